Source: an optimization exercise on an open RTL-to-GDS flow (aim: small area). Production flows keep margins and buffers that such runs may drop. RTL that was checked went through simulation tests only; none was proved equivalent to the original. The runs stand in the order in which they began. Some may have run side by side, so a run need not build on the results above it, and the first need not be the original design. Not every run is shown, and edits may drop behaviour that the tests do not exercise. Only the layout flow was run in runs 2 to 6, 9 and 11 to 15; the RTL was not checked for function there.

<file path="run.sh">
#!/bin/bash
# synth_recipe.tcl (not shown) runs the flow's synth.tcl, then flattens the netlist and writes it again
# the make line also repeats each setting of config.mk as NAME=value (left out here)
make -C /OpenROAD-flow-scripts/flow DESIGN_CONFIG=/design/flow/config.mk WORK_HOME=/design/flow/orfs CLKGATE_MAP_FILE= SYNTH_SCRIPT=/design/flow/synth_recipe.tcl finish
</file>
<file path="config.mk">
export PLATFORM = sky130hd
export DESIGN_NAME = game_video_top
export DESIGN_NICKNAME = game_video_top
export VERILOG_FILES = /design/flow/design.v
export SDC_FILE = /design/flow/constraint.sdc
export NUM_CORES = 4
export LEC_CHECK = 0
export CAP_MARGIN = 20
export CORE_MARGIN = 2
export CORE_UTILIZATION = 40
export SLEW_MARGIN = 20
</file>
<file path="constraint.sdc">
create_clock -name core_clock -period 12.5 [get_ports {pxl_clk}]
set_input_delay 2.5000 -clock core_clock [delete_from_list [all_inputs] [get_ports {pxl_clk}]]
set_output_delay 2.5000 -clock core_clock [all_outputs]
set_load 0.01 [all_outputs]
</file>
<file path="design.v">
`timescale 1ns/1ps
`default_nettype none
module rc_add #(parameter int W = 10) (
  input  logic [W-1:0] a,
  input  logic [W-1:0] b,
  input  logic         ci,
  output logic [W-1:0] s,
  output logic         co
);
  logic [W:0] c;
  assign c[0] = ci;
  for (genvar i = 0; i < W; i++) begin : g_b
    assign s[i]   = a[i] ^ b[i] ^ c[i];
    assign c[i+1] = (a[i] & b[i]) | (c[i] & (a[i] ^ b[i]));
  end
  assign co = c[W];
endmodule
module rc_inc #(parameter int W = 10) (
  input  logic [W-1:0] a,
  input  logic         ci,
  output logic [W-1:0] s
);
  logic [W:0] c;
  assign c[0] = ci;
  for (genvar i = 0; i < W; i++) begin : g_b
    assign s[i]   = a[i] ^ c[i];
    assign c[i+1] = a[i] & c[i];
  end
endmodule
module rc_carry #(parameter int W = 10) (
  input  logic [W-1:0] a,
  input  logic [W-1:0] b,
  input  logic         ci,
  output logic         co
);
  logic [W:0] c;
  assign c[0] = ci;
  for (genvar i = 0; i < W; i++) begin : g_b
    assign c[i+1] = (a[i] & b[i]) | (c[i] & (a[i] | b[i]));
  end
  assign co = c[W];
endmodule
module rc_absdiff #(parameter int W = 10) (
  input  logic [W-1:0] a,
  input  logic [W-1:0] b,
  output logic [W-1:0] d
);
  logic [W-1:0] e;
  logic         nc;
  logic [W:0]   c;
  rc_add #(W) u_sub (.a(a), .b(~b), .ci(1'b1), .s(e), .co(nc));
  assign c[0] = ~nc;
  for (genvar i = 0; i < W; i++) begin : g_n
    assign d[i]   = (e[i] ^ ~nc) ^ c[i];
    assign c[i+1] = (e[i] ^ ~nc) & c[i];
  end
endmodule
module target_eval (
  input  logic [9:0] px,
  input  logic [9:0] py,
  input  logic [9:0] tx,
  input  logic [9:0] ty,
  input  logic [7:0] tt,
  input  logic [7:0] ct,
  input  logic       active,
  output logic       hit,
  output logic       tcol
);
  logic [9:0] dx, dy;
  logic       far;
  logic [9:0] s, t1, diag;
  logic [7:0] delta;
  logic [9:0] k1, k5;
  logic       u0, u1, u2, u3;
  logic       x_ge, y_ge, d_ge, x_gt5, y_gt5, d_gt5;
  logic       core, rim, in_ring;
  rc_absdiff #(10) u_dx (.a(px), .b(tx), .d(dx));
  rc_absdiff #(10) u_dy (.a(py), .b(ty), .d(dy));
  assign far = dx[9] | dy[9];
  rc_add #(10) u_s (.a({1'b0, dx[8:0]}), .b({1'b0, dy[8:0]}), .ci(1'b0), .s(s), .co(u0));
  rc_add #(10) u_d1 (.a(s), .b(~{2'b00, s[9:2]}), .ci(1'b1), .s(t1), .co(u1));
  rc_add #(10) u_d2 (.a(t1), .b(~{5'b00000, s[9:5]}), .ci(1'b1), .s(diag), .co(u2));
  rc_add #(8)  u_dt (.a(tt), .b(~ct), .ci(1'b1), .s(delta), .co(u3));
  assign k1 = ~({2'b00, delta} + 10'd25);
  assign k5 = ~({2'b00, delta} + 10'd29);
  rc_carry #(10) c0 (.a({1'b0, dx[8:0]}), .b(k1), .ci(1'b0), .co(x_ge));
  rc_carry #(10) c1 (.a({1'b0, dx[8:0]}), .b(k5), .ci(1'b0), .co(x_gt5));
  rc_carry #(10) c2 (.a({1'b0, dy[8:0]}), .b(k1), .ci(1'b0), .co(y_ge));
  rc_carry #(10) c3 (.a({1'b0, dy[8:0]}), .b(k5), .ci(1'b0), .co(y_gt5));
  rc_carry #(10) c4 (.a(diag), .b(k1), .ci(1'b0), .co(d_ge));
  rc_carry #(10) c5 (.a(diag), .b(k5), .ci(1'b0), .co(d_gt5));
  assign in_ring = (x_ge | y_ge | d_ge) & ~x_gt5 & ~y_gt5 & ~d_gt5;
  assign core = dx[8:0] < 9'd25 & dy[8:0] < 9'd25 & diag < 10'd25;
  assign rim  = dx[8:0] < 9'd30 & dy[8:0] < 9'd30 & diag < 10'd30;
  assign hit  = active & ~far & (in_ring | rim);
  assign tcol = in_ring | core;
endmodule
`default_nettype wire
`timescale 1ns/1ps
`default_nettype none
module game_video_top (
  input  logic       pxl_clk,
  input  logic       reset,
  input  logic       sck,
  input  logic       sdi,
  input  logic       fsync,
  output logic       hsync,
  output logic       vsync,
  output logic       sync_b,
  output logic [7:0] r,
  output logic [7:0] g,
  output logic [7:0] b
);
  logic [2:0]  pin_meta;
  logic [2:0]  pin_sync;
  logic        sck_prev;
  logic [4:0]  bit_cnt;
  logic        word_valid;
  logic [31:0] shift;
  logic        sck_rise;
  assign sck_rise = pin_sync[1] & ~sck_prev;
  always_ff @(posedge pxl_clk) begin
    pin_meta <= {fsync, sck, sdi};
    pin_sync <= pin_meta;
  end
  always_ff @(posedge pxl_clk) begin
    if (reset) begin
      sck_prev   <= 1'b0;
      bit_cnt    <= '0;
      word_valid <= 1'b0;
    end else begin
      sck_prev   <= pin_sync[1];
      word_valid <= pin_sync[2] & sck_rise & (&bit_cnt);
      if (!pin_sync[2]) begin
        bit_cnt <= '0;
      end else if (sck_rise) begin
        bit_cnt <= bit_cnt + 1'b1;
      end
    end
  end
  always_ff @(posedge pxl_clk) begin
    if (pin_sync[2] && sck_rise) begin
      shift <= {shift[30:0], pin_sync[0]};
    end
  end
  logic       is_restart;
  logic       push;
  logic       clear;
  logic [7:0] health;
  logic [7:0] cur_time;
  logic [9:0] mouse_x;
  logic [9:0] mouse_y;
  assign is_restart = (shift == 32'h8000_0000);
  assign push       = word_valid & (shift[31:30] == 2'b11);
  always_ff @(posedge pxl_clk) begin
    if (reset) begin
      clear    <= 1'b0;
      health   <= '0;
      cur_time <= '0;
      mouse_x  <= '0;
      mouse_y  <= '0;
    end else begin
      clear <= word_valid & is_restart;
      if (word_valid && shift[31:30] == 2'b00) begin
        health <= shift[29:22];
      end
      if (word_valid && shift[31:30] == 2'b01) begin
        cur_time <= shift[29:22];
        mouse_x  <= shift[21:12];
        mouse_y  <= shift[11:2];
      end
    end
  end
  logic [7:0] active;
  logic [9:0] tx [8];
  logic [9:0] ty [8];
  logic [7:0] tt [8];
  logic [2:0] start_ptr;
  logic [2:0] end_ptr;
  always_ff @(posedge pxl_clk) begin
    if (reset || clear) begin
      active    <= '0;
      start_ptr <= '0;
      end_ptr   <= '0;
    end else if (push) begin
      if (shift[29]) begin
        active[end_ptr] <= 1'b1;
        end_ptr         <= end_ptr + 1'b1;
      end else begin
        active[start_ptr] <= 1'b0;
        start_ptr         <= start_ptr + 1'b1;
      end
    end
  end
  always_ff @(posedge pxl_clk) begin
    if (push && shift[29]) begin
      tx[end_ptr] <= shift[28:19];
      ty[end_ptr] <= shift[18:9];
      tt[end_ptr] <= cur_time + 8'd60;
    end
  end
  logic [9:0] px;
  logic [9:0] py;
  logic       in_active;
  always_ff @(posedge pxl_clk) begin
    if (reset) begin
      px <= 10'd872;
      py <= 10'd987;
    end else if (px == 10'd647) begin
      px <= 10'd872;
      py <= (py == 10'd487) ? 10'd987 : py + 1'b1;
    end else begin
      px <= px + 1'b1;
    end
  end
  assign in_active = (px < 10'd640) && (py < 10'd480);
  logic [7:0] hit;
  logic [7:0] tcol;
  for (genvar k = 0; k < 8; k++) begin : g_t
    target_eval u_ev (
      .px(px), .py(py), .tx(tx[k]), .ty(ty[k]), .tt(tt[k]), .ct(cur_time),
      .active(active[k]), .hit(hit[k]), .tcol(tcol[k])
    );
  end
  logic [7:0] hit_r, tcol_r;
  logic       any_hit, win_tcol;
  assign hit_r  = 8'({hit, hit} >> start_ptr);
  assign tcol_r = 8'({tcol, tcol} >> start_ptr);
  always_comb begin
    any_hit  = 1'b0;
    win_tcol = 1'b0;
    for (int k = 7; k >= 0; k--) begin
      if (hit_r[k]) begin
        any_hit  = 1'b1;
        win_tcol = tcol_r[k];
      end
    end
  end
  logic [10:0] cx, cy;
  logic        on_cursor, in_bar, bar_filled;
  assign cx = {1'b0, px} + 11'd6 - {1'b0, mouse_x};
  assign cy = {1'b0, py} + 11'd6 - {1'b0, mouse_y};
  assign on_cursor = (cx <= 11'd12 && cy >= 11'd5 && cy <= 11'd7) ||
                     (cy <= 11'd12 && cx >= 11'd5 && cx <= 11'd7);
  assign in_bar = px >= 10'd50 && px < 10'd305 && py >= 10'd20 && py < 10'd30;
  assign bar_filled = px < 10'd50 + {2'b00, health};
  logic c_black, c_tgt, c_white, c_cur;
  always_comb begin
    c_black = 1'b0; c_tgt = 1'b0; c_white = 1'b0; c_cur = 1'b0;
    if (!in_active)       c_black = 1'b1;
    else if (on_cursor)   c_cur = 1'b1;
    else if (in_bar)      begin c_white = bar_filled; c_black = ~bar_filled; end
    else if (any_hit)     begin c_tgt = win_tcol; c_white = ~win_tcol; end
  end
  logic r7, rl, g7, g6, gl, b7, b6, bl;
  always_ff @(posedge pxl_clk) begin
    if (reset) begin
      hsync  <= 1'b1;
      vsync  <= 1'b1;
      sync_b <= 1'b1;
      {r7, rl, g7, g6, gl, b7, b6, bl} <= '0;
    end else begin
      hsync  <= ~(px >= 10'd880 && px < 10'd976);
      vsync  <= ~(py >= 10'd989 && py < 10'd991);
      sync_b <= ~(px >= 10'd880 && px < 10'd976) & ~(py >= 10'd989 && py < 10'd991);
      r7 <= ~c_black;
      rl <= c_white | c_cur;
      g7 <= ~c_black & ~c_cur;
      g6 <= c_white | c_cur;
      gl <= c_white;
      b7 <= ~c_black & ~c_cur;
      b6 <= c_white | c_cur | c_tgt;
      bl <= c_white | c_tgt;
    end
  end
  assign r = {r7, {7{rl}}};
  assign g = {g7, g6, {6{gl}}};
  assign b = {b7, b6, {6{bl}}};
endmodule
`default_nettype wire
</file>
==> notes.md, run 1 <==
Worst setup EP type flop; Max Clock Freq 82.6 MHz; ant diodes 0; share of layout cells above drive strength 1 0.160; Crit Path Category flop to flop; HPWL after DPL 84.0 mm; final core occ 0.466; cell family with most CP delay adder cells; via/cell ratio around 5.7; clock latency (worst-skew pair) ~0.57 ns; most used cell, CP fa_1; Initial Util 0.404; CTS buffer count 42; GRT Util Overall 0.236; slowest stage delay, CP 0.54 ns; register area share after synthesis 0.263; endpoints failing hold 0; commonest non-fill, non-tap cell in the layout inv_1; clk buf depth 3; Mapped Cells 3657; fin. max-slew vios 0; Vert. Die Dim 305 um; Final period util 0.968; Syn Nets 4296; hold buffers post-CTS 0; warnings from Yosys 1; Worst Max-Slew Pin Slew 1.16 ns; CTS tree done; GR Overflow Total 0; WL/cell 22.0 um; Synth cell types 93; Die ar. ~93000 um2; initial antenna violation count 5; nets ~4500; clk sink count 349; Critical Path AT 12.57 ns; final setup skew ~0.02 ns; # rows 110; Worst-path clk slew 0.06 ns; I/O Buffers 31; core area 90000 um2; die width 305 um; # DRC 0; count of final setup violators 0; Startpoint Class flop; Area Overhead vs Synth 15.5%; Post-synth EDFFs 256; worst min path class flop to flop; top_reg_cell synth edfxtp_1; first-pass GRT wire length between 150 and 200 mm; Max-slew headroom 0.229; slowest library cell on the worst path fa_2; DR pass1 iterations 6; Post-synth ARST share 0; gpl congestion 0.934; Mapped Area 36300 um2; H-tree depth 2; number of global-route vias before repair 28100; status complete, no violations; max_cap viols 0; Tmin final 12.10 ns; I/O Pins 32; root buffer cell clkbuf_16; largest net degree at the start of global routing 50; routed wire length 112 mm; Worst Path Max Fanout 8; Worst Path Buf+Inv 7; Routed Antenna Nets 0; FF+latch count, synth between 300 and 400; DR iter-0 viols between 2000 and 3000; most frequent cells in the layout 478 x inv_1, 279 x ha_1, 271 x buf_4, 256 x edfxtp_1, 222 x fa_1; Via Count 28700; Worst Path Required 12.97 ns; Avg Cell Area, Syn just under 10 um2
[synth_stat cells, types with 57 or more instances]
| master | instances | area (um2) |
|---|---|---|
| nor3_1 | 82 | 410 |
| nand3_1 | 57 | 285 |
| xor2_1 | 152 | 1330 |
| nor2_1 | 179 | 672 |
| dfxtp_1 | 93 | 1860 |
| xnor2_1 | 165 | 1450 |
| o21ai_0 | 88 | 440 |
| inv_1 | 489 | 1840 |
| edfxtp_1 | 256 | 7690 |
| nand2_1 | 214 | 803 |
| fa_1 | 346 | 6930 |
| a21oi_1 | 151 | 756 |
| clkbuf_1 | 85 | 319 |
| maj3_1 | 66 | 661 |
| ha_1 | 288 | 3600 |
[logic make-up (layout without fill, tap and decap cells)]
| logic type | count (synthesis) | after routing | share of synthesized area |
|---|---|---|---|
| adders and majority gates | 714 | 714 | 0.312 |
| xor gates and xnor gates | 324 | 324 | 0.0808 |
| and+or+nand+nor | 872 | 872 | 0.122 |
| buffers and inverters | 632 | 880 | 0.0685 |
| muxes | 41 | 41 | 0.0116 |
| DFF | 349 | 349 | 0.263 |
| AOI/OAI and AO/OA | 725 | 725 | 0.142 |
[per-layer routing]
layer	wire length [um]	up-vias	GRT usage
met5	0	-	0
met4	3780	0	0.0788
met3	6920	186	0.0284
met2	52600	1024	0.388
met1	48500	14200	0.324
li1	-	13300	-
[final timing paths]
path / to / depth (start not counted) / startpoint / slack (ns)
min reg2reg: pin_sync[2] / 0 / pin_meta[2] / 0.33
max reg2reg: g6 / 44 / px[0] / 0.40
max: g6 / 44 / px[0] / 0.40
min: pin_sync[2] / 0 / pin_meta[2] / 0.33
[timing repair]
action                                  4_1_cts  5_1_grt
setup buffers                                 6       22
gates resized for setup                      32      210
pin swaps                                    13       75
endpoints found under the setup margin        4        4
[worst register-to-register path, delay by kind of cell (launching register included)]
kind	cells	cell delay, ns
buf+inv	7	0.69
compound gates	11	2.28
fa+ha+maj	23	8.18
simple gates	3	0.55
flops	1	0.32
[flip-flops by register name, indices dropped and copies added (netlist names), 3 cells and up]
name       count
start_ptr      3
bit_cnt        5
ty            80
tt            64
active         8
pin_sync       3
cur_time       8
pin_meta       3
tx            80
mouse_x       10
py            10
shift         32
health         8
mouse_y       10
px            10
end_ptr        3
[metrics by stage]
| stage | cells | instance area (um2) | hold WS, ns | TNS, ns | setup WS (ns) |
|---|---|---|---|---|---|
| 2_1_floorplan | 3657 | 36300 | 0.310 | 0 | 0.251 |
| 3_3_place_gp | 4974 | 39400 | 0.314 | -0.770 | -0.349 |
| 5_1_grt | 5081 | 42000 | 0.342 | -0.147 | -0.0680 |
| 6_report | 5081 | 42000 | 0.329 | 0 | 0.397 |
| 4_1_cts | 5058 | 40900 | 0.331 | 0 | 0.00260 |
| 3_5_place_dp | 4976 | 39500 | 0.317 | -1.17 | -0.418 |
[area by class of cell]
type / instances / area, um2
well taps: 1176 / 1470
inverters: 491 / 1840
repair buffers: 312 / 2490
flip-flops and latches: 349 / 9550
fillers: 8531 / 48100
clock inverters: 25 / 209
multi-input cells: 2676 / 25300
clock buffers: 52 / 1140
Power of run 1 is not shown: the default activity estimate is doubtful for this run.
==> inputs of run 2 (changes only) <==
--- a/design.v
+++ b/design.v
@@ -154,22 +154,19 @@
   assign push       = word_valid & (shift[31:30] == 2'b11);
-  always_ff @(posedge pxl_clk) begin
-    if (reset) begin
-      clear    <= 1'b0;
-      health   <= '0;
-      cur_time <= '0;
-      mouse_x  <= '0;
-      mouse_y  <= '0;
-    end else begin
-      clear <= word_valid & is_restart;
-      if (word_valid && shift[31:30] == 2'b00) begin
-        health <= shift[29:22];
-      end
-      if (word_valid && shift[31:30] == 2'b01) begin
-        cur_time <= shift[29:22];
-        mouse_x  <= shift[21:12];
-        mouse_y  <= shift[11:2];
-      end
-    end
-  end
-  logic [7:0] active;
+  logic       ld_status, ld_timer;
+  logic [7:0] health_n, cur_time_n;
+  logic [9:0] mouse_x_n, mouse_y_n;
+  assign ld_status  = word_valid & (shift[31:30] == 2'b00);
+  assign ld_timer   = word_valid & (shift[31:30] == 2'b01);
+  assign health_n   = reset ? 8'd0  : ld_status ? shift[29:22] : health;
+  assign cur_time_n = reset ? 8'd0  : ld_timer  ? shift[29:22] : cur_time;
+  assign mouse_x_n  = reset ? 10'd0 : ld_timer  ? shift[21:12] : mouse_x;
+  assign mouse_y_n  = reset ? 10'd0 : ld_timer  ? shift[11:2]  : mouse_y;
+  always_ff @(posedge pxl_clk) begin
+    clear    <= ~reset & word_valid & is_restart;
+    health   <= health_n;
+    cur_time <= cur_time_n;
+    mouse_x  <= mouse_x_n;
+    mouse_y  <= mouse_y_n;
+  end
+  logic [7:0] active, active_n;
   logic [9:0] tx [8];
@@ -177,48 +174,76 @@
   logic [7:0] tt [8];
-  logic [2:0] start_ptr;
-  logic [2:0] end_ptr;
-  always_ff @(posedge pxl_clk) begin
+  logic [9:0] tx_n [8];
+  logic [9:0] ty_n [8];
+  logic [7:0] tt_n [8];
+  logic [2:0] start_ptr, start_ptr_n;
+  logic [2:0] end_ptr, end_ptr_n;
+  logic       append, retire;
+  logic [7:0] tt_new;
+  assign append = push & shift[29];
+  assign retire = push & ~shift[29];
+  assign tt_new = cur_time + 8'd60;
+  always_comb begin
+    active_n    = active;
+    start_ptr_n = start_ptr;
+    end_ptr_n   = end_ptr;
     if (reset || clear) begin
-      active    <= '0;
-      start_ptr <= '0;
-      end_ptr   <= '0;
-    end else if (push) begin
-      if (shift[29]) begin
-        active[end_ptr] <= 1'b1;
-        end_ptr         <= end_ptr + 1'b1;
-      end else begin
-        active[start_ptr] <= 1'b0;
-        start_ptr         <= start_ptr + 1'b1;
-      end
-    end
-  end
-  always_ff @(posedge pxl_clk) begin
-    if (push && shift[29]) begin
-      tx[end_ptr] <= shift[28:19];
-      ty[end_ptr] <= shift[18:9];
-      tt[end_ptr] <= cur_time + 8'd60;
-    end
-  end
-  logic [9:0] px;
-  logic [9:0] py;
+      active_n    = '0;
+      start_ptr_n = '0;
+      end_ptr_n   = '0;
+    end else if (append) begin
+      active_n[end_ptr] = 1'b1;
+      end_ptr_n         = end_ptr + 1'b1;
+    end else if (retire) begin
+      active_n[start_ptr] = 1'b0;
+      start_ptr_n         = start_ptr + 1'b1;
+    end
+  end
+  for (genvar k = 0; k < 8; k++) begin : g_slot
+    logic we;
+    assign we      = append & (end_ptr == 3'(k));
+    assign tx_n[k] = we ? shift[28:19] : tx[k];
+    assign ty_n[k] = we ? shift[18:9]  : ty[k];
+    assign tt_n[k] = we ? tt_new       : tt[k];
+    always_ff @(posedge pxl_clk) begin
+      tx[k] <= tx_n[k];
+      ty[k] <= ty_n[k];
+      tt[k] <= tt_n[k];
+    end
+  end
+  always_ff @(posedge pxl_clk) begin
+    active    <= active_n;
+    start_ptr <= start_ptr_n;
+    end_ptr   <= end_ptr_n;
+  end
+  logic [9:0] px, px_n;
+  logic [9:0] py, py_n;
   logic       in_active;
-  always_ff @(posedge pxl_clk) begin
+  always_comb begin
     if (reset) begin
-      px <= 10'd872;
-      py <= 10'd987;
+      px_n = 10'd872;
+      py_n = 10'd987;
     end else if (px == 10'd647) begin
-      px <= 10'd872;
-      py <= (py == 10'd487) ? 10'd987 : py + 1'b1;
+      px_n = 10'd872;
+      py_n = (py == 10'd487) ? 10'd987 : py + 1'b1;
     end else begin
-      px <= px + 1'b1;
-    end
+      px_n = px + 1'b1;
+      py_n = py;
+    end
+  end
+  always_ff @(posedge pxl_clk) begin
+    px <= px_n;
+    py <= py_n;
   end
   assign in_active = (px < 10'd640) && (py < 10'd480);
-  logic [7:0] hit;
-  logic [7:0] tcol;
+  logic [7:0] hit_n, tcol_n;
+  logic [7:0] hit, tcol;
   for (genvar k = 0; k < 8; k++) begin : g_t
     target_eval u_ev (
-      .px(px), .py(py), .tx(tx[k]), .ty(ty[k]), .tt(tt[k]), .ct(cur_time),
-      .active(active[k]), .hit(hit[k]), .tcol(tcol[k])
+      .px(px_n), .py(py_n), .tx(tx_n[k]), .ty(ty_n[k]), .tt(tt_n[k]), .ct(cur_time_n),
+      .active(active_n[k]), .hit(hit_n[k]), .tcol(tcol_n[k])
     );
+  end
+  always_ff @(posedge pxl_clk) begin
+    hit  <= hit_n;
+    tcol <= tcol_n;
   end
==> notes.md, run 2 <==
status complete, no violations; Die ar. 92500 um2 (-0.77%); area fraction of the dominant cell type after synthesis 0.192 (-0.0194); CTS tree done; clock latency (worst-skew pair) 0.59 ns (+0.02 ns); FF-to-FF Start shift[30]; ranking of synthesized cells by area fa_1 19%, dfxtp_1 18%, ha_1 10%, inv_1 5.6%, xnor2_1 4.9%; WL/cell 19.8 um (-10%); clk sink count 365 (+4.6%); top-count cell post-synth inv_1; Vert. Die Dim 304 um (-0.39%); core area 89600 um2 (-0.46%); Worst-path clk slew 0.06 ns (about the same); Worst Max-Slew Pin Slew 1.14 ns (-0.0115 ns); # DRC 0 (unchanged); Critical Path AT 12.63 ns (+0.06 ns); most frequent cells in the layout 527 x inv_1, 364 x nand2_1, 333 x dfxtp_1, 288 x ha_1, 287 x fa_1; HPWL after DPL 81.8 mm (-2.7%); GR Overflow Total 0 (unchanged); max_cap viols 0 (unchanged); Routed Antenna Nets 0 (unchanged); Worst setup EP type flop; hold path cells 0 (unchanged); first-pass GRT wire length 163 mm (-3.9%); Worst Path Required 12.97 ns (about the same); Area Overhead vs Synth 14.3%; Tmin final 12.16 ns (+0.0577 ns); fin. max-slew vios 0 (unchanged); Max Clock Freq 82.2 MHz (-0.47%); count of final setup violators 0 (unchanged); DR pass1 iterations 6 (unchanged); Startpoint Class input pin; worst reg2reg path depth 42 (-4.5%); met2 WL 48.9 mm (-7.0%); # rows 110 (unchanged); Post-synth top cells 537 x inv_1, 365 x nand2_1, 346 x fa_1; register area share after synthesis 0.212 (-0.0512); Avg Cell Area, Syn 9.18 um2 (-7.6%); final-layout fill cell count 8477 (-0.63%); reg-to-reg slack, setup 0.87 ns (+0.47 ns); Syn Nets 4573 (+6.4%); Crit Path Category input pin to flop; H-tree depth 2 (unchanged); via/cell ratio 5.35 (-5.4%); final setup skew 0.0252 ns (+0.00525 ns); clk buf depth 3 (unchanged); Post-synth ARST share 0 (unchanged); FF+latch count, synth 365 (+4.6%); die width 304 um (-0.39%); gpl congestion 0.896 (-4.0%); final core occ 0.460 (-0.00613); RSZ-0062 raised after global routing true; register area 7630 um2 (-20%); Final WS setup 0.340 ns (-0.0577 ns); Initial Util 0.402 (-0.00131); CTS buffer count 44 (+4.8%); number of global-route vias before repair 28100 (+0.15%); Final period util 0.973 (+0.00461); Mapped Area 36000 um2 (-0.78%); largest registers tx x80, ty x80, tt x64; min-delay src pin_meta[2]; slowest library cell on the worst path fa_1; Worst Path Max Fanout 5 (-3); root buffer cell clkbuf_16; slowest stage delay, CP 0.56 ns (+0.02 ns); met3 WL 6.57 mm (-5.1%); initial antenna violation count 3 (-2); GRT Util Overall 0.226 (-0.0106); most used cell, CP fa_1; top_reg_cell synth dfxtp_1; leading area contributor after synthesis fa_1; largest net degree at the start of global routing 33 (-34%); Max-slew headroom 0.236 (+0.00684); Metal-1 WL 46.4 mm (-4.4%); DR iter-0 viols 2104 (-27%); commonest non-fill, non-tap cell in the layout inv_1; nets 4757 (+5.5%); Mapped Cells 3928 (+7.4%); worst min path class flop to flop; warnings from Yosys 13 (+12); Top Metal Used met4; share of layout cells above drive strength 1 0.143 (-0.0163); hold buffers post-CTS 0 (unchanged); pre-CTS setup slack -0.529 ns (-0.110 ns); Post-synth EDFFs 32 (-88%); Synth cell types 89 (-4.3%); routed wire length 105 mm (-5.9%); reg-to-reg endpoint hit[0]; hold path endpoint pin_sync[2]; I/O Buffers 31 (unchanged); I/O Pins 32 (unchanged); Multi-input gate area 26100 um2 (+3.3%); endpoints failing hold 0 (unchanged); Via Count 28500 (-0.88%)
## run 2: cell count changes after synthesis, sizes merged, moves of 32 or more
| cell | change |
|---|---|
| dfxtp | +240 |
| xnor2 | +42 |
| clkbuf | +35 |
| mux2 | +51 |
| nand2 | +151 |
| edfxtp | -224 |
| mux2i | +68 |
| xor2 | -32 |
| inv | +47 |
## run 2: area by class of cell
class,instances,share of cell area
Clock buffer,57,0.0294
Tap cell,1176,0.0357
Multi-Input combinational cell,2856,0.633
Timing Repair Buffer,308,0.0616
Antenna cell,3,0.000182
Inverter,537,0.0489
Sequential cell,365,0.185
Clock inverter,24,0.00604
## run 2: per-layer routing
layer / track usage / up-vias
met4: 0.0658 / 0
li1: - / 13700
met1: 0.303 / 13800
met2: 0.376 / 742
met3: 0.0357 / 172
met5: 0 / -
## run 2: critical path, delay by kind of cell
| family | cells | cell delay [ns] |
|---|---|---|
| fa+ha+maj | 23 | 7.49 |
| buf+inv | 11 | 0.93 |
| compound gates | 6 | 0.93 |
| simple gates | 2 | 0.59 |
| xor+xnor | 1 | 0.16 |
## run 2: kinds of logic after synthesis
group | Yosys count | synth area share
DFF | 365 | 0.212
buffers and inverters | 707 | 0.0767
adders and majority gates | 737 | 0.321
xor gates and xnor gates | 328 | 0.0820
AOI/OAI and AO/OA | 669 | 0.127
and+or+nand+nor | 946 | 0.125
muxes | 176 | 0.0568
## run 2: worst max-delay path by stage
stage	start	depth (start not counted)	slack, ns	end
CTS	reset	44	0.07	hit[6]
global placement	reset	44	-0.31	hit[6]
detailed placement	reset	44	-0.53	hit[6]
finish	reset	43	0.34	hit[3]
global route	reset	47	-0.06	hit[6]
floorplan	reset	40	0.01	hit[2]
## run 2: what timing repair did
action,CTS,global route
endpoints found under the setup margin,0,16
resized for setup,0,76
hold endpoints to repair,0,0
setup buffers,0,7
## run 2: metrics by stage
stage	area [um2]	setup TNS, ns	hold WS [ns]	cells
after floorplan	36300	0	0.310	3928
after global placement	39400	-3.19	0.313	5232
after detailed placement	39400	-6.67	0.313	5234
after CTS	40900	0	0.328	5315
after global routing	41200	-0.0873	0.329	5323
final	41200	0	0.326	5326
Power of run 2 is not shown: the default activity estimate is doubtful for this run.
==> inputs of run 3 (changes only) <==
--- a/config.mk
+++ b/config.mk
@@ -10,2 +10,4 @@
 export CORE_UTILIZATION = 40
+export CTS_BUF_LIST = sky130_fd_sc_hd__clkbuf_4
+export GPL_TIMING_DRIVEN = 0
 export SLEW_MARGIN = 20
==> notes.md, run 3 <==
largest net degree at the start of global routing 33 (unchanged); Post-synth EDFFs 32 (unchanged); slowest library cell on the worst path fa_2; area fraction of the dominant cell type after synthesis 0.192 (unchanged); hold path cells 0 (unchanged); Syn Nets 4573 (unchanged); Via Count 28900 (+1.6%); clk sink count 365 (unchanged); root buffer cell clkbuf_4; reg-to-reg slack, setup 0.54 ns (-0.33 ns); via/cell ratio 5.36 (+0.31%); clk buf depth 3 (unchanged); Post-synth top cells 537 x inv_1, 365 x nand2_1, 346 x fa_1; Worst-path clk slew 0.06 ns (about the same); DR iter-0 viols 2089 (-0.71%); Worst Max-Slew Pin Slew 1.37 ns (+0.223 ns); HPWL after DPL 77.0 mm (-5.8%); slowest stage delay, CP 0.56 ns (about the same); initial antenna violation count 2 (-1); gpl congestion 0.899 (+0.33%); largest registers tx x80, ty x80, tt x64; final setup skew 0.104 ns (+0.0785 ns); die width 304 um (unchanged); fin. max-slew vios 0 (unchanged); # DRC 0 (unchanged); DR pass1 iterations 6 (unchanged); GR Overflow Total 0 (unchanged); Worst Path Max Fanout 10 (+5); worst reg2reg path depth 46 (+9.5%); Post-synth ARST share 0 (unchanged); cell family with most CP delay adder cells; hold buffers post-CTS 0 (unchanged); Critical Path AT 12.94 ns (+0.31 ns); DP Cell Count 5143 (-1.7%); routed wire length 104 mm (-1.2%); number of global-route vias before repair 28000 (-0.60%); Avg Cell Area, Syn 9.18 um2 (unchanged); Worst Path Buf+Inv 14 (+3); Area Overhead vs Synth 13.1%; Synth cell types 89 (unchanged); ranking of synthesized cells by area fa_1 19%, dfxtp_1 18%, ha_1 10%, inv_1 5.6%, xnor2_1 4.9%; H-tree depth 3 (+1); share of layout cells above drive strength 1 0.142 (-0.00102); CTS tree done; I/O Buffers 31 (unchanged); status complete, no violations; worst min path class flop to flop; Vert. Die Dim 304 um (unchanged); Routed Antenna Nets 0 (unchanged); top-count cell post-synth inv_1; Max-slew headroom 0.0882 (-0.148); nets 4793 (+0.76%); Mapped Area 36000 um2 (unchanged); WL/cell 19.3 um (-2.5%); Min Hold Slack 0.327 ns (+0.00142 ns); pre-CTS setup slack -2.46 ns (-1.93 ns); top_reg_cell synth dfxtp_1; Final WS setup 0.315 ns (-0.0246 ns); Die ar. 92500 um2 (unchanged); Initial Util 0.402 (unchanged); most frequent cells in the layout 528 x inv_1, 358 x nand2_1, 333 x dfxtp_1, 279 x ha_1, 271 x fa_1; max_cap viols 0 (unchanged); I/O Pins 32 (unchanged); GRT Util Overall 0.224 (-0.00144); CTS buffer count 101 (+130%); reg-to-reg endpoint hit[0]; core area 89600 um2 (unchanged); count of final setup violators 0 (unchanged); leading area contributor after synthesis fa_1; most used cell, CP fa_1; hold path endpoint pin_sync[2]; register area share after synthesis 0.212 (unchanged); Final period util 0.975 (+0.00197); Setup TNS 0 ns (unchanged); FF-to-FF Start shift[30]; Mapped Cells 3928 (unchanged); endpoints failing hold 0 (unchanged); first-pass GRT wire length 162 mm (-0.77%); Worst Path Required 13.26 ns (+0.29 ns); min-delay src pin_meta[2]; FF+latch count, synth 365 (unchanged); # rows 110 (unchanged); commonest non-fill, non-tap cell in the layout inv_1; Worst setup EP type flop; Crit Path Category input pin to flop; Startpoint Class input pin; fin cells 5396 (+1.3%); warnings from Yosys 13 (unchanged); Max Clock Freq 82.1 MHz (-0.20%); Tmin final 12.18 ns (+0.0246 ns); clock latency (worst-skew pair) 0.89 ns (+0.30 ns)
## run 3: worst max-delay path by stage
| stage | start | endpoint | slack, ns | depth (start not counted) |
|---|---|---|---|---|
| floorplan | reset | hit[2] | 0.01 | 40 |
| global placement | reset | hit[3] | -2.36 | 34 |
| detailed placement | reset | hit[7] | -2.46 | 43 |
| CTS | reset | hit[0] | 0.01 | 47 |
| global route | reset | hit[4] | -0.03 | 48 |
| finish | reset | hit[5] | 0.32 | 46 |
## run 3: kinds of logic after synthesis
logic type,synth area share
AND/OR/NAND/NOR,0.125
adder cells (fa/ha/maj),0.321
buffers and inverters,0.0767
AO/OA/AOI/OAI,0.127
flip-flops,0.212
XOR/XNOR,0.0820
multiplexers,0.0568
## run 3: metrics by stage
stage | instance area [um2] | util
finish | 40800 | 0.455
floorplan | 36300 | -
global placement | 38000 | 0.425
CTS | 39900 | 0.445
detailed placement | 38300 | 0.427
global route | 40800 | 0.455
## run 3: layout make-up
cell class / count / area [um2]
Fill cell: 8755 / 48800
Sequential cell: 365 / 7630
Multi-Input combinational cell: 2856 / 26400
Timing Repair Buffer: 127 / 1230
Buffer: 160 / 816
Inverter: 537 / 2030
Clock inverter: 26 / 118
Tap cell: 1176 / 1470
Clock buffer: 148 / 1110
Antenna cell: 1 / 2.50
## run 3: what timing repair did
item | 4_1_cts | 5_1_grt
setup endpoints to repair | 16 | 16
gates resized for setup | 47 | 116
pin swaps | 10 | 61
gates cloned | 0 | 0
setup buffers | 20 | 67
## run 3: routing by layer
layer  GRT usage  wire (um)
met3      0.0294       6090
met1       0.317      48200
met4      0.0687       3010
met5           0          0
met2       0.358      46700
Power of run 3 is not shown: the default activity estimate is doubtful for this run.
==> inputs of run 4 (changes only) <==
--- a/design.v
+++ b/design.v
@@ -119,4 +119,8 @@
   logic [31:0] shift;
-  logic        sck_rise;
-  assign sck_rise = pin_sync[1] & ~sck_prev;
+  logic        shift_en;
+  logic        word_done;
+  logic [31:0] next_word;
+  assign shift_en  = pin_sync[2] & pin_sync[1] & ~sck_prev;
+  assign word_done = shift_en & (&bit_cnt);
+  assign next_word = {shift[30:0], pin_sync[0]};
   always_ff @(posedge pxl_clk) begin
@@ -132,6 +136,6 @@
       sck_prev   <= pin_sync[1];
-      word_valid <= pin_sync[2] & sck_rise & (&bit_cnt);
+      word_valid <= word_done;
       if (!pin_sync[2]) begin
         bit_cnt <= '0;
-      end else if (sck_rise) begin
+      end else if (shift_en) begin
         bit_cnt <= bit_cnt + 1'b1;
@@ -141,9 +145,7 @@
   always_ff @(posedge pxl_clk) begin
-    if (pin_sync[2] && sck_rise) begin
-      shift <= {shift[30:0], pin_sync[0]};
+    if (shift_en) begin
+      shift <= next_word;
     end
   end
-  logic       is_restart;
-  logic       push;
-  logic       clear;
+  logic       e_word, e_status, e_timer, e_append, e_retire, e_clear;
   logic [7:0] health;
@@ -152,21 +154,3 @@
   logic [9:0] mouse_y;
-  assign is_restart = (shift == 32'h8000_0000);
-  assign push       = word_valid & (shift[31:30] == 2'b11);
-  logic       ld_status, ld_timer;
-  logic [7:0] health_n, cur_time_n;
-  logic [9:0] mouse_x_n, mouse_y_n;
-  assign ld_status  = word_valid & (shift[31:30] == 2'b00);
-  assign ld_timer   = word_valid & (shift[31:30] == 2'b01);
-  assign health_n   = reset ? 8'd0  : ld_status ? shift[29:22] : health;
-  assign cur_time_n = reset ? 8'd0  : ld_timer  ? shift[29:22] : cur_time;
-  assign mouse_x_n  = reset ? 10'd0 : ld_timer  ? shift[21:12] : mouse_x;
-  assign mouse_y_n  = reset ? 10'd0 : ld_timer  ? shift[11:2]  : mouse_y;
-  always_ff @(posedge pxl_clk) begin
-    clear    <= ~reset & word_valid & is_restart;
-    health   <= health_n;
-    cur_time <= cur_time_n;
-    mouse_x  <= mouse_x_n;
-    mouse_y  <= mouse_y_n;
-  end
-  logic [7:0] active, active_n;
+  logic [7:0] active;
   logic [9:0] tx [8];
@@ -174,38 +158,25 @@
   logic [7:0] tt [8];
-  logic [9:0] tx_n [8];
-  logic [9:0] ty_n [8];
-  logic [7:0] tt_n [8];
-  logic [2:0] start_ptr, start_ptr_n;
-  logic [2:0] end_ptr, end_ptr_n;
-  logic       append, retire;
-  logic [7:0] tt_new;
-  assign append = push & shift[29];
-  assign retire = push & ~shift[29];
-  assign tt_new = cur_time + 8'd60;
-  always_comb begin
-    active_n    = active;
-    start_ptr_n = start_ptr;
-    end_ptr_n   = end_ptr;
-    if (reset || clear) begin
-      active_n    = '0;
-      start_ptr_n = '0;
-      end_ptr_n   = '0;
-    end else if (append) begin
-      active_n[end_ptr] = 1'b1;
-      end_ptr_n         = end_ptr + 1'b1;
-    end else if (retire) begin
-      active_n[start_ptr] = 1'b0;
-      start_ptr_n         = start_ptr + 1'b1;
-    end
-  end
-  for (genvar k = 0; k < 8; k++) begin : g_slot
-    logic we;
-    assign we      = append & (end_ptr == 3'(k));
-    assign tx_n[k] = we ? shift[28:19] : tx[k];
-    assign ty_n[k] = we ? shift[18:9]  : ty[k];
-    assign tt_n[k] = we ? tt_new       : tt[k];
-    always_ff @(posedge pxl_clk) begin
-      tx[k] <= tx_n[k];
-      ty[k] <= ty_n[k];
-      tt[k] <= tt_n[k];
+  logic [2:0] start_ptr;
+  logic [2:0] end_ptr;
+  assign e_word   = word_done & ~reset;
+  assign e_status = e_word & (next_word[31:30] == 2'b00);
+  assign e_timer  = e_word & (next_word[31:30] == 2'b01);
+  assign e_append = e_word & (next_word[31:29] == 3'b111);
+  assign e_retire = e_word & (next_word[31:29] == 3'b110);
+  assign e_clear  = word_valid & (shift == 32'h8000_0000);
+  always_ff @(posedge pxl_clk) begin
+    if (reset) begin
+      health   <= '0;
+      cur_time <= '0;
+      mouse_x  <= '0;
+      mouse_y  <= '0;
+    end else begin
+      if (e_status) begin
+        health <= next_word[29:22];
+      end
+      if (e_timer) begin
+        cur_time <= next_word[29:22];
+        mouse_x  <= next_word[21:12];
+        mouse_y  <= next_word[11:2];
+      end
     end
@@ -213,37 +184,65 @@
   always_ff @(posedge pxl_clk) begin
-    active    <= active_n;
-    start_ptr <= start_ptr_n;
-    end_ptr   <= end_ptr_n;
-  end
-  logic [9:0] px, px_n;
-  logic [9:0] py, py_n;
-  logic       in_active;
-  always_comb begin
+    if (reset || e_clear) begin
+      active    <= '0;
+      start_ptr <= '0;
+      end_ptr   <= '0;
+    end else if (e_append) begin
+      active[end_ptr] <= 1'b1;
+      end_ptr         <= end_ptr + 1'b1;
+    end else if (e_retire) begin
+      active[start_ptr] <= 1'b0;
+      start_ptr         <= start_ptr + 1'b1;
+    end
+  end
+  always_ff @(posedge pxl_clk) begin
+    if (e_append) begin
+      tx[end_ptr] <= next_word[28:19];
+      ty[end_ptr] <= next_word[18:9];
+      tt[end_ptr] <= cur_time + 8'd60;
+    end
+  end
+  logic [9:0] px;
+  logic [9:0] py;
+  always_ff @(posedge pxl_clk) begin
     if (reset) begin
-      px_n = 10'd872;
-      py_n = 10'd987;
+      px <= 10'd873;
+      py <= 10'd987;
     end else if (px == 10'd647) begin
-      px_n = 10'd872;
-      py_n = (py == 10'd487) ? 10'd987 : py + 1'b1;
+      px <= 10'd872;
+      py <= (py == 10'd487) ? 10'd987 : py + 1'b1;
     end else begin
-      px_n = px + 1'b1;
-      py_n = py;
+      px <= px + 1'b1;
     end
   end
-  always_ff @(posedge pxl_clk) begin
-    px <= px_n;
-    py <= py_n;
-  end
-  assign in_active = (px < 10'd640) && (py < 10'd480);
   logic [7:0] hit_n, tcol_n;
-  logic [7:0] hit, tcol;
   for (genvar k = 0; k < 8; k++) begin : g_t
     target_eval u_ev (
-      .px(px_n), .py(py_n), .tx(tx_n[k]), .ty(ty_n[k]), .tt(tt_n[k]), .ct(cur_time_n),
-      .active(active_n[k]), .hit(hit_n[k]), .tcol(tcol_n[k])
+      .px(px), .py(py), .tx(tx[k]), .ty(ty[k]), .tt(tt[k]), .ct(cur_time),
+      .active(active[k]), .hit(hit_n[k]), .tcol(tcol_n[k])
     );
   end
+  logic [10:0] cx, cy;
+  logic        on_cursor_n, in_bar_n, bar_filled_n, in_active_n, hs_n, vs_n;
+  assign cx = {1'b0, px} + 11'd6 - {1'b0, mouse_x};
+  assign cy = {1'b0, py} + 11'd6 - {1'b0, mouse_y};
+  assign on_cursor_n  = (cx <= 11'd12 && cy >= 11'd5 && cy <= 11'd7) ||
+                        (cy <= 11'd12 && cx >= 11'd5 && cx <= 11'd7);
+  assign in_bar_n     = px >= 10'd50 && px < 10'd305 && py >= 10'd20 && py < 10'd30;
+  assign bar_filled_n = px < 10'd50 + {2'b00, health};
+  assign in_active_n  = (px < 10'd640) && (py < 10'd480);
+  assign hs_n         = ~(px >= 10'd880 && px < 10'd976);
+  assign vs_n         = ~(py >= 10'd989 && py < 10'd991);
+  logic [7:0] hit, tcol;
+  logic [2:0] start_ptr_d;
+  logic       on_cursor, in_bar, bar_filled, in_active, hs, vs;
   always_ff @(posedge pxl_clk) begin
-    hit  <= hit_n;
-    tcol <= tcol_n;
+    hit         <= hit_n;
+    tcol        <= tcol_n;
+    start_ptr_d <= start_ptr;
+    on_cursor   <= on_cursor_n;
+    in_bar      <= in_bar_n;
+    bar_filled  <= bar_filled_n;
+    in_active   <= in_active_n & ~reset;
+    hs          <= hs_n | reset;
+    vs          <= vs_n | reset;
   end
@@ -251,4 +250,4 @@
   logic       any_hit, win_tcol;
-  assign hit_r  = 8'({hit, hit} >> start_ptr);
-  assign tcol_r = 8'({tcol, tcol} >> start_ptr);
+  assign hit_r  = 8'({hit, hit} >> start_ptr_d);
+  assign tcol_r = 8'({tcol, tcol} >> start_ptr_d);
   always_comb begin
@@ -263,10 +262,2 @@
   end
-  logic [10:0] cx, cy;
-  logic        on_cursor, in_bar, bar_filled;
-  assign cx = {1'b0, px} + 11'd6 - {1'b0, mouse_x};
-  assign cy = {1'b0, py} + 11'd6 - {1'b0, mouse_y};
-  assign on_cursor = (cx <= 11'd12 && cy >= 11'd5 && cy <= 11'd7) ||
-                     (cy <= 11'd12 && cx >= 11'd5 && cx <= 11'd7);
-  assign in_bar = px >= 10'd50 && px < 10'd305 && py >= 10'd20 && py < 10'd30;
-  assign bar_filled = px < 10'd50 + {2'b00, health};
   logic c_black, c_tgt, c_white, c_cur;
@@ -287,5 +278,5 @@
     end else begin
-      hsync  <= ~(px >= 10'd880 && px < 10'd976);
-      vsync  <= ~(py >= 10'd989 && py < 10'd991);
-      sync_b <= ~(px >= 10'd880 && px < 10'd976) & ~(py >= 10'd989 && py < 10'd991);
+      hsync  <= hs;
+      vsync  <= vs;
+      sync_b <= hs & vs;
       r7 <= ~c_black;
--- a/config.mk
+++ b/config.mk
@@ -10,4 +10,2 @@
 export CORE_UTILIZATION = 40
-export CTS_BUF_LIST = sky130_fd_sc_hd__clkbuf_4
-export GPL_TIMING_DRIVEN = 0
 export SLEW_MARGIN = 20
==> notes.md, run 4 <==
CTS tree done; DR iter-0 viols 2067 (-1.1%); count of final setup violators 0 (unchanged); worst min path class flop to flop; via/cell ratio 5.41 (+0.78%); CTS buffer count 42 (-58%); Mapped Cells 3337 (-15%); Crit Path Category flop to flop; Post-synth ARST share 0 (unchanged); top_reg_cell synth edfxtp_1; core area 85400 um2 (-4.7%); Critical Path End hit[0]; status complete, no violations; Max Clock Freq 84.3 MHz (+2.7%); H-tree depth 2 (-1); Critical Path AT 12.34 ns (-0.60 ns); # rows 107 (-2.7%); max_cap viols 0 (unchanged); endpoints failing hold 0 (unchanged); commonest non-fill, non-tap cell in the layout inv_1; Syn Nets 3977 (-13%); Final period util 0.949 (-0.0261); worst setup path start px[0]; Area Overhead vs Synth 9.02%; Setup Fix Bufs, Post-CTS 0 (-100%); I/O Pins 32 (unchanged); nets 4002 (-17%); clock latency (worst-skew pair) 0.59 ns (-0.30 ns); Startpoint Class flop; reg-to-reg endpoint hit[0]; hold buffers post-CTS 0 (unchanged); HPWL after DPL 70.4 mm (-8.6%); warnings from Yosys 1 (-12); fin. max-slew vios 0 (unchanged); ranking of synthesized cells by area edfxtp_1 22%, fa_1 20%, ha_1 10%, dfxtp_1 6.8%, inv_1 5.2%; GR Overflow Total 0 (unchanged); reg-to-reg slack, setup 0.64 ns (+0.10 ns); Worst Path Required 12.98 ns (-0.28 ns); # DRC 0 (unchanged); Worst-path clk slew 0.06 ns (about the same); Initial Util 0.405 (+0.00252); slowest library cell on the worst path fa_1; Mapped Area 34600 um2 (-4.1%); DR pass1 iterations 5 (-1); initial antenna violation count 2 (unchanged); Max-slew headroom 0.270 (+0.182); ant diodes 0 (-1); Tmin final 11.86 ns (-0.326 ns); largest registers tx x80, ty x80, tt x64; WL/cell 21.0 um (+9.1%); Vert. Die Dim 298 um (-2.0%); Worst setup EP type flop; Setup TNS 0 ns (unchanged); top-count cell post-synth inv_1; most frequent cells in the layout 480 x inv_1, 346 x fa_1, 289 x ha_1, 256 x edfxtp_1, 215 x nand2_1; area fraction of the dominant cell type after synthesis 0.222 (+0.0302); leading area contributor after synthesis edfxtp_1; root buffer cell clkbuf_16; largest net degree at the start of global routing 55 (+67%); I/O Buffers 31 (unchanged); routed wire length 95.5 mm (-8.2%); FF+latch count, synth 373 (+2.2%); FF-to-FF Start px[0]; Synth cell types 83 (-6.7%); Post-synth top cells 480 x inv_1, 346 x fa_1, 289 x ha_1; number of global-route vias before repair 24600 (-12%); Routed Antenna Nets 0 (unchanged); slowest stage delay, CP 0.59 ns (+0.03 ns); share of layout cells above drive strength 1 0.0480 (-0.0942); post_cts resized 0 (-100%); GRT Util Overall 0.216 (-0.00852); worst reg2reg path depth 39 (-15%); Via Count 24500 (-15%); Die ar. 88800 um2 (-4.0%); gpl congestion 0.890 (-1.0%); first-pass GRT wire length 148 mm (-8.7%); Worst Path Max Fanout 10 (unchanged); most used cell, CP fa_1; die width 298 um (-2.0%); RSZ-0062 raised after global routing false; clk buf depth 3 (unchanged); register area share after synthesis 0.290 (+0.0785); Worst Max-Slew Pin Slew 1.09 ns (-0.274 ns); clk sink count 373 (+2.2%); Post-synth EDFFs 256 (+700%); final setup skew 0.0327 ns (-0.0710 ns); Avg Cell Area, Syn 10.4 um2 (+13%)
-- run 4: cell families after synthesis --
group / after synthesis / synth area share
simple gates: 706 / 0.0988
mux: 34 / 0.0101
xor+xnor: 341 / 0.0868
flops: 373 / 0.290
fa+ha+maj: 772 / 0.345
buf+inv: 580 / 0.0656
compound gates: 531 / 0.104
-- run 4: worst max-delay path, delay by kind of cell (launching register included) --
kind	cells	cell delay [ns]
and+or+nand+nor	2	0.48
xor gates and xnor gates	1	0.21
buffers and inverters	6	0.42
adders and majority gates	23	8.69
AOI/OAI and AO/OA	7	1.60
DFF	1	0.34
-- run 4: final cells by class --
cell class | count | area, um2
inverter | 480 | 1800
multi-input combinational | 2384 | 22300
sequential | 373 | 10000
clock buffer | 54 | 1150
clock inverter | 24 | 278
timing repair buffer | 81 | 688
fill | 8190 | 47700
tap | 1144 | 1430
-- run 4: per-stage QoR --
stage                     worst slack [ns]  cells  hold slack (ns)  instance area (um2)  utilization
after CTS                            0.525   4540            0.331                37700        0.441
after floorplan                       1.05   3337            0.310                34600            -
after detailed placement             0.557   4462            0.316                36300        0.425
after global routing                0.0672   4540            0.344                37700        0.441
final                                0.641   4540            0.327                37700        0.441
after global placement               0.708   4461            0.313                36300        0.424
-- run 4: how the worst min path moves through the flow --
stage / from / to / slack, ns / cells after the start
2_1_floorplan: pin_meta[0] / pin_sync[0] / 0.31 / 0
3_3_place_gp: pin_meta[0] / pin_sync[0] / 0.31 / 0
3_5_place_dp: pin_meta[1] / pin_sync[1] / 0.32 / 0
4_1_cts: pin_meta[1] / pin_sync[1] / 0.33 / 0
5_1_grt: pin_meta[1] / pin_sync[1] / 0.34 / 0
6_report: pin_meta[1] / pin_sync[1] / 0.33 / 0
-- run 4: per-layer routing --
metal,up-vias,part of all wire,global-route usage
met2,789,0.46,0.351
met4,2,0.034,0.0730
met1,12100,0.44,0.301
met5,-,0.00016,0
li1,11500,-,-
met3,154,0.062,0.0235
Power of run 4 is not shown: the default activity estimate is doubtful for this run.
==> inputs of run 5 (changes only) <==
--- a/config.mk
+++ b/config.mk
@@ -9,3 +9,5 @@
 export CORE_MARGIN = 2
-export CORE_UTILIZATION = 40
+export CORE_UTILIZATION = 60
+export CTS_CLUSTER_DIAMETER = 80
+export CTS_CLUSTER_SIZE = 24
 export SLEW_MARGIN = 20
==> notes.md, run 5 <==
status complete, no violations; Final WS setup 0.595 ns (-0.0456 ns); Critical Path AT 12.35 ns (about the same); FF+latch count, synth 373 (unchanged); largest net degree at the start of global routing 54 (-1.8%); max_cap viols 0 (unchanged); via/cell ratio 6.13 (+13%); Max-slew headroom 0.271 (+0.000800); routed wire length 96.3 mm (+0.87%); I/O Buffers 31 (unchanged); share of layout cells above drive strength 1 0.0390 (-0.00897); top-count cell post-synth inv_1; Multi-input gate area 22300 um2 (about the same); nets 3981 (-0.52%); WL/cell 23.4 um (+11%); Syn Nets 3977 (unchanged); Mapped Cells 3337 (unchanged); initial antenna violation count 2 (unchanged); most used cell, CP fa_1; Post-synth top cells 480 x inv_1, 346 x fa_1, 289 x ha_1; final setup skew 0.0402 ns (+0.00746 ns); Die ar. 59600 um2 (-33%); Mapped Area 34600 um2 (unchanged); Worst Max-Slew Pin Slew 1.09 ns (-0.000278 ns); clk sink count 373 (unchanged); Worst Path Max Fanout 10 (unchanged); number of global-route vias before repair 25600 (+3.7%); ant diodes 0 (unchanged); Worst Path Buf+Inv 6 (unchanged); Post-synth ARST share 0 (unchanged); Setup Fix Bufs, Post-CTS 0 (unchanged); slowest stage delay, CP 0.60 ns (about the same); H-tree depth 1 (-1); HPWL after DPL 71.5 mm (+1.5%); Worst Path Required 12.94 ns (-0.04 ns); count of final setup violators 0 (unchanged); cell family with most CP delay adder cells; Tmin final 11.90 ns (+0.0456 ns); most frequent cells in the layout 480 x inv_1, 346 x fa_1, 289 x ha_1, 256 x edfxtp_1, 215 x nand2_1; DR pass1 iterations 5 (unchanged); largest registers tx x80, ty x80, tt x64; leading area contributor after synthesis edfxtp_1; top_reg_cell synth edfxtp_1; ranking of synthesized cells by area edfxtp_1 22%, fa_1 20%, ha_1 10%, dfxtp_1 6.8%, inv_1 5.2%; gpl congestion 0.929 (+4.5%); CTS tree done; Worst setup EP type flop; warnings from Yosys 1 (unchanged); DR iter-0 viols 2024 (-2.1%); fin. max-slew vios 0 (unchanged); Synth cell types 83 (unchanged); I/O Pins 32 (unchanged); die width 244 um (-18%); Startpoint Class flop; register area 10000 um2 (about the same); Final period util 0.952 (+0.00365); # DRC 0 (unchanged); register area share after synthesis 0.290 (unchanged); GRT Util Overall 0.328 (+0.112); area fraction of the dominant cell type after synthesis 0.222 (unchanged); endpoints failing hold 0 (unchanged); Via Count 25200 (+2.7%); commonest non-fill, non-tap cell in the layout inv_1; clock latency (worst-skew pair) 0.58 ns (about the same); Initial Util 0.610 (+0.205); worst min path class flop to flop; final-layout fill cell count 4576 (-44%); Setup TNS 0 ns (unchanged); Max Clock Freq 84.0 MHz (-0.38%); core area 56700 um2 (-34%); slowest library cell on the worst path fa_1; Post-synth EDFFs 256 (unchanged); GR Overflow Total 0 (unchanged); pre-CTS setup slack 0.541 ns (-0.0162 ns); CTS buffer count 23 (-45%); Routed Antenna Nets 0 (unchanged); # rows 87 (-19%); clk buf depth 3 (unchanged); Avg Cell Area, Syn 10.4 um2 (unchanged); RSZ-0062 raised after global routing false; Crit Path Category flop to flop; Vert. Die Dim 244 um (-18%); root buffer cell clkbuf_16; Area Overhead vs Synth 5.68%; Worst-path clk slew 0.09 ns (+0.03 ns); first-pass GRT wire length 149 mm (+0.75%)
==> run 5: cell counts after synthesis <==
No cell type changed its count.
==> run 5: cell families (layout without fill, tap and decap cells) <==
logic type	after synthesis	count (layout)	synth area share
AO/OA/AOI/OAI	531	531	0.104
XOR/XNOR	341	341	0.0868
adder cells (fa/ha/maj)	772	772	0.345
buffers and inverters	580	600	0.0656
flip-flops	373	373	0.290
multiplexers	34	34	0.0101
AND/OR/NAND/NOR	706	706	0.0988
==> run 5: per-layer routing <==
layer / vias to the layer above / share of wire / wire length (um) / GRT usage
li1: 11500 / - / - / -
met1: 12500 / 0.41 / 39700 / 0.435
met4: 0 / 0.043 / 4140 / 0.129
met3: 189 / 0.067 / 6420 / 0.0378
met5: - / 0 / 0 / 0
met2: 1010 / 0.48 / 46000 / 0.552
==> run 5: repair_timing <==
item	4_1_cts	5_1_grt
hold endpoints to repair	0	0
setup endpoints to repair	0	1
resized for setup	0	1
hold buffers	0	0
==> run 5: cell type report <==
cell class                      count  share of cell area
Clock buffer                       32              0.0169
Clock inverter                      9             0.00373
Inverter                          480              0.0493
Multi-Input combinational cell   2384               0.611
Sequential cell                   373               0.275
Tap cell                          756              0.0259
Timing Repair Buffer               79              0.0182
==> run 5: stage by stage <==
stage / util / instance area, um2 / std cells / hold slack (ns)
after floorplan: - / 34600 / 3337 / 0.310
after global placement: 0.631 / 35800 / 4072 / 0.317
after detailed placement: 0.631 / 35800 / 4072 / 0.314
after CTS: 0.644 / 36500 / 4113 / 0.331
after global routing: 0.644 / 36500 / 4113 / 0.335
final: 0.644 / 36500 / 4113 / 0.323
==> run 5: worst paths after layout <==
check	startpoint	endpoint	slack [ns]	cells after the start
hold reg to reg	pin_meta[0]	pin_sync[0]	0.32	0
setup reg to reg	px[0]	hit[0]	0.60	39
setup / recovery	px[0]	hit[0]	0.60	39
hold / removal	pin_meta[0]	pin_sync[0]	0.32	0
==> run 5: worst reg2reg max path, delay by kind of cell (launching register included) <==
| family | cells | cell delay, ns |
|---|---|---|
| compound gates | 7 | 1.60 |
| xor+xnor | 1 | 0.22 |
| fa+ha+maj | 23 | 8.80 |
| buf+inv | 6 | 0.42 |
| flops | 1 | 0.36 |
| simple gates | 2 | 0.40 |
Power of run 5 is not shown: the default activity estimate is doubtful for this run.
==> inputs of run 6 (changes only) <==
--- a/config.mk
+++ b/config.mk
@@ -9,3 +9,3 @@
 export CORE_MARGIN = 2
-export CORE_UTILIZATION = 60
+export CORE_UTILIZATION = 40
 export CTS_CLUSTER_DIAMETER = 80
==> notes.md, run 6 <==
fin. max-slew vios 0 (unchanged); CTS tree done; Post-synth EDFFs 256 (unchanged); WL/cell 21.0 um (-10%); I/O Buffers 31 (unchanged); largest registers tx x80, ty x80, tt x64; status complete, no violations; Max-slew headroom 0.249 (-0.0219); FF+latch count, synth 373 (unchanged); Startpoint Class flop; Crit Path Category flop to flop; largest net degree at the start of global routing 55 (+1.9%); slowest library cell on the worst path fa_1; warnings from Yosys 1 (unchanged); Vert. Die Dim 298 um (+22%); DP Cell Count 4462 (+9.6%); FF-to-FF Start px[0]; Setup Fix Bufs, Post-CTS 0 (unchanged); clk sink count 373 (unchanged); Initial Util 0.405 (-0.205); fin cells 4506 (+9.6%); Max Clock Freq 84.4 MHz (+0.50%); Mapped Area 34600 um2 (unchanged); ant diodes 0 (unchanged); Post-synth top cells 480 x inv_1, 346 x fa_1, 289 x ha_1; die width 298 um (+22%); # rows 107 (+23%); slowest stage delay, CP 0.59 ns (about the same); ranking of synthesized cells by area edfxtp_1 22%, fa_1 20%, ha_1 10%, dfxtp_1 6.8%, inv_1 5.2%; Setup TNS 0 ns (unchanged); GR Overflow Total 0 (unchanged); routed wire length 94.6 mm (-1.8%); endpoints failing hold 0 (unchanged); top_reg_cell synth edfxtp_1; clk buf depth 3 (unchanged); Final period util 0.948 (-0.00471); Critical Path End hit[0]; clock latency (worst-skew pair) 0.58 ns (about the same); Via Count 24400 (-3.1%); Critical Path AT 12.33 ns (-0.02 ns); count of final setup violators 0 (unchanged); initial antenna violation count 1 (-1); reg-to-reg slack, setup 0.65 ns (+0.06 ns); top-count cell post-synth inv_1; reg-to-reg endpoint hit[0]; CTS buffer count 24 (+4.3%); Die ar. 88800 um2 (+49%); H-tree depth 1 (unchanged); most used cell, CP fa_1; register area share after synthesis 0.290 (unchanged); number of global-route vias before repair 24400 (-4.8%); HPWL after DPL 70.4 mm (-1.5%); Worst Max-Slew Pin Slew 1.13 ns (+0.0318 ns); Routed Antenna Nets 0 (unchanged); GRT Util Overall 0.213 (-0.115); # DRC 0 (unchanged); gpl congestion 0.890 (-4.3%); root buffer cell clkbuf_16; first-pass GRT wire length 146 mm (-1.8%); worst min path class flop to flop; Worst-path clk slew 0.10 ns (about the same); core area 85400 um2 (+51%); DR iter-0 viols 1973 (-2.5%); Min Hold Slack 0.333 ns (+0.0101 ns); DR pass1 iterations 6 (+1); Worst Path Required 12.98 ns (+0.04 ns); max_cap viols 0 (unchanged); worst reg2reg path depth 39 (unchanged); Tmin final 11.85 ns (-0.0589 ns); via/cell ratio 5.42 (-12%); RSZ-0062 raised after global routing false; Area Overhead vs Synth 7.32%; Avg Cell Area, Syn 10.4 um2 (unchanged); Worst setup EP type flop; nets 3984 (+0.075%); Synth cell types 83 (unchanged); most frequent cells in the layout 480 x inv_1, 346 x fa_1, 289 x ha_1, 256 x edfxtp_1, 215 x nand2_1; final setup skew 0.0297 ns (-0.0105 ns); commonest non-fill, non-tap cell in the layout inv_1; worst setup path start px[0]; area fraction of the dominant cell type after synthesis 0.222 (unchanged); share of layout cells above drive strength 1 0.0413 (+0.00232); leading area contributor after synthesis edfxtp_1; I/O Pins 32 (unchanged); Syn Nets 3977 (unchanged); Worst Path Max Fanout 10 (unchanged); Post-synth ARST share 0 (unchanged); Mapped Cells 3337 (unchanged)
[run 6: changes by cell type in the layout (fill, tap and decap cells not counted), sizes merged]
cell    delta
buf        +2
inv        +3
clkbuf     -3
clkinv     +2
bufinv     +1
[run 6: logic make-up after synthesis]
logic type      Yosys count  share of synthesized area
xor+xnor                341                     0.0868
simple gates            706                     0.0988
fa+ha+maj               772                      0.345
flops                   373                      0.290
buf+inv                 580                     0.0656
mux                      34                     0.0101
compound gates          531                      0.104
[run 6: how the worst min path moves through the flow]
| stage | start | to | slack (ns) | cells past startpoint |
|---|---|---|---|---|
| CTS | pin_meta[1] | pin_sync[1] | 0.34 | 0 |
| global route | pin_meta[1] | pin_sync[1] | 0.35 | 0 |
| floorplan | pin_meta[0] | pin_sync[0] | 0.31 | 0 |
| global placement | pin_meta[0] | pin_sync[0] | 0.31 | 0 |
| finish | pin_meta[1] | pin_sync[1] | 0.33 | 0 |
| detailed placement | pin_meta[1] | pin_sync[1] | 0.32 | 0 |
[run 6: cell type report]
cell class | count | area (um2)
inverters | 480 | 1800
repair buffers | 81 | 688
fillers | 8235 | 48300
clock inverters | 15 | 175
clock buffers | 29 | 662
multi-input cells | 2384 | 22300
well taps | 1144 | 1430
flip-flops and latches | 373 | 10000
[run 6: worst max-delay path: cells and delay by family (launching register included)]
family | cells | cell delay, ns
buffers and inverters | 6 | 0.42
XOR/XNOR | 1 | 0.21
AND/OR/NAND/NOR | 2 | 0.49
adder cells (fa/ha/maj) | 23 | 8.68
AO/OA/AOI/OAI | 7 | 1.57
flip-flops | 1 | 0.36
[run 6: repair_timing]
action	4_1_cts	5_1_grt
endpoints found under the setup margin	0	2
hold buffers	0	0
gates resized for setup	0	1
[run 6: metal layers]
metal / global-route usage / part of all wire / up-vias
li1: - / - / 11500
met1: 0.297 / 0.45 / 12000
met2: 0.349 / 0.46 / 769
met3: 0.0241 / 0.060 / 145
met4: 0.0609 / 0.032 / 0
met5: 0 / 0 / -
[run 6: through the flow]
stage,cell area (um2),setup slack [ns],utilization
5_1_grt,37100,0.0623,0.434
3_3_place_gp,36300,0.708,0.424
2_1_floorplan,34600,1.05,-
6_report,37100,0.654,0.434
3_5_place_dp,36300,0.557,0.425
4_1_cts,37100,0.519,0.434
Power of run 6 is not shown: the default activity estimate is doubtful for this run.
==> inputs of run 7 (changes only) <==
--- a/design.v
+++ b/design.v
@@ -57,2 +57,17 @@
 endmodule
+module rc_absdiff6 #(parameter int W = 10) (
+  input  logic [W-1:0] a,
+  input  logic [W-1:0] b,
+  output logic [W-1:0] d
+);
+  logic [W-1:0] e;
+  logic         c;
+  logic [W:0]   p;
+  rc_add #(W) u_sub (.a(a), .b(~b), .ci(1'b1), .s(e), .co(c));
+  assign p[0] = 1'b0;
+  for (genvar i = 0; i < W; i++) begin : g_n
+    assign d[i]   = e[i] ^ (~c & p[i]);
+    assign p[i+1] = p[i] | e[i];
+  end
+endmodule
 module target_eval (
@@ -72,8 +87,6 @@
   logic [7:0] delta;
-  logic [9:0] k1, k5;
   logic       u0, u1, u2, u3;
-  logic       x_ge, y_ge, d_ge, x_gt5, y_gt5, d_gt5;
   logic       core, rim, in_ring;
-  rc_absdiff #(10) u_dx (.a(px), .b(tx), .d(dx));
-  rc_absdiff #(10) u_dy (.a(py), .b(ty), .d(dy));
+  rc_absdiff6 #(10) u_dx (.a(px), .b(tx), .d(dx));
+  rc_absdiff6 #(10) u_dy (.a(py), .b(ty), .d(dy));
   assign far = dx[9] | dy[9];
@@ -83,11 +96,9 @@
   rc_add #(8)  u_dt (.a(tt), .b(~ct), .ci(1'b1), .s(delta), .co(u3));
-  assign k1 = ~({2'b00, delta} + 10'd25);
-  assign k5 = ~({2'b00, delta} + 10'd29);
-  rc_carry #(10) c0 (.a({1'b0, dx[8:0]}), .b(k1), .ci(1'b0), .co(x_ge));
-  rc_carry #(10) c1 (.a({1'b0, dx[8:0]}), .b(k5), .ci(1'b0), .co(x_gt5));
-  rc_carry #(10) c2 (.a({1'b0, dy[8:0]}), .b(k1), .ci(1'b0), .co(y_ge));
-  rc_carry #(10) c3 (.a({1'b0, dy[8:0]}), .b(k5), .ci(1'b0), .co(y_gt5));
-  rc_carry #(10) c4 (.a(diag), .b(k1), .ci(1'b0), .co(d_ge));
-  rc_carry #(10) c5 (.a(diag), .b(k5), .ci(1'b0), .co(d_gt5));
-  assign in_ring = (x_ge | y_ge | d_ge) & ~x_gt5 & ~y_gt5 & ~d_gt5;
+  logic [9:0] kn, rx, ry, rd;
+  logic       cx, cy, cd;
+  assign kn = ~({2'b00, delta} + 10'd26);
+  rc_add #(10) u_rx (.a({1'b0, dx[8:0]}), .b(kn), .ci(1'b1), .s(rx), .co(cx));
+  rc_add #(10) u_ry (.a({1'b0, dy[8:0]}), .b(kn), .ci(1'b1), .s(ry), .co(cy));
+  rc_add #(10) u_rd (.a(diag), .b(kn), .ci(1'b1), .s(rd), .co(cd));
+  assign in_ring = (cx | cy | cd) & ~(cx & |rx[9:2]) & ~(cy & |ry[9:2]) & ~(cd & |rd[9:2]);
   assign core = dx[8:0] < 9'd25 & dy[8:0] < 9'd25 & diag < 10'd25;
--- a/config.mk
+++ b/config.mk
@@ -9,5 +9,5 @@
 export CORE_MARGIN = 2
-export CORE_UTILIZATION = 40
-export CTS_CLUSTER_DIAMETER = 80
-export CTS_CLUSTER_SIZE = 24
+export CORE_UTILIZATION = 60
+export CTS_CLUSTER_DIAMETER = 90
+export CTS_CLUSTER_SIZE = 30
 export SLEW_MARGIN = 20
==> notes.md, run 7 <==
Setup Fix Bufs, Post-CTS 0 (unchanged); ranking of synthesized cells by area fa_1 31%, edfxtp_1 23%, ha_1 7.3%, dfxtp_1 7.0%, inv_1 5.7%; largest net degree at the start of global routing 54 (-1.8%); routed wire length 87.4 mm (-7.6%); Worst-path clk slew 0.11 ns (about the same); busiest grt layer met2; FF-to-FF Start px[0]; number of global-route vias before repair 22800 (-6.4%); Worst Max-Slew Pin Slew 1.13 ns (+0.00448 ns); core area 55000 um2 (-36%); Setup TNS 0 ns (unchanged); register area share after synthesis 0.301 (+0.0114); final setup skew 0.0306 ns (+0.000864 ns); Max-slew headroom 0.246 (-0.00318); min-delay src pin_meta[0]; Startpoint Class flop; FF+latch count, synth 373 (unchanged); first-pass GRT wire length 135 mm (-7.8%); # DRC 0 (unchanged); reg-to-reg endpoint hit[0]; endpoints failing hold 0 (unchanged); DR pass1 iterations 5 (-1); clk buf depth 3 (unchanged); Post-synth EDFFs 256 (unchanged); worst reg2reg path depth 44 (+13%); Worst Path Max Fanout 9 (-1); Syn Nets 3635 (-8.6%); post_cts resized 0 (unchanged); clk sink count 373 (unchanged); share of layout cells above drive strength 1 0.0580 (+0.0166); die width 240 um (-20%); Initial Util 0.605 (+0.200); I/O Pins 32 (unchanged); hold buffers post-CTS 0 (unchanged); met3 Usage GRT 0.0507 (+0.0266); Mapped Cells 2922 (-12%); nets 3663 (-8.1%); initial antenna violation count 4 (+3); Post-synth top cells 514 x fa_1, 506 x inv_1, 256 x edfxtp_1; Synth cell types 84 (+1.2%); max_cap viols 0 (unchanged); HPWL after DPL 67.0 mm (-4.9%); CTS buffer count 24 (unchanged); Tmin final 12.00 ns (+0.156 ns); Final period util 0.960 (+0.0124); hold path endpoint pin_sync[0]; slowest library cell on the worst path fa_1; reg-to-reg slack, setup 0.50 ns (-0.16 ns); Max Clock Freq 83.3 MHz (-1.3%); fin. max-slew vios 0 (unchanged); warnings from Yosys 1 (unchanged); Area Overhead vs Synth 6.81%; top_reg_cell synth edfxtp_1; GRT Util Overall 0.319 (+0.107); Avg Cell Area, Syn 11.4 um2 (+9.9%); Routed Antenna Nets 0 (unchanged); gpl congestion 0.916 (+3.0%); # rows 86 (-20%); slowest stage delay, CP 0.51 ns (-0.08 ns); hold path cells 0 (unchanged); Worst Path Required 13.00 ns (+0.02 ns); most frequent cells in the layout 514 x fa_1, 504 x inv_1, 256 x edfxtp_1, 207 x nand2_1, 194 x ha_1; Via Count 21700 (-11%); I/O Buffers 31 (unchanged); Worst setup EP type flop; root buffer cell clkbuf_16; via/cell ratio 5.84 (+7.8%); largest registers tx x80, ty x80, tt x64; commonest non-fill, non-tap cell in the layout fa_1; Mapped Area 33300 um2 (-3.8%); Post-synth ARST share 0 (unchanged); Crit Path Category flop to flop; count of final setup violators 0 (unchanged); grt met1 use 0.446 (+0.149); most used cell, CP fa_1; leading area contributor after synthesis fa_1; top-count cell post-synth fa_1; GR Util met2 0.509 (+0.160); CTS tree done; Vert. Die Dim 240 um (-20%); GR Overflow Total 0 (unchanged); worst min path class flop to flop; area fraction of the dominant cell type after synthesis 0.309 (+0.0869); status complete, no violations; clock latency (worst-skew pair) 0.60 ns (+0.02 ns); RSZ-0062 raised after global routing false; Critical Path AT 12.50 ns (+0.17 ns); Die ar. 57400 um2 (-35%); WL/cell 23.5 um (+12%); DR iter-0 viols 2032 (+3.0%); Min Hold Slack 0.339 ns (+0.00551 ns); H-tree depth 1 (unchanged)
[run 7: cells by family (layout without fill, tap and decap cells)]
logic type	count (synthesis)	after routing	synth area share
AO/OA/AOI/OAI	338	338	0.0669
XOR/XNOR	256	256	0.0676
adder cells (fa/ha/maj)	708	708	0.382
buffers and inverters	588	634	0.0693
flip-flops	373	373	0.301
multiplexers	26	26	0.0140
other	0	1	0
AND/OR/NAND/NOR	633	633	0.0987
[run 7: worst max-delay path, delay by kind of cell, from the launching register on]
kind / cells / cell delay, ns
compound gates: 2 / 0.23
xor+xnor: 1 / 0.20
fa+ha+maj: 26 / 9.11
buf+inv: 10 / 1.08
flops: 1 / 0.39
simple gates: 5 / 0.89
[run 7: how the worst max path moves through the flow]
stage,endpoint,startpoint,slack [ns],cells past startpoint
finish,hit[0],px[0],0.50,44
global route,hit[0],px[0],0.03,42
CTS,hit[0],px[0],0.36,44
detailed placement,hit[0],px[0],0.40,44
global placement,hit[0],px[0],0.60,41
floorplan,hit[7],px[0],1.59,44
[run 7: cell type report]
| type | instances | area (um2) |
|---|---|---|
| antenna | 1 | 2.50 |
| clock buffer | 26 | 629 |
| clock inverter | 18 | 324 |
| fill | 4300 | 19400 |
| inverter | 507 | 1910 |
| multi-input combinational | 1961 | 21000 |
| sequential | 373 | 10000 |
| tap | 748 | 936 |
| timing repair buffer | 83 | 703 |
[run 7: through the flow]
stage,instances,area (um2),utilization,setup slack (ns)
global route,3716,35500,0.646,0.0298
floorplan,2922,33300,-,1.59
finish,3717,35500,0.646,0.498
global placement,3671,34600,0.628,0.596
detailed placement,3671,34600,0.628,0.403
CTS,3715,35500,0.646,0.358
[run 7: per-layer routing]
metal	up-vias	wire length, um
met5	-	17
met1	11100	36300
li1	9700	-
met3	145	6830
met2	784	40900
met4	2	3300
Power of run 7 is not shown: the default activity estimate is doubtful for this run.
==> inputs of run 8 (changes only) <==
--- a/config.mk
+++ b/config.mk
@@ -10,4 +10,4 @@
 export CORE_UTILIZATION = 60
-export CTS_CLUSTER_DIAMETER = 90
-export CTS_CLUSTER_SIZE = 30
+export CTS_CLUSTER_DIAMETER = 80
+export CTS_CLUSTER_SIZE = 24
 export SLEW_MARGIN = 20
==> notes.md, run 8 <==
Area Overhead vs Synth 6.55%; Setup TNS 0 ns (unchanged); Mapped Area 33300 um2 (unchanged); reg-to-reg slack, setup 0.49 ns (about the same); GR Util met2 0.510 (+0.000966); I/O Pins 32 (unchanged); FF+latch count, synth 373 (unchanged); min-delay src pin_meta[0]; RSZ-0062 raised after global routing false; Worst-path clk slew 0.10 ns (about the same); CTS buffer count 25 (+4.2%); number of global-route vias before repair 22800 (+0.23%); Worst Path Required 12.98 ns (-0.02 ns); warnings from Yosys 1 (unchanged); Syn Nets 3635 (unchanged); most used cell, CP fa_1; Max-slew headroom 0.223 (-0.0236); count of final setup violators 0 (unchanged); Worst Path Buf+Inv 10 (unchanged); H-tree depth 1 (unchanged); reg-to-reg endpoint hit[0]; commonest non-fill, non-tap cell in the layout fa_1; clk buf depth 3 (unchanged); Startpoint Class flop; Mapped Cells 2922 (unchanged); FF-to-FF Start px[0]; final setup skew 0.0284 ns (-0.00218 ns); clock latency (worst-skew pair) 0.59 ns (about the same); Die ar. 57400 um2 (unchanged); Critical Path AT 12.49 ns (about the same); I/O Buffers 31 (unchanged); initial antenna violation count 3 (-1); nets 3664 (+0.027%); Crit Path Category flop to flop; area fraction of the dominant cell type after synthesis 0.309 (unchanged); GRT Util Overall 0.319 (about the same); met3 Usage GRT 0.0494 (-0.00127); final-layout fill cell count 4328 (+0.65%); largest net degree at the start of global routing 54 (unchanged); GR Overflow Total 0 (unchanged); # rows 86 (unchanged); hold path endpoint pin_sync[0]; Post-synth EDFFs 256 (unchanged); Routed Antenna Nets 0 (unchanged); cell family with most CP delay adder cells; Post-synth top cells 514 x fa_1, 506 x inv_1, 256 x edfxtp_1; ant diodes 0 (-1); Tmin final 12.01 ns (+0.00641 ns); top-count cell post-synth fa_1; worst reg2reg path depth 44 (unchanged); endpoints failing hold 0 (unchanged); status complete, no violations; Worst Path Max Fanout 9 (unchanged); gpl congestion 0.916 (unchanged); DR iter-0 viols 1913 (-5.9%); first-pass GRT wire length 135 mm (+0.13%); ranking of synthesized cells by area fa_1 31%, edfxtp_1 23%, ha_1 7.3%, dfxtp_1 7.0%, inv_1 5.7%; WL/cell 23.5 um (about the same); Via Count 21700 (+0.088%); register area share after synthesis 0.301 (unchanged); slowest stage delay, CP 0.52 ns (about the same); max_cap viols 0 (unchanged); core area 55000 um2 (unchanged); grt met1 use 0.444 (-0.00239); Worst setup EP type flop; leading area contributor after synthesis fa_1; most frequent cells in the layout 514 x fa_1, 504 x inv_1, 256 x edfxtp_1, 207 x nand2_1, 194 x ha_1; fin. max-slew vios 0 (unchanged); via/cell ratio 5.85 (about the same); Vert. Die Dim 240 um (unchanged); share of layout cells above drive strength 1 0.0576 (-0.000356); clk sink count 373 (unchanged); HPWL after DPL 67.0 mm (unchanged); largest registers tx x80, ty x80, tt x64; CTS tree done; # DRC 0 (unchanged); WP depth 44 (unchanged); routed wire length 87.4 mm (about the same); Initial Util 0.605 (unchanged); Final period util 0.961 (about the same); Worst Max-Slew Pin Slew 1.16 ns (+0.0309 ns); Post-synth ARST share 0 (unchanged); hold path cells 0 (unchanged); root buffer cell clkbuf_16; DR pass1 iterations 7 (+2); slowest library cell on the worst path fa_1; hold buffers post-CTS 0 (unchanged); Synth cell types 84 (unchanged); Avg Cell Area, Syn 11.4 um2 (unchanged); busiest grt layer met2; worst min path class flop to flop; top_reg_cell synth edfxtp_1; die width 240 um (unchanged); Max Clock Freq 83.3 MHz (about the same)
-- run 8: kinds of logic after synthesis --
kind of cell | Yosys count | synth area share
mux | 26 | 0.0140
xor+xnor | 256 | 0.0676
buf+inv | 588 | 0.0693
simple gates | 633 | 0.0987
compound gates | 338 | 0.0669
flops | 373 | 0.301
fa+ha+maj | 708 | 0.382
-- run 8: how the worst max path moves through the flow --
stage / start / end / slack [ns]
floorplan: px[0] / hit[7] / 1.59
CTS: px[0] / hit[0] / 0.35
detailed placement: px[0] / hit[0] / 0.40
global route: px[0] / hit[0] / 0.03
global placement: px[0] / hit[0] / 0.60
finish: px[0] / hit[0] / 0.49
-- run 8: what timing repair did --
action                     CTS  global route
setup buffers                0             0
setup endpoints to repair    0            10
resized for setup            0             3
-- run 8: layout make-up --
class / count / area, um2 / share of cell area
tap: 748 / 936 / 0.0264
clock inverter: 13 / 178 / 0.00501
clock buffer: 32 / 693 / 0.0195
multi-input combinational: 1961 / 21000 / 0.592
timing repair buffer: 83 / 703 / 0.0198
inverter: 507 / 1910 / 0.0539
sequential: 373 / 10000 / 0.283
-- run 8: stage by stage --
stage / cells / cell area (um2) / setup slack [ns] / util / hold WS [ns]
CTS: 3716 / 35400 / 0.349 / 0.644 / 0.334
global route: 3717 / 35500 / 0.0325 / 0.645 / 0.343
global placement: 3671 / 34600 / 0.596 / 0.628 / 0.310
detailed placement: 3671 / 34600 / 0.403 / 0.628 / 0.312
finish: 3717 / 35500 / 0.492 / 0.645 / 0.334
floorplan: 2922 / 33300 / 1.59 / - / 0.310
-- run 8: routing by layer --
layer,routed length (um),part of all wire,vias up
li1,-,-,9709
met1,36300,0.41,11100
met2,40900,0.47,765
met3,6590,0.075,159
met4,3650,0.042,0
met5,0,0,-
Power of run 8 is not shown: the default activity estimate is doubtful for this run.
==> inputs of run 9 (changes only) <==
--- a/design.v
+++ b/design.v
@@ -129,9 +129,10 @@
   logic        word_valid;
-  logic [31:0] shift;
+  logic [29:0] shift;
+  logic        zeros;
   logic        shift_en;
   logic        word_done;
-  logic [31:0] next_word;
-  assign shift_en  = pin_sync[2] & pin_sync[1] & ~sck_prev;
-  assign word_done = shift_en & (&bit_cnt);
-  assign next_word = {shift[30:0], pin_sync[0]};
+  logic        restart_done;
+  assign shift_en     = pin_sync[2] & pin_sync[1] & ~sck_prev;
+  assign word_done    = shift_en & (&bit_cnt);
+  assign restart_done = (shift[29:28] == 2'b10) & zeros;
   always_ff @(posedge pxl_clk) begin
@@ -156,4 +157,7 @@
   always_ff @(posedge pxl_clk) begin
+    if (shift_en && !(bit_cnt[4:1] == 4'b1111)) begin
+      shift <= {shift[28:0], pin_sync[0]};
+    end
     if (shift_en) begin
-      shift <= next_word;
+      zeros <= ~pin_sync[0] & (zeros | (bit_cnt == 5'd2));
     end
@@ -172,7 +176,7 @@
   assign e_word   = word_done & ~reset;
-  assign e_status = e_word & (next_word[31:30] == 2'b00);
-  assign e_timer  = e_word & (next_word[31:30] == 2'b01);
-  assign e_append = e_word & (next_word[31:29] == 3'b111);
-  assign e_retire = e_word & (next_word[31:29] == 3'b110);
-  assign e_clear  = word_valid & (shift == 32'h8000_0000);
+  assign e_status = e_word & (shift[29:28] == 2'b00);
+  assign e_timer  = e_word & (shift[29:28] == 2'b01);
+  assign e_append = e_word & (shift[29:27] == 3'b111);
+  assign e_retire = e_word & (shift[29:27] == 3'b110);
+  assign e_clear  = word_valid & restart_done;
   always_ff @(posedge pxl_clk) begin
@@ -185,8 +189,8 @@
       if (e_status) begin
-        health <= next_word[29:22];
+        health <= shift[27:20];
       end
       if (e_timer) begin
-        cur_time <= next_word[29:22];
-        mouse_x  <= next_word[21:12];
-        mouse_y  <= next_word[11:2];
+        cur_time <= shift[27:20];
+        mouse_x  <= shift[19:10];
+        mouse_y  <= shift[9:0];
       end
@@ -209,4 +213,4 @@
     if (e_append) begin
-      tx[end_ptr] <= next_word[28:19];
-      ty[end_ptr] <= next_word[18:9];
+      tx[end_ptr] <= shift[26:17];
+      ty[end_ptr] <= shift[16:7];
       tt[end_ptr] <= cur_time + 8'd60;
@@ -234,6 +238,10 @@
   end
-  logic [10:0] cx, cy;
+  logic [10:0] cx, cy, mx6, my6;
+  logic [9:0]  bar_end;
   logic        on_cursor_n, in_bar_n, bar_filled_n, in_active_n, hs_n, vs_n;
-  assign cx = {1'b0, px} + 11'd6 - {1'b0, mouse_x};
-  assign cy = {1'b0, py} + 11'd6 - {1'b0, mouse_y};
+  logic        u_c0, u_c1, u_c2, u_c3, u_b0, bar_lt;
+  rc_add #(11) u_mx6 (.a(~{1'b0, mouse_x}), .b(11'd6), .ci(1'b1), .s(mx6), .co(u_c0));
+  rc_add #(11) u_my6 (.a(~{1'b0, mouse_y}), .b(11'd6), .ci(1'b1), .s(my6), .co(u_c1));
+  rc_add #(11) u_cx (.a({1'b0, px}), .b(mx6), .ci(1'b0), .s(cx), .co(u_c2));
+  rc_add #(11) u_cy (.a({1'b0, py}), .b(my6), .ci(1'b0), .s(cy), .co(u_c3));
   assign on_cursor_n  = (cx <= 11'd12 && cy >= 11'd5 && cy <= 11'd7) ||
@@ -241,3 +249,5 @@
   assign in_bar_n     = px >= 10'd50 && px < 10'd305 && py >= 10'd20 && py < 10'd30;
-  assign bar_filled_n = px < 10'd50 + {2'b00, health};
+  rc_add #(10) u_be (.a({2'b00, health}), .b(10'd50), .ci(1'b0), .s(bar_end), .co(u_b0));
+  rc_carry #(10) u_bl (.a(bar_end), .b(~px), .ci(1'b0), .co(bar_lt));
+  assign bar_filled_n = bar_lt;
   assign in_active_n  = (px < 10'd640) && (py < 10'd480);
@@ -259,16 +269,15 @@
   end
-  logic [7:0] hit_r, tcol_r;
+  logic [7:0] after_start, hit_hi, hit_sel, first;
   logic       any_hit, win_tcol;
-  assign hit_r  = 8'({hit, hit} >> start_ptr_d);
-  assign tcol_r = 8'({tcol, tcol} >> start_ptr_d);
-  always_comb begin
-    any_hit  = 1'b0;
-    win_tcol = 1'b0;
-    for (int k = 7; k >= 0; k--) begin
-      if (hit_r[k]) begin
-        any_hit  = 1'b1;
-        win_tcol = tcol_r[k];
-      end
-    end
+  for (genvar k = 0; k < 8; k++) begin : g_pri
+    assign after_start[k] = (3'(k) >= start_ptr_d);
+  end
+  assign hit_hi  = hit & after_start;
+  assign hit_sel = (|hit_hi) ? hit_hi : hit;
+  assign first[0] = hit_sel[0];
+  for (genvar k = 1; k < 8; k++) begin : g_first
+    assign first[k] = hit_sel[k] & ~(|hit_sel[k-1:0]);
   end
+  assign any_hit  = |hit;
+  assign win_tcol = |(first & tcol);
   logic c_black, c_tgt, c_white, c_cur;
==> notes.md, run 9 <==
Via Count 21400 (-1.5%); Setup TNS 0 ns (unchanged); reg-to-reg slack, setup 0.49 ns (about the same); Finished Cell Area 35100 um2 (-0.92%); Vert. Die Dim 239 um (-0.36%); FF+latch count, synth 372 (-0.27%); warnings from Yosys 1 (unchanged); root buffer cell clkbuf_16; Worst Path Max Fanout 13 (+4); routed wire length 87.2 mm (-0.26%); WL/cell 23.8 um (+1.2%); Final period util 0.961 (about the same); RSZ-0062 raised after global routing false; Routed Antenna Nets 0 (unchanged); top-count cell post-synth fa_1; Mapped Cells 2927 (+0.17%); busiest grt layer met2; final setup skew 0.0295 ns (+0.00111 ns); grt met1 use 0.455 (+0.0114); core area 54100 um2 (-1.5%); count of final setup violators 0 (unchanged); CTS tree done; largest net degree at the start of global routing 47 (-13%); max_cap viols 0 (unchanged); Syn Nets 3637 (+0.055%); clk buf depth 3 (unchanged); commonest non-fill, non-tap cell in the layout fa_1; Tmin final 12.01 ns (+0.0000550 ns); Crit Path Category flop to flop; status complete, no violations; area of placed instances 34200 um2 (-0.95%); most used cell, CP fa_1; Worst Path Required 13.00 ns (+0.02 ns); worst setup path start px[0]; Post-synth top cells 530 x fa_1, 524 x inv_1, 255 x edfxtp_1; endpoints failing hold 0 (unchanged); largest registers tx x80, ty x80, tt x64; die width 239 um (-0.36%); most frequent cells in the layout 529 x fa_1, 523 x inv_1, 255 x edfxtp_1, 221 x nand2_1, 175 x ha_1; GR Overflow Total 0 (unchanged); I/O Buffers 31 (unchanged); CTS buffer count 25 (unchanged); HPWL after DPL 67.3 mm (+0.47%); slowest stage delay, CP 0.52 ns (about the same); ranking of synthesized cells by area fa_1 32%, edfxtp_1 23%, dfxtp_1 7.1%, ha_1 6.6%, inv_1 6.0%; met3 Usage GRT 0.0259 (-0.0236); worst reg2reg path depth 42 (-4.5%); share of layout cells above drive strength 1 0.0462 (-0.0114); clk sink count 372 (-0.27%); GRT Util Overall 0.319 (+0.000476); Initial Util 0.610 (+0.00502); DR iter-0 viols 1892 (-1.1%); WP depth 42 (-4.5%); top_reg_cell synth edfxtp_1; register area share after synthesis 0.303 (+0.00132); via/cell ratio 5.84 (about the same); FF-to-FF Start px[0]; Die ar. 56900 um2 (-0.72%); Setup Fix Bufs, Post-CTS 0 (unchanged); first-pass GRT wire length 134 mm (-0.73%); Synth cell types 73 (-13%); reg-to-reg endpoint hit[6]; H-tree depth 1 (unchanged); slowest library cell on the worst path fa_1; nets 3656 (-0.22%); # rows 85 (-1.2%); # DRC 0 (unchanged); Max-slew headroom 0.184 (-0.0381); cell family with most CP delay adder cells; leading area contributor after synthesis fa_1; Startpoint Class flop; Critical Path AT 12.51 ns (+0.02 ns); Max Clock Freq 83.3 MHz (about the same); Worst setup EP type flop; I/O Pins 32 (unchanged); hold buffers post-CTS 0 (unchanged); area fraction of the dominant cell type after synthesis 0.321 (+0.0120); Mapped Area 33000 um2 (-0.73%); Area Overhead vs Synth 6.35%; initial antenna violation count 3 (unchanged); Post-synth EDFFs 255 (-0.39%); Avg Cell Area, Syn 11.3 um2 (-0.90%); clock latency (worst-skew pair) 0.59 ns (about the same); Worst-path clk slew 0.10 ns (about the same); GR Util met2 0.531 (+0.0210); DR pass1 iterations 5 (-2); worst min path class flop to flop; Worst Path Buf+Inv 10 (unchanged); number of global-route vias before repair 22000 (-3.9%); Worst Max-Slew Pin Slew 1.22 ns (+0.0619 ns); fin. max-slew vios 0 (unchanged); Critical Path End hit[6]; gpl congestion 0.914 (-0.23%); post_cts resized 0 (unchanged); Post-synth ARST share 0 (unchanged)
[run 9: changes by cell type after synthesis, moves of 7 or more]
cell	change
nand2_1	+14
a21o_1	-7
xnor2_1	+7
inv_1	+18
o21ai_0	+8
nand3_1	-9
mux4_2	-16
fa_1	+16
xor2_1	-12
nand4_1	+8
clkbuf_1	+8
ha_1	-19
[run 9: how the worst min path moves through the flow]
stage                     start  cells after the start           to  slack [ns]
floorplan           pin_meta[0]                      0  pin_sync[0]        0.31
global placement    pin_meta[2]                      0  pin_sync[2]        0.31
detailed placement  pin_meta[0]                      0  pin_sync[0]        0.31
CTS                 pin_meta[0]                      0  pin_sync[0]        0.33
global route        pin_meta[1]                      0  pin_sync[1]        0.34
finish              pin_meta[0]                      0  pin_sync[0]        0.33
[run 9: kinds of logic after synthesis]
kind of cell,Yosys count,synth area share
AOI/OAI and AO/OA,320,0.0625
xor gates and xnor gates,250,0.0663
adders and majority gates,707,0.388
buffers and inverters,608,0.0719
DFF,372,0.303
muxes,11,0.00337
and+or+nand+nor,659,0.105
[run 9: layout make-up]
type | count | area, um2
Fill cell | 4300 | 19000
Inverter | 524 | 1970
Antenna cell | 2 | 5.00
Tap cell | 696 | 871
Timing Repair Buffer | 76 | 661
Clock buffer | 29 | 652
Sequential cell | 372 | 10000
Clock inverter | 17 | 231
Multi-Input combinational cell | 1947 | 20700
[run 9: through the flow]
| stage | util | setup slack, ns | std cells | hold slack (ns) |
|---|---|---|---|---|
| 2_1_floorplan | - | 1.42 | 2927 | 0.310 |
| 3_3_place_gp | 0.632 | 0.586 | 3615 | 0.311 |
| 3_5_place_dp | 0.632 | 0.381 | 3615 | 0.312 |
| 4_1_cts | 0.649 | 0.357 | 3661 | 0.333 |
| 5_1_grt | 0.649 | 0.0164 | 3661 | 0.340 |
| 6_report | 0.649 | 0.492 | 3663 | 0.334 |
[run 9: routing by layer]
layer  vias to the layer above  routed length (um)  part of all wire
met5                         -                   0                 0
li1                       9624                   -                 -
met3                       127                5300             0.061
met2                       701               41700              0.48
met4                         0                2970             0.034
met1                     10900               37200              0.43
Power of run 9 is not shown: the default activity estimate is doubtful for this run.
==> inputs of run 10 (changes only) <==
--- a/design.v
+++ b/design.v
@@ -83,3 +83,4 @@
 );
-  logic [9:0] dx, dy;
+  logic [9:0] ex, dxo, dy;
+  logic       gx, sx;
   logic       far;
@@ -89,6 +90,8 @@
   logic       core, rim, in_ring;
-  rc_absdiff6 #(10) u_dx (.a(px), .b(tx), .d(dx));
+  rc_add #(10) u_ex (.a(px), .b(~tx), .ci(1'b1), .s(ex), .co(gx));
+  assign sx  = ~gx;
+  assign dxo = ex ^ {10{sx}};
   rc_absdiff6 #(10) u_dy (.a(py), .b(ty), .d(dy));
-  assign far = dx[9] | dy[9];
-  rc_add #(10) u_s (.a({1'b0, dx[8:0]}), .b({1'b0, dy[8:0]}), .ci(1'b0), .s(s), .co(u0));
+  assign far = dxo[9] | dy[9];
+  rc_add #(10) u_s (.a({1'b0, dxo[8:0]}), .b({1'b0, dy[8:0]}), .ci(sx), .s(s), .co(u0));
   rc_add #(10) u_d1 (.a(s), .b(~{2'b00, s[9:2]}), .ci(1'b1), .s(t1), .co(u1));
@@ -98,9 +101,9 @@
   logic       cx, cy, cd;
-  assign kn = ~({2'b00, delta} + 10'd26);
-  rc_add #(10) u_rx (.a({1'b0, dx[8:0]}), .b(kn), .ci(1'b1), .s(rx), .co(cx));
-  rc_add #(10) u_ry (.a({1'b0, dy[8:0]}), .b(kn), .ci(1'b1), .s(ry), .co(cy));
-  rc_add #(10) u_rd (.a(diag), .b(kn), .ci(1'b1), .s(rd), .co(cd));
+  assign kn = ~({2'b00, delta} + 10'd25);
+  rc_add #(10) u_rx (.a({1'b0, dxo[8:0]}), .b(kn), .ci(sx), .s(rx), .co(cx));
+  rc_add #(10) u_ry (.a({1'b0, dy[8:0]}), .b(kn), .ci(1'b0), .s(ry), .co(cy));
+  rc_add #(10) u_rd (.a(diag), .b(kn), .ci(1'b0), .s(rd), .co(cd));
   assign in_ring = (cx | cy | cd) & ~(cx & |rx[9:2]) & ~(cy & |ry[9:2]) & ~(cd & |rd[9:2]);
-  assign core = dx[8:0] < 9'd25 & dy[8:0] < 9'd25 & diag < 10'd25;
-  assign rim  = dx[8:0] < 9'd30 & dy[8:0] < 9'd30 & diag < 10'd30;
+  assign core = (sx ? dxo[8:0] < 9'd24 : dxo[8:0] < 9'd25) & dy[8:0] < 9'd25 & diag < 10'd25;
+  assign rim  = (sx ? dxo[8:0] < 9'd29 : dxo[8:0] < 9'd30) & dy[8:0] < 9'd30 & diag < 10'd30;
   assign hit  = active & ~far & (in_ring | rim);
==> notes.md, run 10 <==
# rows 84 (-1.2%); area of placed instances 33600 um2 (-2.0%); fin. max-slew vios 0 (unchanged); worst min path class flop to flop; share of layout cells above drive strength 1 0.0609 (+0.0147); top_reg_cell synth edfxtp_1; Tmin final 12.06 ns (+0.0507 ns); DR iter-0 viols 1854 (-2.0%); max_cap viols 0 (unchanged); root buffer cell clkbuf_16; largest net degree at the start of global routing 51 (+8.5%); slowest stage delay, CP 0.59 ns (+0.07 ns); clock latency (worst-skew pair) 0.60 ns (about the same); min-delay src pin_meta[2]; routed wire length 86.2 mm (-1.1%); Worst setup EP type flop; most used cell, CP fa_1; commonest non-fill, non-tap cell in the layout fa_1; Area Overhead vs Synth 7.41%; first-pass GRT wire length 131 mm (-1.8%); Vert. Die Dim 236 um (-1.2%); Worst Max-Slew Pin Slew 1.17 ns (-0.0573 ns); CTS tree done; H-tree depth 1 (unchanged); Post-synth top cells 530 x fa_1, 508 x inv_1, 255 x edfxtp_1; ranking of synthesized cells by area fa_1 33%, edfxtp_1 24%, dfxtp_1 7.3%, ha_1 6.4%, inv_1 5.9%; I/O Pins 32 (unchanged); slowest library cell on the worst path fa_1; Final period util 0.965 (+0.00406); largest registers tx x80, ty x80, tt x64; most frequent cells in the layout 523 x fa_1, 507 x inv_1, 255 x edfxtp_1, 182 x nand2_1, 166 x ha_1; Worst Path Max Fanout 9 (-4); Via Count 20700 (-3.4%); RSZ-0062 raised after global routing true; hold path cells 0 (unchanged); endpoints failing hold 0 (unchanged); nets 3507 (-4.1%); final setup skew 0.0326 ns (+0.00311 ns); reg-to-reg endpoint hit[4]; Crit Path Category flop to flop; status complete, no violations; via/cell ratio 5.88 (+0.62%); worst reg2reg path depth 41 (-2.4%); Critical Path AT 12.58 ns (+0.07 ns); pre-CTS setup slack 0.331 ns (-0.0495 ns); clk sink count 372 (unchanged); Routed Antenna Nets 0 (unchanged); FF+latch count, synth 372 (unchanged); Die ar. 55600 um2 (-2.4%); Finished Cell Area 34600 um2 (-1.4%); die width 236 um (-1.2%); register area share after synthesis 0.310 (+0.00742); area fraction of the dominant cell type after synthesis 0.329 (+0.00788); leading area contributor after synthesis fa_1; Synth cell types 82 (+12%); gpl congestion 0.914 (about the same); count of final setup violators 0 (unchanged); Syn Nets 3460 (-4.9%); Avg Cell Area, Syn 11.7 um2 (+3.5%); reg-to-reg slack, setup 0.44 ns (-0.05 ns); Post-synth ARST share 0 (unchanged); Final WS setup 0.441 ns (-0.0507 ns); GR Overflow Total 0 (unchanged); I/O Buffers 31 (unchanged); Mapped Cells 2759 (-5.7%); hold path endpoint pin_sync[2]; number of global-route vias before repair 21600 (-1.7%); Startpoint Class flop; fin cells 3515 (-4.0%); HPWL after DPL 66.0 mm (-1.9%); Mapped Area 32200 um2 (-2.4%); Worst-path clk slew 0.09 ns (about the same); Initial Util 0.610 (about the same); warnings from Yosys 1 (unchanged); clk buf depth 3 (unchanged); FF-to-FF Start py[0]; # DRC 0 (unchanged); Worst Path Required 13.02 ns (+0.02 ns); hold buffers post-CTS 0 (unchanged); CTS buffer count 27 (+8.0%); final core occ 0.655 (+0.00612); Post-synth EDFFs 255 (unchanged); initial antenna violation count 6 (+3); Max Clock Freq 82.9 MHz (-0.42%); core area 52900 um2 (-2.3%); DP Cell Count 3462 (-4.2%); top-count cell post-synth fa_1; DR pass1 iterations 6 (+1); GRT Util Overall 0.322 (+0.00219); Setup Fix Bufs, Post-CTS 0 (unchanged); WL/cell 24.5 um (+3.1%); Max-slew headroom 0.223 (+0.0389)
run 10: changes by cell type after synthesis, sizes merged, moves of 13 or more:
cell    before  now
o31ai       44   18
xnor2      122  105
a31o         1   14
o21ai       97   74
inv        524  508
nor2b       22    9
clkbuf      58   34
xor2       128  154
nand2      221  182
o41ai       19    3
run 10: layout make-up:
class / count / area [um2]
Antenna cell: 1 / 2.50
Clock buffer: 32 / 704
Clock inverter: 17 / 245
Fill cell: 4151 / 18200
Inverter: 508 / 1910
Multi-Input combinational cell: 1810 / 20100
Sequential cell: 372 / 10000
Tap cell: 688 / 861
Timing Repair Buffer: 87 / 768
run 10: how the worst max path moves through the flow:
stage                from     end  slack, ns
global placement    py[0]  hit[3]       0.49
finish              py[0]  hit[4]       0.44
CTS                 py[0]  hit[3]       0.29
detailed placement  py[0]  hit[6]       0.33
floorplan           py[0]  hit[7]       0.59
global route        py[0]  hit[3]      -0.06
run 10: worst max-delay path: cells and delay by family, from the launching register on:
kind                       cells  cell delay (ns)
adders and majority gates     26             9.27
xor gates and xnor gates       1             0.24
and+or+nand+nor                4             0.77
DFF                            1             0.40
buffers and inverters          8             0.79
AOI/OAI and AO/OA              2             0.48
run 10: what timing repair did:
action	in CTS	in global routing
endpoints found under the hold margin	0	0
resized for setup	0	16
endpoints found under the setup margin	0	11
run 10: metrics by stage:
step,hold slack [ns],setup TNS (ns)
finish,0.332,0
global route,0.346,-0.0601
CTS,0.335,0
detailed placement,0.313,0
global placement,0.312,0
floorplan,0.310,0
run 10: layer usage:
layer	vias up	wire [um]	GRT usage
met5	-	0	0
met4	0	4020	0.132
met3	180	7300	0.0660
met2	788	40300	0.508
met1	10600	34600	0.439
li1	9075	-	-
run 10: cell families (layout without fill, tap and decap cells):
| group | Yosys count | after routing | synth area share |
|---|---|---|---|
| compound gates | 285 | 285 | 0.0584 |
| xor+xnor | 259 | 259 | 0.0704 |
| fa+ha+maj | 696 | 696 | 0.394 |
| buf+inv | 577 | 644 | 0.0705 |
| flops | 372 | 372 | 0.310 |
| mux | 16 | 16 | 0.00501 |
| other cells | 0 | 1 | 0 |
| simple gates | 554 | 554 | 0.0921 |
Power of run 10 is not shown: the default activity estimate is doubtful for this run.
==> inputs of run 11 (changes only) <==
--- a/design.v
+++ b/design.v
@@ -241,12 +241,14 @@
   end
-  logic [10:0] cx, cy, mx6, my6;
-  logic [9:0]  bar_end;
+  logic [10:0] cx, cy;
   logic        on_cursor_n, in_bar_n, bar_filled_n, in_active_n, hs_n, vs_n;
-  logic        u_c0, u_c1, u_c2, u_c3, u_b0, bar_lt;
-  rc_add #(11) u_mx6 (.a(~{1'b0, mouse_x}), .b(11'd6), .ci(1'b1), .s(mx6), .co(u_c0));
-  rc_add #(11) u_my6 (.a(~{1'b0, mouse_y}), .b(11'd6), .ci(1'b1), .s(my6), .co(u_c1));
-  rc_add #(11) u_cx (.a({1'b0, px}), .b(mx6), .ci(1'b0), .s(cx), .co(u_c2));
-  rc_add #(11) u_cy (.a({1'b0, py}), .b(my6), .ci(1'b0), .s(cy), .co(u_c3));
-  assign on_cursor_n  = (cx <= 11'd12 && cy >= 11'd5 && cy <= 11'd7) ||
-                        (cy <= 11'd12 && cx >= 11'd5 && cx <= 11'd7);
+  logic        near6x, near1x, near6y, near1y;
+  logic        u_c2, u_c3, u_b0, bar_lt;
+  logic [9:0]  bar_end;
+  rc_add #(11) u_cx (.a({1'b0, px}), .b(~{1'b0, mouse_x}), .ci(1'b0), .s(cx), .co(u_c2));
+  rc_add #(11) u_cy (.a({1'b0, py}), .b(~{1'b0, mouse_y}), .ci(1'b0), .s(cy), .co(u_c3));
+  assign near6x = (&cx[10:3] & (|cx[2:0])) | (~|cx[10:3] & (cx[2:0] <= 3'd5));
+  assign near1x = (&cx[10:1]) | (cx == 11'd0);
+  assign near6y = (&cy[10:3] & (|cy[2:0])) | (~|cy[10:3] & (cy[2:0] <= 3'd5));
+  assign near1y = (&cy[10:1]) | (cy == 11'd0);
+  assign on_cursor_n = (near6x & near1y) | (near1x & near6y);
   assign in_bar_n     = px >= 10'd50 && px < 10'd305 && py >= 10'd20 && py < 10'd30;
==> notes.md, run 11 <==
status complete, no violations; FF-to-FF Start px[0]; I/O Buffers 31 (unchanged); initial antenna violation count 4 (-2); leading area contributor after synthesis fa_1; Initial Util 0.604 (-0.00587); Max-slew headroom 0.245 (+0.0217); # DRC 0 (unchanged); slowest stage delay, CP 0.58 ns (about the same); Max Clock Freq 83.8 MHz (+1.1%); top-count cell post-synth fa_1; CTS buffer count 25 (-7.4%); Worst-path clk slew 0.09 ns (about the same); Setup Fix Bufs, Post-CTS 0 (unchanged); most used cell, CP fa_1; Mapped Cells 2773 (+0.51%); I/O Pins 32 (unchanged); Syn Nets 3455 (-0.14%); Startpoint Class flop; Post-synth EDFFs 255 (unchanged); HPWL after DPL 66.4 mm (+0.61%); WL/cell 24.8 um (+1.2%); via/cell ratio 5.91 (+0.53%); Worst Path Max Fanout 11 (+2); largest registers tx x80, ty x80, tt x64; worst reg2reg path depth 42 (+2.4%); Routed Antenna Nets 0 (unchanged); nets 3493 (-0.40%); clk buf depth 3 (unchanged); Worst Path Required 12.97 ns (-0.05 ns); Via Count 20800 (+0.84%); largest net degree at the start of global routing 51 (unchanged); Setup TNS 0 ns (unchanged); number of global-route vias before repair 21500 (-0.54%); reg-to-reg endpoint hit[1]; share of layout cells above drive strength 1 0.0523 (-0.00855); worst min path class flop to flop; CTS tree done; register area share after synthesis 0.309 (-0.000673); die width 236 um (+0.11%); GRT Util Overall 0.327 (+0.00495); RSZ-0062 raised after global routing false; Post-synth top cells 530 x fa_1, 493 x inv_1, 255 x edfxtp_1; first-pass GRT wire length 133 mm (+1.5%); Synth cell types 84 (+2.4%); top_reg_cell synth edfxtp_1; ranking of synthesized cells by area fa_1 33%, edfxtp_1 24%, dfxtp_1 7.2%, inv_1 5.7%, ha_1 5.7%; Final period util 0.954 (-0.0105); slowest library cell on the worst path fa_1; min-delay src pin_meta[2]; commonest non-fill, non-tap cell in the layout fa_1; DR pass1 iterations 6 (unchanged); Post-synth ARST share 0 (unchanged); hold path endpoint pin_sync[2]; reg-to-reg slack, setup 0.57 ns (+0.13 ns); final-layout fill cell count 4219 (+1.6%); FF+latch count, synth 372 (unchanged); GR Overflow Total 0 (unchanged); Critical Path AT 12.40 ns (-0.18 ns); count of final setup violators 0 (unchanged); core area 53500 um2 (+1.2%); warnings from Yosys 1 (unchanged); clk sink count 372 (unchanged); clock latency (worst-skew pair) 0.59 ns (about the same); fin. max-slew vios 0 (unchanged); # rows 85 (+1.2%); final setup skew 0.0282 ns (-0.00445 ns); Vert. Die Dim 236 um (+0.11%); Avg Cell Area, Syn 11.7 um2 (-0.29%); Crit Path Category flop to flop; gpl congestion 0.925 (+1.3%); Worst Max-Slew Pin Slew 1.13 ns (-0.0338 ns); Tmin final 11.93 ns (-0.132 ns); most frequent cells in the layout 525 x fa_1, 492 x inv_1, 255 x edfxtp_1, 180 x nand2_1, 151 x xor2_1; H-tree depth 1 (unchanged); root buffer cell clkbuf_16; DR iter-0 viols 1900 (+2.5%); endpoints failing hold 0 (unchanged); hold path cells 0 (unchanged); max_cap viols 0 (unchanged); Area Overhead vs Synth 6.77%; Mapped Area 32300 um2 (+0.22%); routed wire length 87.5 mm (+1.5%); Worst setup EP type flop; Die ar. 55700 um2 (+0.22%); area fraction of the dominant cell type after synthesis 0.328 (-0.000714)
-- run 11: cell types whose count changed after synthesis, moves of 7 or more --
cell      delta
nor2b_1     +10
nor3b_1      -8
nor2_1       +8
and2_1       +7
nor3_1      -10
inv_1       -15
a21oi_1     +10
nand4b_1     +8
ha_1        -19
nor4_1       +8
or3_1       -11
-- run 11: timing repair --
action                     4_1_cts  5_1_grt
setup endpoints to repair        0        6
gates resized for setup          0        5
hold buffers                     0        0
-- run 11: cell type report --
type                       instances  area, um2  share of cell area
timing repair buffer              82        711              0.0206
inverter                         493       1850              0.0536
clock inverter                    14        210             0.00609
sequential                       372      10000               0.290
clock buffer                      31        679              0.0197
multi-input combinational       1837      20200               0.585
antenna                            1       2.50           0.0000725
tap                              696        871              0.0252
-- run 11: layer usage --
metal / vias up / share of wire / track usage
li1: 9150 / - / -
met3: 165 / 0.087 / 0.0474
met1: 10700 / 0.41 / 0.471
met2: 850 / 0.46 / 0.517
met5: - / 0 / 0
met4: 0 / 0.037 / 0.107
-- run 11: logic make-up (layout without fill, tap and decap cells) --
logic type      count (synthesis)  count (layout)  synth area share
flops                         372             372             0.309
fa+ha+maj                     681             681             0.387
other cells                     0               1                 0
xor+xnor                      259             259            0.0704
simple gates                  586             586            0.0988
mux                            20              20           0.00623
compound gates                291             291            0.0598
buf+inv                       564             620            0.0687
-- run 11: worst max path at each step --
stage | end | slack, ns | startpoint | cells past startpoint
2_1_floorplan | tcol[7] | 1.04 | px[0] | 40
3_3_place_gp | hit[3] | 0.69 | px[0] | 41
3_5_place_dp | tcol[6] | 0.55 | px[0] | 41
4_1_cts | tcol[6] | 0.49 | px[0] | 41
5_1_grt | tcol[6] | 0.03 | py[0] | 40
6_report | hit[1] | 0.57 | px[0] | 42
-- run 11: metrics by stage --
stage	cell area [um2]	instances	util	worst slack, ns	hold WS, ns
floorplan	32300	2773	-	1.04	0.310
global placement	33500	3477	0.627	0.687	0.316
detailed placement	33600	3479	0.628	0.549	0.318
CTS	34500	3524	0.644	0.494	0.341
global route	34500	3525	0.645	0.0280	0.351
finish	34500	3526	0.645	0.573	0.339
-- run 11: critical path: cells and delay by family (launching register included) --
family | cells | cell delay [ns]
DFF | 1 | 0.36
adders and majority gates | 26 | 9.32
AOI/OAI and AO/OA | 4 | 0.76
and+or+nand+nor | 4 | 0.55
buffers and inverters | 8 | 0.80
Power of run 11 is not shown: the default activity estimate is doubtful for this run.
==> inputs of run 12 (changes only) <==
--- a/config.mk
+++ b/config.mk
@@ -10,4 +10,4 @@
 export CORE_UTILIZATION = 60
-export CTS_CLUSTER_DIAMETER = 80
-export CTS_CLUSTER_SIZE = 24
+export CTS_CLUSTER_DIAMETER = 70
+export CTS_CLUSTER_SIZE = 28
 export SLEW_MARGIN = 20
==> notes.md, run 12 <==
Critical Path AT 12.45 ns (+0.05 ns); reg-to-reg endpoint hit[2]; largest registers tx x80, ty x80, tt x64; largest net degree at the start of global routing 51 (unchanged); Tmin final 11.94 ns (+0.0113 ns); area fraction of the dominant cell type after synthesis 0.328 (unchanged); Crit Path Category flop to flop; clk buf depth 3 (unchanged); final setup skew 0.0316 ns (+0.00345 ns); reg-to-reg slack, setup 0.56 ns (about the same); final-layout fill cell count 4203 (-0.38%); ranking of synthesized cells by area fa_1 33%, edfxtp_1 24%, dfxtp_1 7.2%, inv_1 5.7%, ha_1 5.7%; # DRC 0 (unchanged); FF+latch count, synth 372 (unchanged); worst setup path start py[0]; top-count cell post-synth fa_1; Routed Antenna Nets 0 (unchanged); max_cap viols 0 (unchanged); Area Overhead vs Synth 7.12%; HPWL after DPL 66.4 mm (unchanged); grt met1 use 0.468 (-0.00231); met3 Usage GRT 0.0495 (+0.00211); die width 236 um (unchanged); via/cell ratio 5.90 (-0.12%); Startpoint Class flop; number of global-route vias before repair 21500 (+0.38%); WL/cell 24.7 um (-0.37%); DR iter-0 viols 1850 (-2.6%); I/O Buffers 31 (unchanged); GR Util met2 0.514 (-0.00295); worst reg2reg path depth 41 (-2.4%); Syn Nets 3455 (unchanged); # rows 85 (unchanged); warnings from Yosys 1 (unchanged); most used cell, CP fa_1; H-tree depth 1 (unchanged); Worst setup EP type flop; Mapped Area 32300 um2 (unchanged); Setup Fix Bufs, Post-CTS 0 (unchanged); Synth cell types 84 (unchanged); Worst Path Required 13.02 ns (+0.05 ns); Mapped Cells 2773 (unchanged); share of layout cells above drive strength 1 0.0557 (+0.00340); register area 10000 um2 (unchanged); CTS tree done; GR Overflow Total 0 (unchanged); Setup TNS 0 ns (unchanged); clock latency (worst-skew pair) 0.61 ns (+0.02 ns); root buffer cell clkbuf_16; register area share after synthesis 0.309 (unchanged); Initial Util 0.604 (unchanged); leading area contributor after synthesis fa_1; Critical Path End hit[2]; Worst Path Max Fanout 9 (-2); first-pass GRT wire length 133 mm (-0.17%); nets 3496 (+0.086%); Vert. Die Dim 236 um (unchanged); status complete, no violations; Final period util 0.955 (about the same); DR pass1 iterations 6 (unchanged); Max-slew headroom 0.221 (-0.0238); commonest non-fill, non-tap cell in the layout fa_1; most frequent cells in the layout 525 x fa_1, 492 x inv_1, 255 x edfxtp_1, 180 x nand2_1, 151 x xor2_1; min-delay src pin_meta[0]; slowest library cell on the worst path fa_1; Worst-path clk slew 0.10 ns (about the same); busiest grt layer met2; Post-synth ARST share 0 (unchanged); Max Clock Freq 83.8 MHz (about the same); FF-to-FF Start py[0]; Via Count 20900 (+0.077%); RSZ-0062 raised after global routing false; Post-synth EDFFs 255 (unchanged); Multi-input gate area 20200 um2 (unchanged); worst min path class flop to flop; Avg Cell Area, Syn 11.7 um2 (unchanged); gpl congestion 0.925 (unchanged); slowest stage delay, CP 0.57 ns (about the same); GRT Util Overall 0.326 (-0.000425); core area 53500 um2 (unchanged); CTS buffer count 28 (+12%); clk sink count 372 (unchanged); Die ar. 55700 um2 (unchanged); top_reg_cell synth edfxtp_1; count of final setup violators 0 (unchanged); endpoints failing hold 0 (unchanged); I/O Pins 32 (unchanged); routed wire length 87.4 mm (-0.18%); Post-synth top cells 530 x fa_1, 493 x inv_1, 255 x edfxtp_1; Worst Max-Slew Pin Slew 1.17 ns (+0.0356 ns); initial antenna violation count 4 (unchanged); fin. max-slew vios 0 (unchanged)
run 12: cell counts after synthesis:
No cell type changed its count.
run 12: logic make-up after synthesis:
logic type,after synthesis,share of synthesized area
fa+ha+maj,681,0.387
buf+inv,564,0.0687
compound gates,291,0.0598
xor+xnor,259,0.0704
mux,20,0.00623
simple gates,586,0.0988
flops,372,0.309
run 12: worst min-delay path by stage:
stage	endpoint	cells past startpoint
2_1_floorplan	pin_sync[0]	0
3_3_place_gp	pin_sync[0]	0
3_5_place_dp	pin_sync[0]	0
4_1_cts	pin_sync[0]	0
5_1_grt	pin_sync[2]	0
6_report	pin_sync[0]	0
run 12: worst max-delay path: cells and delay by family (launching register included):
kind                       cells  cell delay, ns
xor gates and xnor gates       1            0.35
adders and majority gates     26            9.37
buffers and inverters          8            0.77
AOI/OAI and AO/OA              3            0.68
DFF                            1            0.41
and+or+nand+nor                3            0.27
run 12: metrics by stage:
step	worst slack, ns	instances	utilization	hold slack (ns)	area [um2]
finish	0.562	3533	0.647	0.335	34600
global route	0.0379	3532	0.647	0.348	34600
CTS	0.495	3531	0.646	0.338	34600
detailed placement	0.549	3479	0.628	0.318	33600
global placement	0.687	3477	0.627	0.316	33500
floorplan	1.04	2773	-	0.310	32300
run 12: routing by layer:
metal  wire length, um  vias to the layer above  share of wire
li1                  -                     9170              -
met1             36300                    10700           0.41
met2             40400                      825           0.46
met3              7290                      169          0.083
met4              3390                        2          0.039
met5                13                        -        0.00015
run 12: area by class of cell:
cell class / instances / area share
antenna: 1 / 0.0000723
clock buffer: 31 / 0.0215
clock inverter: 21 / 0.00745
inverter: 493 / 0.0535
multi-input combinational: 1837 / 0.583
sequential: 372 / 0.289
tap: 696 / 0.0252
timing repair buffer: 82 / 0.0205
run 12: timing repair:
item,4_1_cts,5_1_grt
hold buffers,0,0
endpoints found under the setup margin,0,5
resized for setup,0,5
Power of run 12 is not shown: the default activity estimate is doubtful for this run.
==> inputs of run 13 (changes only) <==
--- a/config.mk
+++ b/config.mk
@@ -9,5 +9,5 @@
 export CORE_MARGIN = 2
-export CORE_UTILIZATION = 60
-export CTS_CLUSTER_DIAMETER = 70
-export CTS_CLUSTER_SIZE = 28
+export CORE_UTILIZATION = 75
+export CTS_CLUSTER_DIAMETER = 80
+export CTS_CLUSTER_SIZE = 24
 export SLEW_MARGIN = 20
==> notes.md, run 13 <==
largest registers tx x80, ty x80, tt x64; Crit Path Category flop to flop; leading area contributor after synthesis fa_1; CTS buffer count 25 (-11%); fin. max-slew vios 0 (unchanged); H-tree depth 1 (unchanged); routed wire length 83.3 mm (-4.7%); worst min path class flop to flop; DR pass1 iterations 6 (unchanged); ant diodes 0 (-1); # rows 76 (-11%); Mapped Area 32300 um2 (unchanged); Worst Path Required 12.96 ns (-0.06 ns); Metal-1 WL 31.4 mm (-13%); WL/cell 24.7 um (about the same); DR iter-0 viols 2054 (+11%); GR Overflow Total 0 (unchanged); Tmin final 12.15 ns (+0.208 ns); share of layout cells above drive strength 1 0.0499 (-0.00578); GRT Util Overall 0.392 (+0.0658); Post-synth top cells 530 x fa_1, 493 x inv_1, 255 x edfxtp_1; area fraction of the dominant cell type after synthesis 0.328 (unchanged); top-count cell post-synth fa_1; I/O Pins 32 (unchanged); status complete, no violations; gpl congestion 0.968 (+4.6%); Worst setup EP type flop; Critical Path AT 12.61 ns (+0.16 ns); ranking of synthesized cells by area fa_1 33%, edfxtp_1 24%, dfxtp_1 7.2%, inv_1 5.7%, ha_1 5.7%; clock latency (worst-skew pair) 0.59 ns (-0.02 ns); via/cell ratio 6.31 (+6.9%); Max-slew headroom 0.158 (-0.0632); Area Overhead vs Synth 5.86%; # DRC 0 (unchanged); Final WS setup 0.354 ns (-0.208 ns); initial antenna violation count 2 (-2); Startpoint Class flop; die width 212 um (-10%); Worst Max-Slew Pin Slew 1.26 ns (+0.0951 ns); Worst Path Max Fanout 8 (-1); largest net degree at the start of global routing 51 (unchanged); met3 WL 7.79 mm (+6.8%); Finished Cell Area 34200 um2 (-1.2%); endpoints failing hold 0 (unchanged); max_cap viols 0 (unchanged); Synth cell types 84 (unchanged); warnings from Yosys 1 (unchanged); Vert. Die Dim 212 um (-10%); Via Count 21300 (+2.0%); FF+latch count, synth 372 (unchanged); Post-synth EDFFs 255 (unchanged); HPWL after DPL 63.8 mm (-3.8%); Worst-path clk slew 0.09 ns (about the same); nets 3487 (-0.26%); clk sink count 372 (unchanged); first-pass GRT wire length 128 mm (-3.9%); met2 WL 38.2 mm (-5.4%); top_reg_cell synth edfxtp_1; Avg Cell Area, Syn 11.7 um2 (unchanged); most frequent cells in the layout 527 x fa_1, 492 x inv_1, 255 x edfxtp_1, 180 x nand2_1, 151 x xor2_1; Routed Antenna Nets 0 (unchanged); hold buffers post-CTS 0 (unchanged); commonest non-fill, non-tap cell in the layout fa_1; slowest library cell on the worst path fa_1; I/O Buffers 31 (unchanged); final setup skew 0.0340 ns (+0.00236 ns); core area 42800 um2 (-20%); Max Clock Freq 82.3 MHz (-1.7%); Final period util 0.972 (+0.0166); number of global-route vias before repair 22400 (+4.1%); clk buf depth 3 (unchanged); Initial Util 0.755 (+0.151); pre-CTS setup slack 0.417 ns (-0.132 ns); slowest stage delay, CP 0.59 ns (+0.02 ns); most used cell, CP fa_1; count of final setup violators 0 (unchanged); CTS tree done; root buffer cell clkbuf_16; Die ar. 44800 um2 (-20%); Top Metal Used met4; register area share after synthesis 0.309 (unchanged); Syn Nets 3455 (unchanged); area of placed instances 33300 um2 (-0.76%); Post-synth ARST share 0 (unchanged); final-layout fill cell count 2625 (-38%); Mapped Cells 2773 (unchanged); final core occ 0.799 (+0.152)
run 13: worst paths after layout:
check	startpoint	to	slack [ns]	depth (start not counted)
worst max-delay path	px[0]	hit[3]	0.35	41
worst min-delay path	pin_meta[0]	pin_sync[0]	0.34	0
worst max register to register	px[0]	hit[3]	0.35	41
worst min register to register	pin_meta[0]	pin_sync[0]	0.34	0
run 13: timing repair:
item / in CTS / in global routing
endpoints found under the hold margin: 0 / 0
setup buffers: 0 / 0
resized for setup: 0 / 7
setup endpoints to repair: 0 / 8
run 13: layout make-up:
class	count	area, um2	share of cell area
Multi-Input combinational cell	1837	20200	0.590
Sequential cell	372	10000	0.292
Inverter	493	1850	0.0542
Tap cell	546	683	0.0200
Clock buffer	30	644	0.0188
Timing Repair Buffer	76	643	0.0188
Clock inverter	16	200	0.00585
run 13: cells by family after synthesis:
family,after synthesis,synth area share
XOR/XNOR,259,0.0704
adder cells (fa/ha/maj),681,0.387
buffers and inverters,564,0.0687
flip-flops,372,0.309
AO/OA/AOI/OAI,291,0.0598
AND/OR/NAND/NOR,586,0.0988
multiplexers,20,0.00623
run 13: critical path: cells and delay by family, from the launching register on:
family	cells	cell delay [ns]
adder cells (fa/ha/maj)	26	9.43
AND/OR/NAND/NOR	3	0.39
flip-flops	1	0.39
AO/OA/AOI/OAI	3	0.58
XOR/XNOR	1	0.30
buffers and inverters	8	0.93
run 13: through the flow:
step | setup TNS [ns] | hold slack [ns] | instances
after floorplan | 0 | 0.310 | 2773
after global placement | 0 | 0.312 | 3324
after detailed placement | 0 | 0.319 | 3324
after CTS | 0 | 0.340 | 3370
after global routing | -0.0315 | 0.349 | 3370
final | 0 | 0.338 | 3370
run 13: metal layers:
metal | global-route usage | vias to the layer above
li1 | - | 9138
met1 | 0.516 | 10800
met2 | 0.623 | 1043
met3 | 0.0762 | 295
met4 | 0.215 | 0
met5 | 0 | -
Power of run 13 is not shown: the default activity estimate is doubtful for this run.
==> inputs of run 14 (changes only) <==
--- a/design.v
+++ b/design.v
@@ -17,14 +17,2 @@
 endmodule
-module rc_inc #(parameter int W = 10) (
-  input  logic [W-1:0] a,
-  input  logic         ci,
-  output logic [W-1:0] s
-);
-  logic [W:0] c;
-  assign c[0] = ci;
-  for (genvar i = 0; i < W; i++) begin : g_b
-    assign s[i]   = a[i] ^ c[i];
-    assign c[i+1] = a[i] & c[i];
-  end
-endmodule
 module rc_carry #(parameter int W = 10) (
@@ -42,17 +30,2 @@
 endmodule
-module rc_absdiff #(parameter int W = 10) (
-  input  logic [W-1:0] a,
-  input  logic [W-1:0] b,
-  output logic [W-1:0] d
-);
-  logic [W-1:0] e;
-  logic         nc;
-  logic [W:0]   c;
-  rc_add #(W) u_sub (.a(a), .b(~b), .ci(1'b1), .s(e), .co(nc));
-  assign c[0] = ~nc;
-  for (genvar i = 0; i < W; i++) begin : g_n
-    assign d[i]   = (e[i] ^ ~nc) ^ c[i];
-    assign c[i+1] = (e[i] ^ ~nc) & c[i];
-  end
-endmodule
 module rc_absdiff6 #(parameter int W = 10) (
==> notes.md, run 14 <==
worst reg2reg path depth 41 (unchanged); Vert. Die Dim 211 um (-0.41%); hold path cells 0 (unchanged); clock latency (worst-skew pair) 0.58 ns (about the same); die width 211 um (-0.41%); Max-slew headroom 0.203 (+0.0448); Initial Util 0.762 (+0.00711); number of global-route vias before repair 22300 (-0.45%); area fraction of the dominant cell type after synthesis 0.331 (+0.00274); HPWL after DPL 63.1 mm (-1.1%); FF-to-FF Start py[0]; leading area contributor after synthesis fa_1; largest registers tx x80, ty x80, tt x64; endpoints failing hold 0 (unchanged); H-tree depth 1 (unchanged); Final period util 0.963 (-0.00898); share of layout cells above drive strength 1 0.0480 (-0.00188); Worst Path Required 13.00 ns (+0.04 ns); Post-synth top cells 530 x fa_1, 491 x inv_1, 255 x edfxtp_1; Max Clock Freq 83.1 MHz (+0.93%); Crit Path Category flop to flop; routed wire length 83.3 mm (about the same); Startpoint Class flop; root buffer cell clkbuf_16; Die ar. 44400 um2 (-0.81%); WL/cell 25.0 um (+1.2%); # DRC 0 (unchanged); reg-to-reg endpoint hit[2]; DR iter-0 viols 2460 (+20%); Worst Path Max Fanout 9 (+1); worst min path class flop to flop; slowest library cell on the worst path fa_1; Worst setup EP type flop; Mapped Cells 2731 (-1.5%); largest net degree at the start of global routing 55 (+7.8%); Worst Path Buf+Inv 8 (unchanged); Critical Path AT 12.53 ns (-0.08 ns); # rows 75 (-1.3%); status complete, no violations; commonest non-fill, non-tap cell in the layout fa_1; most used cell, CP fa_1; count of final setup violators 0 (unchanged); hold buffers post-CTS 0 (unchanged); reg-to-reg slack, setup 0.47 ns (+0.11 ns); Syn Nets 3413 (-1.2%); final setup skew 0.0290 ns (-0.00493 ns); gpl congestion 0.965 (-0.38%); cell family with most CP delay adder cells; Routed Antenna Nets 0 (unchanged); I/O Pins 32 (unchanged); fin. max-slew vios 0 (unchanged); GR Overflow Total 0 (unchanged); Mapped Area 32000 um2 (-0.83%); clk buf depth 3 (unchanged); Post-synth EDFFs 255 (unchanged); top-count cell post-synth fa_1; DR pass1 iterations 6 (unchanged); Avg Cell Area, Syn 11.7 um2 (+0.70%); CTS tree done; Synth cell types 78 (-7.1%); ranking of synthesized cells by area fa_1 33%, edfxtp_1 24%, dfxtp_1 7.3%, inv_1 5.8%, ha_1 5.7%; Via Count 21100 (-0.71%); top_reg_cell synth edfxtp_1; clk sink count 372 (unchanged); RSZ-0062 raised after global routing false; hold path endpoint pin_sync[0]; most frequent cells in the layout 529 x fa_1, 490 x inv_1, 255 x edfxtp_1, 150 x xor2_1, 149 x nand2_1; GRT Util Overall 0.396 (+0.00416); warnings from Yosys 1 (unchanged); Worst Max-Slew Pin Slew 1.19 ns (-0.0672 ns); nets 3453 (-0.98%); CTS buffer count 25 (unchanged); I/O Buffers 31 (unchanged); Area Overhead vs Synth 6.20%; first-pass GRT wire length 129 mm (+0.49%); core area 42000 um2 (-1.8%); min-delay src pin_meta[0]; register area share after synthesis 0.312 (+0.00259); Tmin final 12.03 ns (-0.112 ns); Post-synth ARST share 0 (unchanged); initial antenna violation count 7 (+5); Setup TNS 0 ns (unchanged); max_cap viols 0 (unchanged); Setup Fix Bufs, Post-CTS 0 (unchanged); FF+latch count, synth 372 (unchanged); slowest stage delay, CP 0.57 ns (-0.02 ns); via/cell ratio 6.34 (+0.45%); Worst-path clk slew 0.10 ns (about the same)
[run 14: final cells by class]
type	instances	area, um2
inverter	491	1850
tap	539	674
sequential	372	10000
fill	2520	8010
timing repair buffer	80	686
clock inverter	13	175
antenna	3	7.51
multi-input combinational	1801	19900
clock buffer	32	704
[run 14: stage by stage]
step / instances / hold WS (ns) / setup slack, ns / instance area (um2) / util
final: 3331 / 0.349 / 0.466 / 34000 / 0.809
after global routing: 3328 / 0.358 / 0.00607 / 34000 / 0.809
after CTS: 3327 / 0.344 / 0.216 / 34000 / 0.808
after detailed placement: 3282 / 0.323 / 0.365 / 33100 / 0.787
after global placement: 3282 / 0.317 / 0.639 / 33100 / 0.787
after floorplan: 2731 / 0.310 / 0.982 / 32000 / -
[run 14: repair_timing]
action | 4_1_cts | 5_1_grt
endpoints found under the setup margin | 0 | 7
hold endpoints to repair | 0 | 0
gates resized for setup | 0 | 7
[run 14: layer usage]
layer / routed length, um / part of all wire / up-vias / global-route usage
met3: 9540 / 0.11 / 265 / 0.0874
met5: 45 / 0.00054 / - / 0
met4: 4950 / 0.059 / 6 / 0.201
met1: 30600 / 0.37 / 10700 / 0.538
li1: - / - / 9011 / -
met2: 38200 / 0.46 / 1140 / 0.614
[run 14: worst max-delay path by stage]
stage | start | end | slack (ns) | cells after the start
floorplan | px[0] | tcol[7] | 0.98 | 39
global placement | py[0] | hit[2] | 0.64 | 41
detailed placement | py[0] | hit[2] | 0.36 | 41
CTS | py[0] | hit[2] | 0.22 | 41
global route | py[0] | tcol[7] | 0.006 | 39
finish | py[0] | hit[2] | 0.47 | 41
[run 14: cells by family after synthesis]
family	after synthesis	synth area share
compound gates	276	0.0572
xor+xnor	259	0.0708
fa+ha+maj	680	0.389
buf+inv	558	0.0684
flops	372	0.312
mux	34	0.0106
simple gates	552	0.0914
Power of run 14 is not shown: the default activity estimate is doubtful for this run.
==> inputs of run 15 (changes only) <==
--- a/config.mk
+++ b/config.mk
@@ -9,3 +9,3 @@
 export CORE_MARGIN = 2
-export CORE_UTILIZATION = 75
+export CORE_UTILIZATION = 85
 export CTS_CLUSTER_DIAMETER = 80
==> notes.md, run 15 <==
# DRC 0 (unchanged); Final WS setup 0.269 ns (-0.197 ns); core area 37400 um2 (-11%); final-layout fill cell count 1414 (-44%); min-delay src pin_meta[0]; Initial Util 0.857 (+0.0946); CTS buffer count 23 (-8.0%); nets 3461 (+0.23%); leading area contributor after synthesis fa_1; Post-synth EDFFs 255 (unchanged); max_cap viols 0 (unchanged); initial antenna violation count 7 (unchanged); Routed Antenna Nets 0 (unchanged); worst setup path start px[0]; number of global-route vias before repair 24600 (+10%); hold buffers post-CTS 0 (unchanged); Worst Max-Slew Pin Slew 1.19 ns (-0.00808 ns); Startpoint Class flop; FF-to-FF Start px[0]; slowest stage delay, CP 0.59 ns (+0.02 ns); worst reg2reg path depth 42 (+2.4%); Worst Path Max Fanout 14 (+5); Mapped Cells 2731 (unchanged); share of layout cells above drive strength 1 0.0540 (+0.00598); DR pass1 iterations 10 (+4); via/cell ratio 7.00 (+11%); top_reg_cell synth edfxtp_1; largest net degree at the start of global routing 55 (unchanged); root buffer cell clkbuf_16; hold path cells 0 (unchanged); FF+latch count, synth 372 (unchanged); # rows 71 (-5.3%); DR iter-0 viols 3579 (+45%); Max-slew headroom 0.209 (+0.00606); area fraction of the dominant cell type after synthesis 0.331 (unchanged); Vert. Die Dim 198 um (-6.0%); routed wire length 96.0 mm (+15%); clock latency (worst-skew pair) 0.59 ns (about the same); GR Overflow Total 0 (unchanged); Mapped Area 32000 um2 (unchanged); count of final setup violators 0 (unchanged); gpl congestion 0.992 (+2.8%); H-tree depth 1 (unchanged); largest registers tx x80, ty x80, tt x64; warnings from Yosys 1 (unchanged); endpoints failing hold 0 (unchanged); WL/cell 29.0 um (+16%); commonest non-fill, non-tap cell in the layout fa_1; I/O Buffers 31 (unchanged); Finished Cell Area 34100 um2 (about the same); Synth cell types 78 (unchanged); Worst setup EP type flop; final core occ 0.911 (+0.101); I/O Pins 32 (unchanged); CTS tree done; Critical Path AT 12.73 ns (+0.20 ns); worst min path class flop to flop; Area Overhead vs Synth 6.30% (about the same); Final period util 0.978 (+0.0157); Post-synth ARST share 0 (unchanged); final setup skew 0.0222 ns (-0.00682 ns); most used cell, CP fa_1; ranking of synthesized cells by area fa_1 33%, edfxtp_1 24%, dfxtp_1 7.3%, inv_1 5.8%, ha_1 5.7%; Syn Nets 3413 (unchanged); status complete, no violations; RSZ-0062 raised after global routing false; reg-to-reg slack, setup 0.27 ns (-0.20 ns); Die ar. 39300 um2 (-12%); Max Clock Freq 81.8 MHz (-1.6%); Worst-path clk slew 0.10 ns (about the same); Worst Path Required 13.00 ns (about the same); register area share after synthesis 0.312 (unchanged); Setup TNS 0 ns (unchanged); die width 198 um (-6.0%); Via Count 23200 (+10%); first-pass GRT wire length 141 mm (+9.9%); clk buf depth 3 (unchanged); area of placed instances 33000 um2 (-0.24%); Tmin final 12.23 ns (+0.197 ns); GRT Util Overall 0.504 (+0.107); Post-synth top cells 530 x fa_1, 491 x inv_1, 255 x edfxtp_1; fin. max-slew vios 0 (unchanged); top-count cell post-synth fa_1; most frequent cells in the layout 522 x fa_1, 486 x inv_1, 255 x edfxtp_1, 149 x nand2_1, 149 x xor2_1; pre-CTS setup slack 0.146 ns (-0.218 ns); clk sink count 372 (unchanged); slowest library cell on the worst path fa_1; HPWL after DPL 67.4 mm (+6.7%); Avg Cell Area, Syn 11.7 um2 (unchanged); Crit Path Category flop to flop
[run 15: worst paths after layout]
check / to
hold / removal: pin_sync[0]
setup / recovery: hit[4]
setup reg to reg: hit[4]
hold reg to reg: pin_sync[0]
[run 15: worst max-delay path: cells and delay by family (launching register included)]
| kind | cells | cell delay [ns] |
|---|---|---|
| AO/OA/AOI/OAI | 4 | 0.68 |
| flip-flops | 1 | 0.38 |
| multiplexers | 1 | 0.21 |
| adder cells (fa/ha/maj) | 26 | 9.42 |
| buffers and inverters | 10 | 1.10 |
| AND/OR/NAND/NOR | 1 | 0.33 |
[run 15: kinds of logic after synthesis]
| kind of cell | Yosys count | share of synthesized area |
|---|---|---|
| fa+ha+maj | 680 | 0.389 |
| buf+inv | 558 | 0.0684 |
| simple gates | 552 | 0.0914 |
| flops | 372 | 0.312 |
| compound gates | 276 | 0.0572 |
| xor+xnor | 259 | 0.0708 |
| mux | 34 | 0.0106 |
[run 15: repair_timing]
item,in CTS,in global routing
endpoints found under the setup margin,2,8
resized for setup,4,17
setup buffers,0,12
gates cloned,0,0
pin swaps,0,5
[run 15: cell type report]
cell class | instances | area [um2] | share of cell area
multi-input combinational | 1801 | 20000 | 0.587
antenna | 9 | 22.5 | 0.000661
timing repair buffer | 90 | 833 | 0.0245
clock buffer | 30 | 612 | 0.0180
clock inverter | 11 | 128 | 0.00375
tap | 511 | 639 | 0.0188
sequential | 372 | 10000 | 0.294
inverter | 491 | 1850 | 0.0542
[run 15: per-stage QoR]
stage | std cells | hold WS [ns]
2_1_floorplan | 2731 | 0.310
6_report | 3315 | 0.340
5_1_grt | 3306 | 0.352
3_5_place_dp | 3248 | 0.319
4_1_cts | 3289 | 0.339
3_3_place_gp | 3248 | 0.310
[run 15: per-layer routing]
metal / track usage / share of wire / vias to the layer above
li1: - / - / 9035
met1: 0.604 / 0.30 / 11200
met2: 0.762 / 0.44 / 2192
met3: 0.159 / 0.15 / 794
met4: 0.397 / 0.10 / 4
met5: 0 / 0.00027 / -
Power of run 15 is not shown: the default activity estimate is doubtful for this run.
==> inputs of run 16 (changes only) <==
--- a/design.v
+++ b/design.v
@@ -233,5 +233,9 @@
   assign vs_n         = ~(py >= 10'd989 && py < 10'd991);
+  logic       pre_black_n, pre_white_n, pre_cur_n;
+  assign pre_black_n = ~in_active_n | (~on_cursor_n & in_bar_n & ~bar_filled_n);
+  assign pre_cur_n   = in_active_n & on_cursor_n;
+  assign pre_white_n = in_active_n & ~on_cursor_n & in_bar_n & bar_filled_n;
   logic [7:0] hit, tcol;
   logic [2:0] start_ptr_d;
-  logic       on_cursor, in_bar, bar_filled, in_active, hs, vs;
+  logic       pre_black, pre_white, pre_cur, hs, vs;
   always_ff @(posedge pxl_clk) begin
@@ -240,6 +244,5 @@
     start_ptr_d <= start_ptr;
-    on_cursor   <= on_cursor_n;
-    in_bar      <= in_bar_n;
-    bar_filled  <= bar_filled_n;
-    in_active   <= in_active_n & ~reset;
+    pre_black   <= pre_black_n | reset;
+    pre_white   <= pre_white_n & ~reset;
+    pre_cur     <= pre_cur_n & ~reset;
     hs          <= hs_n | reset;
@@ -263,5 +266,5 @@
     c_black = 1'b0; c_tgt = 1'b0; c_white = 1'b0; c_cur = 1'b0;
-    if (!in_active)       c_black = 1'b1;
-    else if (on_cursor)   c_cur = 1'b1;
-    else if (in_bar)      begin c_white = bar_filled; c_black = ~bar_filled; end
+    if (pre_black)        c_black = 1'b1;
+    else if (pre_cur)     c_cur = 1'b1;
+    else if (pre_white)   c_white = 1'b1;
     else if (any_hit)     begin c_tgt = win_tcol; c_white = ~win_tcol; end
--- a/config.mk
+++ b/config.mk
@@ -9,5 +9,6 @@
 export CORE_MARGIN = 2
-export CORE_UTILIZATION = 85
-export CTS_CLUSTER_DIAMETER = 80
-export CTS_CLUSTER_SIZE = 24
+export CORE_UTILIZATION = 75
+export CTS_BUF_LIST = sky130_fd_sc_hd__clkbuf_8
+export CTS_CLUSTER_DIAMETER = 50
+export CTS_CLUSTER_SIZE = 16
 export SLEW_MARGIN = 20
==> notes.md, run 16 <==
CTS tree done; largest net degree at the start of global routing 55 (unchanged); I/O Buffers 31 (unchanged); Synth cell types 77 (-1.3%); Max Clock Freq 82.4 MHz (+0.74%); I/O Pins 32 (unchanged); slowest library cell on the worst path fa_1; pre-CTS setup slack 0.185 ns (+0.0390 ns); hold path cells 0 (unchanged); Worst setup EP type flop; Worst-path clk slew 0.10 ns (about the same); Syn Nets 3430 (+0.50%); die width 210 um (+6.2%); initial antenna violation count 1 (-6); RSZ-0062 raised after global routing false; commonest non-fill, non-tap cell in the layout fa_1; DR iter-0 viols 2226 (-38%); count of final setup violators 0 (unchanged); number of global-route vias before repair 22500 (-8.4%); Vert. Die Dim 210 um (+6.2%); Critical Path AT 12.67 ns (-0.06 ns); Post-synth top cells 530 x fa_1, 477 x inv_1, 255 x edfxtp_1; Via Count 21300 (-8.2%); Mapped Cells 2747 (+0.59%); HPWL after DPL 63.7 mm (-5.4%); FF+latch count, synth 371 (-0.27%); XOR/XNOR share of the synthesized area 0.0704 (-0.000351); Setup TNS 0 ns (unchanged); Post-synth ARST share 0 (unchanged); final setup skew 0.0490 ns (+0.0268 ns); Avg Cell Area, Syn 11.6 um2 (-0.86%); Worst Path Required 13.03 ns (+0.03 ns); share of layout cells above drive strength 1 0.0590 (+0.00496); GR Overflow Total 0 (unchanged); area fraction of the dominant cell type after synthesis 0.332 (+0.000921); DR pass1 iterations 6 (-4); status complete, no violations; Max-slew headroom 0.203 (-0.00569); gpl congestion 0.985 (-0.76%); via/cell ratio 6.33 (-9.7%); Die ar. 44300 um2 (+13%); GRT Util Overall 0.401 (-0.103); register area share after synthesis 0.312 (about the same); fin. max-slew vios 0 (unchanged); most frequent cells in the layout 528 x fa_1, 481 x inv_1, 255 x edfxtp_1, 204 x nand2_1, 154 x xor2_1; Mapped Area 32000 um2 (-0.28%); Area Overhead vs Synth 6.23% (about the same); Final WS setup 0.359 ns (+0.0898 ns); ranking of synthesized cells by area fa_1 33%, edfxtp_1 24%, dfxtp_1 7.3%, ha_1 5.8%, inv_1 5.6%; core area 42000 um2 (+12%); clk sink count 371 (-0.27%); leading area contributor after synthesis fa_1; max_cap viols 0 (unchanged); Worst Path Max Fanout 12 (-2); Worst Max-Slew Pin Slew 1.19 ns (+0.00722 ns); worst reg2reg path depth 40 (-4.8%); ant diodes 0 (-9); endpoints failing hold 0 (unchanged); first-pass GRT wire length 130 mm (-8.1%); post-synthesis mux area share 0.00439 (-0.00624); Crit Path Category flop to flop; Min Hold Slack 0.336 ns (-0.00337 ns); root buffer cell clkbuf_8; Tmin final 12.14 ns (-0.0898 ns); Final period util 0.971 (-0.00718); Post-synth EDFFs 255 (unchanged); Startpoint Class flop; # DRC 0 (unchanged); nets 3484 (+0.66%); Finished Cell Area 33900 um2 (-0.35%); most used cell, CP fa_1; clock latency (worst-skew pair) 0.64 ns (+0.05 ns); post-synthesis adder-cell area fraction 0.390 (+0.000535); routed wire length 84.5 mm (-12%); main combinational cell family by area after synthesis adder cells; Initial Util 0.760 (-0.0967); clk buf depth 3 (unchanged); slowest stage delay, CP 0.56 ns (-0.03 ns); worst min path class flop to flop; Compound-Gate Fraction of Synth Area 0.0585 (+0.00122); top-count cell post-synth fa_1; top_reg_cell synth edfxtp_1; reg-to-reg slack, setup 0.36 ns (+0.09 ns); H-tree depth 2 (+1); Simple-Gate Fraction of Synth Area 0.0982 (+0.00675); area of placed instances 33000 um2 (unchanged); warnings from Yosys 1 (unchanged); CTS buffer count 39 (+70%); WL/cell 25.1 um (-13%); Routed Antenna Nets 0 (unchanged); largest registers tx x80, ty x80, tt x64; # rows 75 (+5.6%)
==> run 16: cell types whose count changed after synthesis, sizes merged, moves of 6 or more <==
cell and delta:
nor2b +6, or3 +13, and4 -7, xnor2 -6, a21oi +13, a211oi -8, mux2i -20, nand2 +55
nand4 +9, nand3 -6, a32oi +6, inv -14
==> run 16: area by class of cell <==
class	count	area, um2
multi-input combinational	1837	20000
clock inverter	28	265
tap	539	674
timing repair buffer	75	643
clock buffer	43	592
fill	2516	8100
sequential	371	9980
inverter	477	1790
==> run 16: final timing paths <==
kind	to	from
setup / recovery	hit[4]	px[0]
hold / removal	pin_sync[1]	pin_meta[1]
setup reg to reg	hit[4]	px[0]
hold reg to reg	pin_sync[1]	pin_meta[1]
==> run 16: logic make-up after synthesis <==
| group | Yosys count |
|---|---|
| xor+xnor | 257 |
| buf+inv | 539 |
| mux | 14 |
| flops | 371 |
| compound gates | 283 |
| fa+ha+maj | 678 |
| simple gates | 605 |
==> run 16: critical path: cells and delay by family (launching register included) <==
kind / cells / cell delay [ns]
AOI/OAI and AO/OA: 2 / 0.25
adders and majority gates: 26 / 9.59
buffers and inverters: 8 / 0.84
DFF: 1 / 0.39
muxes: 1 / 0.25
and+or+nand+nor: 3 / 0.69
==> run 16: routing by layer <==
metal | global-route usage | wire, um | share of wire | vias up
li1 | - | - | - | 9076
met1 | 0.546 | 31700 | 0.37 | 10800
met2 | 0.616 | 38500 | 0.46 | 1160
met3 | 0.0810 | 8740 | 0.10 | 303
met4 | 0.222 | 5590 | 0.066 | 2
met5 | 0 | 13 | 0.00015 | -
==> run 16: repair_timing <==
item	4_1_cts	5_1_grt
hold buffers	0	0
resized for setup	0	10
setup buffers	0	0
setup endpoints to repair	0	12
==> run 16: metrics by stage <==
step                 util  std cells
floorplan               -       2747
global placement    0.785       3298
detailed placement  0.785       3298
CTS                 0.806       3369
global route        0.807       3370
finish              0.807       3370
Power of run 16 is not shown: the default activity estimate is doubtful for this run.
==> inputs of run 17 (changes only) <==
--- a/design.v
+++ b/design.v
@@ -231,4 +231,5 @@
   assign in_active_n  = (px < 10'd640) && (py < 10'd480);
-  assign hs_n         = ~(px >= 10'd880 && px < 10'd976);
-  assign vs_n         = ~(py >= 10'd989 && py < 10'd991);
+  assign hs_n         = ~(px >= 10'd881 && px < 10'd977);
+  assign vs_n         = (px == 10'd872) ? ~(py >= 10'd990 && py < 10'd992)
+                                        : ~(py >= 10'd989 && py < 10'd991);
   logic       pre_black_n, pre_white_n, pre_cur_n;
@@ -239,3 +240,3 @@
   logic [2:0] start_ptr_d;
-  logic       pre_black, pre_white, pre_cur, hs, vs;
+  logic       pre_black, pre_white, pre_cur;
   always_ff @(posedge pxl_clk) begin
@@ -247,4 +248,2 @@
     pre_cur     <= pre_cur_n & ~reset;
-    hs          <= hs_n | reset;
-    vs          <= vs_n | reset;
   end
@@ -279,5 +278,5 @@
     end else begin
-      hsync  <= hs;
-      vsync  <= vs;
-      sync_b <= hs & vs;
+      hsync  <= hs_n;
+      vsync  <= vs_n;
+      sync_b <= hs_n & vs_n;
       r7 <= ~c_black;
==> notes.md, run 17 <==
Post-synth top cells 530 x fa_1, 485 x inv_1, 255 x edfxtp_1; Routed Antenna Nets 0 (unchanged); CTS buffer count 39 (unchanged); worst setup path start px[0]; GRT Util Overall 0.405 (+0.00448); clk buf depth 3 (unchanged); count of final setup violators 0 (unchanged); clk sink count 369 (-0.54%); first-pass GRT wire length 131 mm (+0.72%); I/O Pins 32 (unchanged); Crit Path Category flop to flop; Worst Path Buf+Inv 8 (unchanged); status complete, no violations; WP depth 42 (+5.0%); reg-to-reg endpoint hit[1]; Syn Nets 3436 (+0.17%); core area 42000 um2 (unchanged); routed wire length 85.1 mm (+0.60%); final setup skew 0.0511 ns (+0.00208 ns); cell family with most CP delay adder cells; most frequent cells in the layout 529 x fa_1, 492 x inv_1, 255 x edfxtp_1, 196 x nand2_1, 149 x ha_1; ranking of synthesized cells by area fa_1 33%, edfxtp_1 24%, dfxtp_1 7.1%, ha_1 5.8%, inv_1 5.7%; # DRC 0 (unchanged); H-tree depth 2 (unchanged); slowest stage delay, CP 0.57 ns (about the same); initial antenna violation count 4 (+3); Mapped Area 32000 um2 (about the same); Mapped Cells 2752 (+0.18%); Max Clock Freq 83.0 MHz (+0.80%); number of global-route vias before repair 22400 (-0.71%); FF+latch count, synth 369 (-0.54%); Final period util 0.964 (-0.00767); RSZ-0062 raised after global routing false; endpoints failing hold 0 (unchanged); most used cell, CP fa_1; Critical Path End hit[1]; Post-synth EDFFs 255 (unchanged); Initial Util 0.761 (about the same); Critical Path AT 12.60 ns (-0.07 ns); top_reg_cell synth edfxtp_1; nets 3490 (+0.17%); warnings from Yosys 1 (unchanged); max_cap viols 0 (unchanged); gpl congestion 0.986 (+0.12%); DR iter-0 viols 1935 (-13%); top-count cell post-synth fa_1; Die ar. 44300 um2 (about the same); Setup TNS 0 ns (unchanged); I/O Buffers 31 (unchanged); Worst setup EP type flop; worst min path class flop to flop; CTS tree done; Via Count 21200 (-0.43%); commonest non-fill, non-tap cell in the layout fa_1; share of layout cells above drive strength 1 0.0599 (+0.000933); DR pass1 iterations 6 (unchanged); Synth cell types 81 (+5.2%); # rows 75 (unchanged); Area Overhead vs Synth 6.15% (about the same); via/cell ratio 6.28 (-0.76%); clock latency (worst-skew pair) 0.65 ns (about the same); Startpoint Class flop; worst reg2reg path depth 42 (+5.0%); Max-slew headroom 0.179 (-0.0241); GR Overflow Total 0 (unchanged); Worst-path clk slew 0.10 ns (about the same); area fraction of the dominant cell type after synthesis 0.332 (about the same); die width 210 um (about the same); slowest library cell on the worst path fa_1; reg-to-reg slack, setup 0.46 ns (+0.10 ns); Post-synth ARST share 0 (unchanged); FF-to-FF Start px[0]; fin. max-slew vios 0 (unchanged); Min Hold Slack 0.337 ns (+0.00107 ns); HPWL after DPL 64.5 mm (+1.3%); Worst Max-Slew Pin Slew 1.23 ns (+0.0374 ns); leading area contributor after synthesis fa_1; Avg Cell Area, Syn 11.6 um2 (about the same); hold buffers post-CTS 0 (unchanged); WL/cell 25.2 um (+0.28%); Vert. Die Dim 210 um (about the same); root buffer cell clkbuf_8; Worst Path Max Fanout 8 (-4); register area share after synthesis 0.311 (-0.00151); largest net degree at the start of global routing 54 (-1.8%); largest registers tx x80, ty x80, tt x64; Worst Path Required 13.06 ns (+0.03 ns); Tmin final 12.04 ns (-0.0959 ns)
[run 17: cell count changes after synthesis, moves of 6 or more]
cell,before,now
nand2_1,204,196
mux2i_1,14,7
nor2_1,108,86
nor3_1,33,42
xnor2_1,101,107
or3_1,15,8
xor2_1,156,147
inv_1,477,485
a21oi_1,76,90
[run 17: how the worst min path moves through the flow]
stage,from,to,cells after the start,slack [ns]
final,pin_meta[2],pin_sync[2],0,0.34
after global routing,pin_meta[2],pin_sync[2],0,0.34
after CTS,pin_meta[0],pin_sync[0],0,0.34
after detailed placement,pin_meta[0],pin_sync[0],0,0.31
after global placement,pin_meta[0],pin_sync[0],0,0.32
after floorplan,pin_meta[0],pin_sync[0],0,0.31
[run 17: through the flow]
stage	std cells	util	cell area, um2	setup WS, ns
finish	3381	0.808	33900	0.455
CTS	3373	0.805	33800	0.206
global route	3376	0.807	33900	0.0234
detailed placement	3301	0.785	33000	0.218
floorplan	2752	-	32000	0.793
global placement	3301	0.785	33000	0.603
[run 17: layout make-up]
| cell class | count | area (um2) |
|---|---|---|
| multi-input cells | 1830 | 20000 |
| flip-flops and latches | 369 | 9940 |
| fillers | 2450 | 8090 |
| inverters | 485 | 1830 |
| repair buffers | 81 | 713 |
| well taps | 539 | 674 |
| clock buffers | 40 | 551 |
| clock inverters | 32 | 274 |
| diodes | 5 | 12.5 |
[run 17: per-layer routing]
| layer | share of wire | GRT usage |
|---|---|---|
| met1 | 0.37 | 0.537 |
| met2 | 0.47 | 0.633 |
| met3 | 0.10 | 0.0873 |
| met4 | 0.062 | 0.228 |
| met5 | 0 | 0 |
[run 17: cells by family after synthesis]
family	count (synthesis)	share of synthesized area
flip-flops	369	0.311
AND/OR/NAND/NOR	582	0.0964
AO/OA/AOI/OAI	305	0.0618
adder cells (fa/ha/maj)	681	0.391
XOR/XNOR	255	0.0701
multiplexers	7	0.00219
buffers and inverters	553	0.0680
[run 17: what timing repair did]
action | CTS | global route
setup endpoints to repair | 0 | 15
gates resized for setup | 0 | 8
hold endpoints to repair | 0 | 0
setup buffers | 0 | 2
Power of run 17 is not shown: the default activity estimate is doubtful for this run.
==> inputs of run 18 (changes only) <==
--- a/config.mk
+++ b/config.mk
@@ -11,4 +11,4 @@
 export CTS_BUF_LIST = sky130_fd_sc_hd__clkbuf_8
-export CTS_CLUSTER_DIAMETER = 50
-export CTS_CLUSTER_SIZE = 16
+export CTS_CLUSTER_DIAMETER = 55
+export CTS_CLUSTER_SIZE = 18
 export SLEW_MARGIN = 20
==> notes.md, run 18 <==
slowest library cell on the worst path fa_1; share of layout cells above drive strength 1 0.0611 (+0.00119); slowest stage delay, CP 0.58 ns (about the same); leading area contributor after synthesis fa_1; Avg Cell Area, Syn 11.6 um2 (unchanged); CTS buffer count 36 (-7.7%); hold path endpoint pin_sync[0]; Worst Path Required 13.02 ns (-0.04 ns); via/cell ratio 6.30 (+0.30%); FF+latch count, synth 369 (unchanged); GR Overflow Total 0 (unchanged); Die ar. 44300 um2 (unchanged); routed wire length 86.1 mm (+1.2%); DR iter-0 viols 2163 (+12%); core area 42000 um2 (unchanged); gpl congestion 0.986 (unchanged); Worst Path Buf+Inv 8 (unchanged); Compound-Gate Fraction of Synth Area 0.0618 (unchanged); register area share after synthesis 0.311 (unchanged); nets 3487 (-0.086%); number of global-route vias before repair 22600 (+0.73%); area of placed instances 33000 um2 (unchanged); WL/cell 25.5 um (+1.4%); Post-synth EDFFs 255 (unchanged); top-count cell post-synth fa_1; Finished Cell Area 34000 um2 (about the same); main combinational cell family by area after synthesis adder cells; Synth cell types 81 (unchanged); largest net degree at the start of global routing 54 (unchanged); Critical Path AT 12.60 ns (about the same); XOR/XNOR share of the synthesized area 0.0701 (unchanged); Initial Util 0.761 (unchanged); Syn Nets 3436 (unchanged); commonest non-fill, non-tap cell in the layout fa_1; Mapped Cells 2752 (unchanged); post-synthesis mux area share 0.00219 (unchanged); clk sink count 369 (unchanged); Crit Path Category flop to flop; # rows 75 (unchanged); Area Overhead vs Synth 6.16% (about the same); area fraction of the dominant cell type after synthesis 0.332 (unchanged); top_reg_cell synth edfxtp_1; endpoints failing hold 0 (unchanged); Simple-Gate Fraction of Synth Area 0.0964 (unchanged); root buffer cell clkbuf_8; Max-slew headroom 0.178 (-0.000875); GRT Util Overall 0.410 (+0.00516); warnings from Yosys 1 (unchanged); # DRC 0 (unchanged); CTS tree done; Routed Antenna Nets 0 (unchanged); DR pass1 iterations 6 (unchanged); fin. max-slew vios 0 (unchanged); max_cap viols 0 (unchanged); worst min path class flop to flop; Startpoint Class flop; Via Count 21200 (+0.038%); initial antenna violation count 3 (-1); I/O Pins 32 (unchanged); Tmin final 12.08 ns (+0.0364 ns); Final period util 0.967 (+0.00291); count of final setup violators 0 (unchanged); Worst Max-Slew Pin Slew 1.23 ns (+0.000276 ns); HPWL after DPL 64.5 mm (unchanged); Post-synth top cells 530 x fa_1, 485 x inv_1, 255 x edfxtp_1; final-layout fill cell count 2424 (-1.1%); Worst-path clk slew 0.12 ns (+0.02 ns); H-tree depth 2 (unchanged); ranking of synthesized cells by area fa_1 33%, edfxtp_1 24%, dfxtp_1 7.1%, ha_1 5.8%, inv_1 5.7%; largest registers tx x80, ty x80, tt x64; reg-to-reg endpoint tcol[2]; first-pass GRT wire length 132 mm (+0.96%); FF-to-FF Start py[0]; hold path cells 0 (unchanged); clock latency (worst-skew pair) 0.65 ns (about the same); Max Clock Freq 82.8 MHz (-0.30%); Worst Path Max Fanout 9 (+1); min-delay src pin_meta[0]; most frequent cells in the layout 526 x fa_1, 488 x inv_1, 255 x edfxtp_1, 196 x nand2_1, 149 x ha_1; post-synthesis adder-cell area fraction 0.391 (unchanged); final setup skew 0.0382 ns (-0.0129 ns); I/O Buffers 31 (unchanged); reg-to-reg slack, setup 0.42 ns (-0.04 ns); Post-synth ARST share 0 (unchanged); Vert. Die Dim 210 um (unchanged); die width 210 um (unchanged); Mapped Area 32000 um2 (unchanged); Worst setup EP type flop; worst reg2reg path depth 40 (-4.8%); cell family with most CP delay adder cells; most used cell, CP fa_1; clk buf depth 3 (unchanged); status complete, no violations
[run 18: changes by cell type in the layout (fill, tap and decap cells not counted), moves of 3 or more]
| cell | previous run | this run |
|---|---|---|
| fa_2 | 1 | 4 |
| diode_2 | 5 | 2 |
| clkinvlp_4 | 7 | 4 |
| inv_1 | 492 | 488 |
| fa_1 | 529 | 526 |
[run 18: per-layer routing]
| layer | global-route usage | vias up | share of wire |
|---|---|---|---|
| met5 | 0 | - | 0 |
| met4 | 0.234 | 0 | 0.068 |
| met2 | 0.648 | 1132 | 0.47 |
| met3 | 0.0858 | 311 | 0.10 |
| li1 | - | 9112 | - |
| met1 | 0.538 | 10700 | 0.36 |
[run 18: how the worst max path moves through the flow]
stage / start / endpoint / depth (start not counted)
after floorplan: px[0] / tcol[7] / 41
after global routing: py[0] / tcol[6] / 40
after detailed placement: py[0] / tcol[6] / 40
final: py[0] / tcol[2] / 40
after CTS: px[0] / hit[1] / 41
after global placement: py[0] / tcol[6] / 40
[run 18: cell type report]
type                    instances  area [um2]  area share
multi-input cells            1830       20000       0.588
repair buffers                 81         696      0.0205
clock buffers                  38         523      0.0154
well taps                     539         674      0.0199
clock inverters                28         308     0.00907
diodes                          2        5.00    0.000147
inverters                     485        1830      0.0538
flip-flops and latches        369        9940       0.293
[run 18: repair_timing]
| item | CTS | global route |
|---|---|---|
| endpoints found under the setup margin | 0 | 14 |
| setup buffers | 0 | 1 |
| gates resized for setup | 0 | 14 |
| hold buffers | 0 | 0 |
| endpoints found under the hold margin | 0 | 0 |
[run 18: per-stage QoR]
| stage | setup TNS (ns) | hold WS [ns] | util | setup WS, ns | cells |
|---|---|---|---|---|---|
| finish | 0 | 0.338 | 0.808 | 0.419 | 3372 |
| global route | -0.0420 | 0.341 | 0.807 | -0.0354 | 3370 |
| CTS | 0 | 0.338 | 0.805 | 0.168 | 3367 |
| detailed placement | 0 | 0.313 | 0.785 | 0.218 | 3301 |
| global placement | 0 | 0.317 | 0.785 | 0.603 | 3301 |
| floorplan | 0 | 0.310 | - | 0.793 | 2752 |
[run 18: kinds of logic (layout without fill, tap and decap cells)]
kind of cell               count (synthesis)  in the layout
xor gates and xnor gates                 255            255
DFF                                      369            369
and+or+nand+nor                          582            582
muxes                                      7              7
adders and majority gates                681            681
AOI/OAI and AO/OA                        305            305
other                                      0              2
buffers and inverters                    553            632
Power of run 18 is not shown: the default activity estimate is doubtful for this run.

[port drivers added, routing unchanged]
Ports are ideal in the flow. The routed layouts listed here were re-timed in OpenROAD. Step 1: set_driving_cell puts a clkbuf_16 on pxl_clk and a buf_2 on each other input, an assumption about the parent block. Step 2 also shifts input and output timing later by t, the mid clock arrival at the registers, as if the neighbouring blocks saw the same clock. Three values: no drivers, after step 1, after step 2; two values: the first two.
run | t (ns) | slack for setup (ns) | slew at the worst register clock pin (ns) | worst data-port slew with drivers (ns)
run 1 | 0.623 | 0.397 / 0.397 / 0.397 | 0.06 / 0.06 | 0.04
run 2 | 0.640 | 0.340 / 0.378 / -0.262 | 0.06 / 0.06 | 0.03
run 3 | 0.898 | 0.315 / 0.335 / -0.563 | 0.08 / 0.08 | 0.04
run 4 | 0.639 | 0.641 / 0.641 / 0.641 | 0.07 / 0.07 | 0.03
run 5 | 0.626 | 0.595 / 0.595 / 0.595 | 0.10 / 0.10 | 0.04
run 6 | 0.629 | 0.654 / 0.654 / 0.654 | 0.10 / 0.10 | 0.03
run 7 | 0.645 | 0.498 / 0.498 / 0.498 | 0.11 / 0.11 | 0.04
run 8 | 0.633 | 0.492 / 0.492 / 0.492 | 0.10 / 0.10 | 0.04
run 9 | 0.641 | 0.492 / 0.492 / 0.492 | 0.10 / 0.10 | 0.03
run 10 | 0.647 | 0.441 / 0.441 / 0.441 | 0.10 / 0.10 | 0.03
run 11 | 0.635 | 0.573 / 0.573 / 0.573 | 0.10 / 0.10 | 0.04
run 12 | 0.655 | 0.562 / 0.562 / 0.562 | 0.10 / 0.10 | 0.04
run 13 | 0.630 | 0.354 / 0.354 / 0.354 | 0.10 / 0.10 | 0.04
run 14 | 0.625 | 0.466 / 0.466 / 0.466 | 0.10 / 0.10 | 0.03
run 15 | 0.635 | 0.269 / 0.269 / 0.269 | 0.10 / 0.10 | 0.04
run 16 | 0.667 | 0.359 / 0.359 / 0.359 | 0.10 / 0.10 | 0.03
run 17 | 0.681 | 0.455 / 0.455 / 0.455 | 0.11 / 0.11 | 0.04
run 18 | 0.689 | 0.419 / 0.419 / 0.419 | 0.12 / 0.12 | 0.04
Met with ideal ports but missed after step 2: setup timing in run 2 and run 3. For run 3, which loses most, drivers alone change the setup slack by +0.020 ns; drivers and shift together by -0.878 ns.
